Context: an optimization exercise on an open-source flow, tuned for small area, a short achievable clock period and few clock cycles. The choices shown serve that exercise and are no tape-out recipe.
Where RTL was checked, it was by simulation tests only, not by an equivalence proof against the original.
Runs are listed by start time; runs that overlapped did not see each other's results, and the first one shown may already differ from the original design.
Not every run is shown, and edits may drop behaviour that the tests do not exercise.
No functional check of the RTL was part of runs 11 and 13.
Power and IR drop assume default switching activity.

## flow/run.sh

```bash
#!/bin/bash
# synth_recipe.tcl (not shown) runs the flow's synth.tcl, then flattens the netlist and writes it again
# the make line also repeats each setting of config.mk as NAME=value (left out here)
make -C /OpenROAD-flow-scripts/flow DESIGN_CONFIG=/design/flow/config.mk WORK_HOME=/design/flow/orfs CLKGATE_MAP_FILE= SYNTH_SCRIPT=/design/flow/synth_recipe.tcl finish
```

## flow/config.mk

```make
export PLATFORM = sky130hd
export DESIGN_NAME = upscale_top
export DESIGN_NICKNAME = upscale_top
export VERILOG_FILES = /design/flow/design.v
export SDC_FILE = /design/flow/constraint.sdc
export NUM_CORES = 4
export LEC_CHECK = 0
export CAP_MARGIN = 20
export CORE_MARGIN = 2
export CORE_UTILIZATION = 40
export SLEW_MARGIN = 20
```

## flow/constraint.sdc

```tcl
create_clock -name core_clock -period 9.0 [get_ports {clk}]
set_input_delay 1.8000 -clock core_clock [delete_from_list [all_inputs] [get_ports {clk}]]
set_output_delay 1.8000 -clock core_clock [all_outputs]
set_load 0.01 [all_outputs]
```

## flow/design.v

```verilog
package upscale_pkg;
    typedef logic [12-1:0] pixel_t;
    typedef logic [$clog2(8*8)-1:0] out_addr_t;
    typedef logic [1:0] win_idx_t;
    typedef logic [3:0] write_mode_t;
    typedef enum logic [1:0] {
        IDLE,
        SCAN,
        DRAIN
    } scan_state_t;
endpackage
`timescale 1ns/1ps
module window_fetch (
    input  logic     clk,
    input  logic     rst,
    input  logic     pix_valid,
    input  upscale_pkg::pixel_t   pix_data,
    input  logic     busy,
    input  upscale_pkg::win_idx_t win_row,
    input  upscale_pkg::win_idx_t win_col,
    output upscale_pkg::pixel_t   win_a,
    output upscale_pkg::pixel_t   win_b,
    output upscale_pkg::pixel_t   win_c,
    output upscale_pkg::pixel_t   win_d
);
    localparam int TILE_N = 4 * 4;
    upscale_pkg::pixel_t     tile [0:TILE_N-1];
    logic [3:0] wr_ptr;   
    logic [3:0] base;
    always_ff @(posedge clk) begin
        if (!rst) begin
            wr_ptr <= '0;
        end else if (pix_valid && !busy) begin
            wr_ptr <= wr_ptr + 4'd1;
        end
    end
    always_ff @(posedge clk) begin
        if (pix_valid && !busy) begin
            tile[wr_ptr] <= pix_data;
        end
    end
    assign base = {win_row, win_col};
    assign win_a = tile[base];
    assign win_b = tile[base + 4'd1];
    assign win_c = tile[base + 4'(4)];
    assign win_d = tile[base + 4'(4 + 1)];
endmodule
`timescale 1ns/1ps
module scan_ctrl (
    input  logic        clk,
    input  logic        rst,
    input  logic        start,
    output logic        busy,
    output logic        done,
    output logic        pos_valid,
    output upscale_pkg::win_idx_t    win_row,
    output upscale_pkg::win_idx_t    win_col,
    output upscale_pkg::write_mode_t write_mode,
    output upscale_pkg::out_addr_t   addr_output
);
    localparam upscale_pkg::win_idx_t LAST_WIN = upscale_pkg::win_idx_t'(4 - 2);
    upscale_pkg::scan_state_t state;
    upscale_pkg::win_idx_t    row;
    upscale_pkg::win_idx_t    col;
    logic        drain_last;   
    always_ff @(posedge clk) begin
        if (!rst) begin
            state      <= upscale_pkg::IDLE;
            row        <= '0;
            col        <= '0;
            drain_last <= 1'b0;
        end else begin
            case (state)
                upscale_pkg::IDLE: begin
                    if (start) begin
                        state <= upscale_pkg::SCAN;
                        row   <= '0;
                        col   <= '0;
                    end
                end
                upscale_pkg::SCAN: begin
                    if (col == LAST_WIN) begin
                        col <= '0;
                        if (row == LAST_WIN) begin
                            row        <= '0;
                            drain_last <= 1'b0;
                            state      <= upscale_pkg::DRAIN;
                        end else begin
                            row <= row + 2'd1;
                        end
                    end else begin
                        col <= col + 2'd1;
                    end
                end
                upscale_pkg::DRAIN: begin
                    if (drain_last) begin
                        drain_last <= 1'b0;
                        state      <= upscale_pkg::IDLE;
                    end else begin
                        drain_last <= 1'b1;
                    end
                end
                default: state <= upscale_pkg::IDLE;
            endcase
        end
    end
    assign busy       = (state != upscale_pkg::IDLE);
    assign pos_valid  = (state == upscale_pkg::SCAN);
    assign done       = (state == upscale_pkg::DRAIN) && drain_last;
    assign win_row    = row;
    assign win_col    = col;
    assign write_mode = upscale_pkg::write_mode_t'({row, 1'b0}) + upscale_pkg::write_mode_t'(row) + upscale_pkg::write_mode_t'(col);
    assign addr_output = {row, 1'b1, col, 1'b1};   
endmodule
`timescale 1ns/1ps
module interp_unit (
    input  logic        clk,
    input  logic        rst,
    input  logic        pos_valid,
    input  upscale_pkg::write_mode_t mode_in,
    input  upscale_pkg::out_addr_t   addr_in,
    input  upscale_pkg::pixel_t      win_a,
    input  upscale_pkg::pixel_t      win_b,
    input  upscale_pkg::pixel_t      win_c,
    input  upscale_pkg::pixel_t      win_d,
    output logic        en_write_out,
    output upscale_pkg::write_mode_t write_mode,
    output upscale_pkg::out_addr_t   addr_output,
    output upscale_pkg::pixel_t      data_in1,
    output upscale_pkg::pixel_t      data_in2,
    output upscale_pkg::pixel_t      data_in3,
    output upscale_pkg::pixel_t      data_in4,
    output upscale_pkg::pixel_t      data_in5,
    output upscale_pkg::pixel_t      data_in6,
    output upscale_pkg::pixel_t      data_in7,
    output upscale_pkg::pixel_t      data_in8,
    output upscale_pkg::pixel_t      data_in9
);
    localparam int SUM_W = 12 + 4;
    localparam logic [SUM_W-1:0] K3 = 3;
    localparam logic [SUM_W-1:0] K9 = 9;
    logic [SUM_W-1:0] ea, eb, ec, ed;
    logic [SUM_W-1:0] hx, hy, vx, vy;
    logic             top_row, left_col;
    upscale_pkg::pixel_t           corner;
    assign ea = SUM_W'(win_a);
    assign eb = SUM_W'(win_b);
    assign ec = SUM_W'(win_c);
    assign ed = SUM_W'(win_d);
    assign top_row  = (mode_in <= 4'd2);
    assign left_col = (mode_in == 4'd0) || (mode_in == 4'd3) || (mode_in == 4'd6);
    assign hx = top_row ? ea : ec;
    assign hy = top_row ? eb : ed;
    assign vx = left_col ? ea : eb;
    assign vy = left_col ? ec : ed;
    always_comb begin
        case (mode_in)
            4'd0:  corner = win_a;
            4'd2:  corner = win_b;
            4'd6:  corner = win_c;
            default: corner = win_d;   
        endcase
    end
    always_ff @(posedge clk) begin
        if (!rst) begin
            en_write_out <= 1'b0;
            write_mode   <= '0;
            addr_output  <= '0;
        end else begin
            en_write_out <= pos_valid;
            write_mode   <= mode_in;
            addr_output  <= addr_in;
        end
    end
    always_ff @(posedge clk) begin
        data_in1 <= upscale_pkg::pixel_t'((K9 * ea + K3 * eb + K3 * ec + ed) >> 4);
        data_in2 <= upscale_pkg::pixel_t'((K3 * ea + K9 * eb + ec + K3 * ed) >> 4);
        data_in3 <= upscale_pkg::pixel_t'((K3 * ea + eb + K9 * ec + K3 * ed) >> 4);
        data_in4 <= upscale_pkg::pixel_t'((ea + K3 * eb + K3 * ec + K9 * ed) >> 4);
        data_in5 <= upscale_pkg::pixel_t'((K3 * hx + hy) >> 2);
        data_in6 <= upscale_pkg::pixel_t'((hx + K3 * hy) >> 2);
        data_in7 <= upscale_pkg::pixel_t'((K3 * vx + vy) >> 2);
        data_in8 <= upscale_pkg::pixel_t'((vx + K3 * vy) >> 2);
        data_in9 <= corner;
    end
endmodule
`timescale 1ns/1ps
module reg_output (
    input  logic        clk,
    input  logic        rst,
    input  logic        en_write_out,
    input  upscale_pkg::write_mode_t write_mode,
    input  upscale_pkg::out_addr_t   addr_output,
    input  upscale_pkg::pixel_t      data_in1,
    input  upscale_pkg::pixel_t      data_in2,
    input  upscale_pkg::pixel_t      data_in3,
    input  upscale_pkg::pixel_t      data_in4,
    input  upscale_pkg::pixel_t      data_in5,
    input  upscale_pkg::pixel_t      data_in6,
    input  upscale_pkg::pixel_t      data_in7,
    input  upscale_pkg::pixel_t      data_in8,
    input  upscale_pkg::pixel_t      data_in9,
    output logic [8*8*12-1:0] dout
);
    localparam int N_ENT = 8 * 8;
    upscale_pkg::pixel_t mem [0:N_ENT-1];
    function automatic integer src_mode(input integer i, input integer j);
        integer r, c;
        begin
            r = (i == 0) ? 0 : (i == 7) ? 2 : (i - 1) / 2;
            c = (j == 0) ? 0 : (j == 7) ? 2 : (j - 1) / 2;
            src_mode = 3 * r + c;
        end
    endfunction
    function automatic integer src_sel(input integer i, input integer j);
        begin
            if ((i == 0 || i == 7) && (j == 0 || j == 7)) src_sel = 9;
            else if (i == 0 || i == 7) src_sel = (j % 2 == 1) ? 5 : 6;
            else if (j == 0 || j == 7) src_sel = (i % 2 == 1) ? 7 : 8;
            else if (i % 2 == 1) src_sel = (j % 2 == 1) ? 1 : 2;
            else src_sel = (j % 2 == 1) ? 3 : 4;
        end
    endfunction
    always_ff @(posedge clk) begin
        for (int i = 0; i < 8; i++) begin
            for (int j = 0; j < 8; j++) begin
                if (!rst) begin
                    mem[8*i+j] <= '0;
                end else if (en_write_out && write_mode == src_mode(i, j)) begin
                    case (src_sel(i, j))
                        1: mem[8*i+j] <= data_in1;
                        2: mem[8*i+j] <= data_in2;
                        3: mem[8*i+j] <= data_in3;
                        4: mem[8*i+j] <= data_in4;
                        5: mem[8*i+j] <= data_in5;
                        6: mem[8*i+j] <= data_in6;
                        7: mem[8*i+j] <= data_in7;
                        8: mem[8*i+j] <= data_in8;
                        default: mem[8*i+j] <= data_in9;
                    endcase
                end
            end
        end
    end
    always_comb begin
        for (int i = 0; i < N_ENT; i++) begin
            dout[i*12 +: 12] = mem[i];
        end
    end
endmodule
`timescale 1ns/1ps
module upscale_top (
    input  logic   clk,
    input  logic   rst,
    input  logic   pix_valid,
    input  upscale_pkg::pixel_t pix_data,
    input  logic   start,
    output logic   busy,
    output logic   done,
    input  logic [2:0]  rd_row,
    output logic [8*12-1:0] rd_data
);
    logic [8*8*12-1:0] dout;
    assign rd_data = dout[rd_row*8*12 +: 8*12];
    upscale_pkg::win_idx_t    win_row, win_col;
    upscale_pkg::pixel_t      win_a, win_b, win_c, win_d;
    logic        pos_valid;
    upscale_pkg::write_mode_t scan_mode;
    upscale_pkg::out_addr_t   scan_addr;
    logic        en_write_out;
    upscale_pkg::write_mode_t write_mode;
    upscale_pkg::out_addr_t   addr_output;
    upscale_pkg::pixel_t      data_in1, data_in2, data_in3, data_in4, data_in5;
    upscale_pkg::pixel_t      data_in6, data_in7, data_in8, data_in9;
    window_fetch fetch_i (
        .clk(clk), .rst(rst), .pix_valid(pix_valid), .pix_data(pix_data), .busy(busy),
        .win_row(win_row), .win_col(win_col),
        .win_a(win_a), .win_b(win_b), .win_c(win_c), .win_d(win_d)
    );
    scan_ctrl scan_i (
        .clk(clk), .rst(rst), .start(start), .busy(busy), .done(done),
        .pos_valid(pos_valid), .win_row(win_row), .win_col(win_col),
        .write_mode(scan_mode), .addr_output(scan_addr)
    );
    interp_unit interp_i (
        .clk(clk), .rst(rst), .pos_valid(pos_valid), .mode_in(scan_mode), .addr_in(scan_addr),
        .win_a(win_a), .win_b(win_b), .win_c(win_c), .win_d(win_d),
        .en_write_out(en_write_out), .write_mode(write_mode), .addr_output(addr_output),
        .data_in1(data_in1), .data_in2(data_in2), .data_in3(data_in3),
        .data_in4(data_in4), .data_in5(data_in5), .data_in6(data_in6),
        .data_in7(data_in7), .data_in8(data_in8), .data_in9(data_in9)
    );
    reg_output out_i (
        .clk(clk), .rst(rst), .en_write_out(en_write_out),
        .write_mode(write_mode), .addr_output(addr_output),
        .data_in1(data_in1), .data_in2(data_in2), .data_in3(data_in3),
        .data_in4(data_in4), .data_in5(data_in5), .data_in6(data_in6),
        .data_in7(data_in7), .data_in8(data_in8), .data_in9(data_in9),
        .dout(dout)
    );
endmodule
```

==> flow_summary.toml, run 1 <==
[detailed_routing]
via_per_inst = 5.35
drt-total-wl_um = 165000
final_antenna_net_count = 0
post-route-drc-count = 0
drt-initial-drc-count = 3026
wl_per_cell_um = 21.2
vias = 41500
first_pass_iters = 5

[grt]
track_usage_pct = 21.8
overflow = 0
grt_pass1_vias = 41600
grt_first_pass_wirelength_um = 253000
antenna_found_initial = 5
grt_max_degree = 241

[worst_setup_path]
critPathLaunchType = "flip-flop"
cp-end-kind = "flip-flop"
path_buf_inv = 6
required_ns = 9.62
slowest_delay_ns = 0.81
cp_max_fo = 49
slowest_stage = "a21oi_1"
critPathTopFamily = "adder cells"
crit_arrival_ns = 8.95
worstSetupPathType = "flip-flop to flip-flop"
r2r_slack_ns = 0.66

[finish]
regArea_sq_mm = 0.0236
multi_input_area_sq_mm = 0.0319
final_nets = 6194
fill_cells = 13500
antenna_cells = 0
syn_to_final_growth_pct = 11.8
top_register = "out_i.mem"
layout-drive-gt1-share_pct = 12.7
largest_reg_flops = 768
top_regs = "out_i.mem: 768 flops, fetch_i.tile: 192 flops"
fin_util_pct = 45.0

[clocking]
root_buffer = "clkbuf_16"
clockBufferDepth = 3
post_cts_buffers = 0
path_clk_slew_ns = 0.06
cts_resized = 0
clkLatencyLatePin_ns = 0.77
cts_hold_buffers = 0
cts.sinks = 1084
htree_levels = 3
cts_tree = "built"
cts_buffers = 114

[job]
cap_viol_max_count = 0

[placement]
io_buffers = 116
place_ws_ns = 0.616
dp_hpwl_um = 108000
gp_congestion = 0.908

[yosys]
synthAdderAreaFrac_pct = 11.4
synth_area_sq_mm = 0.0586
yosysWarnings = 5
postSynthAreaPerCell_sq_um = 9.98
seq_area_frac_synth_pct = 40.3
synth-simple-area-share_pct = 12.2
synth_edf_count = 192
async_flop_share_pct = 0
netlist_instances = 5869
yosysMostFrequentCell = "nand2_1"
synthMuxAreaShare_pct = 15.6
synth_ff_type = "dfxtp_1"
syn_nets = 6312
synth_compound_area_share_pct = 13.1
synth_largest_area_cell = "dfxtp_1"
ys_ff_latch = 1084
synth_top_area_share_pct = 30.5
yosysUniqueCellTypes = 63
synth_comb_area_leader = "multiplexers"
synth_xor_area_share_pct = 1.84
synth_common_cells = "1623 x nand2_1, 892 x dfxtp_1, 783 x a21boi_0, 432 x inv_1, 366 x clkbuf_1"
ys_top_cells_by_area = "dfxtp_1 30%, mux4_2 13%, nand2_1 10%"

[floorplan]
dieArea_sq_mm = 0.149
core-area_sq_mm = 0.146
die_x_um = 387
initial_core_util_pct = 40.2
die_h_um = 387
pin_count = 117
rows = 140

[sta]
setup_viol = 0
post-route-period-util_pct = 92.6
rsz0062_at_grt = "false"
finalClockSkew_ns = 0.0774
worst_pin_slew_ns = 1.20
finalHoldViolCount = 0
setup_tns_ns = 0
timing.final.ws_setup_ns = 0.665
period_needed_ns = 8.34
fmax_mhz = 120
slew_violations = 0
max_slew_margin_pct = 19.2

[status]
outcome = "timing/DRC/antenna clean"

[hold_path]
hp-class = "flip-flop to flip-flop"
routing by layer:
layer	GRT usage [%]	part of all wire, %
met4	7.56	3.2
met5	0	0.027
met2	36.3	47
met3	2.79	4.9
met1	29.2	45
cell families (layout without fill, tap and decap cells):
kind of cell,after synthesis,count (layout)
simple gates,1832,1832
flops,1084,1084
compound gates,1072,1072
buf+inv,847,827
mux,487,487
fa+ha+maj,424,424
xor+xnor,123,123
cell usage in the layout, fill, tap and decap left out, types with 86 or more instances in the layout:
cell             count
a21oi_1             99
nand2_1           1621
nor2_1              86
mux4_2             331
edfxtp_1           192
inv_1              432
a21boi_0           783
dfxtp_1            890
ha_1               238
clkbuf_16          114
fa_1               185
clkdlybuf4s50_1    112
xnor2_1             88
mux2_2              99
path summary, 6_finish.rpt:
kind | startpoint | end | cells past startpoint
worst max-delay path | scan_i.col[0]$_SDFFE_PN0P_ | interp_i.data_in2[11]$_DFF_P_ | 28
worst min-delay path | out_i.mem[53][11]$_SDFFE_PN0P_ | out_i.mem[53][11]$_SDFFE_PN0P_ | 2
worst max register to register | scan_i.col[0]$_SDFFE_PN0P_ | interp_i.data_in2[11]$_DFF_P_ | 28
worst min register to register | out_i.mem[53][11]$_SDFFE_PN0P_ | out_i.mem[53][11]$_SDFFE_PN0P_ | 2
metrics by stage:
| step | instances | area, sq um | hold WS [ns] |
|---|---|---|---|
| 4_1_cts | 7765 | 65500 | 0.466 |
| 5_1_grt | 7766 | 65500 | 0.478 |
| 2_1_floorplan | 5869 | 58600 | 0.440 |
| 3_3_place_gp | 7551 | 61300 | 0.448 |
| 3_5_place_dp | 7551 | 61300 | 0.457 |
| 6_report | 7766 | 65500 | 0.462 |
cell type report:
cell class                      instances  share of cell area, %
Clock buffer                          155                   5.04
Clock inverter                         59                   1.33
Inverter                              433                   2.48
Multi-Input combinational cell       3938                   48.8
Sequential cell                      1084                   36.1
Tap cell                             1917                   3.66
Timing Repair Buffer                  180                   2.63
tightest hold or removal path: cells and delay by family, from the launching register on:
| kind | cells | cell delay [ns] |
|---|---|---|
| compound gates | 1 | 0.06 |
| flops | 1 | 0.31 |
| simple gates | 1 | 0.04 |
Testbench counts, summed over its fixed seeds: cycles 10,368.
Power of run 1 is left out: the tool's default activity adds up to more than one toggle a clock period on the data nets, which glitch-free logic cannot reach.
==> run 2: changes to the inputs <==
==> flow/design.v (replaced) <==
package upscale_pkg;
    typedef logic [12-1:0] pixel_t;
    typedef logic [$clog2(8*8)-1:0] out_addr_t;
    typedef logic [1:0] win_idx_t;
    typedef logic [3:0] write_mode_t;
    typedef enum logic [1:0] {
        IDLE,
        SCAN,
        DRAIN
    } scan_state_t;
endpackage
`timescale 1ns/1ps
module upscale_top (
    input  logic   clk,
    input  logic   rst,
    input  logic   pix_valid,
    input  upscale_pkg::pixel_t pix_data,
    input  logic   start,
    output logic   busy,
    output logic   done,
    input  logic [2:0]  rd_row,
    output logic [8*12-1:0] rd_data
);
    localparam int PW = 12;
    logic [PW-1:0] live [0:15];
    logic [PW-1:0] live_nx [0:15];
    logic [PW-1:0] snap [0:15];
    logic [3:0]    wr_ptr;
    logic          busy_q;
    logic          zero_q;    
    wire acc_pix   = pix_valid & ~busy_q;
    wire acc_start = start & ~busy_q;
    always_ff @(posedge clk) begin
        if (!rst) begin
            wr_ptr <= '0;
            busy_q <= 1'b0;
            zero_q <= 1'b1;
        end else begin
            if (acc_pix) wr_ptr <= wr_ptr + 4'd1;
            busy_q <= acc_start;
            if (acc_start) zero_q <= 1'b0;
        end
    end
    always_comb begin
        for (int k = 0; k < 16; k++) begin
            live_nx[k] = ({PW{acc_pix && wr_ptr == 4'(k)}} & pix_data)
                       | ({PW{!(acc_pix && wr_ptr == 4'(k))}} & live[k]);
        end
    end
    always_ff @(posedge clk) begin
        for (int k = 0; k < 16; k++) begin
            live[k] <= live_nx[k];
            if (acc_start) snap[k] <= live_nx[k];
        end
    end
    assign busy = busy_q;
    assign done = busy_q;
    logic [3:0] st, sb;
    always_comb begin
        st = '0;
        sb = '0;
        case (rd_row)
            3'd0: begin st[0] = 1'b1; sb[0] = 1'b1; end
            3'd1: begin st[0] = 1'b1; sb[1] = 1'b1; end
            3'd2: begin st[1] = 1'b1; sb[0] = 1'b1; end
            3'd3: begin st[1] = 1'b1; sb[2] = 1'b1; end
            3'd4: begin st[2] = 1'b1; sb[1] = 1'b1; end
            3'd5: begin st[2] = 1'b1; sb[3] = 1'b1; end
            3'd6: begin st[3] = 1'b1; sb[2] = 1'b1; end
            default: begin st[3] = 1'b1; sb[3] = 1'b1; end
        endcase
        if (zero_q) begin
            st = '0;
            sb = '0;
        end
    end
    logic [PW-1:0] tp [0:3];
    logic [PW-1:0] bt [0:3];
    logic [PW+1:0] vs [0:3];
    logic [PW+1:0] vc [0:3];
    logic [PW+1:0] v [0:3];
    for (genvar c = 0; c < 4; c++) begin : g_v
        assign tp[c] = ({PW{st[0]}} & snap[c])     | ({PW{st[1]}} & snap[4+c])
                     | ({PW{st[2]}} & snap[8+c])   | ({PW{st[3]}} & snap[12+c]);
        assign bt[c] = ({PW{sb[0]}} & snap[c])     | ({PW{sb[1]}} & snap[4+c])
                     | ({PW{sb[2]}} & snap[8+c])   | ({PW{sb[3]}} & snap[12+c]);
        assign vs[c] = {1'b0, tp[c], 1'b0} ^ {2'b0, tp[c]} ^ {2'b0, bt[c]};
        assign vc[c] = ((({1'b0, tp[c], 1'b0} & {2'b0, tp[c]}) | ({1'b0, tp[c], 1'b0} & {2'b0, bt[c]})
                        | ({2'b0, tp[c]} & {2'b0, bt[c]}))) << 1;
        assign v[c]  = vs[c] + vc[c];
    end
    logic [PW+3:0] hs [1:6];
    logic [PW+3:0] hc [1:6];
    logic [PW+3:0] h [1:6];
    logic [PW+1:0] hl [1:6];
    logic [PW+1:0] hr [1:6];
    assign hl[1] = v[0]; assign hr[1] = v[1];
    assign hl[2] = v[1]; assign hr[2] = v[0];
    assign hl[3] = v[1]; assign hr[3] = v[2];
    assign hl[4] = v[2]; assign hr[4] = v[1];
    assign hl[5] = v[2]; assign hr[5] = v[3];
    assign hl[6] = v[3]; assign hr[6] = v[2];
    for (genvar j = 1; j <= 6; j++) begin : g_h
        assign hs[j] = {1'b0, hl[j], 1'b0} ^ {2'b0, hl[j]} ^ {2'b0, hr[j]};
        assign hc[j] = ((({1'b0, hl[j], 1'b0} & {2'b0, hl[j]}) | ({1'b0, hl[j], 1'b0} & {2'b0, hr[j]})
                        | ({2'b0, hl[j]} & {2'b0, hr[j]}))) << 1;
        assign h[j]  = hs[j] + hc[j];
    end
    assign rd_data[0*PW +: PW] = v[0][PW+1:2];
    assign rd_data[1*PW +: PW] = h[1][PW+3:4];
    assign rd_data[2*PW +: PW] = h[2][PW+3:4];
    assign rd_data[3*PW +: PW] = h[3][PW+3:4];
    assign rd_data[4*PW +: PW] = h[4][PW+3:4];
    assign rd_data[5*PW +: PW] = h[5][PW+3:4];
    assign rd_data[6*PW +: PW] = h[6][PW+3:4];
    assign rd_data[7*PW +: PW] = v[3][PW+1:2];
endmodule
==> run 2 against run 1 <==
Worst hold slack gained 0.0086 ns; flip-flop and latch count decreased by 694; wire length down 59%; synthesized cell count shrank 67%; die area is 61% lower; area after synthesis down 61%; still clean; register-to-register slack improved by 5.3 ns; first-iteration DRC count decreased by 61%; sequential share of layout area down 5.7 points; via count down 57%; critical path depth is 1 lower.
==> flow_summary.toml, run 2 <==
[status]
outcome = "timing/DRC/antenna clean"

[clocking]
path_clk_slew_ns = 0.06
root_buffer = "clkbuf_16"
cts_hold_buffers = 0
cts_tree = "built"
htree_levels = 2
clkLatencyLatePin_ns = 0.54
cts_buffers = 37
clockBufferDepth = 3
cts.sinks = 390

[power]
total_power_w = 0.00847
p_int_w = 0.00545
peakVddDrop_mv = 0.255
seq_power_share_pct = 25.1
p_leak_nw = 14.5
p_comb_share_pct = 56.4
clock_power_share_pct = 18.5
p_sw_w = 0.00302
p_per_area_mw_per_mm2 = 264
p_sw_share_pct = 35.6

[grt]
overflow = 0
grt_max_degree = 195
grt_pass1_vias = 17900
track_usage_pct = 22.3
antenna_found_initial = 1
grt_first_pass_wirelength_um = 102000

[placement]
dp_hpwl_um = 50600
gp_congestion = 0.902
placedInstanceArea_sq_mm = 0.0282
io_buffers = 116

[worst_setup_path]
required_ns = 7.20
slowest_delay_ns = 0.49
reg2reg_from = "busy_q$_SDFF_PN0_"
rr_endpoint = "snap[3][10]$_DFFE_PP_"
cp.depth = 27
slowest_stage = "fa_1"
critPathTopFamily = "buffers and inverters"
crit_path_frequent_cell = "buf_4"
r2r_slack_ns = 6.01
reg2reg_depth = 3
worstSetupPathType = "input port to output port"
crit_arrival_ns = 7.12
cp_max_fo = 7
cp-end-kind = "output port"
critPathLaunchType = "input port"
path_buf_inv = 11

[finish]
fin_util_pct = 57.0
multi_input_area_sq_mm = 0.0136
syn_to_final_growth_pct = 41.4
regArea_sq_mm = 0.00973
design_area_sq_mm = 0.0320
layout_commonest_cell = "buf_4"
top_regs = "live: 192 flops, snap: 192 flops, wr_ptr: 4 flops"
fill_cells = 4668
layout_common_cells = "513 x buf_4, 198 x dfxtp_1, 192 x mux2_2, 192 x edfxtp_1, 163 x inv_1"
layout-drive-gt1-share_pct = 42.9
antenna_cells = 0
final_nets = 2855

[floorplan]
core-area_sq_mm = 0.0562
die_h_um = 242
initial_core_util_pct = 40.3
dieArea_sq_mm = 0.0585
pin_count = 117
rows = 87
die_x_um = 242

[sta]
post-route-period-util_pct = 99.1
finalClockSkew_ns = 0.0253
worst_pin_slew_ns = 1.20
rsz0062_at_grt = "true"
setup_viol = 0
finalHoldViolCount = 0
slew_violations = 0
period_needed_ns = 8.92
fmax_mhz = 112
max_slew_margin_pct = 20.1

[detailed_routing]
vias = 17700
post-route-drc-count = 0
drt-total-wl_um = 67900
final_antenna_net_count = 0
drt-initial-drc-count = 1171
first_pass_iters = 9
via_per_inst = 5.21
wl_per_cell_um = 19.9

[yosys]
ys_ff_latch = 390
ys_top_cells_by_area = "edfxtp_1 25%, dfxtp_1 18%, mux2_2 9.5%"
seq_area_frac_synth_pct = 43.0
async_flop_share_pct = 0
postSynthAreaPerCell_sq_um = 11.5
syn_nets = 2201
yosysWarnings = 14
synth_largest_area_cell = "edfxtp_1"
netlist_instances = 1966
synth_area_sq_mm = 0.0226
yosysUniqueCellTypes = 81
synth_ff_type = "dfxtp_1"
yosysMostFrequentCell = "dfxtp_1"
synth_common_cells = "198 x dfxtp_1, 192 x edfxtp_1, 192 x mux2_2, 179 x inv_1, 138 x ha_1"
synth_top_area_share_pct = 25.5
synth_edf_count = 192

[hold_path]
hold_start = "live[11][2]$_DFF_P_"
min_path_cells = 1
hp-class = "flip-flop to flip-flop"
hold-path-endpoint = "live[11][2]$_DFF_P_"

[job]
cap_viol_max_count = 0
==> run 2: timing repair <==
item / CTS / global route
cloned: 1 / 2
pin swaps: 87 / 146
setup endpoints to repair: 70 / 63
resized for setup: 244 / 240
setup buffers: 72 / 31
==> run 2: layer usage <==
metal  global-route usage [%]  routed length (um)
met2                     39.0               33400
met1                     29.3               29600
met5                        0                   0
met4                     6.59                1920
met3                     2.20                2910
==> run 2: logic make-up (layout without fill, tap and decap cells) <==
family	Yosys count	count (layout)	share of synthesized area (%)
multiplexers	196	196	9.73
AND/OR/NAND/NOR	315	316	6.53
XOR/XNOR	167	167	6.90
adder cells (fa/ha/maj)	252	252	16.1
buffers and inverters	256	937	4.30
flip-flops	390	390	43.0
AO/OA/AOI/OAI	390	390	13.5
==> run 2: worst max-delay path by stage <==
stage	endpoint	slack, ns	startpoint
after floorplan	rd_data[82]	0.03	rd_row[2]
after global placement	rd_data[34]	-1.42	rd_row[2]
after detailed placement	rd_data[34]	-1.28	rd_row[2]
after CTS	rd_data[70]	-0.03	rd_row[1]
after global routing	rd_data[46]	-0.16	rd_row[0]
final	rd_data[82]	0.08	rd_row[2]
==> run 2: cell type report <==
type	count	share of cell area, %
repair buffers	691	18.3
clock buffers	54	3.34
inverters	179	2.13
multi-input cells	1321	42.4
well taps	756	2.95
clock inverters	13	0.485
flip-flops and latches	390	30.4
==> run 2: metrics by stage <==
step | cells | TNS (ns) | setup slack [ns] | hold WS (ns)
3_5_place_dp | 3236 | -53.92 | -1.28 | 0.459
5_1_grt | 3404 | -1.08 | -0.161 | 0.484
6_report | 3404 | 0 | 0.0779 | 0.471
2_1_floorplan | 1966 | 0 | 0.0322 | 0.446
3_3_place_gp | 3236 | -63.97 | -1.42 | 0.451
4_1_cts | 3375 | -0.0628 | -0.0321 | 0.473
==> run 2: power groups by stage <==
| stage | Combinational [W] | Sequential (W) | Clock, W |
|---|---|---|---|
| 6_report | 0.00477 | 0.00212 | 0.00157 |
| 5_1_grt | 0.00518 | 0.00213 | 0.00167 |
| 4_1_cts | 0.00457 | 0.00211 | 0.00160 |
| 3_5_place_dp | 0.00446 | 0.00215 | 0 |
| 3_3_place_gp | 0.00440 | 0.00214 | 0 |
| 2_1_floorplan | 0.00208 | 0.00212 | 0 |
==> run 2: worst register-to-register path, stage by stage, from the launching register on <==
cell and delay [ns]:
dfxtp_1 0.38, nor2b_1 0.64, nand3_1 1.06, mux2_2 0.65
Testbench counts for the RTL of run 2, summed over its fixed seeds: cycles 6,528.
==> run 3: changes to the inputs <==
--- a/flow/config.mk
+++ b/flow/config.mk
@@ -8,4 +8,5 @@
 export CAP_MARGIN = 20
 export CORE_MARGIN = 2
 export CORE_UTILIZATION = 40
+export GPL_TIMING_DRIVEN = 0
 export SLEW_MARGIN = 20
==> run 3 against run 2 <==
Now fails the layout checks on negative setup slack; sequential share of layout area is 3.0 points higher; register-to-register slack worse by 0.12 ns; sequential power hardly changed; maximum frequency is 1.0% lower; cell count is 11% lower; setup slack worse by 0.092 ns; synthesized cell count stayed put; critical endpoint is now rd_data[23]; largest cell class unchanged.
==> flow_summary.toml, run 3 <==
[status]
outcome = "finished with violations"
violations = "negative setup slack"

[clocking]
clockBufferDepth = 3
path_clk_slew_ns = 0.05
cts_buffers = 37
cts.sinks = 390
htree_levels = 2
clkLatencyLatePin_ns = 0.54
cts_hold_buffers = 0
cts_tree = "built"
root_buffer = "clkbuf_16"

[sta]
finalHoldViolCount = 0
post-route-period-util_pct = 100
fmax_mhz = 111
rsz0062_at_grt = "true"
slew_violations = 0
setup_viol = 3
finalClockSkew_ns = 0.0288
worst_pin_slew_ns = 1.19
period_needed_ns = 9.01
setup_tns_ns = -0.0344
max_slew_margin_pct = 21.0
timing.final.ws_setup_ns = -0.0141

[yosys]
yosysMostFrequentCell = "dfxtp_1"
synth-simple-area-share_pct = 6.53
synthAdderAreaFrac_pct = 16.1
synth_ff_type = "dfxtp_1"
netlist_instances = 1966
async_flop_share_pct = 0
syn_nets = 2201
yosysUniqueCellTypes = 81
synth_common_cells = "198 x dfxtp_1, 192 x edfxtp_1, 192 x mux2_2, 179 x inv_1, 138 x ha_1"
synth_edf_count = 192
synth_compound_area_share_pct = 13.5
ys_ff_latch = 390
postSynthAreaPerCell_sq_um = 11.5
synth_top_area_share_pct = 25.5
ys_top_cells_by_area = "edfxtp_1 25%, dfxtp_1 18%, mux2_2 9.5%"
synthMuxAreaShare_pct = 9.73
yosysWarnings = 14
seq_area_frac_synth_pct = 43.0
synth_area_sq_mm = 0.0226
synth_xor_area_share_pct = 6.90
synth_comb_area_leader = "adder cells"
synth_largest_area_cell = "edfxtp_1"

[grt]
track_usage_pct = 22.7
grt_first_pass_wirelength_um = 102000
grt_max_degree = 27
antenna_found_initial = 0
overflow = 0
grt_pass1_vias = 17100

[finish]
layout_common_cells = "198 x dfxtp_1, 192 x mux2_2, 192 x edfxtp_1"
antenna_cells = 0
top_regs = "live: 192 flops, snap: 192 flops, wr_ptr: 4 flops"
layout-drive-gt1-share_pct = 31.3
syn_to_final_growth_pct = 28.6
design_area_sq_mm = 0.0291
final_nets = 2488
instances_no_fill = 3036
layout_commonest_cell = "dfxtp_1"
fill_cells = 4824

[power]
p_sw_share_pct = 37.1
p_sw_w = 0.00286
p_comb_share_pct = 52.8
p_int_w = 0.00484
p_per_area_mw_per_mm2 = 264
clock_power_share_pct = 19.7
seq_power_share_pct = 27.5
p_leak_nw = 12.6
peakVddDrop_mv = 0.232

[floorplan]
pin_count = 117
initial_core_util_pct = 40.3
dieArea_sq_mm = 0.0585
die_h_um = 242
rows = 87
core-area_sq_mm = 0.0562
die_x_um = 242

[worst_setup_path]
worstSetupPathType = "input port to output port"
crit_arrival_ns = 7.21
cp_max_fo = 7
cp-end-kind = "output port"
required_ns = 7.20
critPathLaunchType = "input port"

[placement]
place_ws_ns = -3.56
placed_cells = 2846
dp_hpwl_um = 50600
placedInstanceArea_sq_mm = 0.0250
gp_congestion = 0.884
io_buffers = 115

[detailed_routing]
first_pass_iters = 8
drt-initial-drc-count = 1580
wl_met2_um = 32700
post-route-drc-count = 0
drt-total-wl_um = 68300
via_per_inst = 5.48
wl_met1_um = 29300
vias = 16600
final_antenna_net_count = 0
wl_met3_um = 3890
wl_per_cell_um = 22.5
highest_layer = "met4"

[job]
cap_viol_max_count = 0

[hold_path]
hp-class = "flip-flop to flip-flop"
==> run 3: cell counts after synthesis <==
No cell type changed its count.
==> run 3: timing repair <==
| action | 4_1_cts | 5_1_grt |
|---|---|---|
| setup endpoints to repair | 88 | 57 |
| hold endpoints to repair | 0 | 0 |
| setup buffers | 82 | 43 |
| gates resized for setup | 421 | 173 |
| pin swaps | 96 | 91 |
| gates cloned | 0 | 0 |
==> run 3: worst paths after layout <==
kind	startpoint	endpoint	slack, ns	cells after the start
worst max register to register	busy_q$_SDFF_PN0_	snap[6][2]$_DFFE_PP_	5.89	6
worst min-delay path	live[2][8]$_DFF_P_	live[2][8]$_DFF_P_	0.47	1
worst max-delay path	rd_row[2]	rd_data[23]	-0.01	28
worst min register to register	live[2][8]$_DFF_P_	live[2][8]$_DFF_P_	0.47	1
==> run 3: critical path, stage by stage <==
cell	delay (ns)
buf_12	0.12
xnor2_4	0.19
nor3_4	0.06
buf_8	0.16
clkbuf_16	0.16
buf_12	0.13
a222oi_1	0.40
nand2_2	0.24
ha_4	0.23
ha_4	0.16
fa_2	0.40
a21o_1	0.19
a21oi_4	0.21
nor2_1	0.06
o21a_1	0.18
nor2_2	0.11
xnor2_2	0.19
inv_2	0.12
fa_1	0.55
inv_2	0.06
ha_4	0.31
a21oi_4	0.08
or3b_4	0.40
nand3_4	0.12
a21o_1	0.17
a21oi_2	0.09
o21bai_1	0.14
buf_2	0.15
==> run 3: routing by layer <==
| metal | vias to the layer above | track usage (%) |
|---|---|---|
| met5 | - | 0 |
| met4 | 0 | 8.13 |
| met3 | 128 | 2.70 |
| met2 | 561 | 39.0 |
| met1 | 8260 | 29.6 |
| li1 | 7684 | - |
==> run 3: cell type report <==
type,count,area (sq um),area share [%]
timing repair buffer,249,2310,7.95
clock inverter,15,149,0.511
multi-input combinational,1320,13500,46.5
clock buffer,51,1020,3.50
sequential,390,9730,33.4
inverter,179,683,2.35
tap,756,946,3.25
buffer,76,731,2.51
==> run 3: cell families after synthesis <==
family | Yosys count
adders and majority gates | 252
DFF | 390
AOI/OAI and AO/OA | 390
muxes | 196
buffers and inverters | 256
xor gates and xnor gates | 167
and+or+nand+nor | 315
==> run 3: power by group through the flow <==
stage,clock network [W],logic (W),registers [W]
finish,0.00151,0.00407,0.00211
global route,0.00160,0.00442,0.00213
CTS,0.00154,0.00384,0.00211
detailed placement,0,0.00358,0.00214
global placement,0,0.00350,0.00215
floorplan,0,0.00208,0.00212
==> run 3: metrics by stage <==
step	total power, W	hold slack (ns)	util (%)
2_1_floorplan	0.00420	0.446	-
3_5_place_dp	0.00572	0.458	44.5
5_1_grt	0.00815	0.483	51.8
4_1_cts	0.00749	0.472	50.4
6_report	0.00770	0.472	51.8
3_3_place_gp	0.00565	0.452	44.1
==> run 4: changes to the inputs <==
--- a/flow/config.mk
+++ b/flow/config.mk
@@ -7,6 +7,5 @@
 export LEC_CHECK = 0
 export CAP_MARGIN = 20
 export CORE_MARGIN = 2
-export CORE_UTILIZATION = 40
-export GPL_TIMING_DRIVEN = 0
+export CORE_UTILIZATION = 65
 export SLEW_MARGIN = 20
==> run 4 against run 3 <==
The layout still fails its checks (negative setup slack); count of clock-buffer cells in the layout did not move; critical path depth fell by 1; first-iteration DRC count is 82% higher; area after synthesis did not move; clock skew fell by 0.012 ns; synthesized cell count unchanged; global-route usage up 17 points; setup slack worse by 0.22 ns; power is 7.8% higher; highest routed layer is now met5.
==> flow_summary.toml, run 4 <==
[sta]
max_slew_margin_pct = 18.0
fmax_mhz = 108
period_needed_ns = 9.23
timing.final.ws_setup_ns = -0.233
finalClockSkew_ns = 0.0172
holdWs_ns = 0.477
slew_violations = 0
finalHoldViolCount = 0
worst_pin_slew_ns = 1.23
post-route-period-util_pct = 103
setup_viol = 29
rsz0062_at_grt = "true"

[yosys]
seq_area_frac_synth_pct = 43.0
async_flop_share_pct = 0
synthAdderAreaFrac_pct = 16.1
synth_xor_area_share_pct = 6.90
yosysMostFrequentCell = "dfxtp_1"
synth_largest_area_cell = "edfxtp_1"
ys_ff_latch = 390
synth_compound_area_share_pct = 13.5
netlist_instances = 1966
synth_common_cells = "198 x dfxtp_1, 192 x edfxtp_1, 192 x mux2_2, 179 x inv_1, 138 x ha_1"
yosysWarnings = 14
synth_area_sq_mm = 0.0226
yosysUniqueCellTypes = 81
synth-simple-area-share_pct = 6.53
ys_top_cells_by_area = "edfxtp_1 25%, dfxtp_1 18%, mux2_2 9.5%"
syn_nets = 2201
synth_edf_count = 192
synth_top_area_share_pct = 25.5
synthMuxAreaShare_pct = 9.73
postSynthAreaPerCell_sq_um = 11.5
synth_comb_area_leader = "adder cells"
synth_ff_type = "dfxtp_1"

[detailed_routing]
highest_layer = "met5"
first_pass_iters = 10
final_antenna_net_count = 0
vias = 19800
drt-initial-drc-count = 2881
wl_per_cell_um = 26.9
wl_met3_um = 8870
post-route-drc-count = 0
via_per_inst = 6.57
drt-total-wl_um = 81100
wl_met2_um = 38200
wl_met1_um = 27400

[clocking]
root_buffer = "clkbuf_16"
cts_tree = "built"
clockBufferDepth = 3
cts.sinks = 390
path_clk_slew_ns = 0.06
cts_buffers = 35
clkLatencyLatePin_ns = 0.54
htree_levels = 2

[status]
outcome = "finished with violations"
violations = "negative setup slack"

[placement]
placed_cells = 2891
placedInstanceArea_sq_mm = 0.0276
place_ws_ns = -1.09
dp_hpwl_um = 47700
gp_congestion = 0.933
io_buffers = 116

[floorplan]
pin_count = 117
initial_core_util_pct = 65.7
rows = 68
dieArea_sq_mm = 0.0363
die_x_um = 191
die_h_um = 191
core-area_sq_mm = 0.0345

[finish]
fin_util_pct = 88.4
layout-drive-gt1-share_pct = 38.9
design_area_sq_mm = 0.0305
top_regs = "live: 192 flops, snap: 192 flops, wr_ptr: 4 flops"
layout_common_cells = "451 x buf_4, 198 x dfxtp_1, 192 x mux2_2, 192 x edfxtp_1, 165 x inv_1"
syn_to_final_growth_pct = 34.6
final_nets = 2765
instances_no_fill = 3011
layout_commonest_cell = "buf_4"
antenna_cells = 0

[worst_setup_path]
slowest_stage = "fa_1"
critPathTopFamily = "compound AO/OA/AOI/OAI gates"
required_ns = 7.20
path_buf_inv = 8
slowest_delay_ns = 0.50
crit_path_frequent_cell = "buf_4"
cp_max_fo = 7
worstSetupPathType = "input port to output port"
crit_arrival_ns = 7.43
cp-end-kind = "output port"
critPathLaunchType = "input port"

[power]
p_int_w = 0.00526
clock_power_share_pct = 18.9
p_sw_w = 0.00304
p_per_area_mw_per_mm2 = 272
p_leak_nw = 14.1
seq_power_share_pct = 25.8
peakVddDrop_mv = 0.316
p_sw_share_pct = 36.6
p_comb_share_pct = 55.3

[grt]
grt_pass1_vias = 19600
grt_max_degree = 195
antenna_found_initial = 1
track_usage_pct = 39.4
grt_first_pass_wirelength_um = 109000
overflow = 0

[job]
cap_viol_max_count = 0

[hold_path]
hp-class = "flip-flop to flip-flop"
run 4: cell count changes in the layout (fill, tap and decap cells not counted), sizes merged, moves of 3 or more:
cell / change
buf: +319
clkbuf: -41
clkdlybuf4s50: -5
dlymetal6s2s: +5
clkdlybuf4s15: -4
dlygate4sd2: +4
clkinv: -3
run 4: stage by stage:
step	power, W	setup TNS [ns]
finish	0.00830	-2.39
global placement	0.00632	-37.68
CTS	0.00800	0
global route	0.00870	-5.93
detailed placement	0.00644	-45.99
floorplan	0.00420	0
run 4: path summary, 6_finish.rpt:
| check | endpoint | start | cells after the start | slack [ns] |
|---|---|---|---|---|
| hold / removal | live[7][6]$_DFF_P_ | live[7][6]$_DFF_P_ | 1 | 0.48 |
| hold reg to reg | live[7][6]$_DFF_P_ | live[7][6]$_DFF_P_ | 1 | 0.48 |
| setup / recovery | rd_data[21] | rd_row[2] | 27 | -0.23 |
| setup reg to reg | snap[9][7]$_DFFE_PP_ | busy_q$_SDFF_PN0_ | 5 | 5.72 |
run 4: timing repair:
item	CTS	global route
setup buffers	32	26
setup endpoints to repair	68	59
gates resized for setup	194	208
hold buffers	0	0
pin swaps	58	110
cloned	3	0
run 4: cell type report:
type,count,area (sq um)
Clock buffer,51,1040
Inverter,179,679
Tap cell,455,569
Clock inverter,12,124
Fill cell,1499,3980
Multi-Input combinational cell,1320,13200
Timing Repair Buffer,604,5100
Sequential cell,390,9730
run 4: cells by family (layout without fill, tap and decap cells):
logic type | Yosys count | count (layout)
flip-flops | 390 | 390
buffers and inverters | 256 | 846
adder cells (fa/ha/maj) | 252 | 252
AO/OA/AOI/OAI | 390 | 390
XOR/XNOR | 167 | 167
multiplexers | 196 | 196
AND/OR/NAND/NOR | 315 | 315
run 4: routing by layer:
| layer | up-vias | GRT usage [%] |
|---|---|---|
| met4 | 2 | 20.1 |
| met2 | 1589 | 67.3 |
| li1 | 8248 | - |
| met1 | 9368 | 47.9 |
| met3 | 578 | 7.32 |
| met5 | - | 0 |
run 4: power by group through the flow:
| stage | Combinational (W) | Clock [W] | Sequential, W |
|---|---|---|---|
| final | 0.00459 | 0.00157 | 0.00214 |
| after global routing | 0.00494 | 0.00161 | 0.00214 |
| after CTS | 0.00436 | 0.00152 | 0.00212 |
| after detailed placement | 0.00429 | 0 | 0.00215 |
| after global placement | 0.00418 | 0 | 0.00213 |
| after floorplan | 0.00208 | 0 | 0.00212 |
==> run 5: changes to the inputs <==
--- a/flow/config.mk
+++ b/flow/config.mk
@@ -8,4 +8,6 @@
 export CAP_MARGIN = 20
 export CORE_MARGIN = 2
 export CORE_UTILIZATION = 65
+export GPL_TIMING_DRIVEN = 0
+export SETUP_SLACK_MARGIN = 0.15
 export SLEW_MARGIN = 20
==> run 5 against run 4 <==
Still fails the layout checks on negative setup slack; setup slack better by 0.11 ns; global-route usage shrank 2.4 points; area after synthesis is the same; final area shrank 3.2%; clock skew fell by 0.0045 ns; sequential power is essentially flat; critical path type unchanged; worst hold slack got worse by 0.0054 ns; wire length down 12%; via count is 9.7% lower; first-iteration DRC count shrank 28%.
==> flow_summary.toml, run 5 <==
[finish]
final_nets = 2519
layout_commonest_cell = "dfxtp_1"
fin_util_pct = 85.7
layout-drive-gt1-share_pct = 35.6
antenna_cells = 0
instances_no_fill = 2765
top_regs = "live: 192 flops, snap: 192 flops, wr_ptr: 4 flops"
regArea_sq_mm = 0.00973
multi_input_area_sq_mm = 0.0141
layout_common_cells = "198 x dfxtp_1, 192 x mux2_2, 192 x edfxtp_1"
fill_cells = 1739
syn_to_final_growth_pct = 30.4

[floorplan]
initial_core_util_pct = 65.7
dieArea_sq_mm = 0.0363
die_x_um = 191
rows = 68
pin_count = 117
die_h_um = 191
core-area_sq_mm = 0.0345

[sta]
finalHoldViolCount = 0
rsz0062_at_grt = "true"
post-route-period-util_pct = 101
max_slew_margin_pct = 18.6
worst_pin_slew_ns = 1.22
period_needed_ns = 9.13
finalClockSkew_ns = 0.0126
setup_tns_ns = -0.581
fmax_mhz = 110
slew_violations = 0
setup_viol = 11
timing.final.ws_setup_ns = -0.127

[power]
p_int_w = 0.00494
peakVddDrop_mv = 0.273
clock_power_share_pct = 18.4
p_sw_w = 0.00296
p_leak_nw = 12.8
p_sw_share_pct = 37.5
total_power_w = 0.00789
p_per_area_mw_per_mm2 = 267
p_comb_share_pct = 54.7
seq_power_share_pct = 26.9

[yosys]
synth_largest_area_cell = "edfxtp_1"
synth_ff_type = "dfxtp_1"
seq_area_frac_synth_pct = 43.0
synth_edf_count = 192
synth_top_area_share_pct = 25.5
synth_compound_area_share_pct = 13.5
synth_xor_area_share_pct = 6.90
netlist_instances = 1966
yosysUniqueCellTypes = 81
postSynthAreaPerCell_sq_um = 11.5
syn_nets = 2201
synth_common_cells = "198 x dfxtp_1, 192 x edfxtp_1, 192 x mux2_2, 179 x inv_1, 138 x ha_1"
synth-simple-area-share_pct = 6.53
ys_ff_latch = 390
synthAdderAreaFrac_pct = 16.1
synth_comb_area_leader = "adder cells"
synth_area_sq_mm = 0.0226
yosysMostFrequentCell = "dfxtp_1"
yosysWarnings = 14
ys_top_cells_by_area = "edfxtp_1 25%, dfxtp_1 18%, mux2_2 9.5%"
synthMuxAreaShare_pct = 9.73
async_flop_share_pct = 0

[worst_setup_path]
slowest_delay_ns = 0.55
cp-end-kind = "output port"
crit_arrival_ns = 7.33
cp_max_fo = 10
critPathLaunchType = "input port"
critPathTopFamily = "compound AO/OA/AOI/OAI gates"
required_ns = 7.20
reg2reg_from = "busy_q$_SDFF_PN0_"
path_buf_inv = 8
worstSetupPathType = "input port to output port"
cp-startpoint = "rd_row[2]"
r2r_slack_ns = 5.61
slowest_stage = "fa_2"

[detailed_routing]
via_per_inst = 6.46
first_pass_iters = 10
drt-total-wl_um = 71400
wl_per_cell_um = 25.8
vias = 17900
final_antenna_net_count = 0
drt-initial-drc-count = 2086
post-route-drc-count = 0

[grt]
antenna_found_initial = 0
grt_max_degree = 29
track_usage_pct = 37.0
overflow = 0
grt_pass1_vias = 17500
grt_first_pass_wirelength_um = 101000

[clocking]
clockBufferDepth = 3
path_clk_slew_ns = 0.06
clkLatencyLatePin_ns = 0.54
cts_hold_buffers = 0
cts_tree = "built"
htree_levels = 2
cts_buffers = 35
root_buffer = "clkbuf_16"
cts.sinks = 390

[job]
cap_viol_max_count = 0

[placement]
gp_congestion = 0.940
dp_hpwl_um = 46700
io_buffers = 115
placed_cells = 2545

[hold_path]
hp-class = "flip-flop to flip-flop"
hold_start = "live[5][3]$_DFF_P_"

[status]
outcome = "finished with violations"
violations = "negative setup slack"
## run 5: cell families after synthesis
kind of cell	count (synthesis)
AO/OA/AOI/OAI	390
XOR/XNOR	167
adder cells (fa/ha/maj)	252
buffers and inverters	256
flip-flops	390
multiplexers	196
AND/OR/NAND/NOR	315
## run 5: final timing paths
| kind | end | cells after the start |
|---|---|---|
| max | rd_data[22] | 30 |
| min | live[5][3]$_DFF_P_ | 1 |
| max reg2reg | snap[13][2]$_DFFE_PP_ | 6 |
| min reg2reg | live[5][3]$_DFF_P_ | 1 |
## run 5: metal layers
| layer | GRT usage, % | vias to the layer above | share of wire (%) |
|---|---|---|---|
| met5 | 0 | - | 0 |
| met4 | 18.3 | 0 | 5.5 |
| met3 | 5.34 | 254 | 9.2 |
| met2 | 62.2 | 1109 | 48 |
| met1 | 47.1 | 8761 | 37 |
| li1 | - | 7742 | - |
## run 5: area by class of cell
cell class / instances / area share (%)
Buffer: 77 / 2.50
Clock buffer: 49 / 3.36
Clock inverter: 14 / 0.390
Inverter: 179 / 2.34
Multi-Input combinational cell: 1320 / 47.9
Sequential cell: 390 / 33.0
Tap cell: 455 / 1.93
Timing Repair Buffer: 281 / 8.64
## run 5: metrics by stage
| stage | hold slack, ns | cell area (sq um) | setup slack (ns) |
|---|---|---|---|
| after floorplan | 0.446 | 22700 | 0.177 |
| after global placement | 0.451 | 24400 | -2.93 |
| after detailed placement | 0.458 | 24600 | -2.95 |
| after CTS | 0.475 | 28200 | 0.0721 |
| after global routing | 0.482 | 29500 | -0.231 |
| final | 0.472 | 29500 | -0.127 |
## run 5: timing repair
action	CTS	global route
endpoints found under the setup margin	86	60
setup buffers	100	57
resized for setup	466	256
pin swaps	112	126
gates cloned	0	0
## run 5: worst register-to-register path: stages, from the launching register on
cell,delay (ns)
dfxtp_1,0.38
nor2b_1,0.50
clkbuf_1,0.39
nand2_1,0.17
nor2_1,0.30
clkbuf_1,0.94
mux2_2,0.46
## run 5: power groups by stage
stage	Clock, W	Sequential (W)	Combinational [W]
finish	0.00145	0.00213	0.00432
global route	0.00151	0.00213	0.00463
CTS	0.00145	0.00211	0.00388
detailed placement	0	0.00215	0.00348
global placement	0	0.00215	0.00339
floorplan	0	0.00212	0.00208
==> run 6: changes to the inputs <==
--- a/flow/config.mk
+++ b/flow/config.mk
@@ -7,7 +7,5 @@
 export LEC_CHECK = 0
 export CAP_MARGIN = 20
 export CORE_MARGIN = 2
-export CORE_UTILIZATION = 65
-export GPL_TIMING_DRIVEN = 0
-export SETUP_SLACK_MARGIN = 0.15
+export CORE_UTILIZATION = 50
 export SLEW_MARGIN = 20
==> run 6 against run 5 <==
Now clean on timing, DRC and antenna; sequential share of layout area shrank 1.3 points; global-route usage shrank 9.6 points; sequential power is essentially flat; flip-flop and latch count is the same; worst hold slack lost 0.0024 ns; critical path depth shrank 6.
==> flow_summary.toml, run 6 <==
[finish]
fill_cells = 3373
top_regs = "live: 192 flops, snap: 192 flops, wr_ptr: 4 flops"
layout_common_cells = "491 x buf_4, 198 x dfxtp_1, 192 x mux2_2, 192 x edfxtp_1, 164 x inv_1"
fin_util_pct = 69.2
antenna_cells = 0
layout-drive-gt1-share_pct = 39.3
final_nets = 2801
syn_to_final_growth_pct = 35.7
design_area_sq_mm = 0.0307
layout_commonest_cell = "buf_4"

[grt]
overflow = 0
grt_pass1_vias = 17700
track_usage_pct = 27.4
grt_max_degree = 78
grt_first_pass_wirelength_um = 99000
antenna_found_initial = 1

[power]
seq_power_share_pct = 25.6
clock_power_share_pct = 19.2
p_int_w = 0.00534
p_comb_share_pct = 55.2
peakVddDrop_mv = 0.244
p_leak_nw = 14.1
p_sw_w = 0.00292
p_sw_share_pct = 35.3
p_per_area_mw_per_mm2 = 269

[hold_path]
hold-path-endpoint = "live[2][9]$_DFF_P_"
hp-class = "flip-flop to flip-flop"
hold_start = "live[2][9]$_DFF_P_"
min_path_cells = 1

[sta]
max_slew_margin_pct = 26.4
slew_violations = 0
rsz0062_at_grt = "true"
post-route-period-util_pct = 98.8
finalClockSkew_ns = 0.0130
finalHoldViolCount = 0
period_needed_ns = 8.89
worst_pin_slew_ns = 1.10
setup_viol = 0
fmax_mhz = 112

[yosys]
yosysUniqueCellTypes = 81
async_flop_share_pct = 0
yosysMostFrequentCell = "dfxtp_1"
postSynthAreaPerCell_sq_um = 11.5
synth_common_cells = "198 x dfxtp_1, 192 x edfxtp_1, 192 x mux2_2, 179 x inv_1, 138 x ha_1"
seq_area_frac_synth_pct = 43.0
ys_ff_latch = 390
yosysWarnings = 14
ys_top_cells_by_area = "edfxtp_1 25%, dfxtp_1 18%, mux2_2 9.5%"
synth_top_area_share_pct = 25.5
netlist_instances = 1966
synth_ff_type = "dfxtp_1"
synth_largest_area_cell = "edfxtp_1"
synth_edf_count = 192
synth_area_sq_mm = 0.0226
syn_nets = 2201

[detailed_routing]
vias = 17600
drt-initial-drc-count = 1364
drt-total-wl_um = 65600
final_antenna_net_count = 0
post-route-drc-count = 0
wl_per_cell_um = 20.6
via_per_inst = 5.51
first_pass_iters = 7

[placement]
placedInstanceArea_sq_mm = 0.0279
dp_hpwl_um = 49700
gp_congestion = 0.902
io_buffers = 116

[clocking]
cts_tree = "built"
root_buffer = "clkbuf_16"
path_clk_slew_ns = 0.06
cts_hold_buffers = 0
cts.sinks = 390
clkLatencyLatePin_ns = 0.54
cts_buffers = 37
htree_levels = 2
clockBufferDepth = 3

[floorplan]
core-area_sq_mm = 0.0444
rows = 77
pin_count = 117
dieArea_sq_mm = 0.0470
initial_core_util_pct = 51.0
die_h_um = 217
die_x_um = 217

[status]
outcome = "timing/DRC/antenna clean"

[worst_setup_path]
required_ns = 7.20
cp-end-kind = "output port"
rr_endpoint = "snap[11][6]$_DFFE_PP_"
r2r_slack_ns = 5.94
reg2reg_from = "busy_q$_SDFF_PN0_"
critPathLaunchType = "input port"
worstSetupPathType = "input port to output port"
path_buf_inv = 8
cp_max_fo = 8
slowest_delay_ns = 0.43
reg2reg_depth = 4
slowest_stage = "fa_1"
crit_arrival_ns = 7.09
critPathTopFamily = "adder cells"
crit_path_frequent_cell = "buf_4"
crit_chain = "buf_4, buf_4, and3_4, buf_12, buf_6, a222oi_1, nand2_1, maj3_1, ha_1, buf_4, o21ai_1, o21ai_0, a21oi_2, xnor2_2, buf_4, fa_1, ha_1, a21o_1, a21o_2, nand2b_1, buf_4, a21oi_1, xnor2_1, clkdlybuf4s15_1"

[job]
cap_viol_max_count = 0
==> run 6: cell count changes in the layout (fill, tap and decap cells not counted), sizes merged, moves of 11 or more <==
cell / before / now
dlymetal6s2s: 16 / 5
clkbuf: 105 / 57
buf: 221 / 543
dlygate4sd2: 2 / 13
==> run 6: cell families (layout without fill, tap and decap cells) <==
logic type	count (synthesis)	count (layout)	share of synthesized area, %
flip-flops	390	390	43.0
buffers and inverters	256	884	4.30
AND/OR/NAND/NOR	315	315	6.53
multiplexers	196	196	9.73
adder cells (fa/ha/maj)	252	252	16.1
AO/OA/AOI/OAI	390	390	13.5
XOR/XNOR	167	167	6.90
==> run 6: worst max-delay path by stage <==
stage	from	endpoint	slack [ns]	cells after the start
after floorplan	rd_row[2]	rd_data[82]	0.03	23
after global placement	rd_row[2]	rd_data[34]	-1.21	25
after detailed placement	rd_row[2]	rd_data[22]	-1.26	26
after CTS	rd_row[0]	rd_data[83]	-0.05	27
after global routing	rd_row[2]	rd_data[46]	-0.13	28
final	rd_row[0]	rd_data[65]	0.11	24
==> run 6: cell type report <==
class	instances	area, sq um	area share (%)
tap	592	741	2.41
clock inverter	15	208	0.676
sequential	390	9730	31.7
inverter	179	674	2.19
clock buffer	52	1030	3.36
multi-input combinational	1320	13200	42.8
timing repair buffer	638	5190	16.9
==> run 6: layer usage <==
layer	up-vias	global-route usage, %	share of wire (%)
met4	0	10.1	3.5
met2	572	46.2	47
li1	8321	-	-
met1	8547	35.6	42
met3	128	4.84	6.9
met5	-	0	0
==> run 6: what timing repair did <==
action                     4_1_cts  5_1_grt
setup endpoints to repair       68       61
setup buffers                   27       26
pin swaps                       96       82
cloned                           2        0
resized for setup              264      140
==> run 6: metrics by stage <==
step	power, W	std cells	hold WS [ns]	TNS [ns]	setup WS (ns)
final	0.00826	3186	0.470	0	0.109
after CTS	0.00816	3163	0.472	-0.0942	-0.0525
after global placement	0.00644	3067	0.451	-44.90	-1.21
after global routing	0.00875	3186	0.481	-0.662	-0.129
after floorplan	0.00420	1966	0.446	0	0.0322
after detailed placement	0.00650	3067	0.456	-51.32	-1.26
==> run 6: power by group through the flow <==
stage	Sequential, W	Clock (W)	Combinational (W)
global route	0.00213	0.00167	0.00495
CTS	0.00211	0.00161	0.00444
finish	0.00212	0.00159	0.00455
detailed placement	0.00215	0	0.00435
floorplan	0.00212	0	0.00208
global placement	0.00214	0	0.00430
==> run 7: changes to the inputs <==
--- a/flow/config.mk
+++ b/flow/config.mk
@@ -7,5 +7,7 @@
 export LEC_CHECK = 0
 export CAP_MARGIN = 20
 export CORE_MARGIN = 2
-export CORE_UTILIZATION = 50
+export CORE_UTILIZATION = 40
+export GPL_TIMING_DRIVEN = 0
+export SETUP_SLACK_MARGIN = 0.2
 export SLEW_MARGIN = 20
==> run 7 against run 6 <==
Now fails the layout checks on negative setup slack; maximum frequency down 3.0%; sequential power about the same; synthesized cell count unchanged; final area shrank 2.4%; first-iteration DRC count grew 1.7%; power down 2.2%; die area up 25%; sequential share of layout area increased by 0.78 points; combinational power decreased by 4%; register-to-register slack hardly changed; non-clock buffer count decreased by 268; critical endpoint is now rd_data[58]; largest cell class unchanged.
==> flow_summary.toml, run 7 <==
[status]
outcome = "finished with violations"
violations = "negative setup slack"

[placement]
place_ws_ns = -3.31
dp_hpwl_um = 50800
placedInstanceArea_sq_mm = 0.0250
placed_cells = 2846
gp_congestion = 0.863
io_buffers = 115

[power]
peakVddDrop_mv = 0.229
p_leak_nw = 13.0
total_power_w = 0.00807
clock_power_share_pct = 19.7
p_per_area_mw_per_mm2 = 269
p_sw_share_pct = 37.7
seq_power_share_pct = 26.2
p_sw_w = 0.00304
p_comb_share_pct = 54.1
p_int_w = 0.00503

[detailed_routing]
vias = 16800
drt-initial-drc-count = 1387
final_antenna_net_count = 0
drt-total-wl_um = 69700
post-route-drc-count = 0
via_per_inst = 5.43
first_pass_iters = 10
wl_per_cell_um = 22.6

[yosys]
synth_area_sq_mm = 0.0226
yosysMostFrequentCell = "dfxtp_1"
synth_edf_count = 192
yosysWarnings = 14
ys_top_cells_by_area = "edfxtp_1 25%, dfxtp_1 18%, mux2_2 9.5%"
ys_ff_latch = 390
yosysUniqueCellTypes = 81
async_flop_share_pct = 0
netlist_instances = 1966
synth_common_cells = "198 x dfxtp_1, 192 x edfxtp_1, 192 x mux2_2, 179 x inv_1, 138 x ha_1"
synth_top_area_share_pct = 25.5
postSynthAreaPerCell_sq_um = 11.5
seq_area_frac_synth_pct = 43.0
synth_ff_type = "dfxtp_1"
synth_largest_area_cell = "edfxtp_1"
syn_nets = 2201

[clocking]
clkLatencyLatePin_ns = 0.56
root_buffer = "clkbuf_16"
path_clk_slew_ns = 0.06
cts_buffers = 37
htree_levels = 2
cts.sinks = 390
clockBufferDepth = 3
cts_hold_buffers = 0
cts_tree = "built"

[worst_setup_path]
slowest_delay_ns = 0.48
cp-end-kind = "output port"
crit_path_frequent_cell = "ha_4"
path_buf_inv = 8
cp_max_fo = 6
worstSetupPathType = "input port to output port"
slowest_stage = "a222oi_1"
reg2reg_from = "busy_q$_SDFF_PN0_"
required_ns = 7.20
critPathLaunchType = "input port"
crit_arrival_ns = 7.37
critPathTopFamily = "compound AO/OA/AOI/OAI gates"
cp-startpoint = "rd_row[2]"

[sta]
rsz0062_at_grt = "true"
max_slew_margin_pct = 27.1
setup_tns_ns = -0.785
setup_viol = 11
finalHoldViolCount = 0
post-route-period-util_pct = 102
fmax_mhz = 109
period_needed_ns = 9.17
finalClockSkew_ns = 0.0296
worst_pin_slew_ns = 1.09
timing.final.ws_setup_ns = -0.168
slew_violations = 0

[grt]
track_usage_pct = 23.0
antenna_found_initial = 0
overflow = 0
grt_max_degree = 29
grt_first_pass_wirelength_um = 104000
grt_pass1_vias = 17000

[finish]
antenna_cells = 0
layout_common_cells = "198 x dfxtp_1, 192 x mux2_2, 192 x edfxtp_1"
instances_no_fill = 3083
layout-drive-gt1-share_pct = 36.1
fill_cells = 4736
final_nets = 2533
top_regs = "live: 192 flops, snap: 192 flops, wr_ptr: 4 flops"
layout_commonest_cell = "dfxtp_1"
syn_to_final_growth_pct = 32.5
design_area_sq_mm = 0.0300

[floorplan]
initial_core_util_pct = 40.3
pin_count = 117
core-area_sq_mm = 0.0562
die_x_um = 242
dieArea_sq_mm = 0.0585
die_h_um = 242
rows = 87

[job]
cap_viol_max_count = 0

[hold_path]
hp-class = "flip-flop to flip-flop"
hold_start = "live[3][7]$_DFF_P_"
==> run 7: final cells by class <==
cell class | count | area (sq um) | area share (%)
inverters | 179 | 682 | 2.27
plain buffers | 77 | 769 | 2.57
well taps | 756 | 946 | 3.15
multi-input cells | 1320 | 14000 | 46.8
repair buffers | 293 | 2610 | 8.68
flip-flops and latches | 390 | 9730 | 32.4
clock buffers | 53 | 1060 | 3.52
clock inverters | 15 | 184 | 0.613
==> run 7: worst paths after layout <==
path	end	slack, ns	cells after the start
setup / recovery	rd_data[58]	-0.17	29
hold / removal	live[3][7]$_DFF_P_	0.47	1
setup reg to reg	snap[13][3]$_DFFE_PP_	5.95	6
hold reg to reg	live[3][7]$_DFF_P_	0.47	1
==> run 7: what timing repair did <==
action | in CTS | in global routing
setup buffers | 115 | 53
cloned | 1 | 0
endpoints found under the hold margin | 0 | 0
endpoints found under the setup margin | 88 | 62
pin swaps | 125 | 136
gates resized for setup | 540 | 203
==> run 7: power by group through the flow <==
stage | Combinational [W] | Clock [W] | Sequential, W
3_5_place_dp | 0.00357 | 0 | 0.00215
6_report | 0.00437 | 0.00159 | 0.00212
4_1_cts | 0.00395 | 0.00161 | 0.00211
2_1_floorplan | 0.00208 | 0 | 0.00212
3_3_place_gp | 0.00351 | 0 | 0.00215
5_1_grt | 0.00472 | 0.00167 | 0.00213
==> run 7: per-layer routing <==
layer  up-vias  GRT usage [%]  share of wire, %
met2       524           41.0                50
met3        81           2.29               5.3
met1      8370           30.0                42
li1       7781              -                 -
met5         -              0                 0
met4         0           5.70               2.4
==> run 7: worst register-to-register path, stage by stage, from the launching register on <==
cell and delay, ns:
dfxtp_1 0.36, nor2b_1 0.30, clkbuf_1 0.38, nand2_1 0.17, nor2_1 0.29, clkbuf_1 0.85
mux2_2 0.45
==> run 7: metrics by stage <==
stage | utilization (%) | hold slack [ns]
6_report | 53.4 | 0.470
5_1_grt | 53.4 | 0.481
4_1_cts | 51.6 | 0.474
3_5_place_dp | 44.5 | 0.458
3_3_place_gp | 44.1 | 0.451
2_1_floorplan | - | 0.446
==> run 7: kinds of logic (layout without fill, tap and decap cells) <==
family / count (synthesis) / in the layout / share of synthesized area (%)
AOI/OAI and AO/OA: 390 / 390 / 13.5
and+or+nand+nor: 315 / 315 / 6.53
buffers and inverters: 256 / 617 / 4.30
muxes: 196 / 196 / 9.73
adders and majority gates: 252 / 252 / 16.1
xor gates and xnor gates: 167 / 167 / 6.90
DFF: 390 / 390 / 43.0
==> run 8: changes to the inputs <==
--- a/flow/config.mk
+++ b/flow/config.mk
@@ -5,9 +5,8 @@
 export SDC_FILE = /design/flow/constraint.sdc
 export NUM_CORES = 4
 export LEC_CHECK = 0
+export ABC_AREA = 1
 export CAP_MARGIN = 20
 export CORE_MARGIN = 2
 export CORE_UTILIZATION = 40
-export GPL_TIMING_DRIVEN = 0
-export SETUP_SLACK_MARGIN = 0.2
 export SLEW_MARGIN = 20
==> run 8 against run 7 <==
The run now finishes clean; via count increased by 20%; first-iteration DRC count decreased by 6.6%; register-to-register slack improved by 0.41 ns; critical endpoint is now rd_data[22]; largest cell class unchanged; highest routed layer unchanged.
==> flow_summary.toml, run 8 <==
[detailed_routing]
first_pass_iters = 5
wl_per_cell_um = 16.4
post-route-drc-count = 0
final_antenna_net_count = 0
drt-initial-drc-count = 1296
vias = 20000
via_per_inst = 4.99
drt-total-wl_um = 66000

[clocking]
root_buffer = "clkbuf_16"
clockBufferDepth = 3
htree_levels = 2
cts_tree = "built"
cts_buffers = 35
path_clk_slew_ns = 0.06
cts.sinks = 390
clkLatencyLatePin_ns = 0.53

[finish]
top_regs = "live: 192 flops, snap: 192 flops, wr_ptr: 4 flops"
layout_commonest_cell = "buf_4"
syn_to_final_growth_pct = 30.8
layout-drive-gt1-share_pct = 22.0
fill_cells = 5279
final_nets = 3461
antenna_cells = 0
design_area_sq_mm = 0.0306
regArea_sq_mm = 0.00973
multi_input_area_sq_mm = 0.0121
layout_common_cells = "481 x buf_4, 416 x nand2_1, 403 x inv_1"

[sta]
finalClockSkew_ns = 0.0141
setup_viol = 0
worst_pin_slew_ns = 1.08
max_slew_margin_pct = 28.0
fmax_mhz = 115
post-route-period-util_pct = 96.5
slew_violations = 0
finalHoldViolCount = 0
period_needed_ns = 8.69

[yosys]
yosysWarnings = 14
ys_top_cells_by_area = "edfxtp_1 25%, dfxtp_1 17%, ha_1 7.4%"
yosysMostFrequentCell = "nand2_1"
synthMuxAreaShare_pct = 0
syn_nets = 2894
synth_xor_area_share_pct = 5.13
synth_largest_area_cell = "edfxtp_1"
ys_ff_latch = 390
synth_common_cells = "418 x nand2_1, 404 x inv_1, 256 x nor2_1, 250 x a21oi_1, 198 x dfxtp_1"
netlist_instances = 2659
synth_area_sq_mm = 0.0234
synth-simple-area-share_pct = 14.7
synth_edf_count = 192
synthAdderAreaFrac_pct = 14.1
yosysUniqueCellTypes = 59
synth_compound_area_share_pct = 15.9
postSynthAreaPerCell_sq_um = 8.79
synth_comb_area_leader = "compound AO/OA/AOI/OAI gates"
seq_area_frac_synth_pct = 41.6
async_flop_share_pct = 0
synth_ff_type = "dfxtp_1"
synth_top_area_share_pct = 24.7

[floorplan]
die_h_um = 246
die_x_um = 246
core-area_sq_mm = 0.0577
pin_count = 117
dieArea_sq_mm = 0.0604
rows = 88
initial_core_util_pct = 40.5

[grt]
overflow = 0
grt_pass1_vias = 19800
grt_first_pass_wirelength_um = 105000
grt_max_degree = 77
track_usage_pct = 21.8
antenna_found_initial = 0

[placement]
gp_congestion = 0.958
placedInstanceArea_sq_mm = 0.0288
io_buffers = 116
dp_hpwl_um = 51600

[hold_path]
hold_start = "live[1][4]$_DFF_P_"
hp-class = "flip-flop to flip-flop"
min_path_cells = 2
hold-path-endpoint = "live[1][4]$_DFF_P_"

[power]
p_per_area_mw_per_mm2 = 270
total_power_w = 0.00827
p_leak_nw = 14.8
seq_power_share_pct = 26.1
clock_power_share_pct = 18.2
p_sw_w = 0.00299
p_sw_share_pct = 36.1
peakVddDrop_mv = 0.313
p_int_w = 0.00528
p_comb_share_pct = 55.8

[worst_setup_path]
cp_max_fo = 11
reg2reg_depth = 5
slowest_delay_ns = 0.50
worstSetupPathType = "input port to output port"
r2r_slack_ns = 6.36
slowest_stage = "fa_1"
crit_path_frequent_cell = "buf_4"
rr_endpoint = "snap[11][1]$_DFFE_PP_"
critPathLaunchType = "input port"
crit_arrival_ns = 6.89
reg2reg_from = "busy_q$_SDFF_PN0_"
required_ns = 7.20
cp-end-kind = "output port"

[job]
cap_viol_max_count = 0

[status]
outcome = "timing/DRC/antenna clean"
-- run 8: cell count changes in the layout (fill, tap and decap cells not counted), moves of 35 or more --
cell,previous run,this run
a21oi_1,24,235
a222oi_1,44,0
buf_2,37,1
buf_4,149,481
inv_1,152,403
maj3_1,35,0
mux2_2,192,0
nand2_1,88,416
nand3_1,12,68
nor2_1,78,249
o21ai_0,17,84
o22ai_1,1,74
xnor2_1,76,24
xor2_1,29,90
-- run 8: stage by stage --
step	utilization, %	cells	hold slack (ns)	setup slack [ns]	setup TNS [ns]
floorplan	-	2659	0.431	0.543	0
global placement	50.0	3940	0.442	-0.476	-14.22
detailed placement	50.0	3940	0.456	-0.604	-20.54
CTS	52.6	4013	0.473	-0.181	-0.251
global route	53.0	4017	0.488	-0.0138	-0.0138
finish	53.0	4017	0.467	0.311	0
-- run 8: metal layers --
layer	up-vias	global-route usage [%]	routed length [um]
li1	10000	-	-
met1	9363	30.3	30200
met2	571	36.6	30700
met3	96	1.69	3460
met4	0	6.10	1690
met5	-	0	0
-- run 8: worst max path at each step --
stage / startpoint / endpoint / slack (ns) / cells past startpoint
floorplan: rd_row[2] / rd_data[34] / 0.54 / 29
global placement: rd_row[2] / rd_data[57] / -0.48 / 30
detailed placement: rd_row[2] / rd_data[57] / -0.60 / 30
CTS: rd_row[2] / rd_data[35] / -0.18 / 34
global route: rd_row[2] / rd_data[81] / -0.01 / 31
finish: rd_row[2] / rd_data[22] / 0.31 / 30
-- run 8: worst max-delay path, delay by kind of cell --
| family | cells | cell delay (ns) |
|---|---|---|
| AOI/OAI and AO/OA | 7 | 1.06 |
| xor gates and xnor gates | 3 | 0.50 |
| adders and majority gates | 3 | 1.22 |
| buffers and inverters | 10 | 1.55 |
| and+or+nand+nor | 7 | 0.75 |
-- run 8: final cells by class --
type	count	area share (%)
Clock buffer	53	3.42
Tap cell	765	3.13
Inverter	422	5.23
Timing Repair Buffer	613	16.4
Clock inverter	10	0.381
Sequential cell	390	31.8
Multi-Input combinational cell	1764	39.7
-- run 8: logic make-up (layout without fill, tap and decap cells) --
group,after synthesis,count (layout)
AND/OR/NAND/NOR,824,824
AO/OA/AOI/OAI,594,594
adder cells (fa/ha/maj),216,216
buffers and inverters,505,1098
XOR/XNOR,130,130
flip-flops,390,390
-- run 8: what timing repair did --
action                     CTS  global route
pin swaps                   12            12
gates resized for setup    102            54
setup endpoints to repair   60            64
hold buffers                 0             0
setup buffers               11             4
-- run 8: power groups by stage --
stage,combinational (W),sequential [W],clock [W]
2_1_floorplan,0.00224,0.00217,0
3_3_place_gp,0.00455,0.00218,0
3_5_place_dp,0.00463,0.00219,0
4_1_cts,0.00459,0.00215,0.00153
5_1_grt,0.00510,0.00217,0.00160
6_report,0.00461,0.00215,0.00150
==> run 9: changes to the inputs <==
--- a/flow/config.mk
+++ b/flow/config.mk
@@ -8,5 +8,5 @@
 export ABC_AREA = 1
 export CAP_MARGIN = 20
 export CORE_MARGIN = 2
-export CORE_UTILIZATION = 40
+export CORE_UTILIZATION = 45
 export SLEW_MARGIN = 20
==> run 9 against run 8 <==
First-iteration DRC count is 21% higher; combinational power is 3% higher; maximum frequency is 2.5% lower; clock power is 3% lower; critical path type unchanged; area after synthesis stayed put; register-to-register slack hardly changed; power is 1.5% higher; flip-flop and latch count stayed put; non-clock buffer count is 18 higher; global-route usage is 2.6 points higher.
==> flow_summary.toml, run 9 <==
[status]
outcome = "timing/DRC/antenna clean"

[yosys]
ys_top_cells_by_area = "edfxtp_1 25%, dfxtp_1 17%, ha_1 7.4%"
synth_top_area_share_pct = 24.7
synth_edf_count = 192
yosysWarnings = 14
synth_ff_type = "dfxtp_1"
seq_area_frac_synth_pct = 41.6
synth_area_sq_mm = 0.0234
synth_largest_area_cell = "edfxtp_1"
ys_ff_latch = 390
postSynthAreaPerCell_sq_um = 8.79
async_flop_share_pct = 0
netlist_instances = 2659
syn_nets = 2894
yosysMostFrequentCell = "nand2_1"
synth_common_cells = "418 x nand2_1, 404 x inv_1, 256 x nor2_1, 250 x a21oi_1, 198 x dfxtp_1"
yosysUniqueCellTypes = 59

[power]
peakVddDrop_mv = 0.169
p_per_area_mw_per_mm2 = 271
total_power_w = 0.00839
p_leak_nw = 15.0

[worst_setup_path]
reg2reg_depth = 5
cp-end-kind = "output port"
reg2reg_from = "busy_q$_SDFF_PN0_"
endpoint = "rd_data[35]"
crit_arrival_ns = 7.11
critPathLaunchType = "input port"
slowest_delay_ns = 0.52
cp-startpoint = "rd_row[2]"
slowest_stage = "clkdlybuf4s50_1"
cp_max_fo = 17
rr_endpoint = "snap[11][10]$_DFFE_PP_"
worstSetupPathType = "input port to output port"
required_ns = 7.20
r2r_slack_ns = 6.37

[grt]
use_met2_pct = 40.1
track_usage_pct = 24.5
grt_pass1_vias = 19600
busiest_layer = "met2"
grt_max_degree = 147
met3_usage_pct = 1.94
grt_use_met1_pct = 35.1
overflow = 0
antenna_found_initial = 0
grt_first_pass_wirelength_um = 104000

[finish]
final_nets = 3479
syn_to_final_growth_pct = 32.4
design_area_sq_mm = 0.0309
top_regs = "live: 192 flops, snap: 192 flops, wr_ptr: 4 flops"
layout_commonest_cell = "buf_4"
layout-drive-gt1-share_pct = 24.6
instances_no_fill = 3950
layout_common_cells = "501 x buf_4, 409 x nand2_1, 399 x inv_1"
antenna_cells = 0

[placement]
placedInstanceArea_sq_mm = 0.0288
gp_congestion = 0.932
dp_hpwl_um = 51300
io_buffers = 116
placed_cells = 3871

[floorplan]
die_x_um = 232
core-area_sq_mm = 0.0513
die_h_um = 232
pin_count = 117
initial_core_util_pct = 45.6
dieArea_sq_mm = 0.0538
rows = 83

[sta]
post-route-period-util_pct = 99.0
finalClockSkew_ns = 0.00919
holdWs_ns = 0.467
worst_pin_slew_ns = 1.11
rsz0062_at_grt = "true"
setup_viol = 0
fmax_mhz = 112
finalHoldViolCount = 0
max_slew_margin_pct = 25.8
slew_violations = 0
period_needed_ns = 8.91
setup_tns_ns = 0

[clocking]
cts.sinks = 390
cts_hold_buffers = 0
htree_levels = 2
clockBufferDepth = 3
cts_buffers = 35
root_buffer = "clkbuf_16"
cts_tree = "built"
path_clk_slew_ns = 0.06
clkLatencyLatePin_ns = 0.52

[detailed_routing]
via_per_inst = 5.08
first_pass_iters = 6
wl_per_cell_um = 16.9
post-route-drc-count = 0
drt-initial-drc-count = 1570
vias = 20100
drt-total-wl_um = 66600
final_antenna_net_count = 0

[hold_path]
hp-class = "flip-flop to flip-flop"
hold_start = "live[2][6]$_DFF_P_"

[job]
cap_viol_max_count = 0
[run 9: cell counts after synthesis]
Identical to the previous run, type by type.
[run 9: per-layer routing]
layer / vias up / wire, um
li1: 10000 / -
met1: 9329 / 31300
met2: 622 / 30400
met3: 93 / 3370
met4: 0 / 1550
met5: - / 0
[run 9: cell families (layout without fill, tap and decap cells)]
logic type,Yosys count,count (layout),share of synthesized area (%)
buffers and inverters,505,1116,8.53
adder cells (fa/ha/maj),216,216,14.1
AO/OA/AOI/OAI,594,594,15.9
XOR/XNOR,130,130,5.13
flip-flops,390,390,41.6
AND/OR/NAND/NOR,824,824,14.7
[run 9: worst min path at each step]
| stage | to | slack [ns] | cells past startpoint |
|---|---|---|---|
| after floorplan | live[0][0]$_DFF_P_ | 0.43 | 2 |
| after global placement | live[3][10]$_DFF_P_ | 0.44 | 2 |
| after detailed placement | live[0][1]$_DFF_P_ | 0.46 | 2 |
| after CTS | live[3][11]$_DFF_P_ | 0.47 | 2 |
| after global routing | live[2][11]$_DFF_P_ | 0.49 | 2 |
| final | live[2][6]$_DFF_P_ | 0.47 | 2 |
[run 9: power breakdown]
group	switching (W)	internal, W	total (W)	leakage (nW)
Combinational	0.00234	0.00243	0.00477	10.9
Clock	0.000626	0.000837	0.00146	0.544
Sequential	0.0000715	0.00208	0.00215	3.54
[run 9: repair_timing]
item / 4_1_cts / 5_1_grt
resized for setup: 91 / 160
setup endpoints to repair: 60 / 52
pin swaps: 11 / 34
setup buffers: 8 / 8
[run 9: area by class of cell]
type | count | area, sq um
timing repair buffer | 631 | 5150
tap | 680 | 851
clock buffer | 55 | 1050
fill | 4464 | 20400
clock inverter | 8 | 68.8
sequential | 390 | 9730
inverter | 422 | 1600
multi-input combinational | 1764 | 12500
[run 9: stage by stage]
| stage | utilization, % | worst slack, ns |
|---|---|---|
| after global routing | 60.3 | -0.324 |
| after global placement | 56.2 | -0.391 |
| final | 60.3 | 0.0905 |
| after CTS | 59.1 | 0.0110 |
| after floorplan | - | 0.543 |
| after detailed placement | 56.2 | -0.484 |
[run 9: worst max-delay path: cells and delay by family]
kind            cells  cell delay [ns]
simple gates        9             0.64
fa+ha+maj           3             1.10
xor+xnor            2             0.38
compound gates      6             0.99
buf+inv            13             2.16
==> run 10: changes to the inputs <==
--- a/flow/config.mk
+++ b/flow/config.mk
@@ -6,7 +6,8 @@
 export NUM_CORES = 4
 export LEC_CHECK = 0
 export ABC_AREA = 1
-export CAP_MARGIN = 20
+export CAP_MARGIN = 5
 export CORE_MARGIN = 2
-export CORE_UTILIZATION = 45
-export SLEW_MARGIN = 20
+export CORE_UTILIZATION = 40
+export CTS_BUF_LIST = sky130_fd_sc_hd__clkbuf_4 sky130_fd_sc_hd__clkbuf_8
+export SLEW_MARGIN = 5
==> run 10 against run 9 <==
Wire length down 0.74%; still clean on timing, DRC and antenna; sequential share of layout area up 0.31 points; worst hold slack better by 0.0015 ns; critical endpoint is now rd_data[42]; via count down 0.27%; sequential power about the same; critical path depth up 1; final area down 0.97%; register-to-register slack about the same; first-iteration DRC count down 16%.
==> flow_summary.toml, run 10 <==
[finish]
layout_common_cells = "488 x buf_4, 416 x nand2_1, 403 x inv_1"
layout-drive-gt1-share_pct = 23.1
layout_commonest_cell = "buf_4"
instances_no_fill = 4059
top_regs = "live: 192 flops, snap: 192 flops, wr_ptr: 4 flops"
final_nets = 3485
fill_cells = 5282
syn_to_final_growth_pct = 31.1

[detailed_routing]
drt-initial-drc-count = 1317
first_pass_iters = 5
wl_per_cell_um = 16.3
post-route-drc-count = 0
final_antenna_net_count = 0
via_per_inst = 4.93
drt-total-wl_um = 66100
vias = 20000

[sta]
period_needed_ns = 8.77
rsz0062_at_grt = "true"
post-route-period-util_pct = 97.5
finalClockSkew_ns = 0.0187
max_slew_margin_pct = 24.8
finalHoldViolCount = 0
worst_pin_slew_ns = 1.13
setup_tns_ns = 0
slew_violations = 0
setup_viol = 0
fmax_mhz = 114

[yosys]
postSynthAreaPerCell_sq_um = 8.79
synth_ff_type = "dfxtp_1"
ys_top_cells_by_area = "edfxtp_1 25%, dfxtp_1 17%, ha_1 7.4%"
async_flop_share_pct = 0
synth_largest_area_cell = "edfxtp_1"
synth_edf_count = 192
synth_area_sq_mm = 0.0234
seq_area_frac_synth_pct = 41.6
yosysUniqueCellTypes = 59
yosysMostFrequentCell = "nand2_1"
synth_common_cells = "418 x nand2_1, 404 x inv_1, 256 x nor2_1, 250 x a21oi_1, 198 x dfxtp_1"
netlist_instances = 2659
ys_ff_latch = 390
yosysWarnings = 14
synth_top_area_share_pct = 24.7
syn_nets = 2894

[hold_path]
hp-class = "flip-flop to flip-flop"
hold_start = "live[3][6]$_DFF_P_"
min_path_cells = 2

[worst_setup_path]
worstSetupPathType = "input port to output port"
slowest_stage = "fa_1"
crit_path_frequent_cell = "nand2_1"
required_ns = 7.20
cp_max_fo = 7
critPathLaunchType = "input port"
cp-startpoint = "rd_row[1]"
reg2reg_depth = 5
crit_arrival_ns = 6.97
reg2reg_from = "busy_q$_SDFF_PN0_"
slowest_delay_ns = 0.53
cp-end-kind = "output port"

[grt]
busiest_layer = "met2"
track_usage_pct = 21.8
use_met2_pct = 36.6
grt_use_met1_pct = 30.3
grt_first_pass_wirelength_um = 104000
grt_pass1_vias = 19900
grt_max_degree = 77
overflow = 0
met3_usage_pct = 1.71
antenna_found_initial = 1

[job]
cap_viol_max_count = 0

[clocking]
path_clk_slew_ns = 0.06
root_buffer = "clkbuf_8"
clockBufferDepth = 3
clkLatencyLatePin_ns = 0.60
htree_levels = 2
cts_tree = "built"
cts.sinks = 390
cts_buffers = 52

[floorplan]
initial_core_util_pct = 40.5
core-area_sq_mm = 0.0577
rows = 88
die_x_um = 246
die_h_um = 246
pin_count = 117
dieArea_sq_mm = 0.0604

[placement]
io_buffers = 116
dp_hpwl_um = 51600
placed_cells = 3940
gp_congestion = 0.958

[power]
p_per_area_mw_per_mm2 = 269
p_leak_nw = 14.8
peakVddDrop_mv = 0.314

[status]
outcome = "timing/DRC/antenna clean"
## run 10: cell counts after synthesis
Identical to the previous run, type by type.
## run 10: final timing paths
check | to | slack [ns]
worst max-delay path | rd_data[42] | 0.23
worst min-delay path | live[3][6]$_DFF_P_ | 0.47
worst max register to register | snap[11][4]$_DFFE_PP_ | 6.38
worst min register to register | live[3][6]$_DFF_P_ | 0.47
## run 10: metal layers
metal  vias to the layer above  share of wire, %
met5                         -                 0
met4                         0               2.2
met3                        94               5.2
met2                       571                47
met1                      9312                46
li1                      10100                 -
## run 10: stage by stage
step	util (%)	setup slack, ns	hold WS (ns)	area [sq um]	power (W)
CTS	52.6	-0.172	0.474	30400	0.00824
finish	53.1	0.226	0.469	30600	0.00823
floorplan	-	0.543	0.431	23400	0.00440
global route	53.1	-0.0648	0.488	30600	0.00884
detailed placement	50.0	-0.604	0.456	28800	0.00682
global placement	50.0	-0.476	0.442	28800	0.00673
## run 10: logic make-up (layout without fill, tap and decap cells)
kind of cell / count (synthesis) / after routing / share of synthesized area (%)
other: 0 / 2 / 0
AOI/OAI and AO/OA: 594 / 594 / 15.9
adders and majority gates: 216 / 216 / 14.1
and+or+nand+nor: 824 / 824 / 14.7
buffers and inverters: 505 / 1138 / 8.53
xor gates and xnor gates: 130 / 130 / 5.13
DFF: 390 / 390 / 41.6
## run 10: timing repair
| item | CTS | global route |
|---|---|---|
| setup buffers | 13 | 9 |
| gates resized for setup | 103 | 48 |
| endpoints found under the setup margin | 60 | 64 |
| pin swaps | 13 | 18 |
| hold buffers | 0 | 0 |
| hold endpoints to repair | 0 | 0 |
## run 10: critical path, delay by kind of cell
kind,cells,cell delay (ns)
buf+inv,13,1.99
compound gates,4,0.57
simple gates,12,1.07
fa+ha+maj,3,1.22
xor+xnor,2,0.32
## run 10: layout make-up
| cell class | instances | area, sq um | area share [%] |
|---|---|---|---|
| Tap cell | 765 | 957 | 3.12 |
| Inverter | 422 | 1600 | 5.21 |
| Antenna cell | 2 | 5.00 | 0.0163 |
| Clock inverter | 25 | 267 | 0.870 |
| Sequential cell | 390 | 9730 | 31.8 |
| Multi-Input combinational cell | 1764 | 12100 | 39.5 |
| Clock buffer | 71 | 921 | 3.01 |
| Timing Repair Buffer | 620 | 5060 | 16.5 |
## run 10: report_power, final
part / internal, W / total, W / switching [W]
logic: 0.00233 / 0.00461 / 0.00227
clock network: 0.000815 / 0.00147 / 0.000652
registers: 0.00208 / 0.00215 / 0.0000707
total: 0.00523 / 0.00823 / 0.00300
==> run 11: changes to the inputs <==
--- a/flow/design.v
+++ b/flow/design.v
@@ -87,7 +87,7 @@
         assign vs[c] = {1'b0, tp[c], 1'b0} ^ {2'b0, tp[c]} ^ {2'b0, bt[c]};
         assign vc[c] = ((({1'b0, tp[c], 1'b0} & {2'b0, tp[c]}) | ({1'b0, tp[c], 1'b0} & {2'b0, bt[c]})
                         | ({2'b0, tp[c]} & {2'b0, bt[c]}))) << 1;
-        assign v[c]  = vs[c] + vc[c];
+        pfx_add #(.W(PW+2)) u_va (.a(vs[c]), .b(vc[c]), .y(v[c]));
     end
     logic [PW+3:0] hs [1:6];
     logic [PW+3:0] hc [1:6];
@@ -104,7 +104,7 @@
         assign hs[j] = {1'b0, hl[j], 1'b0} ^ {2'b0, hl[j]} ^ {2'b0, hr[j]};
         assign hc[j] = ((({1'b0, hl[j], 1'b0} & {2'b0, hl[j]}) | ({1'b0, hl[j], 1'b0} & {2'b0, hr[j]})
                         | ({2'b0, hl[j]} & {2'b0, hr[j]}))) << 1;
-        assign h[j]  = hs[j] + hc[j];
+        pfx_add #(.W(PW+4)) u_ha (.a(hs[j]), .b(hc[j]), .y(h[j]));
     end
     assign rd_data[0*PW +: PW] = v[0][PW+1:2];
     assign rd_data[1*PW +: PW] = h[1][PW+3:4];
@@ -115,3 +115,27 @@
     assign rd_data[6*PW +: PW] = h[6][PW+3:4];
     assign rd_data[7*PW +: PW] = v[3][PW+1:2];
 endmodule
+module pfx_add #(parameter int W = 16) (
+    input  logic [W-1:0] a,
+    input  logic [W-1:0] b,
+    output logic [W-1:0] y
+);
+    localparam int L = $clog2(W);
+    logic [W-1:0] g [0:L];
+    logic [W-1:0] p [0:L];
+    assign g[0] = a & b;
+    assign p[0] = a ^ b;
+    for (genvar l = 0; l < L; l++) begin : g_lv
+        for (genvar i = 0; i < W; i++) begin : g_b
+            if (((i >> l) & 1) == 1) begin : g_op
+                localparam int J = ((i >> l) << l) - 1;
+                assign g[l+1][i] = g[l][i] | (p[l][i] & g[l][J]);
+                assign p[l+1][i] = p[l][i] & p[l][J];
+            end else begin : g_pass
+                assign g[l+1][i] = g[l][i];
+                assign p[l+1][i] = p[l][i];
+            end
+        end
+    end
+    assign y = p[0] ^ {g[L][W-2:0], 1'b0};
+endmodule
--- a/flow/config.mk
+++ b/flow/config.mk
@@ -6,8 +6,7 @@
 export NUM_CORES = 4
 export LEC_CHECK = 0
 export ABC_AREA = 1
-export CAP_MARGIN = 5
+export CAP_MARGIN = 20
 export CORE_MARGIN = 2
 export CORE_UTILIZATION = 40
-export CTS_BUF_LIST = sky130_fd_sc_hd__clkbuf_4 sky130_fd_sc_hd__clkbuf_8
-export SLEW_MARGIN = 5
+export SLEW_MARGIN = 20
==> run 11 against run 10 <==
Non-clock buffer count is 16 lower; critical path depth shrank 3; final area shrank 1.2%; sequential power hardly changed; largest cell class unchanged; maximum frequency grew 0.80%; count of clock-buffer cells in the layout down 23.
==> flow_summary.toml, run 11 <==
[status]
outcome = "timing/DRC/antenna clean"

[grt]
track_usage_pct = 21.7
overflow = 0
grt_first_pass_wirelength_um = 102000
antenna_found_initial = 0
grt_max_degree = 194
grt_pass1_vias = 18800

[yosys]
ys_ff_latch = 390
seq_area_frac_synth_pct = 42.6
synth_common_cells = "435 x inv_1, 398 x nand2_1, 251 x nor2_1, 216 x a21oi_1, 198 x dfxtp_1"
synth_compound_area_share_pct = 14.7
postSynthAreaPerCell_sq_um = 8.89
yosysUniqueCellTypes = 53
synthMuxAreaShare_pct = 0
synth_edf_count = 192
netlist_instances = 2569
synth_largest_area_cell = "edfxtp_1"
yosysMostFrequentCell = "inv_1"
synth_area_sq_mm = 0.0228
async_flop_share_pct = 0
syn_nets = 2817
synth_xor_area_share_pct = 4.82
synth_top_area_share_pct = 25.3
synth_comb_area_leader = "adder cells"
synth-simple-area-share_pct = 13.5
synth_ff_type = "dfxtp_1"
ys_top_cells_by_area = "edfxtp_1 25%, dfxtp_1 17%, ha_1 7.9%"
synthAdderAreaFrac_pct = 15.3
yosysWarnings = 31

[sta]
period_needed_ns = 8.70
finalHoldViolCount = 0
holdWs_ns = 0.473
setup_tns_ns = 0
max_slew_margin_pct = 26.2
setup_viol = 0
worst_pin_slew_ns = 1.11
post-route-period-util_pct = 96.7
fmax_mhz = 115
slew_violations = 0
finalClockSkew_ns = 0.0174
rsz0062_at_grt = "true"

[clocking]
cts.sinks = 390
cts_hold_buffers = 0
cts_tree = "built"
path_clk_slew_ns = 0.06
clkLatencyLatePin_ns = 0.52
clockBufferDepth = 3
cts_buffers = 34
root_buffer = "clkbuf_16"
htree_levels = 2

[placement]
dp_hpwl_um = 50800
gp_congestion = 0.874
placedInstanceArea_sq_mm = 0.0282
io_buffers = 116

[detailed_routing]
final_antenna_net_count = 0
via_per_inst = 4.94
drt-total-wl_um = 65800
post-route-drc-count = 0
first_pass_iters = 6
vias = 19300
wl_per_cell_um = 16.8
drt-initial-drc-count = 1475

[power]
peakVddDrop_mv = 0.227
clock_power_share_pct = 18.8
p_int_w = 0.00505
p_per_area_mw_per_mm2 = 260
p_comb_share_pct = 54.1
p_sw_share_pct = 35.9
p_leak_nw = 15.0
seq_power_share_pct = 27.1
p_sw_w = 0.00283

[finish]
top_regs = "live: 192 flops, snap: 192 flops, wr_ptr: 4 flops"
fill_cells = 5148
layout_common_cells = "466 x buf_4, 422 x inv_1, 379 x nand2_1"
multi_input_area_sq_mm = 0.0118
antenna_cells = 0
fin_util_pct = 53.7
regArea_sq_mm = 0.00973
final_nets = 3374
layout-drive-gt1-share_pct = 23.7
design_area_sq_mm = 0.0303
layout_commonest_cell = "buf_4"
syn_to_final_growth_pct = 32.6

[worst_setup_path]
r2r_slack_ns = 6.69
reg2reg_depth = 5
slowest_delay_ns = 0.58
reg2reg_from = "busy_q$_SDFF_PN0_"
slowest_stage = "fa_2"
crit_arrival_ns = 6.90
worstSetupPathType = "input port to output port"
cp-end-kind = "output port"
crit_path_frequent_cell = "inv_1"
required_ns = 7.20
cp_max_fo = 8
critPathLaunchType = "input port"
rr_endpoint = "snap[7][1]$_DFFE_PP_"

[hold_path]
hold_start = "live[2][9]$_DFF_P_"
hp-class = "flip-flop to flip-flop"
min_path_cells = 2
hold-path-endpoint = "live[2][9]$_DFF_P_"

[floorplan]
core-area_sq_mm = 0.0564
pin_count = 117
rows = 87
dieArea_sq_mm = 0.0590
die_h_um = 243
initial_core_util_pct = 40.5
die_x_um = 243

[job]
cap_viol_max_count = 0
run 11: changes by cell type after synthesis, moves of 11 or more:
| cell | previous run | this run |
|---|---|---|
| nor3_1 | 23 | 9 |
| nand3_1 | 69 | 56 |
| o21ai_0 | 95 | 75 |
| xor2_1 | 98 | 87 |
| a21oi_1 | 250 | 216 |
| nand2_1 | 418 | 398 |
| inv_1 | 404 | 435 |
run 11: repair_timing:
action | 4_1_cts | 5_1_grt
endpoints found under the setup margin | 72 | 70
setup buffers | 3 | 26
cloned | 0 | 1
pin swaps | 20 | 52
gates resized for setup | 100 | 164
run 11: kinds of logic (layout without fill, tap and decap cells):
| logic type | after synthesis | count (layout) |
|---|---|---|
| simple gates | 761 | 761 |
| compound gates | 537 | 537 |
| buf+inv | 529 | 1112 |
| flops | 390 | 390 |
| fa+ha+maj | 229 | 229 |
| xor+xnor | 123 | 123 |
run 11: worst max-delay path: cells and delay by family:
family	cells	cell delay, ns
XOR/XNOR	2	0.41
buffers and inverters	13	1.42
AND/OR/NAND/NOR	10	1.03
adder cells (fa/ha/maj)	5	2.10
AO/OA/AOI/OAI	1	0.13
run 11: cell type report:
type,count,area share (%)
clock buffer,48,3.33
multi-input combinational,1650,38.9
timing repair buffer,604,16.5
clock inverter,14,0.430
sequential,390,32.1
inverter,446,5.59
tap,756,3.12
run 11: routing by layer:
| layer | track usage, % | share of wire, % |
|---|---|---|
| met1 | 30.5 | 46 |
| met2 | 36.1 | 46 |
| met3 | 2.28 | 5.6 |
| met4 | 5.11 | 2.1 |
| met5 | 0 | 0 |
run 11: worst max path at each step:
| stage | start | to | depth (start not counted) |
|---|---|---|---|
| 3_3_place_gp | rd_row[2] | rd_data[70] | 30 |
| 5_1_grt | rd_row[1] | rd_data[70] | 35 |
| 4_1_cts | rd_row[1] | rd_data[43] | 36 |
| 2_1_floorplan | rd_row[2] | rd_data[82] | 27 |
| 3_5_place_dp | rd_row[2] | rd_data[69] | 30 |
| 6_report | rd_row[1] | rd_data[29] | 31 |
run 11: power groups by stage:
stage / clock network (W) / logic [W] / registers [W]
2_1_floorplan: 0 / 0.00200 / 0.00215
4_1_cts: 0.00151 / 0.00413 / 0.00213
3_3_place_gp: 0 / 0.00410 / 0.00216
3_5_place_dp: 0 / 0.00419 / 0.00217
6_report: 0.00148 / 0.00427 / 0.00213
5_1_grt: 0.00158 / 0.00472 / 0.00215
run 11: stage by stage:
step | worst slack [ns] | instances | total power, W
4_1_cts | 0.0177 | 3882 | 0.00777
3_3_place_gp | -0.829 | 3817 | 0.00626
2_1_floorplan | 0.285 | 2569 | 0.00415
6_report | 0.296 | 3908 | 0.00789
3_5_place_dp | -0.874 | 3817 | 0.00636
5_1_grt | -0.0536 | 3908 | 0.00844
==> run 12: changes to the inputs <==
--- a/flow/design.v
+++ b/flow/design.v
@@ -87,7 +87,7 @@
         assign vs[c] = {1'b0, tp[c], 1'b0} ^ {2'b0, tp[c]} ^ {2'b0, bt[c]};
         assign vc[c] = ((({1'b0, tp[c], 1'b0} & {2'b0, tp[c]}) | ({1'b0, tp[c], 1'b0} & {2'b0, bt[c]})
                         | ({2'b0, tp[c]} & {2'b0, bt[c]}))) << 1;
-        pfx_add #(.W(PW+2)) u_va (.a(vs[c]), .b(vc[c]), .y(v[c]));
+        assign v[c]  = vs[c] + vc[c];
     end
     logic [PW+3:0] hs [1:6];
     logic [PW+3:0] hc [1:6];
@@ -104,7 +104,7 @@
         assign hs[j] = {1'b0, hl[j], 1'b0} ^ {2'b0, hl[j]} ^ {2'b0, hr[j]};
         assign hc[j] = ((({1'b0, hl[j], 1'b0} & {2'b0, hl[j]}) | ({1'b0, hl[j], 1'b0} & {2'b0, hr[j]})
                         | ({2'b0, hl[j]} & {2'b0, hr[j]}))) << 1;
-        pfx_add #(.W(PW+4)) u_ha (.a(hs[j]), .b(hc[j]), .y(h[j]));
+        assign h[j]  = hs[j] + hc[j];
     end
     assign rd_data[0*PW +: PW] = v[0][PW+1:2];
     assign rd_data[1*PW +: PW] = h[1][PW+3:4];
@@ -115,27 +115,3 @@
     assign rd_data[6*PW +: PW] = h[6][PW+3:4];
     assign rd_data[7*PW +: PW] = v[3][PW+1:2];
 endmodule
-module pfx_add #(parameter int W = 16) (
-    input  logic [W-1:0] a,
-    input  logic [W-1:0] b,
-    output logic [W-1:0] y
-);
-    localparam int L = $clog2(W);
-    logic [W-1:0] g [0:L];
-    logic [W-1:0] p [0:L];
-    assign g[0] = a & b;
-    assign p[0] = a ^ b;
-    for (genvar l = 0; l < L; l++) begin : g_lv
-        for (genvar i = 0; i < W; i++) begin : g_b
-            if (((i >> l) & 1) == 1) begin : g_op
-                localparam int J = ((i >> l) << l) - 1;
-                assign g[l+1][i] = g[l][i] | (p[l][i] & g[l][J]);
-                assign p[l+1][i] = p[l][i] & p[l][J];
-            end else begin : g_pass
-                assign g[l+1][i] = g[l][i];
-                assign p[l+1][i] = p[l][i];
-            end
-        end
-    end
-    assign y = p[0] ^ {g[L][W-2:0], 1'b0};
-endmodule
--- a/flow/config.mk
+++ b/flow/config.mk
@@ -9,4 +9,5 @@
 export CAP_MARGIN = 20
 export CORE_MARGIN = 2
 export CORE_UTILIZATION = 40
+export PLACE_DENSITY = 0.75
 export SLEW_MARGIN = 20
==> run 12 against run 11 <==
Highest routed layer unchanged; count of clock-buffer cells in the layout increased by 1; cell count is 2.4% higher; wire length fell by 2.8%; still clean.
==> flow_summary.toml, run 12 <==
[status]
outcome = "timing/DRC/antenna clean"

[worst_setup_path]
crit_arrival_ns = 6.80
crit_path_frequent_cell = "nand3_1"
required_ns = 7.20
slowest_stage = "clkdlybuf4s50_1"
cp_max_fo = 14
slowest_delay_ns = 0.58
critPathLaunchType = "input port"
cp-end-kind = "output port"
worstSetupPathType = "input port to output port"

[yosys]
yosysMostFrequentCell = "nand2_1"
synth_top_area_share_pct = 24.7
async_flop_share_pct = 0
seq_area_frac_synth_pct = 41.6
synth_area_sq_mm = 0.0234
syn_nets = 2894
synth_edf_count = 192
ys_ff_latch = 390
synth_ff_type = "dfxtp_1"
postSynthAreaPerCell_sq_um = 8.79
ys_top_cells_by_area = "edfxtp_1 25%, dfxtp_1 17%, ha_1 7.4%"
synth_largest_area_cell = "edfxtp_1"
yosysWarnings = 14
yosysUniqueCellTypes = 59
synth_common_cells = "418 x nand2_1, 404 x inv_1, 256 x nor2_1, 250 x a21oi_1, 198 x dfxtp_1"
netlist_instances = 2659

[finish]
layout_commonest_cell = "buf_4"
syn_to_final_growth_pct = 31.1
layout_common_cells = "473 x buf_4, 413 x nand2_1, 400 x inv_1"
design_area_sq_mm = 0.0306
instances_no_fill = 4003
top_regs = "live: 192 flops, snap: 192 flops, wr_ptr: 4 flops"
regArea_sq_mm = 0.00973
multi_input_area_sq_mm = 0.0123
antenna_cells = 0
final_nets = 3447
layout-drive-gt1-share_pct = 23.0
fill_cells = 5041

[placement]
io_buffers = 116
dp_hpwl_um = 48100
gp_congestion = 0.936
placed_cells = 3919
placedInstanceArea_sq_mm = 0.0287

[clocking]
clkLatencyLatePin_ns = 0.54
cts.sinks = 390
clockBufferDepth = 3
cts_buffers = 34
root_buffer = "clkbuf_16"
htree_levels = 2
cts_tree = "built"
path_clk_slew_ns = 0.06

[detailed_routing]
via_per_inst = 5.04
drt-total-wl_um = 63900
drt-initial-drc-count = 1505
first_pass_iters = 6
vias = 20200
wl_per_cell_um = 16.0
post-route-drc-count = 0
final_antenna_net_count = 0

[sta]
setup_viol = 0
rsz0062_at_grt = "false"
setup_tns_ns = 0
finalClockSkew_ns = 0.0273
fmax_mhz = 116
max_slew_margin_pct = 28.8
period_needed_ns = 8.60
worst_pin_slew_ns = 1.07
post-route-period-util_pct = 95.5
slew_violations = 0
finalHoldViolCount = 0

[grt]
track_usage_pct = 20.6
overflow = 0
grt_pass1_vias = 19100
grt_first_pass_wirelength_um = 99300
grt_max_degree = 194
antenna_found_initial = 0

[power]
p_leak_nw = 14.8
peakVddDrop_mv = 0.304
p_per_area_mw_per_mm2 = 271

[floorplan]
pin_count = 117
die_h_um = 246
die_x_um = 246
core-area_sq_mm = 0.0577
dieArea_sq_mm = 0.0604
rows = 88
initial_core_util_pct = 40.5

[hold_path]
hp-class = "flip-flop to flip-flop"

[job]
cap_viol_max_count = 0
run 12: report_power, final:
part | internal (W) | switching, W
Combinational | 0.00242 | 0.00232
Sequential | 0.00208 | 0.0000739
Clock | 0.000768 | 0.000637
run 12: what timing repair did:
action                     in CTS  in global routing
hold buffers                    0                  0
setup buffers                   7                 14
pin swaps                       5                 32
setup endpoints to repair      48                 56
gates resized for setup        42                143
run 12: cells by family (layout without fill, tap and decap cells):
kind of cell	Yosys count	after routing	synth area share [%]
xor+xnor	130	130	5.13
buf+inv	505	1084	8.53
flops	390	390	41.6
compound gates	594	594	15.9
simple gates	824	824	14.7
fa+ha+maj	216	216	14.1
run 12: path summary, 6_finish.rpt:
kind / start / to / slack, ns / cells past startpoint
min: live[2][5]$_DFF_P_ / live[2][5]$_DFF_P_ / 0.47 / 2
max: rd_row[0] / rd_data[55] / 0.40 / 30
min reg2reg: live[2][5]$_DFF_P_ / live[2][5]$_DFF_P_ / 0.47 / 2
max reg2reg: busy_q$_SDFF_PN0_ / snap[11][5]$_DFFE_PP_ / 6.37 / 6
run 12: area by class of cell:
class / instances / share of cell area, %
clock buffer: 49 / 3.06
timing repair buffer: 600 / 16.1
tap: 765 / 3.12
clock inverter: 13 / 0.421
multi-input combinational: 1764 / 40.3
sequential: 390 / 31.8
inverter: 422 / 5.20
run 12: worst max-delay path, delay by kind of cell:
kind | cells | cell delay, ns
compound gates | 2 | 0.30
fa+ha+maj | 5 | 1.69
simple gates | 11 | 1.06
buf+inv | 10 | 1.68
xor+xnor | 2 | 0.25
run 12: routing by layer:
metal,track usage (%),part of all wire (%),vias to the layer above
met3,3.02,7.1,89
met2,34.4,47,737
met5,0,0,-
li1,-,-,9985
met1,27.9,43,9363
met4,5.72,2.3,0
run 12: per-stage QoR:
step                      hold slack, ns  setup WS [ns]  total power, W  utilization (%)
after detailed placement           0.455         -0.336         0.00678             49.7
after global placement             0.443         -0.277         0.00669             49.7
after floorplan                    0.431          0.543         0.00440                -
final                              0.468          0.402         0.00830             53.1
after global routing               0.489         0.0612         0.00886             53.1
after CTS                          0.473        0.00206         0.00820             51.9
Testbench counts for the RTL of run 12, summed over its fixed seeds: cycles 6,528.
==> run 13: changes to the inputs <==
--- a/flow/design.v
+++ b/flow/design.v
@@ -87,7 +87,7 @@
         assign vs[c] = {1'b0, tp[c], 1'b0} ^ {2'b0, tp[c]} ^ {2'b0, bt[c]};
         assign vc[c] = ((({1'b0, tp[c], 1'b0} & {2'b0, tp[c]}) | ({1'b0, tp[c], 1'b0} & {2'b0, bt[c]})
                         | ({2'b0, tp[c]} & {2'b0, bt[c]}))) << 1;
-        assign v[c]  = vs[c] + vc[c];
+        pfx_add #(.W(PW+2)) u_va (.a(vs[c]), .b(vc[c]), .y(v[c]));
     end
     logic [PW+3:0] hs [1:6];
     logic [PW+3:0] hc [1:6];
@@ -104,7 +104,7 @@
         assign hs[j] = {1'b0, hl[j], 1'b0} ^ {2'b0, hl[j]} ^ {2'b0, hr[j]};
         assign hc[j] = ((({1'b0, hl[j], 1'b0} & {2'b0, hl[j]}) | ({1'b0, hl[j], 1'b0} & {2'b0, hr[j]})
                         | ({2'b0, hl[j]} & {2'b0, hr[j]}))) << 1;
-        assign h[j]  = hs[j] + hc[j];
+        pfx_add #(.W(PW+4)) u_ha (.a(hs[j]), .b(hc[j]), .y(h[j]));
     end
     assign rd_data[0*PW +: PW] = v[0][PW+1:2];
     assign rd_data[1*PW +: PW] = h[1][PW+3:4];
@@ -115,3 +115,27 @@
     assign rd_data[6*PW +: PW] = h[6][PW+3:4];
     assign rd_data[7*PW +: PW] = v[3][PW+1:2];
 endmodule
+module pfx_add #(parameter int W = 16) (
+    input  logic [W-1:0] a,
+    input  logic [W-1:0] b,
+    output logic [W-1:0] y
+);
+    localparam int L = $clog2(W);
+    logic [W-1:0] g [0:L];
+    logic [W-1:0] p [0:L];
+    assign g[0] = a & b;
+    assign p[0] = a ^ b;
+    for (genvar l = 0; l < L; l++) begin : g_lv
+        for (genvar i = 0; i < W; i++) begin : g_b
+            if (((i >> l) & 1) == 1) begin : g_op
+                localparam int J = ((i >> l) << l) - 1;
+                assign g[l+1][i] = g[l][i] | (p[l][i] & g[l][J]);
+                assign p[l+1][i] = p[l][i] & p[l][J];
+            end else begin : g_pass
+                assign g[l+1][i] = g[l][i];
+                assign p[l+1][i] = p[l][i];
+            end
+        end
+    end
+    assign y = p[0] ^ {g[L][W-2:0], 1'b0};
+endmodule
==> flow/flow/run.sh (new file) <==
#!/bin/bash
# Layout flow: the standard ORFS flow (standard synthesis unchanged), except that the
# buffer put on every input and output port is a plain buf_1 rather than the delay-cell
# buffer that buffer_ports picks by default. Timing repair still resizes these buffers.
# Runs in the work folder; make's full output goes to flow_make.log there, and ORFS keeps
# each step's own log under orfs/logs/.
set -euo pipefail
bash standard.sh "BUFFER_PORTS_ARGS=-buffer_cell sky130_fd_sc_hd__buf_1" finish > flow_make.log 2>&1
==> flow/standard.sh (new file) <==
#!/bin/bash
# synth_recipe.tcl (not shown) runs the flow's synth.tcl, then flattens the netlist and writes it again
# the make line also repeats each setting of config.mk as NAME=value (left out here)
make -C /OpenROAD-flow-scripts/flow DESIGN_CONFIG=/design/flow/config.mk WORK_HOME=/design/flow/orfs CLKGATE_MAP_FILE= SYNTH_SCRIPT=/design/flow/synth_recipe.tcl "${@:-finish}"
--- a/flow/config.mk
+++ b/flow/config.mk
@@ -9,5 +9,4 @@
 export CAP_MARGIN = 20
 export CORE_MARGIN = 2
 export CORE_UTILIZATION = 40
-export PLACE_DENSITY = 0.75
 export SLEW_MARGIN = 20
removed: flow/run.sh
==> run 13 against run 12 <==
Still clean; count of clock-buffer cells in the layout unchanged; synthesized cell count decreased by 3.4%; clock skew is 0.018 ns lower; worst hold slack hardly changed; largest power group unchanged.
==> flow_summary.toml, run 13 <==
[yosys]
netlist_instances = 2569
ys_ff_latch = 390
synth_compound_area_share_pct = 14.7
yosysWarnings = 31
yosysUniqueCellTypes = 53
synth_ff_type = "dfxtp_1"
syn_nets = 2817
synthMuxAreaShare_pct = 0
yosysMostFrequentCell = "inv_1"
synthAdderAreaFrac_pct = 15.3
synth-simple-area-share_pct = 13.5
postSynthAreaPerCell_sq_um = 8.89
synth_comb_area_leader = "adder cells"
synth_xor_area_share_pct = 4.82
synth_area_sq_mm = 0.0228
synth_top_area_share_pct = 25.3
async_flop_share_pct = 0
seq_area_frac_synth_pct = 42.6
synth_edf_count = 192
synth_largest_area_cell = "edfxtp_1"
ys_top_cells_by_area = "edfxtp_1 25%, dfxtp_1 17%, ha_1 7.9%"
synth_common_cells = "435 x inv_1, 398 x nand2_1, 251 x nor2_1, 216 x a21oi_1, 198 x dfxtp_1"

[floorplan]
dieArea_sq_mm = 0.0590
pin_count = 117
die_h_um = 243
initial_core_util_pct = 40.5
die_x_um = 243
core-area_sq_mm = 0.0564
rows = 87

[sta]
setup_viol = 0
holdWs_ns = 0.468
slew_violations = 0
setup_tns_ns = 0
period_needed_ns = 8.77
finalHoldViolCount = 0
finalClockSkew_ns = 0.00899
fmax_mhz = 114
post-route-period-util_pct = 97.4
worst_pin_slew_ns = 1.11
max_slew_margin_pct = 26.1

[detailed_routing]
post-route-drc-count = 0
vias = 17800
drt-initial-drc-count = 1265
final_antenna_net_count = 0
wl_per_cell_um = 17.9
first_pass_iters = 5
via_per_inst = 5.03
drt-total-wl_um = 63400

[hold_path]
hold_start = "live[1][7]$_DFF_P_"
hp-class = "flip-flop to flip-flop"

[worst_setup_path]
slowest_stage = "fa_1"
r2r_slack_ns = 6.65
cp_max_fo = 17
crit_path_frequent_cell = "inv_1"
reg2reg_from = "busy_q$_SDFF_PN0_"
critPathLaunchType = "input port"
cp-end-kind = "output port"
crit_arrival_ns = 6.97
required_ns = 7.20
cp-startpoint = "rd_row[2]"
worstSetupPathType = "input port to output port"
slowest_delay_ns = 0.60

[power]
p_per_area_mw_per_mm2 = 254
p_leak_nw = 12.7
peakVddDrop_mv = 0.217

[clocking]
clockBufferDepth = 3
path_clk_slew_ns = 0.06
htree_levels = 2
clkLatencyLatePin_ns = 0.52
cts_buffers = 35
cts_hold_buffers = 0
cts_tree = "built"
cts.sinks = 390
root_buffer = "clkbuf_16"

[finish]
instances_no_fill = 3546
antenna_cells = 0
fin_util_pct = 47.0
layout_commonest_cell = "inv_1"
final_nets = 3013
syn_to_final_growth_pct = 16.1
layout_common_cells = "431 x inv_1, 391 x nand2_1, 249 x nor2_1"
layout-drive-gt1-share_pct = 11.4
top_regs = "live: 192 flops, snap: 192 flops, wr_ptr: 4 flops"

[grt]
grt_first_pass_wirelength_um = 97300
track_usage_pct = 21.1
grt_pass1_vias = 16900
overflow = 0
antenna_found_initial = 0
grt_max_degree = 194

[placement]
gp_congestion = 0.920
io_buffers = 116
dp_hpwl_um = 48300
placed_cells = 3466

[job]
cap_viol_max_count = 0

[status]
outcome = "timing/DRC/antenna clean"
## run 13: cell count changes in the layout (fill, tap and decap cells not counted), moves of 12 or more
cell / previous run / this run
buf_4: 473 / 114
dlymetal6s2s_1: 25 / 0
inv_1: 400 / 431
o22ai_1: 69 / 81
nand3_1: 68 / 53
a21oi_1: 226 / 202
ha_1: 122 / 142
buf_1: 0 / 104
nand2_1: 413 / 391
clkdlybuf4s50_1: 80 / 0
## run 13: cell families (layout without fill, tap and decap cells)
logic type / Yosys count / count (layout)
adders and majority gates: 229 / 229
buffers and inverters: 529 / 750
DFF: 390 / 390
AOI/OAI and AO/OA: 537 / 537
and+or+nand+nor: 761 / 761
xor gates and xnor gates: 123 / 123
## run 13: final timing paths
kind	endpoint	cells past startpoint
setup / recovery	rd_data[70]	30
hold / removal	live[1][7]$_DFF_P_	2
setup reg to reg	snap[3][4]$_DFFE_PP_	3
hold reg to reg	live[1][7]$_DFF_P_	2
## run 13: timing repair
action                                  in CTS  in global routing
setup buffers                                1                 16
gates cloned                                 0                  1
endpoints found under the setup margin      20                 44
resized for setup                           13                 91
pin swaps                                    1                 22
## run 13: power breakdown
part | leakage (nW) | internal (W) | switching [W]
Clock | 0.568 | 0.000857 | 0.000628
Combinational | 8.62 | 0.00118 | 0.00194
Sequential | 3.54 | 0.00207 | 0.0000678
Total | 12.7 | 0.00410 | 0.00263
## run 13: routing by layer
layer | routed length [um] | track usage, %
met3 | 3270 | 2.45
met4 | 1350 | 4.87
met1 | 31300 | 31.7
met2 | 27500 | 32.4
met5 | 0 | 0
## run 13: area by class of cell
type	instances	area, sq um
clock buffer	49	1030
clock inverter	13	110
fill	5445	29900
inverter	446	1690
multi-input combinational	1650	11500
sequential	390	9730
tap	756	946
timing repair buffer	242	1530
## run 13: per-stage QoR
stage	area, sq um	setup WS [ns]	power, W
after floorplan	22800	0.285	0.00415
after global placement	24800	-0.0950	0.00507
after detailed placement	24800	-0.184	0.00513
after CTS	26000	0.00333	0.00663
after global routing	26500	-0.0515	0.00723
final	26500	0.230	0.00674
## run 13: critical path, delay by kind of cell
kind                       cells  cell delay, ns
adders and majority gates      4            1.61
buffers and inverters         13            1.46
AOI/OAI and AO/OA              6            1.16
and+or+nand+nor                6            0.78
xor gates and xnor gates       1            0.17
==> run 14: changes to the inputs <==
--- a/flow/design.v
+++ b/flow/design.v
@@ -87,7 +87,7 @@
         assign vs[c] = {1'b0, tp[c], 1'b0} ^ {2'b0, tp[c]} ^ {2'b0, bt[c]};
         assign vc[c] = ((({1'b0, tp[c], 1'b0} & {2'b0, tp[c]}) | ({1'b0, tp[c], 1'b0} & {2'b0, bt[c]})
                         | ({2'b0, tp[c]} & {2'b0, bt[c]}))) << 1;
-        pfx_add #(.W(PW+2)) u_va (.a(vs[c]), .b(vc[c]), .y(v[c]));
+        assign v[c]  = vs[c] + vc[c];
     end
     logic [PW+3:0] hs [1:6];
     logic [PW+3:0] hc [1:6];
@@ -104,7 +104,7 @@
         assign hs[j] = {1'b0, hl[j], 1'b0} ^ {2'b0, hl[j]} ^ {2'b0, hr[j]};
         assign hc[j] = ((({1'b0, hl[j], 1'b0} & {2'b0, hl[j]}) | ({1'b0, hl[j], 1'b0} & {2'b0, hr[j]})
                         | ({2'b0, hl[j]} & {2'b0, hr[j]}))) << 1;
-        pfx_add #(.W(PW+4)) u_ha (.a(hs[j]), .b(hc[j]), .y(h[j]));
+        assign h[j]  = hs[j] + hc[j];
     end
     assign rd_data[0*PW +: PW] = v[0][PW+1:2];
     assign rd_data[1*PW +: PW] = h[1][PW+3:4];
@@ -115,27 +115,3 @@
     assign rd_data[6*PW +: PW] = h[6][PW+3:4];
     assign rd_data[7*PW +: PW] = v[3][PW+1:2];
 endmodule
-module pfx_add #(parameter int W = 16) (
-    input  logic [W-1:0] a,
-    input  logic [W-1:0] b,
-    output logic [W-1:0] y
-);
-    localparam int L = $clog2(W);
-    logic [W-1:0] g [0:L];
-    logic [W-1:0] p [0:L];
-    assign g[0] = a & b;
-    assign p[0] = a ^ b;
-    for (genvar l = 0; l < L; l++) begin : g_lv
-        for (genvar i = 0; i < W; i++) begin : g_b
-            if (((i >> l) & 1) == 1) begin : g_op
-                localparam int J = ((i >> l) << l) - 1;
-                assign g[l+1][i] = g[l][i] | (p[l][i] & g[l][J]);
-                assign p[l+1][i] = p[l][i] & p[l][J];
-            end else begin : g_pass
-                assign g[l+1][i] = g[l][i];
-                assign p[l+1][i] = p[l][i];
-            end
-        end
-    end
-    assign y = p[0] ^ {g[L][W-2:0], 1'b0};
-endmodule
==> run 14 against run 13 <==
Still clean; critical path depth rose by 3; combinational power is 5% higher; core utilization fell by 0.84 points; sequential share of layout area shrank 0.18 points; clock skew is 0.0012 ns higher; worst hold slack gained 0.0015 ns; flip-flop and latch count is the same; setup slack gained 0.15 ns; final area increased by 0.50%; sequential power hardly changed; first-iteration DRC count is 12% higher.
==> flow_summary.toml, run 14 <==
[status]
outcome = "timing/DRC/antenna clean"

[sta]
setup_viol = 0
finalHoldViolCount = 0
period_needed_ns = 8.62
max_slew_margin_pct = 29.6
fmax_mhz = 116
slew_violations = 0
finalClockSkew_ns = 0.0102
timing.final.ws_setup_ns = 0.382
holdWs_ns = 0.469
post-route-period-util_pct = 95.8
worst_pin_slew_ns = 1.06

[grt]
grt_first_pass_wirelength_um = 99000
grt_max_degree = 167
grt_pass1_vias = 17700
track_usage_pct = 20.8
antenna_found_initial = 0
overflow = 0

[finish]
layout_commonest_cell = "nand2_1"
antenna_cells = 0
top_regs = "live: 192 flops, snap: 192 flops, wr_ptr: 4 flops"
instances_no_fill = 3613
layout-drive-gt1-share_pct = 10.3
final_nets = 3058
layout_common_cells = "414 x nand2_1, 403 x inv_1, 250 x nor2_1"
fin_util_pct = 46.2
syn_to_final_growth_pct = 13.9

[placement]
gp_congestion = 0.946
io_buffers = 116
placed_cells = 3544
dp_hpwl_um = 49400
place_ws_ns = -0.125

[yosys]
synth_ff_type = "dfxtp_1"
synth_largest_area_cell = "edfxtp_1"
synth_top_area_share_pct = 24.7
yosysWarnings = 14
synth_edf_count = 192
synth_area_sq_mm = 0.0234
netlist_instances = 2659
ys_top_cells_by_area = "edfxtp_1 25%, dfxtp_1 17%, ha_1 7.4%"
seq_area_frac_synth_pct = 41.6
yosysUniqueCellTypes = 59
synth_common_cells = "418 x nand2_1, 404 x inv_1, 256 x nor2_1, 250 x a21oi_1, 198 x dfxtp_1"
ys_ff_latch = 390
async_flop_share_pct = 0
postSynthAreaPerCell_sq_um = 8.79
syn_nets = 2894
yosysMostFrequentCell = "nand2_1"

[floorplan]
core-area_sq_mm = 0.0577
die_h_um = 246
pin_count = 117
rows = 88
initial_core_util_pct = 40.5
dieArea_sq_mm = 0.0604
die_x_um = 246

[clocking]
cts.sinks = 390
clkLatencyLatePin_ns = 0.51
root_buffer = "clkbuf_16"
cts_tree = "built"
cts_hold_buffers = 0
path_clk_slew_ns = 0.06
htree_levels = 2
clockBufferDepth = 3
cts_buffers = 34

[hold_path]
hp-class = "flip-flop to flip-flop"

[worst_setup_path]
slowest_stage = "fa_1"
slowest_delay_ns = 0.47
crit_path_frequent_cell = "nand2_1"
cp-end-kind = "output port"
crit_arrival_ns = 6.82
cp_max_fo = 8
worstSetupPathType = "input port to output port"
critPathLaunchType = "input port"
required_ns = 7.20

[detailed_routing]
via_per_inst = 5.17
vias = 18700
post-route-drc-count = 0
first_pass_iters = 6
drt-total-wl_um = 63800
final_antenna_net_count = 0
drt-initial-drc-count = 1423
wl_per_cell_um = 17.6

[job]
cap_viol_max_count = 0

[power]
peakVddDrop_mv = 0.287
p_per_area_mw_per_mm2 = 258
p_leak_nw = 12.4
[run 14: critical path: cells and delay by family]
family                   cells  cell delay, ns
AO/OA/AOI/OAI                5            0.78
buffers and inverters        8            0.99
adder cells (fa/ha/maj)      4            1.44
AND/OR/NAND/NOR             13            1.15
XOR/XNOR                     3            0.65
[run 14: layout make-up]
cell class	instances	area, sq um
tap	765	957
sequential	390	9730
fill	5510	31100
multi-input combinational	1764	12000
inverter	422	1600
timing repair buffer	211	1250
clock buffer	46	967
clock inverter	15	158
[run 14: power breakdown]
group          switching, W  leakage [nW]  total [W]  internal, W
Combinational       0.00209          8.27    0.00326      0.00117
Sequential        0.0000721          3.54    0.00215      0.00208
Clock              0.000622         0.556    0.00147     0.000845
[run 14: cells by family (layout without fill, tap and decap cells)]
group / count (synthesis) / in the layout / share of synthesized area [%]
buffers and inverters: 505 / 694 / 8.53
flip-flops: 390 / 390 / 41.6
AND/OR/NAND/NOR: 824 / 824 / 14.7
adder cells (fa/ha/maj): 216 / 216 / 14.1
AO/OA/AOI/OAI: 594 / 594 / 15.9
XOR/XNOR: 130 / 130 / 5.13
[run 14: per-stage QoR]
stage	instance area, sq um	total power (W)	TNS [ns]
finish	26600	0.00688	0
detailed placement	25100	0.00538	-0.133
floorplan	23400	0.00440	0
CTS	26200	0.00686	0
global placement	25100	0.00533	-0.0303
global route	26600	0.00739	-0.0306
[run 14: layer usage]
| layer | wire length [um] | global-route usage [%] | up-vias |
|---|---|---|---|
| li1 | - | - | 9193 |
| met1 | 30600 | 30.5 | 8820 |
| met2 | 28200 | 32.9 | 575 |
| met3 | 3450 | 1.91 | 81 |
| met4 | 1450 | 5.35 | 0 |
| met5 | 0 | 0 | - |
[run 14: worst paths after layout]
| kind | from | endpoint | cells past startpoint | slack [ns] |
|---|---|---|---|---|
| setup / recovery | rd_row[1] | rd_data[34] | 33 | 0.38 |
| hold / removal | live[0][7]$_DFF_P_ | live[0][7]$_DFF_P_ | 2 | 0.47 |
| setup reg to reg | busy_q$_SDFF_PN0_ | snap[11][1]$_DFFE_PP_ | 5 | 6.40 |
| hold reg to reg | live[0][7]$_DFF_P_ | live[0][7]$_DFF_P_ | 2 | 0.47 |
[run 14: repair_timing]
action,CTS,global route
endpoints found under the hold margin,0,0
setup endpoints to repair,2,35
gates cloned,0,0
resized for setup,1,63
pin swaps,0,8
setup buffers,0,8
Testbench counts for the RTL of run 14, summed over its fixed seeds: cycles 6,528.
==> run 15: changes to the inputs <==
==> flow/flow/run.sh (replaced) <==
#!/bin/bash
# Layout flow: the standard ORFS flow (standard synthesis unchanged) with two changes:
# - the buffer put on every input and output port is a plain buf_1 rather than the
#   delay-cell buffer that buffer_ports picks by default (timing repair still resizes it);
# - clock tree synthesis uses clkbuf_8 buffers and inserts no dummy loads.
# Runs in the work folder; make's full output goes to flow_make.log there, and ORFS keeps
# each step's own log under orfs/logs/.
set -euo pipefail
bash standard.sh \
  "BUFFER_PORTS_ARGS=-buffer_cell sky130_fd_sc_hd__buf_1" \
  "CTS_ARGS=-sink_clustering_enable -repair_clock_nets -buf_list sky130_fd_sc_hd__clkbuf_8 -dont_use_dummy_load" \
  finish > flow_make.log 2>&1
--- a/flow/config.mk
+++ b/flow/config.mk
@@ -8,5 +8,5 @@
 export ABC_AREA = 1
 export CAP_MARGIN = 20
 export CORE_MARGIN = 2
-export CORE_UTILIZATION = 40
+export CORE_UTILIZATION = 50
 export SLEW_MARGIN = 20
==> run 15 against run 14 <==
Cell count decreased by 4.2%; non-clock buffer count grew 14; die area down 20%; critical path depth shrank 1; combinational power hardly changed; count of clock-buffer cells in the layout up 7; wire length grew 0.48%; clock skew increased by 0.015 ns; global-route usage grew 5.5 points.
==> flow_summary.toml, run 15 <==
[sta]
finalClockSkew_ns = 0.0248
post-route-period-util_pct = 96.6
fmax_mhz = 115
rsz0062_at_grt = "true"
worst_pin_slew_ns = 1.18
finalHoldViolCount = 0
slew_violations = 0
period_needed_ns = 8.69
setup_viol = 0
setup_tns_ns = 0
max_slew_margin_pct = 21.6

[power]
peakVddDrop_mv = 0.254
p_per_area_mw_per_mm2 = 249
p_leak_nw = 12.2

[clocking]
clockBufferDepth = 3
cts_tree = "built"
root_buffer = "clkbuf_8"
cts_buffers = 53
clkLatencyLatePin_ns = 0.59
cts_hold_buffers = 0
cts.sinks = 390
htree_levels = 2
path_clk_slew_ns = 0.05

[floorplan]
dieArea_sq_mm = 0.0485
initial_core_util_pct = 50.4
pin_count = 117
core-area_sq_mm = 0.0464
die_x_um = 220
die_h_um = 220
rows = 79

[worst_setup_path]
slowest_delay_ns = 0.54
slowest_stage = "fa_1"
critPathLaunchType = "input port"
cp_max_fo = 11
crit_arrival_ns = 6.89
worstSetupPathType = "input port to output port"
crit_path_frequent_cell = "nand2_1"
required_ns = 7.20
cp-end-kind = "output port"

[yosys]
ys_ff_latch = 390
synth_edf_count = 192
synth_common_cells = "418 x nand2_1, 404 x inv_1, 256 x nor2_1, 250 x a21oi_1, 198 x dfxtp_1"
yosysMostFrequentCell = "nand2_1"
netlist_instances = 2659
synth_ff_type = "dfxtp_1"
synth_largest_area_cell = "edfxtp_1"
synth_top_area_share_pct = 24.7
yosysUniqueCellTypes = 59
ys_top_cells_by_area = "edfxtp_1 25%, dfxtp_1 17%, ha_1 7.4%"
synth_area_sq_mm = 0.0234
seq_area_frac_synth_pct = 41.6
yosysWarnings = 14
postSynthAreaPerCell_sq_um = 8.79
async_flop_share_pct = 0
syn_nets = 2894

[finish]
antenna_cells = 0
layout_common_cells = "416 x nand2_1, 402 x inv_1, 252 x nor2_1"
fill_cells = 4318
regArea_sq_mm = 0.00973
multi_input_area_sq_mm = 0.0119
instances_no_fill = 3461
layout_commonest_cell = "nand2_1"
top_regs = "live: 192 flops, snap: 192 flops, wr_ptr: 4 flops"
syn_to_final_growth_pct = 11.7
final_nets = 3091
layout-drive-gt1-share_pct = 10.4

[grt]
grt_first_pass_wirelength_um = 98400
grt_max_degree = 194
antenna_found_initial = 0
grt_pass1_vias = 17800
track_usage_pct = 26.3
overflow = 0

[placement]
gp_congestion = 0.925
dp_hpwl_um = 48500
placed_cells = 3399
io_buffers = 116

[detailed_routing]
drt-initial-drc-count = 1613
first_pass_iters = 6
wl_per_cell_um = 18.5
drt-total-wl_um = 64100
final_antenna_net_count = 0
post-route-drc-count = 0
vias = 18700
via_per_inst = 5.41

[hold_path]
hp-class = "flip-flop to flip-flop"

[status]
outcome = "timing/DRC/antenna clean"

[job]
cap_viol_max_count = 0
run 15: worst paths after layout:
check	cells past startpoint	to	slack [ns]	start
min reg2reg	2	live[3][5]$_DFF_P_	0.46	live[3][5]$_DFF_P_
max	32	rd_data[58]	0.31	rd_row[1]
max reg2reg	3	snap[3][8]$_DFFE_PP_	6.73	busy_q$_SDFF_PN0_
min	2	live[3][5]$_DFF_P_	0.46	live[3][5]$_DFF_P_
run 15: metal layers:
layer	global-route usage (%)	share of wire, %	wire length, um
met1	38.4	47	29800
met2	40.8	44	28200
met3	4.01	7.3	4670
met4	6.87	2.1	1340
met5	0	0	0
run 15: logic make-up after synthesis:
group	synth area share (%)
AO/OA/AOI/OAI	15.9
adder cells (fa/ha/maj)	14.1
flip-flops	41.6
XOR/XNOR	5.13
buffers and inverters	8.53
AND/OR/NAND/NOR	14.7
run 15: layout make-up:
class	instances	area share, %
multi-input cells	1764	45.6
well taps	607	2.91
inverters	422	6.11
repair buffers	225	5.34
clock buffers	53	2.79
flip-flops and latches	390	37.3
run 15: where the power goes:
part           internal [W]  switching [W]  total (W)
logic               0.00119        0.00208    0.00327
clock network      0.000519       0.000571    0.00109
registers           0.00208      0.0000705    0.00215
total               0.00379        0.00272    0.00651
run 15: what timing repair did:
item	4_1_cts	5_1_grt
setup buffers	0	8
setup endpoints to repair	11	26
cloned	0	1
pin swaps	0	9
resized for setup	2	46
run 15: through the flow:
stage                     utilization [%]  power (W)  hold slack (ns)  setup WS [ns]  instance area [sq um]
after floorplan                         -    0.00440            0.431          0.543                  23400
after CTS                            55.6    0.00647            0.470         0.0877                  25800
after global routing                 56.3    0.00705            0.485        -0.0800                  26100
final                                56.3    0.00651            0.464          0.306                  26100
after global placement               54.0    0.00533            0.442        -0.0529                  25000
after detailed placement             54.0    0.00538            0.454         -0.164                  25000
run 15: worst max-delay path, delay by kind of cell:
family,cells,cell delay (ns)
xor gates and xnor gates,3,0.45
and+or+nand+nor,8,0.79
adders and majority gates,4,1.41
buffers and inverters,8,1.03
AOI/OAI and AO/OA,9,1.40
==> run 16: changes to the inputs <==
--- a/flow/config.mk
+++ b/flow/config.mk
@@ -8,5 +8,5 @@
 export ABC_AREA = 1
 export CAP_MARGIN = 20
 export CORE_MARGIN = 2
-export CORE_UTILIZATION = 50
+export CORE_UTILIZATION = 40
 export SLEW_MARGIN = 20
==> run 16 against run 15 <==
Still clean on timing, DRC and antenna; cell count rose by 4.1%; critical path depth shrank 2; first-iteration DRC count is 9.3% lower; area after synthesis stayed put; clock power barely moved; die area is 25% higher; sequential power about the same; flip-flop and latch count unchanged; global-route usage is 5.5 points lower; combinational power hardly changed; via count shrank 0.16%; wire length fell by 0.35%; largest cell class unchanged.
==> flow_summary.toml, run 16 <==
[yosys]
synth_largest_area_cell = "edfxtp_1"
synth_area_sq_mm = 0.0234
syn_nets = 2894
yosysMostFrequentCell = "nand2_1"
seq_area_frac_synth_pct = 41.6
synth_top_area_share_pct = 24.7
synth_xor_area_share_pct = 5.13
synth_edf_count = 192
ys_ff_latch = 390
synthMuxAreaShare_pct = 0
yosysUniqueCellTypes = 59
async_flop_share_pct = 0
synth_comb_area_leader = "compound AO/OA/AOI/OAI gates"
synth_ff_type = "dfxtp_1"
ys_top_cells_by_area = "edfxtp_1 25%, dfxtp_1 17%, ha_1 7.4%"
synth_common_cells = "418 x nand2_1, 404 x inv_1, 256 x nor2_1, 250 x a21oi_1, 198 x dfxtp_1"
synth_compound_area_share_pct = 15.9
synth-simple-area-share_pct = 14.7
netlist_instances = 2659
postSynthAreaPerCell_sq_um = 8.79
synthAdderAreaFrac_pct = 14.1
yosysWarnings = 14

[detailed_routing]
drt-initial-drc-count = 1463
wl_per_cell_um = 17.7
drt-total-wl_um = 63800
first_pass_iters = 6
post-route-drc-count = 0
final_antenna_net_count = 0
vias = 18700
via_per_inst = 5.19

[floorplan]
die_x_um = 246
die_h_um = 246
core-area_sq_mm = 0.0577
rows = 88
dieArea_sq_mm = 0.0604
pin_count = 117
initial_core_util_pct = 40.5

[finish]
fill_cells = 5553
design_area_sq_mm = 0.0262
top_regs = "live: 192 flops, snap: 192 flops, wr_ptr: 4 flops"
layout-drive-gt1-share_pct = 10.2
layout_common_cells = "414 x nand2_1, 403 x inv_1, 250 x nor2_1"
final_nets = 3075
instances_no_fill = 3604
regArea_sq_mm = 0.00973
multi_input_area_sq_mm = 0.0120
syn_to_final_growth_pct = 12.1
layout_commonest_cell = "nand2_1"

[worst_setup_path]
crit_path_frequent_cell = "nand2_1"
critPathTopFamily = "adder cells"
endpoint = "rd_data[81]"
rr_endpoint = "snap[11][9]$_DFFE_PP_"
worstSetupPathType = "input port to output port"
critPathLaunchType = "input port"
r2r_slack_ns = 6.42
cp_max_fo = 11
crit_arrival_ns = 6.82
reg2reg_from = "busy_q$_SDFF_PN0_"
cp-startpoint = "rd_row[1]"
reg2reg_depth = 5
slowest_stage = "fa_1"
required_ns = 7.20
slowest_delay_ns = 0.47
cp.depth = 30
path_buf_inv = 9
cp-end-kind = "output port"

[grt]
overflow = 0
antenna_found_initial = 1
grt_max_degree = 167
track_usage_pct = 20.8
grt_pass1_vias = 17700
grt_first_pass_wirelength_um = 99000
busiest_layer = "met2"
use_met2_pct = 32.6
met3_usage_pct = 2.07
grt_use_met1_pct = 30.5

[power]
seq_power_share_pct = 33.3
p_sw_share_pct = 42.1
p_comb_share_pct = 50.3
p_sw_w = 0.00272
clock_power_share_pct = 16.4
peakVddDrop_mv = 0.287
p_per_area_mw_per_mm2 = 247
p_int_w = 0.00375
p_leak_nw = 12.2

[clocking]
clockBufferDepth = 3
root_buffer = "clkbuf_8"
cts_buffers = 51
clkLatencyLatePin_ns = 0.59
path_clk_slew_ns = 0.06
htree_levels = 2
cts.sinks = 390
cts_tree = "built"

[status]
outcome = "timing/DRC/antenna clean"

[sta]
slew_violations = 0
post-route-period-util_pct = 95.8
finalHoldViolCount = 0
max_slew_margin_pct = 33.0
period_needed_ns = 8.62
setup_viol = 0
timing.final.ws_setup_ns = 0.382
fmax_mhz = 116
worst_pin_slew_ns = 1.00
finalClockSkew_ns = 0.0500

[placement]
dp_hpwl_um = 49400
io_buffers = 116
placed_cells = 3544
place_ws_ns = -0.125
placedInstanceArea_sq_mm = 0.0251
gp_congestion = 0.946

[hold_path]
hp-class = "flip-flop to flip-flop"

[job]
cap_viol_max_count = 0
==> run 16: cells by family after synthesis <==
kind of cell | Yosys count
buffers and inverters | 505
AOI/OAI and AO/OA | 594
DFF | 390
adders and majority gates | 216
and+or+nand+nor | 824
xor gates and xnor gates | 130
==> run 16: tightest hold or removal path, delay by kind of cell, from the launching register on <==
family           cells  cell delay, ns
flip-flops           1            0.30
AND/OR/NAND/NOR      1            0.05
AO/OA/AOI/OAI        1            0.08
==> run 16: what timing repair did <==
item,4_1_cts,5_1_grt
hold buffers,0,0
setup endpoints to repair,2,35
setup buffers,0,8
resized for setup,1,63
endpoints found under the hold margin,0,0
pin swaps,0,8
==> run 16: how the worst min path moves through the flow <==
| stage | endpoint | slack (ns) | startpoint | cells after the start |
|---|---|---|---|---|
| 2_1_floorplan | live[0][0]$_DFF_P_ | 0.43 | live[0][0]$_DFF_P_ | 2 |
| 3_3_place_gp | live[1][0]$_DFF_P_ | 0.44 | live[1][0]$_DFF_P_ | 2 |
| 3_5_place_dp | live[0][3]$_DFF_P_ | 0.45 | live[0][3]$_DFF_P_ | 2 |
| 4_1_cts | live[0][3]$_DFF_P_ | 0.47 | live[0][3]$_DFF_P_ | 2 |
| 5_1_grt | live[3][6]$_DFF_P_ | 0.49 | live[3][6]$_DFF_P_ | 2 |
| 6_report | live[0][1]$_DFF_P_ | 0.46 | live[0][1]$_DFF_P_ | 2 |
==> run 16: per-stage QoR <==
stage / total power (W) / hold slack, ns / util, % / TNS [ns]
floorplan: 0.00440 / 0.431 / - / 0
global route: 0.00699 / 0.489 / 45.4 / -0.0310
detailed placement: 0.00538 / 0.454 / 43.5 / -0.133
global placement: 0.00533 / 0.442 / 43.5 / -0.0303
finish: 0.00647 / 0.464 / 45.4 / 0
CTS: 0.00645 / 0.469 / 44.8 / 0
==> run 16: power by group through the flow <==
stage / sequential (W) / clock, W / combinational (W)
after floorplan: 0.00217 / 0 / 0.00224
after global placement: 0.00218 / 0 / 0.00315
after detailed placement: 0.00219 / 0 / 0.00319
after CTS: 0.00215 / 0.00109 / 0.00321
after global routing: 0.00217 / 0.00115 / 0.00367
final: 0.00215 / 0.00106 / 0.00326
==> run 16: area by class of cell <==
cell class              count  area share (%)
repair buffers            211            4.78
diodes                      1         0.00955
clock buffers              51            2.68
well taps                 765            3.65
inverters                 422            6.09
multi-input cells        1764            45.7
flip-flops and latches    390            37.1
==> run 16: metal layers <==
metal | up-vias | part of all wire (%)
met4 | 0 | 2.3
li1 | 9210 | -
met2 | 604 | 44
met3 | 90 | 5.9
met1 | 8796 | 48
met5 | - | 0
==> run 17: changes to the inputs <==
--- a/flow/config.mk
+++ b/flow/config.mk
@@ -9,4 +9,5 @@
 export CAP_MARGIN = 20
 export CORE_MARGIN = 2
 export CORE_UTILIZATION = 40
+export GPL_ROUTABILITY_DRIVEN = 0
 export SLEW_MARGIN = 20
==> run 17 against run 16 <==
Power rose by 0.55%; worst hold slack improved by 0.0043 ns; highest routed layer unchanged; critical path depth down 1; clock skew increased by 0.0048 ns; synthesized cell count is the same; first-iteration DRC count rose by 1.4%; largest cell class unchanged; flip-flop and latch count stayed put; clock power increased by 6%; die area is the same.
==> flow_summary.toml, run 17 <==
[grt]
track_usage_pct = 20.8
grt_pass1_vias = 17800
grt_use_met1_pct = 30.1
met3_usage_pct = 2.12
grt_max_degree = 165
overflow = 0
antenna_found_initial = 1
busiest_layer = "met2"
use_met2_pct = 32.5
grt_first_pass_wirelength_um = 98500

[sta]
period_needed_ns = 8.72
timing.final.ws_setup_ns = 0.282
worst_pin_slew_ns = 1.11
rsz0062_at_grt = "true"
post-route-period-util_pct = 96.9
slew_violations = 0
finalHoldViolCount = 0
finalClockSkew_ns = 0.0547
max_slew_margin_pct = 26.0
setup_viol = 0
fmax_mhz = 115

[power]
total_power_w = 0.00651
p_sw_share_pct = 41.9
peakVddDrop_mv = 0.242
p_int_w = 0.00378
clock_power_share_pct = 17.2
p_comb_share_pct = 49.7
p_leak_nw = 12.2
seq_power_share_pct = 33.1
p_sw_w = 0.00273
p_per_area_mw_per_mm2 = 248

[detailed_routing]
wl_per_cell_um = 17.6
drt-initial-drc-count = 1484
drt-total-wl_um = 63400
vias = 18700
post-route-drc-count = 0
final_antenna_net_count = 0
via_per_inst = 5.17
first_pass_iters = 7

[worst_setup_path]
path_buf_inv = 9
r2r_slack_ns = 6.49
critPathLaunchType = "input port"
crit_arrival_ns = 6.92
rr_endpoint = "snap[11][5]$_DFFE_PP_"
cp_max_fo = 10
reg2reg_depth = 6
slowest_stage = "fa_1"
endpoint = "rd_data[70]"
worstSetupPathType = "input port to output port"
crit_path_frequent_cell = "nand2_1"
required_ns = 7.20
slowest_delay_ns = 0.50
reg2reg_from = "busy_q$_SDFF_PN0_"
critPathTopFamily = "adder cells"
cp-startpoint = "rd_row[2]"
cp-end-kind = "output port"
cp.depth = 29

[yosys]
synth_area_sq_mm = 0.0234
synth_largest_area_cell = "edfxtp_1"
yosysUniqueCellTypes = 59
yosysMostFrequentCell = "nand2_1"
netlist_instances = 2659
async_flop_share_pct = 0
yosysWarnings = 14
ys_top_cells_by_area = "edfxtp_1 25%, dfxtp_1 17%, ha_1 7.4%"
seq_area_frac_synth_pct = 41.6
synth_ff_type = "dfxtp_1"
synth_top_area_share_pct = 24.7
postSynthAreaPerCell_sq_um = 8.79
synth_common_cells = "418 x nand2_1, 404 x inv_1, 256 x nor2_1, 250 x a21oi_1, 198 x dfxtp_1"
ys_ff_latch = 390
syn_nets = 2894
synth_edf_count = 192

[placement]
io_buffers = 116
place_ws_ns = -0.254
dp_hpwl_um = 48400

[floorplan]
die_h_um = 246
rows = 88
dieArea_sq_mm = 0.0604
core-area_sq_mm = 0.0577
initial_core_util_pct = 40.5
pin_count = 117
die_x_um = 246

[status]
outcome = "timing/DRC/antenna clean"

[clocking]
cts_tree = "built"
root_buffer = "clkbuf_8"
cts_buffers = 55
cts_hold_buffers = 0
clkLatencyLatePin_ns = 0.61
path_clk_slew_ns = 0.06
htree_levels = 2
cts.sinks = 390
clockBufferDepth = 3

[finish]
top_regs = "live: 192 flops, snap: 192 flops, wr_ptr: 4 flops"
layout_common_cells = "415 x nand2_1, 403 x inv_1, 252 x nor2_1"
syn_to_final_growth_pct = 12.2
layout_commonest_cell = "nand2_1"
final_nets = 3081
layout-drive-gt1-share_pct = 10.1

[job]
cap_viol_max_count = 0

[hold_path]
hp-class = "flip-flop to flip-flop"
-- run 17: changes by cell type in the layout (fill, tap and decap cells not counted), moves of 3 or more --
cell	before	now
a221oi_2	26	21
a221oi_1	29	33
clkbuf_8	51	55
xor2_2	14	11
-- run 17: through the flow --
step	instance area, sq um	cells	utilization (%)	hold slack (ns)	TNS, ns
global placement	25100	3542	43.5	0.442	-0.138
global route	26200	3610	45.4	0.496	-0.0186
finish	26200	3611	45.4	0.468	0
detailed placement	25100	3542	43.5	0.456	-0.525
floorplan	23400	2659	-	0.431	0
CTS	25900	3597	44.8	0.471	0
-- run 17: routing by layer --
layer,part of all wire (%),routed length (um)
met5,0,0
met4,3.0,1880
met3,5.9,3770
met2,44,28000
met1,47,29800
-- run 17: repair_timing --
action	CTS	global route
hold endpoints to repair	0	0
cloned	0	1
pin swaps	0	3
endpoints found under the setup margin	8	32
setup buffers	0	10
resized for setup	4	48
-- run 17: cell type report --
| class | instances | area (sq um) |
|---|---|---|
| Fill cell | 5578 | 31500 |
| Multi-Input combinational cell | 1764 | 11900 |
| Sequential cell | 390 | 9730 |
| Inverter | 422 | 1600 |
| Timing Repair Buffer | 212 | 1250 |
| Tap cell | 765 | 957 |
| Clock buffer | 55 | 757 |
| Timing Repair inverter | 1 | 5.00 |
| Antenna cell | 2 | 5.00 |
-- run 17: logic make-up after synthesis --
logic type      Yosys count  share of synthesized area, %
buf+inv                 505                          8.53
xor+xnor                130                          5.13
compound gates          594                          15.9
flops                   390                          41.6
simple gates            824                          14.7
fa+ha+maj               216                          14.1
-- run 17: worst min path at each step --
stage	slack, ns	cells past startpoint	from	end
floorplan	0.43	2	live[0][0]$_DFF_P_	live[0][0]$_DFF_P_
global placement	0.44	2	live[3][8]$_DFF_P_	live[3][8]$_DFF_P_
detailed placement	0.46	2	live[1][5]$_DFF_P_	live[1][5]$_DFF_P_
CTS	0.47	2	live[3][7]$_DFF_P_	live[3][7]$_DFF_P_
global route	0.50	2	live[0][4]$_DFF_P_	live[0][4]$_DFF_P_
finish	0.47	2	live[3][2]$_DFF_P_	live[3][2]$_DFF_P_
-- run 17: power by group through the flow --
| stage | logic, W | clock network, W | registers, W |
|---|---|---|---|
| global placement | 0.00313 | 0 | 0.00218 |
| global route | 0.00364 | 0.00122 | 0.00217 |
| finish | 0.00323 | 0.00112 | 0.00215 |
| CTS | 0.00321 | 0.00115 | 0.00215 |
| detailed placement | 0.00319 | 0 | 0.00219 |
| floorplan | 0.00224 | 0 | 0.00217 |
-- run 17: worst register-to-register path, delay by kind of cell (launching register included) --
kind                   cells  cell delay [ns]
AND/OR/NAND/NOR            4             1.44
buffers and inverters      1             0.26
AO/OA/AOI/OAI              1             0.10
flip-flops                 1             0.37
==> run 18: changes to the inputs <==
--- a/flow/config.mk
+++ b/flow/config.mk
@@ -9,5 +9,5 @@
 export CAP_MARGIN = 20
 export CORE_MARGIN = 2
 export CORE_UTILIZATION = 40
-export GPL_ROUTABILITY_DRIVEN = 0
+export SETUP_SLACK_MARGIN = 0.4
 export SLEW_MARGIN = 20
==> run 18 against run 17 <==
Final area rose by 3.4%; core utilization grew 1.6 points; worst hold slack about the same; wire length is 2.8% higher; sequential share of layout area is 1.2 points lower; clock power is 5% lower; maximum frequency grew 3.8%; combinational power rose by 7.7%; clock skew is 0.0037 ns lower; critical path depth increased by 5; cell count is 0.55% higher; global-route usage increased by 0.16 points; highest routed layer unchanged.
==> flow_summary.toml, run 18 <==
[sta]
post-route-period-util_pct = 93.3
slew_violations = 0
finalHoldViolCount = 0
max_slew_margin_pct = 27.1
period_needed_ns = 8.40
rsz0062_at_grt = "true"
fmax_mhz = 119
worst_pin_slew_ns = 1.09
finalClockSkew_ns = 0.0511
setup_viol = 0

[floorplan]
rows = 88
dieArea_sq_mm = 0.0604
initial_core_util_pct = 40.5
die_x_um = 246
core-area_sq_mm = 0.0577
pin_count = 117
die_h_um = 246

[grt]
grt_first_pass_wirelength_um = 99400
grt_pass1_vias = 17800
track_usage_pct = 20.9
overflow = 0
antenna_found_initial = 1
grt_max_degree = 167

[hold_path]
hp-class = "flip-flop to flip-flop"
min_path_cells = 2

[detailed_routing]
via_per_inst = 5.22
wl_per_cell_um = 18.0
drt-initial-drc-count = 1599
drt-total-wl_um = 65200
first_pass_iters = 6
final_antenna_net_count = 0
vias = 18900
post-route-drc-count = 0

[worst_setup_path]
slowest_delay_ns = 0.50
cp-end-kind = "output port"
crit_arrival_ns = 6.60
required_ns = 7.20
critPathLaunchType = "input port"
reg2reg_depth = 5
cp_max_fo = 8
slowest_stage = "fa_1"
worstSetupPathType = "input port to output port"
crit_path_frequent_cell = "nand2_1"

[placement]
io_buffers = 116
dp_hpwl_um = 49400
gp_congestion = 0.946

[clocking]
cts_tree = "built"
clockBufferDepth = 3
cts_buffers = 51
cts.sinks = 390
path_clk_slew_ns = 0.06
cts_hold_buffers = 0
root_buffer = "clkbuf_8"
clkLatencyLatePin_ns = 0.59
htree_levels = 2

[finish]
top_regs = "live: 192 flops, snap: 192 flops, wr_ptr: 4 flops"
multi_input_area_sq_mm = 0.0126
fill_cells = 5462
final_nets = 3102
layout-drive-gt1-share_pct = 14.9
layout_commonest_cell = "nand2_1"
fin_util_pct = 47.0
regArea_sq_mm = 0.00973
syn_to_final_growth_pct = 16.0
layout_common_cells = "404 x nand2_1, 393 x inv_1, 246 x nor2_1"

[yosys]
yosysMostFrequentCell = "nand2_1"
netlist_instances = 2659
synth_largest_area_cell = "edfxtp_1"
yosysUniqueCellTypes = 59
synth_top_area_share_pct = 24.7
ys_top_cells_by_area = "edfxtp_1 25%, dfxtp_1 17%, ha_1 7.4%"
ys_ff_latch = 390
async_flop_share_pct = 0
synth_edf_count = 192
seq_area_frac_synth_pct = 41.6
syn_nets = 2894
postSynthAreaPerCell_sq_um = 8.79
synth_area_sq_mm = 0.0234
synth_common_cells = "418 x nand2_1, 404 x inv_1, 256 x nor2_1, 250 x a21oi_1, 198 x dfxtp_1"
synth_ff_type = "dfxtp_1"
yosysWarnings = 14

[power]
p_per_area_mw_per_mm2 = 247
peakVddDrop_mv = 0.285
p_leak_nw = 12.4
total_power_w = 0.00670

[status]
outcome = "timing/DRC/antenna clean"

[job]
cap_viol_max_count = 0
[run 18: cell type report]
class,instances,share of cell area (%)
repair buffers,238,5.62
clock buffers,51,2.59
multi-input cells,1764,46.5
flip-flops and latches,390,35.9
well taps,765,3.53
inverters,422,5.91
diodes,1,0.00923
[run 18: worst paths after layout]
check | slack, ns | end | start
worst max-delay path | 0.60 | rd_data[58] | rd_row[1]
worst min-delay path | 0.47 | live[2][3]$_DFF_P_ | live[2][3]$_DFF_P_
worst max register to register | 6.42 | snap[11][2]$_DFFE_PP_ | busy_q$_SDFF_PN0_
worst min register to register | 0.47 | live[2][3]$_DFF_P_ | live[2][3]$_DFF_P_
[run 18: per-stage QoR]
| stage | std cells | hold WS (ns) | area [sq um] | TNS (ns) | worst slack [ns] |
|---|---|---|---|---|---|
| after floorplan | 2659 | 0.431 | 23400 | 0 | 0.543 |
| after global placement | 3544 | 0.442 | 25100 | -0.0303 | -0.0303 |
| after detailed placement | 3544 | 0.454 | 25100 | -0.133 | -0.125 |
| after CTS | 3598 | 0.469 | 26100 | 0 | 0.392 |
| after global routing | 3631 | 0.489 | 27100 | 0 | 0.249 |
| final | 3631 | 0.468 | 27100 | 0 | 0.602 |
[run 18: critical path, delay by kind of cell]
family                   cells  cell delay (ns)
buffers and inverters        9             0.93
XOR/XNOR                     3             0.48
AND/OR/NAND/NOR             12             1.29
AO/OA/AOI/OAI                7             1.00
adder cells (fa/ha/maj)      3             1.09
[run 18: kinds of logic (layout without fill, tap and decap cells)]
kind of cell    Yosys count  count (layout)  share of synthesized area (%)
xor+xnor                130             130                           5.13
fa+ha+maj               216             216                           14.1
buf+inv                 505             711                           8.53
other cells               0               1                              0
flops                   390             390                           41.6
simple gates            824             824                           14.7
compound gates          594             594                           15.9
[run 18: timing repair]
action,CTS,global route
setup endpoints to repair,41,44
setup buffers,3,31
cloned,0,1
gates resized for setup,46,164
pin swaps,4,39
[run 18: where the power goes]
part / internal, W / leakage [nW] / total [W] / switching, W
Combinational: 0.00131 / 8.50 / 0.00348 / 0.00217
Sequential: 0.00208 / 3.54 / 0.00216 / 0.0000741
Clock: 0.000500 / 0.367 / 0.00106 / 0.000558
[run 18: per-layer routing]
layer,track usage (%),up-vias,routed length [um],share of wire [%]
li1,-,9257,-,-
met1,30.5,8941,30600,47
met2,33.1,630,29000,44
met3,2.06,108,3810,5.8
met4,5.56,0,1770,2.7
met5,0,-,0,0
==> run 19: changes to the inputs <==
==> flow/flow/run.sh (replaced) <==
#!/bin/bash
# Layout flow: the standard ORFS flow (standard synthesis unchanged) with two changes:
# - the buffer put on every input and output port is a plain buf_1 rather than the
#   delay-cell buffer that buffer_ports picks by default (timing repair still resizes it);
# - clock tree synthesis uses clkbuf_4 buffers and inserts no dummy loads.
# Runs in the work folder; make's full output goes to flow_make.log there, and ORFS keeps
# each step's own log under orfs/logs/.
set -euo pipefail
bash standard.sh \
  "BUFFER_PORTS_ARGS=-buffer_cell sky130_fd_sc_hd__buf_1" \
  "CTS_ARGS=-sink_clustering_enable -repair_clock_nets -buf_list sky130_fd_sc_hd__clkbuf_4 -dont_use_dummy_load" \
  finish > flow_make.log 2>&1
--- a/flow/config.mk
+++ b/flow/config.mk
@@ -9,5 +9,4 @@
 export CAP_MARGIN = 20
 export CORE_MARGIN = 2
 export CORE_UTILIZATION = 40
-export SETUP_SLACK_MARGIN = 0.4
 export SLEW_MARGIN = 20
==> run 19 against run 18 <==
Synthesized cell count is the same; critical path type unchanged; still clean; critical path depth shrank 4; die area is the same; count of clock-buffer cells in the layout grew 32.
==> flow_summary.toml, run 19 <==
[status]
outcome = "timing/DRC/antenna clean"

[finish]
layout-drive-gt1-share_pct = 11.2
syn_to_final_growth_pct = 11.8
top_regs = "live: 192 flops, snap: 192 flops, wr_ptr: 4 flops"
layout_commonest_cell = "nand2_1"
fin_util_pct = 45.3
final_nets = 3107
layout_common_cells = "415 x nand2_1, 403 x inv_1, 250 x nor2_1"
fill_cells = 5577
design_area_sq_mm = 0.0261

[yosys]
synth_common_cells = "418 x nand2_1, 404 x inv_1, 256 x nor2_1, 250 x a21oi_1, 198 x dfxtp_1"
yosysWarnings = 14
synth_top_area_share_pct = 24.7
synth_largest_area_cell = "edfxtp_1"
yosysMostFrequentCell = "nand2_1"
synth_ff_type = "dfxtp_1"
netlist_instances = 2659
yosysUniqueCellTypes = 59
async_flop_share_pct = 0
ys_ff_latch = 390
seq_area_frac_synth_pct = 41.6
postSynthAreaPerCell_sq_um = 8.79
synth_area_sq_mm = 0.0234
syn_nets = 2894
ys_top_cells_by_area = "edfxtp_1 25%, dfxtp_1 17%, ha_1 7.4%"
synth_edf_count = 192

[sta]
period_needed_ns = 8.60
fmax_mhz = 116
holdWs_ns = 0.462
max_slew_margin_pct = 29.1
worst_pin_slew_ns = 1.06
slew_violations = 0
finalClockSkew_ns = 0.0837
post-route-period-util_pct = 95.6
finalHoldViolCount = 0
setup_viol = 0

[hold_path]
hp-class = "flip-flop to flip-flop"
hold_start = "live[0][1]$_DFF_P_"
hold-path-endpoint = "live[0][1]$_DFF_P_"
min_path_cells = 2

[detailed_routing]
wl_per_cell_um = 17.6
final_antenna_net_count = 0
first_pass_iters = 5
drt-total-wl_um = 64100
via_per_inst = 5.19
drt-initial-drc-count = 1370
post-route-drc-count = 0
vias = 18900

[grt]
antenna_found_initial = 1
grt_first_pass_wirelength_um = 99400
overflow = 0
track_usage_pct = 21.1
grt_max_degree = 167
grt_pass1_vias = 17900

[worst_setup_path]
slowest_stage = "fa_1"
worstSetupPathType = "input port to output port"
slowest_delay_ns = 0.47
reg2reg_from = "busy_q$_SDFF_PN0_"
rr_endpoint = "snap[11][1]$_DFFE_PP_"
reg2reg_depth = 5
crit_path_frequent_cell = "nand2_1"
cp-startpoint = "rd_row[1]"
r2r_slack_ns = 6.41
critPathLaunchType = "input port"
crit_arrival_ns = 6.80
cp_max_fo = 11
required_ns = 7.20
cp-end-kind = "output port"

[clocking]
cts.sinks = 390
root_buffer = "clkbuf_4"
clkLatencyLatePin_ns = 0.77
cts_hold_buffers = 0
path_clk_slew_ns = 0.05
clockBufferDepth = 3
cts_buffers = 83
cts_tree = "built"
htree_levels = 3

[placement]
placedInstanceArea_sq_mm = 0.0251
io_buffers = 116
dp_hpwl_um = 49400
gp_congestion = 0.946

[power]
peakVddDrop_mv = 0.284
p_leak_nw = 12.2
p_per_area_mw_per_mm2 = 245
p_int_w = 0.00367
seq_power_share_pct = 33.6
clock_power_share_pct = 15.5
p_sw_share_pct = 42.7
p_comb_share_pct = 50.8
p_sw_w = 0.00273

[job]
cap_viol_max_count = 0

[floorplan]
dieArea_sq_mm = 0.0604
core-area_sq_mm = 0.0577
pin_count = 117
initial_core_util_pct = 40.5
die_h_um = 246
rows = 88
die_x_um = 246
-- run 19: cell families after synthesis --
family / Yosys count / share of synthesized area [%]
AOI/OAI and AO/OA: 594 / 15.9
xor gates and xnor gates: 130 / 5.13
and+or+nand+nor: 824 / 14.7
DFF: 390 / 41.6
buffers and inverters: 505 / 8.53
adders and majority gates: 216 / 14.1
-- run 19: cell type report --
class / count / area [sq um] / area share, %
well taps: 765 / 957 / 3.66
flip-flops and latches: 390 / 9730 / 37.2
multi-input cells: 1764 / 12000 / 45.8
diodes: 2 / 5.00 / 0.0192
inverters: 422 / 1600 / 6.11
repair buffers: 211 / 1250 / 4.79
clock buffers: 83 / 623 / 2.38
-- run 19: how the worst max path moves through the flow --
stage / slack (ns) / cells past startpoint / endpoint
after global routing: -0.02 / 33 / rd_data[46]
after detailed placement: -0.13 / 28 / rd_data[34]
after floorplan: 0.54 / 29 / rd_data[34]
after global placement: -0.03 / 28 / rd_data[34]
final: 0.40 / 30 / rd_data[81]
after CTS: 0.05 / 26 / rd_data[81]
-- run 19: what timing repair did --
| item | CTS | global route |
|---|---|---|
| gates resized for setup | 1 | 62 |
| setup endpoints to repair | 2 | 35 |
| pin swaps | 0 | 8 |
| setup buffers | 0 | 8 |
-- run 19: power groups by stage --
stage / Clock, W / Sequential (W) / Combinational [W]
floorplan: 0 / 0.00217 / 0.00224
global placement: 0 / 0.00218 / 0.00315
detailed placement: 0 / 0.00219 / 0.00319
CTS: 0.00103 / 0.00215 / 0.00321
global route: 0.00111 / 0.00217 / 0.00367
finish: 0.000995 / 0.00215 / 0.00325
-- run 19: routing by layer --
metal  vias to the layer above  share of wire [%]  track usage (%)
met5                         -                  0                0
met3                        91                5.7             2.79
met2                       643                 44             32.7
met1                      8868                 48             30.3
li1                       9289                  -                -
met4                         0                2.4             6.68
-- run 19: worst max-delay path, delay by kind of cell --
| family | cells | cell delay [ns] |
|---|---|---|
| buf+inv | 9 | 0.95 |
| compound gates | 6 | 1.22 |
| fa+ha+maj | 4 | 1.45 |
| simple gates | 9 | 0.87 |
| xor+xnor | 2 | 0.48 |
-- run 19: per-stage QoR --
step	setup WS (ns)	TNS, ns	instances	power (W)
after global placement	-0.0303	-0.0303	3544	0.00533
final	0.398	0	3637	0.00640
after floorplan	0.543	0	2659	0.00440
after CTS	0.0501	0	3627	0.00639
after global routing	-0.0169	-0.0310	3636	0.00694
after detailed placement	-0.125	-0.133	3544	0.00538

==> port drivers added, routing unchanged <==
The results above use ideal ports. As a check the final layouts listed here were re-extracted and re-timed, cells and wires unchanged. Step 1 assumes that a clkbuf_16 drives the clock port and a buf_2 every other input. Step 2 adds t to the input delays and takes it off the output delays; t is the mean of the earliest and latest rising clock arrival at the registers after step 1. Input paths then give back, and output paths get back, about the clock's delay inside the block. Three values: ideal ports, drivers, drivers and shift; two values: the first two.
| run | shift t [ns] | setup slack, ns | slew at the worst register clock pin (ns) |
|---|---|---|---|
| run 1 | 0.801 | 0.665 / 0.665 / 0.665 | 0.07 / 0.07 |
| run 2 | 0.579 | 0.078 / 0.031 / 0.031 | 0.07 / 0.07 |
| run 3 | 0.579 | -0.014 / -0.060 / -0.060 | 0.07 / 0.07 |
| run 4 | 0.581 | -0.233 / -0.288 / -0.288 | 0.07 / 0.07 |
| run 5 | 0.579 | -0.127 / -0.184 / -0.184 | 0.07 / 0.07 |
| run 6 | 0.585 | 0.109 / 0.067 / 0.067 | 0.07 / 0.07 |
| run 7 | 0.593 | -0.168 / -0.214 / -0.214 | 0.07 / 0.07 |
| run 8 | 0.571 | 0.311 / 0.293 / 0.293 | 0.07 / 0.07 |
| run 9 | 0.561 | 0.090 / 0.074 / 0.074 | 0.07 / 0.07 |
| run 10 | 0.638 | 0.226 / 0.202 / 0.202 | 0.08 / 0.08 |
| run 11 | 0.568 | 0.296 / 0.271 / 0.271 | 0.07 / 0.07 |
| run 12 | 0.579 | 0.402 / 0.381 / 0.381 | 0.07 / 0.07 |
| run 13 | 0.571 | 0.230 / 0.194 / 0.194 | 0.07 / 0.07 |
| run 14 | 0.558 | 0.382 / 0.357 / 0.357 | 0.07 / 0.07 |
| run 15 | 0.622 | 0.306 / 0.286 / 0.286 | 0.07 / 0.07 |
| run 16 | 0.611 | 0.382 / 0.355 / 0.355 | 0.07 / 0.07 |
| run 17 | 0.633 | 0.282 / 0.264 / 0.264 | 0.07 / 0.07 |
| run 18 | 0.609 | 0.602 / 0.574 / 0.574 | 0.07 / 0.07 |
| run 19 | 0.772 | 0.398 / 0.370 / 0.370 | 0.07 / 0.07 |
The setup slack of run 5, which loses most, moves by -0.057 ns with the drivers and by -0.057 ns with both steps.
